Context: an optimization exercise on an open-source flow, tuned for small area and few clock cycles per item. The choices shown serve that exercise and are no tape-out recipe.
At most, simulation tests tie the RTL to the original design; equivalence was not proved.
The runs stand in the order in which they began. Some may have run side by side, so a run need not build on the results above it, and the first need not be the original design.
Not every run is shown, and edits may drop behaviour that the tests do not exercise.
The RTL of runs 2 to 4 and 8 was laid out without a check of its function.
Power figures rest on the tool's default switching activity, not on a simulated workload.

$ cat design.v
package prdc_pkg;
  localparam int DATA_W     = 16;
  localparam int GAIN_W     = 16;
  localparam int LIMIT_W    = 15;
  localparam int ERR_W      = 17;
  localparam int DIFF_W     = 18;
  localparam int CFG_IDX_W  = 3;
  localparam int CFG_DATA_W = 16;
  typedef enum logic [CFG_IDX_W-1:0] {
    CFG_GAIN_P       = 3'd0,
    CFG_GAIN_I       = 3'd1,
    CFG_GAIN_D       = 3'd2,
    CFG_POLARITY     = 3'd3,
    CFG_DEADBAND     = 3'd4,
    CFG_OUTPUT_LIMIT = 3'd5
  } prdc_cfg_idx_t;
  localparam logic signed [1:0] POL_PASS   = 2'sb01;
  localparam logic signed [1:0] POL_INVERT = 2'sb11;
  localparam logic [LIMIT_W-1:0] LIMIT_RESET = 15'h7FFF;
  typedef struct packed {
    logic signed [DATA_W-1:0] measured;
    logic signed [DATA_W-1:0] setpoint;
  } prdc_in_t;
  typedef struct packed {
    logic signed [DATA_W-1:0] drive;
    logic                     clamped;
  } prdc_out_t;
  typedef struct packed {
    logic signed [GAIN_W-1:0] gain_p;
    logic signed [GAIN_W-1:0] gain_i;
    logic signed [GAIN_W-1:0] gain_d;
    logic signed [1:0]        polarity;
    logic [LIMIT_W-1:0]       deadband;
    logic [LIMIT_W-1:0]       output_limit;
  } prdc_cfg_t;
endpackage
module prdc_cfg_regs (
  input  logic                                clk,
  input  logic                                rst,
  input  logic                                cfg_we,
  input  logic [prdc_pkg::CFG_IDX_W-1:0]      cfg_index,
  input  logic [prdc_pkg::CFG_DATA_W-1:0]     cfg_data,
  output prdc_pkg::prdc_cfg_t                 cfg
);
  always_ff @(posedge clk) begin
    if (rst) begin
      cfg.gain_p       <= '0;
      cfg.gain_i       <= '0;
      cfg.gain_d       <= '0;
      cfg.polarity     <= '0;
      cfg.deadband     <= '0;
      cfg.output_limit <= prdc_pkg::LIMIT_RESET;
    end else if (cfg_we) begin
      case (cfg_index)
        prdc_pkg::CFG_GAIN_P:       cfg.gain_p       <= cfg_data;
        prdc_pkg::CFG_GAIN_I:       cfg.gain_i       <= cfg_data;
        prdc_pkg::CFG_GAIN_D:       cfg.gain_d       <= cfg_data;
        prdc_pkg::CFG_POLARITY:     cfg.polarity     <= cfg_data[1:0];
        prdc_pkg::CFG_DEADBAND:     cfg.deadband     <= cfg_data[prdc_pkg::LIMIT_W-1:0];
        prdc_pkg::CFG_OUTPUT_LIMIT: cfg.output_limit <= cfg_data[prdc_pkg::LIMIT_W-1:0];
        default: begin
        end
      endcase
    end
  end
endmodule
module prdc_error_stage #(
  parameter int SUM_WIDTH = 32
) (
  input  logic                                   clk,
  input  logic                                   rst,
  input  logic                                   in_valid,
  output logic                                   in_ready,
  input  logic signed [prdc_pkg::DATA_W-1:0]     measured,
  input  logic signed [prdc_pkg::DATA_W-1:0]     setpoint,
  input  logic [prdc_pkg::LIMIT_W-1:0]           deadband,
  output logic                                   out_valid,
  input  logic                                   out_ready,
  output logic signed [prdc_pkg::ERR_W-1:0]      err,
  output logic signed [prdc_pkg::DIFF_W-1:0]     diff,
  output logic signed [SUM_WIDTH-1:0]            sum
);
  localparam int EW = prdc_pkg::ERR_W;
  localparam int DW = prdc_pkg::DATA_W;
  logic signed [EW-1:0]        last_error;
  logic signed [SUM_WIDTH-1:0] error_sum;
  logic signed [prdc_pkg::DIFF_W-1:0] diff_q;
  logic                        valid_q;
  logic [DW:0]                 mag;
  logic signed [DW-1:0]        meas_eff;
  logic signed [EW-1:0]        err_next;
  logic signed [prdc_pkg::DIFF_W-1:0] diff_next;
  logic signed [SUM_WIDTH:0]   sum_wide;
  logic signed [SUM_WIDTH-1:0] sum_next;
  logic                        take;
  assign in_ready  = !valid_q || out_ready;
  assign take      = in_valid && in_ready;
  assign out_valid = valid_q;
  always_comb begin
    mag      = measured[DW-1] ? ((DW+1)'(0) - {1'b1, measured}) : {1'b0, measured};
    meas_eff = (mag < {{(DW+1-prdc_pkg::LIMIT_W){1'b0}}, deadband}) ? '0 : measured;
  end
  always_comb begin
    err_next  = {setpoint[DW-1], setpoint} - {meas_eff[DW-1], meas_eff};
    diff_next = {err_next[EW-1], err_next} - {last_error[EW-1], last_error};
  end
  always_comb begin
    sum_wide = {error_sum[SUM_WIDTH-1], error_sum}
             + {{(SUM_WIDTH+1-EW){err_next[EW-1]}}, err_next};
    if (sum_wide[SUM_WIDTH] != sum_wide[SUM_WIDTH-1]) begin
      sum_next = sum_wide[SUM_WIDTH] ? {1'b1, {(SUM_WIDTH-1){1'b0}}}
                                     : {1'b0, {(SUM_WIDTH-1){1'b1}}};
    end else begin
      sum_next = sum_wide[SUM_WIDTH-1:0];
    end
  end
  always_ff @(posedge clk) begin
    if (rst) begin
      valid_q    <= 1'b0;
      last_error <= '0;
      error_sum  <= '0;
    end else begin
      if (in_ready) begin
        valid_q <= in_valid;
      end
      if (take) begin
        last_error <= err_next;
        error_sum  <= sum_next;
      end
    end
  end
  always_ff @(posedge clk) begin
    if (take) begin
      diff_q <= diff_next;
    end
  end
  assign err  = last_error;
  assign sum  = error_sum;
  assign diff = diff_q;
endmodule
module prdc_product_stage #(
  parameter int SUM_WIDTH = 32
) (
  input  logic                                                   clk,
  input  logic                                                   rst,
  input  logic                                                   in_valid,
  output logic                                                   in_ready,
  input  logic signed [prdc_pkg::ERR_W-1:0]                      err,
  input  logic signed [prdc_pkg::DIFF_W-1:0]                     diff,
  input  logic signed [SUM_WIDTH-1:0]                            sum,
  input  prdc_pkg::prdc_cfg_t                                    cfg,
  output logic                                                   out_valid,
  input  logic                                                   out_ready,
  output logic signed [prdc_pkg::GAIN_W+prdc_pkg::ERR_W-1:0]     prod_p,
  output logic signed [prdc_pkg::GAIN_W+SUM_WIDTH-1:0]           prod_i,
  output logic signed [prdc_pkg::GAIN_W+prdc_pkg::DIFF_W-1:0]    prod_d
);
  localparam int PW = prdc_pkg::GAIN_W + prdc_pkg::ERR_W;
  localparam int IW = prdc_pkg::GAIN_W + SUM_WIDTH;
  localparam int DW = prdc_pkg::GAIN_W + prdc_pkg::DIFF_W;
  logic valid_q;
  logic take;
  assign in_ready  = !valid_q || out_ready;
  assign take      = in_valid && in_ready;
  assign out_valid = valid_q;
  always_ff @(posedge clk) begin
    if (rst) begin
      valid_q <= 1'b0;
    end else if (in_ready) begin
      valid_q <= in_valid;
    end
  end
  always_ff @(posedge clk) begin
    if (take) begin
      prod_p <= PW'(cfg.gain_p) * PW'(err);
      prod_i <= IW'(cfg.gain_i) * IW'(sum);
      prod_d <= DW'(cfg.gain_d) * DW'(diff);
    end
  end
endmodule
module prdc_output_stage #(
  parameter int SUM_WIDTH      = 32,
  parameter int GAIN_FRAC_BITS = 8
) (
  input  logic                                                   clk,
  input  logic                                                   rst,
  input  logic                                                   in_valid,
  output logic                                                   in_ready,
  input  logic signed [prdc_pkg::GAIN_W+prdc_pkg::ERR_W-1:0]     prod_p,
  input  logic signed [prdc_pkg::GAIN_W+SUM_WIDTH-1:0]           prod_i,
  input  logic signed [prdc_pkg::GAIN_W+prdc_pkg::DIFF_W-1:0]    prod_d,
  input  prdc_pkg::prdc_cfg_t                                    cfg,
  output logic                                                   out_valid,
  input  logic                                                   out_ready,
  output prdc_pkg::prdc_out_t                                    out_data
);
  localparam int ACC_W = SUM_WIDTH + prdc_pkg::GAIN_W + 3;
  localparam logic signed [ACC_W-1:0] ROUND_ADJ = ACC_W'((64'd1 << GAIN_FRAC_BITS) - 64'd1);
  logic                    valid_q;
  logic                    take;
  logic signed [ACC_W-1:0] acc;
  logic signed [ACC_W-1:0] acc_pol;
  logic signed [ACC_W-1:0] bound;
  logic signed [ACC_W-1:0] held;
  logic signed [ACC_W-1:0] adj;
  logic signed [ACC_W-1:0] shifted;
  logic                    clamped_next;
  assign in_ready  = !valid_q || out_ready;
  assign take      = in_valid && in_ready;
  assign out_valid = valid_q;
  always_comb begin
    acc = ACC_W'(prod_p) + ACC_W'(prod_i) + ACC_W'(prod_d);
    case (cfg.polarity)
      prdc_pkg::POL_PASS:   acc_pol = acc;
      prdc_pkg::POL_INVERT: acc_pol = -acc;
      default:              acc_pol = '0;
    endcase
  end
  always_comb begin
    bound = $signed({{(ACC_W-prdc_pkg::LIMIT_W){1'b0}}, cfg.output_limit}) <<< GAIN_FRAC_BITS;
    clamped_next = 1'b0;
    held         = acc_pol;
    if (acc_pol > bound) begin
      held         = bound;
      clamped_next = 1'b1;
    end else if (acc_pol < -bound) begin
      held         = -bound;
      clamped_next = 1'b1;
    end
    adj     = held[ACC_W-1] ? (held + ROUND_ADJ) : held;
    shifted = adj >>> GAIN_FRAC_BITS;
  end
  always_ff @(posedge clk) begin
    if (rst) begin
      valid_q <= 1'b0;
    end else if (in_ready) begin
      valid_q <= in_valid;
    end
  end
  always_ff @(posedge clk) begin
    if (take) begin
      out_data.drive   <= shifted[prdc_pkg::DATA_W-1:0];
      out_data.clamped <= clamped_next;
    end
  end
endmodule
module pid_regulator_deadband_clamp #(
  parameter int GAIN_FRAC_BITS = 8,
  parameter int SUM_WIDTH      = 32
) (
  input  logic                                clk,
  input  logic                                rst,
  input  logic                                cfg_we,
  input  logic [prdc_pkg::CFG_IDX_W-1:0]      cfg_index,
  input  logic [prdc_pkg::CFG_DATA_W-1:0]     cfg_data,
  input  logic                                in_valid,
  output logic                                in_stall,
  input  logic [2*prdc_pkg::DATA_W-1:0]       in_data,
  output logic                                out_valid,
  input  logic                                out_stall,
  output logic [prdc_pkg::DATA_W:0]           out_data
);
  prdc_pkg::prdc_in_t  in_pkt;
  prdc_pkg::prdc_out_t out_pkt;
  assign in_pkt   = in_data;
  assign out_data = out_pkt;
  prdc_pkg::prdc_cfg_t cfg;
  prdc_pkg::prdc_in_t  in_q;
  logic                in_q_valid;
  logic                in_ready;
  logic                                              err_ready;
  logic                                              err_valid;
  logic signed [prdc_pkg::ERR_W-1:0]                 err;
  logic signed [prdc_pkg::DIFF_W-1:0]                diff;
  logic signed [SUM_WIDTH-1:0]                       sum;
  logic                                              prod_ready;
  logic                                              prod_valid;
  logic signed [prdc_pkg::GAIN_W+prdc_pkg::ERR_W-1:0]  prod_p;
  logic signed [prdc_pkg::GAIN_W+SUM_WIDTH-1:0]        prod_i;
  logic signed [prdc_pkg::GAIN_W+prdc_pkg::DIFF_W-1:0] prod_d;
  logic                                              res_ready;
  prdc_cfg_regs u_cfg (
    .clk       (clk),
    .rst       (rst),
    .cfg_we    (cfg_we),
    .cfg_index (cfg_index),
    .cfg_data  (cfg_data),
    .cfg       (cfg)
  );
  assign in_ready = !in_q_valid || err_ready;
  assign in_stall = !in_ready;
  always_ff @(posedge clk) begin
    if (rst) begin
      in_q_valid <= 1'b0;
    end else if (in_ready) begin
      in_q_valid <= in_valid;
    end
  end
  always_ff @(posedge clk) begin
    if (in_valid && in_ready) begin
      in_q <= in_pkt;
    end
  end
  prdc_error_stage #(
    .SUM_WIDTH (SUM_WIDTH)
  ) u_error (
    .clk       (clk),
    .rst       (rst),
    .in_valid  (in_q_valid),
    .in_ready  (err_ready),
    .measured  (in_q.measured),
    .setpoint  (in_q.setpoint),
    .deadband  (cfg.deadband),
    .out_valid (err_valid),
    .out_ready (prod_ready),
    .err       (err),
    .diff      (diff),
    .sum       (sum)
  );
  prdc_product_stage #(
    .SUM_WIDTH (SUM_WIDTH)
  ) u_product (
    .clk       (clk),
    .rst       (rst),
    .in_valid  (err_valid),
    .in_ready  (prod_ready),
    .err       (err),
    .diff      (diff),
    .sum       (sum),
    .cfg       (cfg),
    .out_valid (prod_valid),
    .out_ready (res_ready),
    .prod_p    (prod_p),
    .prod_i    (prod_i),
    .prod_d    (prod_d)
  );
  prdc_output_stage #(
    .SUM_WIDTH      (SUM_WIDTH),
    .GAIN_FRAC_BITS (GAIN_FRAC_BITS)
  ) u_output (
    .clk       (clk),
    .rst       (rst),
    .in_valid  (prod_valid),
    .in_ready  (res_ready),
    .prod_p    (prod_p),
    .prod_i    (prod_i),
    .prod_d    (prod_d),
    .cfg       (cfg),
    .out_valid (out_valid),
    .out_ready (!out_stall),
    .out_data  (out_pkt)
  );
endmodule
$ cat config.mk
export PLATFORM = sky130hd
export DESIGN_NAME = pid_regulator_deadband_clamp
export DESIGN_NICKNAME = pid_regulator_deadband_clamp
export VERILOG_FILES = /design/flow/design.v
export SDC_FILE = /design/flow/constraint.sdc
export NUM_CORES = 4
export LEC_CHECK = 0
export CAP_MARGIN = 20
export CORE_MARGIN = 2
export CORE_UTILIZATION = 40
export SLEW_MARGIN = 20
$ cat constraint.sdc
create_clock -name core_clock -period 10.0 [get_ports {clk}]
set_input_delay 2.0000 -clock core_clock [delete_from_list [all_inputs] [get_ports {clk}]]
set_output_delay 2.0000 -clock core_clock [all_outputs]
set_load 0.01 [all_outputs]
$ cat run.sh
#!/bin/bash
# synth_recipe.tcl (not shown) runs the flow's synth.tcl, then flattens the netlist and writes it again
# the make line also repeats each setting of config.mk as NAME=value (left out here)
make -C /OpenROAD-flow-scripts/flow DESIGN_CONFIG=/design/flow/config.mk WORK_HOME=/design/flow/orfs CLKGATE_MAP_FILE= SYNTH_SCRIPT=/design/flow/synth_recipe.tcl finish
==> results.sh, run 1 <==
export IMPL_status="finished clean"
export IMPL_cts_made_buffers=40
export IMPL_pwr_share_clk_pct=25.0
export IMPL_die_w_um=392.0
export IMPL_p_sw_share_pct=45.21
export IMPL_cp_slowest_cell="or4_1"
export IMPL_htree_levels=2
export IMPL_die_height_um=392.0
export IMPL_avgSynthCellArea_um2=9.008
export IMPL_setup_viol=0
export IMPL_skew_ns=0.04260
export IMPL_grt_pass1_vias=47571
export IMPL_layout_drive_gt1_share_pct=3.402
export IMPL_finalHoldViolations=0
export IMPL_grtUsageMet3_pct=4.292
export IMPL_fill_cells=14674
export IMPL_startpoint="u_product.prod_i[1]$_DFFE_PP_"
export IMPL_finalInstanceArea_um2=64750
export IMPL_cp_start_kind="register"
export IMPL_fin_crit_ns=9.455
export IMPL_arrival_ns=9.81
export IMPL_power_density_nw_per_um2=99.04
export IMPL_power_share_combinational_pct=47.1
export IMPL_nets=8272
export IMPL_peakVddDrop_mv=0.1019
export IMPL_first_pass_iters=5
export IMPL_async_flop_share_pct=0
export IMPL_crit_family="simple AND/OR/NAND/NOR gates"
export IMPL_die_area_um2=153700
export IMPL_clockBufferDepth=3
export IMPL_via_per_inst=5.203
export IMPL_gp_congestion=0.9101
export IMPL_cts_sinks=315
export IMPL_power_share_sequential_pct=28.0
export IMPL_first_iter_violations=3351
export IMPL_cts_tree="done"
export IMPL_yosysWarningCount=5
export IMPL_start_util_pct=40.26
export IMPL_synth_distinct_cells=92
export IMPL_slew_headroom_pct=24.01
export IMPL_critPathKind="register to register"
export IMPL_seq_area_frac_synth_pct=13.50
export IMPL_cap_violations=0
export IMPL_slew_viol_final=0
export IMPL_grtUsageMet1_pct=31.13
export IMPL_ys_flop_type="edfxtp_1"
export IMPL_grt_max_degree=75
export IMPL_rsz0062_at_grt="false"
export IMPL_r2r_start="u_product.prod_i[1]$_DFFE_PP_"
export IMPL_drc=0
export IMPL_syn_to_final_growth_pct=7.504
export IMPL_min_from="u_error.last_error[9]$_SDFFE_PP0P_"
export IMPL_wl_um=170800
export IMPL_io_pins=75
export IMPL_cp_max_fo=13
export IMPL_met2_usage_pct=37.40
export IMPL_p_int_mw=3.513
export IMPL_max_freq_ghz=0.1058
export IMPL_synth_top_cell_area_share_pct=36.70
export IMPL_path_common_cell="a21o_1"
export IMPL_cp_data_required_time_ns=10.36
export IMPL_dp_cells=8610
export IMPL_num_rows=142
export IMPL_grt_ovfl_total=0
export IMPL_ys_ff_latch=315
export IMPL_cpPeakStageDelay_ns=0.60
export IMPL_power_mw=6.412
export IMPL_top_usage_layer="met2"
export IMPL_switchingPower_mw=2.899
export IMPL_wl_per_cell_um=19.66
export IMPL_fin_setup_tns_ns=0
export IMPL_syn_area_um2=60230
export IMPL_worstSetupEndpointType="register"
export IMPL_placed_area_um2=63240
export IMPL_cts_root_buf="clkbuf_16"
export IMPL_antenna_found_initial=8
export IMPL_track_usage_pct=22.94
export IMPL_syn_inst=6686
export IMPL_clk_pin_slew_ns=0.06
export IMPL_dp_hpwl_um=137000
export IMPL_synth_edff_count=182
export IMPL_yosysTopAreaCell="fa_1"
export IMPL_portBuffers=74
export IMPL_drtAntennaViolNets=0
export IMPL_clkLatencyLatePin_ns=0.64
export IMPL_cp_buffers_inverters=3
export IMPL_core_area_um2=149600
export IMPL_fin_crit_sh_pct=94.55
export IMPL_hp_class="register to register"
export IMPL_p_leak_nw=27.92
export IMPL_vias=45210
export IMPL_yosys_top_cells_area="fa_1, ha_1, edfxtp_1"
export IMPL_tightest_slew_ns=1.132
export IMPL_instances_no_fill=8689
export IMPL_grt_pass1_wl_um=274000
-- metrics by stage --
| stage | worst slack, ns | hold slack (ns) | utilization, % |
|---|---|---|---|
| after detailed placement | 0.5843 | 0.4472 | 42.27 |
| after global routing | 0.005339 | 0.4693 | 43.28 |
| after floorplan | 1.377 | 0.4363 | - |
| after global placement | 0.6123 | 0.4443 | 42.27 |
| final | 0.5454 | 0.4554 | 43.28 |
| after CTS | 0.5209 | 0.4553 | 43.23 |
-- flip-flops by register name (all words and copies together), names as in the netlist --
signal and count:
u_error.diff_q 18, u_product.prod_d 34, u_product.prod_p 33, in_q 32
in_q_valid 1, u_error.last_error 17, u_output.out_data 17, u_product.valid_q 1
u_product.prod_i 48, u_output.valid_q 1, u_cfg.cfg 80, u_error.valid_q 1
u_error.error_sum 32
-- layout by cell type (no fill, tap or decap), drive strengths merged, types with 73 or more instances in the layout --
| cell | n |
|---|---|
| a21o | 75 |
| xnor2 | 187 |
| and2 | 420 |
| edfxtp | 182 |
| dfxtp | 133 |
| ha | 472 |
| fa | 1104 |
| o21ai | 157 |
| inv | 1251 |
| clkdlybuf4s50 | 73 |
| xor2 | 77 |
| nand2 | 989 |
| nor3 | 73 |
| a21oi | 302 |
| nor2 | 247 |
| nand2b | 84 |
| buf | 99 |
-- final cells by class --
class	count	area, um2	share of cell area (%)
diodes	1	2.502	0.003865
clock buffers	45	1030	1.590
clock inverters	29	400.4	0.6184
inverters	1249	4688	7.241
multi-input cells	4862	46490	71.81
flip-flops and latches	315	8129	12.56
well taps	2016	2522	3.896
repair buffers	172	1481	2.288
-- cell families (layout without fill, tap and decap cells) --
kind of cell / after synthesis / in the layout / share of synthesized area (%)
AND/OR/NAND/NOR: 2100 / 2100 / 16.66
adder cells (fa/ha/maj): 1576 / 1576 / 46.50
buffers and inverters: 1509 / 1495 / 9.432
AO/OA/AOI/OAI: 898 / 898 / 9.671
flip-flops: 315 / 315 / 13.50
XOR/XNOR: 264 / 264 / 3.839
multiplexers: 24 / 24 / 0.4030
other: 0 / 1 / 0
-- power groups by stage --
| stage | Clock, mW | Sequential, mW | Combinational [mW] |
|---|---|---|---|
| floorplan | 0 | 1.62 | 2.02 |
| global placement | 0 | 1.81 | 2.90 |
| detailed placement | 0 | 1.82 | 2.93 |
| CTS | 1.63 | 1.79 | 2.95 |
| global route | 1.68 | 1.80 | 3.33 |
| finish | 1.60 | 1.79 | 3.02 |
-- path summary, 6_finish.rpt --
check / end / slack [ns] / cells after the start
worst max-delay path: u_output.out_data[8]$_DFFE_PP_ / 0.55 / 36
worst min-delay path: u_error.last_error[9]$_SDFFE_PP0P_ / 0.46 / 2
worst max register to register: u_output.out_data[8]$_DFFE_PP_ / 0.55 / 36
worst min register to register: u_error.last_error[9]$_SDFFE_PP0P_ / 0.46 / 2
-- layer usage --
metal | share of wire (%) | wire length (um) | up-vias
met1 | 44 | 75350 | 22735
met3 | 7.2 | 12270 | 243
met4 | 3.0 | 5157 | 2
met5 | 0.0070 | 12 | -
met2 | 46 | 78000 | 1270
li1 | - | - | 20960
-- synth_stat cells (10+ instances only) --
cell type     n
inv_1      1247
fa_1       1104
nand2_1     988
ha_1        472
and2_1      420
a21oi_1     302
nor2_1      247
clkbuf_1    239
xnor2_1     187
edfxtp_1    182
o21ai_0     150
dfxtp_1     133
nand2b_1     84
xor2_1       77
a21o_1       75
nor3_1       73
nand3_1      62
a211oi_1     55
o21a_1       49
o21bai_1     44
nand4_1      35
and3_1       31
or3_1        30
nor2b_1      29
o31ai_1      27
a31oi_1      25
mux2i_1      22
o211ai_1     21
nand3b_1     20
nor4_1       16
or2_2        15
a211o_1      14
buf_1        13
or4_1        11
a21boi_0     10
-- tightest hold or removal path: cells and delay by family (launching register included) --
family	cells	cell delay, ns
AOI/OAI and AO/OA	1	0.05
DFF	1	0.31
and+or+nand+nor	1	0.05
-- what timing repair did --
item                                    4_1_cts  5_1_grt
endpoints found under the setup margin        0       32
setup buffers                                 0        4
hold buffers                                  0        0
resized for setup                             0       14
Testbench counts, summed over its fixed seeds: cycles 16,708, items 16,384.
--- run 2: outline of the changes from run 1 ---
design.v: 353 -> 2483 lines; modules unchanged: 1
  prdc_error_stage: edited, 74 -> 47 lines
  prdc_product_stage: edited, 40 -> 2264 lines, shown in part
  prdc_output_stage: edited, 66 -> 25 lines
  pid_regulator_deadband_clamp: edited, 107 -> 81 lines
==> module prdc_error_stage as of run 2 <==
module prdc_error_stage (
  input  logic               clk,
  input  logic               rst,
  input  logic               take,
  input  logic signed [15:0] measured,
  input  logic signed [15:0] setpoint,
  input  logic [14:0]        deadband,
  output logic signed [16:0] e,
  output logic signed [31:0] s,
  output logic signed [17:0] d
);
  logic [14:0]        mag_op;
  logic [15:0]        db_sum;
  logic               dead;
  logic signed [15:0] meas_eff;
  logic signed [16:0] err_next;
  logic signed [17:0] diff_next;
  logic signed [32:0] sum_wide;
  logic signed [31:0] sum_next;
  always_comb begin
    mag_op   = measured[15] ? measured[14:0] : ~measured[14:0];
    db_sum   = {1'b0, deadband} + {1'b0, mag_op} + {15'd0, ~measured[15]};
    dead     = db_sum[15] & (|db_sum[14:0]);
    meas_eff = dead ? 16'sd0 : measured;
  end
  always_comb begin
    err_next  = {setpoint[15], setpoint} - {meas_eff[15], meas_eff};
    diff_next = {err_next[16], err_next} - {e[16], e};
    sum_wide  = {s[31], s} + {{16{err_next[16]}}, err_next};
    if (sum_wide[32] != sum_wide[31])
      sum_next = sum_wide[32] ? 32'sh8000_0000 : 32'sh7FFF_FFFF;
    else
      sum_next = sum_wide[31:0];
  end
  always_ff @(posedge clk) begin
    if (rst) begin
      e <= '0;
      s <= '0;
    end else if (take) begin
      e <= err_next;
      s <= sum_next;
    end
  end
  always_ff @(posedge clk) begin
    if (take) d <= diff_next;
  end
endmodule
==> module prdc_product_stage, changes in run 2, first 39 of 2303 lines <==
@@ -1,40 +1,2264 @@
-module prdc_product_stage #(
-  parameter int SUM_WIDTH = 32
-) (
-  input  logic                                                   clk,
-  input  logic                                                   rst,
-  input  logic                                                   in_valid,
-  output logic                                                   in_ready,
-  input  logic signed [prdc_pkg::ERR_W-1:0]                      err,
-  input  logic signed [prdc_pkg::DIFF_W-1:0]                     diff,
-  input  logic signed [SUM_WIDTH-1:0]                            sum,
-  input  prdc_pkg::prdc_cfg_t                                    cfg,
-  output logic                                                   out_valid,
-  input  logic                                                   out_ready,
-  output logic signed [prdc_pkg::GAIN_W+prdc_pkg::ERR_W-1:0]     prod_p,
-  output logic signed [prdc_pkg::GAIN_W+SUM_WIDTH-1:0]           prod_i,
-  output logic signed [prdc_pkg::GAIN_W+prdc_pkg::DIFF_W-1:0]    prod_d
+module prdc_product_stage (
+  input  logic signed [15:0] gain_p,
+  input  logic signed [15:0] gain_i,
+  input  logic signed [15:0] gain_d,
+  input  logic [1:0]         polarity,
+  input  logic signed [16:0] e,
+  input  logic signed [31:0] s,
+  input  logic signed [17:0] d,
+  output logic signed [47:0] acc
 );
-  localparam int PW = prdc_pkg::GAIN_W + prdc_pkg::ERR_W;
-  localparam int IW = prdc_pkg::GAIN_W + SUM_WIDTH;
-  localparam int DW = prdc_pkg::GAIN_W + prdc_pkg::DIFF_W;
-  logic valid_q;
-  logic take;
-  assign in_ready  = !valid_q || out_ready;
-  assign take      = in_valid && in_ready;
-  assign out_valid = valid_q;
-  always_ff @(posedge clk) begin
-    if (rst) begin
-      valid_q <= 1'b0;
-    end else if (in_ready) begin
==> module prdc_output_stage as of run 2 <==
module prdc_output_stage (
  input  logic signed [47:0] acc,
  input  logic [14:0]        limit,
  output logic [15:0]        drive,
  output logic               clamped
);
  logic        neg;
  logic        upper_nz;
  logic        low_nz;
  logic [14:0] mid;
  logic [15:0] cmp;
  logic [15:0] base;
  logic        inc;
  always_comb begin
    neg      = acc[47];
    upper_nz = acc[46:23] != {24{neg}};
    low_nz   = |acc[7:0];
    mid      = acc[22:8] ^ {15{neg}};
    cmp      = {1'b0, limit} + {1'b0, ~mid} + {15'd0, ~neg & ~low_nz};
    clamped  = upper_nz | ~cmp[15];
    base     = clamped ? (neg ? {1'b1, ~limit} : {1'b0, limit}) : {neg, acc[22:8]};
    inc      = neg & (clamped | low_nz);
    drive    = base + {15'd0, inc};
  end
endmodule
==> module pid_regulator_deadband_clamp as of run 2 <==
module pid_regulator_deadband_clamp #(
  parameter int GAIN_FRAC_BITS = 8,
  parameter int SUM_WIDTH      = 32
) (
  input  logic                                clk,
  input  logic                                rst,
  input  logic                                cfg_we,
  input  logic [prdc_pkg::CFG_IDX_W-1:0]      cfg_index,
  input  logic [prdc_pkg::CFG_DATA_W-1:0]     cfg_data,
  input  logic                                in_valid,
  output logic                                in_stall,
  input  logic [2*prdc_pkg::DATA_W-1:0]       in_data,
  output logic                                out_valid,
  input  logic                                out_stall,
  output logic [prdc_pkg::DATA_W:0]           out_data
);
  prdc_pkg::prdc_cfg_t cfg;
  logic                valid_q;
  logic                res_valid;
  logic                res_ready;
  logic                err_ready;
  logic                take;
  logic [15:0]         drive;
  logic                clamped;
  logic signed [16:0]  e;
  logic signed [31:0]  s;
  logic signed [17:0]  d;
  logic signed [47:0]  acc;
  prdc_cfg_regs u_cfg (
    .clk       (clk),
    .rst       (rst),
    .cfg_we    (cfg_we),
    .cfg_index (cfg_index),
    .cfg_data  (cfg_data),
    .cfg       (cfg)
  );
  assign res_ready = ~res_valid | ~out_stall;
  assign err_ready = ~valid_q | res_ready;
  assign in_stall  = ~err_ready;
  assign take      = in_valid & err_ready;
  assign out_valid = res_valid;
  always_ff @(posedge clk) begin
    if (rst) begin
      valid_q   <= 1'b0;
      res_valid <= 1'b0;
    end else begin
      if (err_ready) valid_q <= in_valid;
      if (res_ready) res_valid <= valid_q;
    end
  end
  always_ff @(posedge clk) begin
    if (valid_q && res_ready) out_data <= {drive, clamped};
  end
  prdc_error_stage u_error (
    .clk      (clk),
    .rst      (rst),
    .take     (take),
    .measured (in_data[31:16]),
    .setpoint (in_data[15:0]),
    .deadband (cfg.deadband),
    .e        (e),
    .s        (s),
    .d        (d)
  );
  prdc_product_stage u_product (
    .gain_p   (cfg.gain_p),
    .gain_i   (cfg.gain_i),
    .gain_d   (cfg.gain_d),
    .polarity (cfg.polarity),
    .e        (e),
    .s        (s),
    .d        (d),
    .acc      (acc)
  );
  prdc_output_stage u_output (
    .acc     (acc),
    .limit   (cfg.output_limit),
    .drive   (drive),
    .clamped (clamped)
  );
endmodule
==> run 2 against run 1 <==
The layout now fails its checks (negative setup slack). Sequential cell count decreased by 149. Clock power is 58% lower. Worst hold slack improved by 0.016 ns. Largest power group unchanged. Via count shrank 21%. Sequential power shrank 47%. Critical path type unchanged. Global-route usage up 5.1 points. Die area shrank 36%.
==> results.sh, run 2 <==
export IMPL_cts_made_buffers=17
export IMPL_via_per_inst=5.500
export IMPL_synth_common_cells="xnor2_1, inv_1, fa_1"
export IMPL_layout_drive_gt1_share_pct=22.93
export IMPL_syn_to_final_growth_pct=26.46
export IMPL_fill_cells=9055
export IMPL_status="complete, but fails checks"
export IMPL_skew_ns=0.01924
export IMPL_die_height_um=312.7
export IMPL_gp_congestion=0.9796
export IMPL_yosysTopAreaCell="fa_1"
export IMPL_core_area_um2=94730
export IMPL_synth_top_cell_area_share_pct=25.68
export IMPL_hp_class="register to register"
export IMPL_drc=0
export IMPL_worstSetupEndpointType="register"
export IMPL_clk_pin_slew_ns=0.08
export IMPL_syn_area_um2=38130
export IMPL_start_util_pct=40.25
export IMPL_cts_tree="done"
export IMPL_grt_ovfl_total=0
export IMPL_min_from="u_cfg.cfg[25]$_SDFFE_PP0P_"
export IMPL_grt_pass1_vias=35733
export IMPL_finalHoldViolations=0
export IMPL_reg_top3="u_cfg.cfg x80, u_error.s x32, u_error.d x18"
export IMPL_timing_hold_ws_ns=0.4714
export IMPL_track_usage_pct=28.01
export IMPL_instances_no_fill=6494
export IMPL_ys_flop_type="dfxtp_1"
export IMPL_rsz0062_at_grt="true"
export IMPL_grt_pass1_wl_um=212100
export IMPL_tightest_slew_ns=0.8481
export IMPL_reg2regPathDepth=45
export IMPL_clockBufferDepth=2
export IMPL_setup_viol=9
export IMPL_num_rows=113
export IMPL_synth_distinct_cells=95
export IMPL_die_w_um=312.7
export IMPL_wl_um=139100
export IMPL_seq_area_frac_synth_pct=9.635
export IMPL_portBuffers=74
export IMPL_wl_per_cell_um=21.41
export IMPL_crit_family="adder cells"
export IMPL_cpPeakStageDelay_ns=0.57
export IMPL_largest_register="u_cfg.cfg"
export IMPL_hold_path_end="u_cfg.cfg[25]$_SDFFE_PP0P_"
export IMPL_first_iter_violations=3322
export IMPL_first_pass_iters=6
export IMPL_htree_levels=4
export IMPL_drtAntennaViolNets=0
export IMPL_yosysWarningCount=4
export IMPL_slew_viol_final=0
export IMPL_clkLatencyLatePin_ns=0.49
export IMPL_cp_slowest_cell="fa_1"
export IMPL_fin_crit_sh_pct=101.4
export IMPL_fin_setup_tns_ns=-0.7476
export IMPL_finalInstanceArea_um2=48220
export IMPL_power_mw=5.503
export IMPL_setup_ws_ns=-0.1395
export IMPL_path_common_cell="fa_2"
export IMPL_rrSetupSlack_ns=-0.14
export IMPL_synth_most_common_cell="xnor2_1"
export IMPL_fin_crit_ns=10.14
export IMPL_peakVddDrop_mv=0.1207
export IMPL_yosys_top_cells_area="fa_1, xnor2_1, a22oi_1"
export IMPL_p_leak_nw=20.33
export IMPL_power_density_nw_per_um2=114.1
export IMPL_die_area_um2=97810
export IMPL_cap_violations=0
export IMPL_cp_max_fo=5
export IMPL_arrival_ns=10.37
export IMPL_cp_data_required_time_ns=10.23
export IMPL_cts_sinks=166
export IMPL_ys_ff_latch=166
export IMPL_dp_hpwl_um=116600
export IMPL_vias=35717
export IMPL_nets=5931
export IMPL_max_freq_ghz=0.09862
export IMPL_synth_edff_count=35
export IMPL_dp_slack_ns=-0.7756
export IMPL_reg2reg_to="out_data[14]$_DFFE_PP_"
export IMPL_layout_commonest_cell="buf_4"
export IMPL_min_path_cells=2
export IMPL_cp_start_kind="register"
export IMPL_n_antenna_cell=0
export IMPL_io_pins=75
export IMPL_syn_inst=4658
export IMPL_cts_root_buf="clkbuf_16"
export IMPL_antenna_found_initial=4
export IMPL_slew_headroom_pct=43.08
export IMPL_critPathKind="register to register"
export IMPL_so_faults="negative setup slack"
export IMPL_dp_cells=6401
export IMPL_mostFrequentLayoutCells="buf_4, xnor2_1, inv_1"
export IMPL_r2r_start="u_cfg.cfg[77]$_SDFFE_PP0P_"
export IMPL_placed_area_um2=46020
export IMPL_fin_util_pct=50.90
export IMPL_async_flop_share_pct=0
export IMPL_grt_max_degree=69
export IMPL_avgSynthCellArea_um2=8.185
export IMPL_cp_buffers_inverters=8
export IMPL_largest_reg_flops=80
[run 2: changes by cell type after synthesis, sizes merged, moves of 302 or more]
cell and change:
inv -662, fa -615, nand2 -577, a22oi +475, and2 -410, xnor2 +403, ha -302
[run 2: layout make-up]
type	count	area, um2	share of cell area, %
Clock buffer	19	452.9	0.9394
Tap cell	1265	1583	3.283
Multi-Input combinational cell	3518	32090	66.56
Timing Repair Buffer	923	8010	16.61
Sequential cell	166	3715	7.705
Inverter	589	2227	4.619
Clock inverter	13	126.4	0.2621
Timing Repair inverter	1	8.758	0.01817
[run 2: worst max-delay path by stage]
stage	startpoint	depth (start not counted)	slack [ns]	end
floorplan	u_cfg.cfg[61]$_SDFFE_PP0P_	46	-0.05	out_data[11]$_DFFE_PP_
global placement	in_data[31]	47	-0.56	u_error.s[28]$_SDFFE_PP0P_
detailed placement	in_data[31]	42	-0.78	u_error.s[28]$_SDFFE_PP0P_
CTS	u_cfg.cfg[69]$_SDFFE_PP0P_	45	-0.06	out_data[14]$_DFFE_PP_
global route	u_cfg.cfg[53]$_SDFFE_PP0P_	45	-0.59	out_data[12]$_DFFE_PP_
finish	u_cfg.cfg[77]$_SDFFE_PP0P_	45	-0.14	out_data[14]$_DFFE_PP_
[run 2: cells by family (layout without fill, tap and decap cells)]
group | Yosys count | in the layout | share of synthesized area [%]
buffers and inverters | 974 | 1545 | 9.674
AOI/OAI and AO/OA | 1141 | 1141 | 20.16
xor gates and xnor gates | 781 | 781 | 17.94
DFF | 166 | 166 | 9.635
muxes | 22 | 22 | 0.6005
and+or+nand+nor | 914 | 914 | 10.71
adders and majority gates | 660 | 660 | 31.28
[run 2: metal layers]
layer | up-vias | track usage (%) | part of all wire (%)
met2 | 1464 | 45.34 | 46
met3 | 269 | 5.478 | 8.4
met5 | - | 0 | 0.018
met4 | 4 | 8.873 | 3.5
li1 | 16534 | - | -
met1 | 17446 | 37.67 | 42
[run 2: worst register-to-register path: cells and delay by family, from the launching register on]
kind | cells | cell delay, ns
AO/OA/AOI/OAI | 13 | 2.17
XOR/XNOR | 3 | 0.35
adder cells (fa/ha/maj) | 10 | 4.29
buffers and inverters | 8 | 0.79
flip-flops | 1 | 0.34
multiplexers | 1 | 0.16
AND/OR/NAND/NOR | 10 | 1.79
[run 2: where the power goes]
group          internal (mW)  switching, mW  total, mW
combinational           1.75           2.13       3.88
clock                  0.344          0.333      0.677
sequential             0.813          0.132      0.944
[run 2: what timing repair did]
item / in CTS / in global routing
pin swaps: 75 / 85
endpoints found under the setup margin: 43 / 46
gates resized for setup: 155 / 120
setup buffers: 33 / 23
hold buffers: 0 / 0
cloned: 3 / 2
==> run 3: changes to the inputs <==
--- a/design.v
+++ b/design.v
@@ -43,24 +43,19 @@
   output prdc_pkg::prdc_cfg_t                 cfg
 );
+  logic [15:0] wdata_zero;    
+  logic [14:0] wdata_ones;    
+  logic [5:0]  wen;
+  assign wdata_zero = cfg_data & {16{~rst}};
+  assign wdata_ones = cfg_data[14:0] | {15{rst}};
+  always_comb begin
+    for (int k = 0; k < 6; k++) wen[k] = rst | (cfg_we && cfg_index == 3'(k));
+  end
   always_ff @(posedge clk) begin
-    if (rst) begin
-      cfg.gain_p       <= '0;
-      cfg.gain_i       <= '0;
-      cfg.gain_d       <= '0;
-      cfg.polarity     <= '0;
-      cfg.deadband     <= '0;
-      cfg.output_limit <= prdc_pkg::LIMIT_RESET;
-    end else if (cfg_we) begin
-      case (cfg_index)
-        prdc_pkg::CFG_GAIN_P:       cfg.gain_p       <= cfg_data;
-        prdc_pkg::CFG_GAIN_I:       cfg.gain_i       <= cfg_data;
-        prdc_pkg::CFG_GAIN_D:       cfg.gain_d       <= cfg_data;
-        prdc_pkg::CFG_POLARITY:     cfg.polarity     <= cfg_data[1:0];
-        prdc_pkg::CFG_DEADBAND:     cfg.deadband     <= cfg_data[prdc_pkg::LIMIT_W-1:0];
-        prdc_pkg::CFG_OUTPUT_LIMIT: cfg.output_limit <= cfg_data[prdc_pkg::LIMIT_W-1:0];
-        default: begin
-        end
-      endcase
-    end
+    if (wen[prdc_pkg::CFG_GAIN_P])       cfg.gain_p       <= wdata_zero;
+    if (wen[prdc_pkg::CFG_GAIN_I])       cfg.gain_i       <= wdata_zero;
+    if (wen[prdc_pkg::CFG_GAIN_D])       cfg.gain_d       <= wdata_zero;
+    if (wen[prdc_pkg::CFG_POLARITY])     cfg.polarity     <= wdata_zero[1:0];
+    if (wen[prdc_pkg::CFG_DEADBAND])     cfg.deadband     <= wdata_zero[prdc_pkg::LIMIT_W-1:0];
+    if (wen[prdc_pkg::CFG_OUTPUT_LIMIT]) cfg.output_limit <= wdata_ones;
   end
 endmodule
@@ -100,10 +95,7 @@
   end
   always_ff @(posedge clk) begin
-    if (rst) begin
-      e <= '0;
-      s <= '0;
-    end else if (take) begin
-      e <= err_next;
-      s <= sum_next;
+    if (take | rst) begin
+      e <= err_next & {17{~rst}};
+      s <= sum_next & {32{~rst}};
     end
   end
@@ -120,5 +112,8 @@
   input  logic signed [31:0] s,
   input  logic signed [17:0] d,
-  output logic signed [47:0] acc
+  output logic               neg,
+  output logic               upper_nz,
+  output logic [14:0]        mid,
+  output logic               low_nz
 );
   logic en, inv;
@@ -2374,27 +2369,29 @@
   assign ra = {1'b1, ~i_r7[32], c1042, c1040, c1038, c1036, c1034, c1032, c1030, c1028, c1026, c1024, c1022, c1020, c1018, c1016, c1014, c1012, c1010, c1008, c1006, c1004, c1002, c1000, c998, c996, c994, c992, c990, c988, c986, c984, c982, c980, c978, c976, c974, c972, c970, c968, c966, c964, c962, c960, c958, c956, c954, s865};
   assign rb = {1'b0, c1044, s1043, s1041, s1039, s1037, s1035, s1033, s1031, s1029, s1027, s1025, s1023, s1021, s1019, s1017, s1015, s1013, s1011, s1009, s1007, s1005, s1003, s1001, s999, s997, s995, s993, s991, s989, s987, s985, s983, s981, s979, s977, s975, s973, s971, s969, s967, s965, s963, s961, s959, s957, s955, s953};
+  logic [47:0] acc;
   assign acc = ra + rb;
+  assign neg      = acc[47];
+  assign upper_nz = acc[46:23] != {24{acc[47]}};
+  assign mid      = acc[22:8];
+  assign low_nz   = |acc[7:0];
 endmodule
 module prdc_output_stage (
-  input  logic signed [47:0] acc,
-  input  logic [14:0]        limit,
-  output logic [15:0]        drive,
-  output logic               clamped
+  input  logic        neg,
+  input  logic        upper_nz,
+  input  logic [14:0] mid,
+  input  logic        low_nz,
+  input  logic [14:0] limit,
+  output logic [15:0] drive,
+  output logic        clamped
 );
-  logic        neg;
-  logic        upper_nz;
-  logic        low_nz;
-  logic [14:0] mid;
+  logic [14:0] mag;
   logic [15:0] cmp;
   logic [15:0] base;
   logic        inc;
   always_comb begin
-    neg      = acc[47];
-    upper_nz = acc[46:23] != {24{neg}};
-    low_nz   = |acc[7:0];
-    mid      = acc[22:8] ^ {15{neg}};
-    cmp      = {1'b0, limit} + {1'b0, ~mid} + {15'd0, ~neg & ~low_nz};
+    mag      = mid ^ {15{neg}};
+    cmp      = {1'b0, limit} + {1'b0, ~mag} + {15'd0, ~neg & ~low_nz};
     clamped  = upper_nz | ~cmp[15];
-    base     = clamped ? (neg ? {1'b1, ~limit} : {1'b0, limit}) : {neg, acc[22:8]};
+    base     = clamped ? (neg ? {1'b1, ~limit} : {1'b0, limit}) : {neg, mid};
     inc      = neg & (clamped | low_nz);
     drive    = base + {15'd0, inc};
@@ -2423,10 +2420,11 @@
   logic                err_ready;
   logic                take;
-  logic [15:0]         drive;
-  logic                clamped;
+  logic                sum_neg, sum_upper_nz, sum_low_nz;
+  logic [14:0]         sum_mid;
+  logic                res_neg, res_upper_nz, res_low_nz;
+  logic [14:0]         res_mid;
   logic signed [16:0]  e;
   logic signed [31:0]  s;
   logic signed [17:0]  d;
-  logic signed [47:0]  acc;
   prdc_cfg_regs u_cfg (
     .clk       (clk),
@@ -2452,5 +2450,10 @@
   end
   always_ff @(posedge clk) begin
-    if (valid_q && res_ready) out_data <= {drive, clamped};
+    if (valid_q && res_ready) begin
+      res_neg      <= sum_neg;
+      res_upper_nz <= sum_upper_nz;
+      res_mid      <= sum_mid;
+      res_low_nz   <= sum_low_nz;
+    end
   end
   prdc_error_stage u_error (
@@ -2473,11 +2476,17 @@
     .s        (s),
     .d        (d),
-    .acc      (acc)
+    .neg      (sum_neg),
+    .upper_nz (sum_upper_nz),
+    .mid      (sum_mid),
+    .low_nz   (sum_low_nz)
   );
   prdc_output_stage u_output (
-    .acc     (acc),
-    .limit   (cfg.output_limit),
-    .drive   (drive),
-    .clamped (clamped)
+    .neg      (res_neg),
+    .upper_nz (res_upper_nz),
+    .mid      (res_mid),
+    .low_nz   (res_low_nz),
+    .limit    (cfg.output_limit),
+    .drive    (out_data[16:1]),
+    .clamped  (out_data[0])
   );
 endmodule
==> run 3 against run 2 <==
The run now finishes clean. Die area increased by 0.30%. Non-clock buffer count fell by 598. Fmax is 7.0% higher. Clock skew up 0.0028 ns. Design area is 13% lower. Utilization shrank 6.7 points. Sequential cell count rose by 1. Area after synthesis is 0.31% higher. Synthesized cell count decreased by 7.5%. First-iteration DRC count increased by 1.2%. Sequential share of layout area up 4.2 points. Clock-buffer cell count fell by 1.
==> results.sh, run 3 <==
export IMPL_status="finished clean"
export IMPL_max_freq_ghz=0.1056
export IMPL_ys_flop_type="edfxtp_1"
export IMPL_regArea_um2=4995
export IMPL_async_flop_share_pct=0
export IMPL_largest_register="u_cfg.cfg"
export IMPL_reg_top3="u_cfg.cfg x80, u_error.s x32, u_error.d x18"
export IMPL_synth_edff_count=165
export IMPL_drc=0
export IMPL_fill_cells=9215
export IMPL_critPathKind="input port to register"
export IMPL_synth_top_cell_area_share_pct=25.60
export IMPL_tightest_slew_ns=1.166
export IMPL_syn_inst=4310
export IMPL_die_area_um2=98100
export IMPL_reg2reg_to="res_upper_nz$_DFFE_PP_"
export IMPL_cp_data_required_time_ns=10.23
export IMPL_wl_per_cell_um=23.04
export IMPL_first_pass_iters=6
export IMPL_first_iter_violations=3363
export IMPL_clkLatencyLatePin_ns=0.49
export IMPL_yosysTopAreaCell="fa_1"
export IMPL_wl_um=129000
export IMPL_timing_hold_ws_ns=0.5323
export IMPL_htree_levels=4
export IMPL_fin_crit_sh_pct=94.74
export IMPL_gp_congestion=0.9555
export IMPL_worstSetupEndpointType="register"
export IMPL_cap_violations=0
export IMPL_placed_area_um2=41180
export IMPL_grt_pass1_vias=31764
export IMPL_vias=31988
export IMPL_slew_viol_final=0
export IMPL_drtAntennaViolNets=0
export IMPL_nets=5034
export IMPL_start_util_pct=40.31
export IMPL_cp_slowest_cell="clkdlybuf4s50_1"
export IMPL_avgSynthCellArea_um2=8.873
export IMPL_finalInstanceArea_um2=41910
export IMPL_yosys_top_cells_area="fa_1, edfxtp_1, xnor2_1"
export IMPL_num_rows=113
export IMPL_r2r_start="u_cfg.cfg[30]$_DFFE_PP_"
export IMPL_finalHoldViolations=0
export IMPL_slew_headroom_pct=22.25
export IMPL_n_antenna_cell=0
export IMPL_startpoint="in_data[16]"
export IMPL_min_from="valid_q$_SDFFE_PP0N_"
export IMPL_grt_pass1_wl_um=196700
export IMPL_syn_area_um2=38240
export IMPL_via_per_inst=5.715
export IMPL_io_pins=75
export IMPL_synth_distinct_cells=90
export IMPL_hp_class="register to register"
export IMPL_cts_made_buffers=17
export IMPL_cts_sinks=167
export IMPL_antenna_found_initial=2
export IMPL_cp_max_fo=8
export IMPL_cp_start_kind="input port"
export IMPL_core_area_um2=94870
export IMPL_layout_commonest_cell="inv_1"
export IMPL_cts_root_buf="clkbuf_16"
export IMPL_ys_ff_latch=167
export IMPL_grt_max_degree=60
export IMPL_grt_ovfl_total=0
export IMPL_cpPeakStageDelay_ns=0.52
export IMPL_arrival_ns=9.70
export IMPL_synth_common_cells="inv_1, xnor2_1, fa_1"
export IMPL_skew_ns=0.02209
export IMPL_syn_to_final_growth_pct=9.573
export IMPL_largest_reg_flops=80
export IMPL_setup_viol=0
export IMPL_postCtsHoldBufs=0
export IMPL_multi_input_area_um2=29670
export IMPL_synth_most_common_cell="inv_1"
export IMPL_track_usage_pct=26.22
export IMPL_die_height_um=313.2
export IMPL_portBuffers=74
export IMPL_clk_pin_slew_ns=0.07
export IMPL_yosysWarningCount=4
export IMPL_fin_util_pct=44.17
export IMPL_rrSetupSlack_ns=0.67
export IMPL_fin_crit_ns=9.474
export IMPL_die_w_um=313.2
export IMPL_dp_hpwl_um=104600
export IMPL_layout_drive_gt1_share_pct=9.326
export IMPL_clockBufferDepth=2
export IMPL_rsz0062_at_grt="false"
export IMPL_mostFrequentLayoutCells="inv_1, xnor2_1, fa_1"
export IMPL_reg2regPathDepth=29
export IMPL_seq_area_frac_synth_pct=13.06
export IMPL_crit_end="u_error.s[30]$_DFFE_PP_"
export IMPL_cts_tree="done"
==> run 3: changes by cell type after synthesis, sizes merged, moves of 45 or more <==
cell and change:
nor2 -84, edfxtp +130, nand2 -221, dfxtp -129, clkbuf -45, a21oi -89
==> run 3: critical path: cells and delay by family <==
kind	cells	cell delay, ns
adder cells (fa/ha/maj)	4	1.37
buffers and inverters	5	1.06
AO/OA/AOI/OAI	19	3.58
XOR/XNOR	2	0.29
AND/OR/NAND/NOR	8	1.40
==> run 3: cell type report <==
| class | instances | share of cell area, % |
|---|---|---|
| Multi-Input combinational cell | 3178 | 70.81 |
| Sequential cell | 167 | 11.92 |
| Timing Repair Buffer | 325 | 6.381 |
| Inverter | 630 | 5.643 |
| Tap cell | 1265 | 3.777 |
| Clock buffer | 18 | 1.024 |
| Clock inverter | 14 | 0.4419 |
==> run 3: cell families (layout without fill, tap and decap cells) <==
family                     Yosys count  in the layout  share of synthesized area [%]
adders and majority gates          659            659                          31.16
DFF                                167            167                          13.06
AOI/OAI and AO/OA                 1055           1055                          19.37
xor gates and xnor gates           754            754                          17.29
muxes                               19             19                         0.5005
and+or+nand+nor                    691            691                          8.987
buffers and inverters              965            987                          9.638
==> run 3: what timing repair did <==
action	4_1_cts	5_1_grt
hold endpoints to repair	0	0
setup buffers	0	4
endpoints found under the setup margin	0	32
resized for setup	0	21
==> run 3: metrics by stage <==
stage / setup TNS [ns] / setup WS, ns / cells
CTS: 0 / 0.1420 / 5592
detailed placement: -8.760 / -0.3191 / 5560
global placement: -8.002 / -0.2938 / 5560
finish: 0 / 0.5261 / 5597
global route: 0 / 0.01867 / 5597
floorplan: 0 / 0.04852 / 4310
==> run 3: worst min-delay path by stage <==
stage	slack (ns)	cells after the start	end
after floorplan	0.45	2	res_valid$_SDFFE_PP0P_
after detailed placement	0.54	2	res_valid$_SDFFE_PP0P_
after global placement	0.50	2	res_valid$_SDFFE_PP0P_
after global routing	0.56	2	res_valid$_SDFFE_PP0P_
final	0.53	2	res_valid$_SDFFE_PP0P_
after CTS	0.54	2	res_valid$_SDFFE_PP0P_
==> run 3: per-layer routing <==
layer  track usage (%)  vias up  wire length, um
li1                  -    14449                -
met1             35.23    15764            54540
met2             41.60     1532            57890
met3             5.809      241            11990
met4             9.276        2             4546
met5                 0        -               13
Power of run 3 is left out: the tool's default activity adds up to more than one toggle a clock period on the data nets, which glitch-free logic cannot reach.
--- run 4: outline of the changes from run 3 ---
design.v: 2492 -> 1997 lines; modules unchanged: 4
  prdc_fa: new, 10 lines
  prdc_ha: new, 9 lines
  prdc_product_stage: edited, 2272 -> 1758 lines, shown in part
==> module prdc_fa as of run 4 <==
module prdc_fa (
  input  logic a,
  input  logic b,
  input  logic c,
  output logic s,
  output logic co
);
  assign s  = a ^ b ^ c;
  assign co = (a & b) | (a & c) | (b & c);
endmodule
==> module prdc_ha as of run 4 <==
module prdc_ha (
  input  logic a,
  input  logic b,
  output logic s,
  output logic co
);
  assign s  = a ^ b;
  assign co = a & b;
endmodule
==> module prdc_product_stage as of run 4, first 66 of 1758 lines <==
module prdc_product_stage (
  input  logic signed [15:0] gain_p,
  input  logic signed [15:0] gain_i,
  input  logic signed [15:0] gain_d,
  input  logic [1:0]         polarity,
  input  logic signed [16:0] e,
  input  logic signed [31:0] s,
  input  logic signed [17:0] d,
  output logic               neg,
  output logic               upper_nz,
  output logic [14:0]        mid,
  output logic               low_nz
);
  logic en, inv;
  assign en  = polarity[0];
  assign inv = polarity[1];
  logic p_one0, p_two0, p_neg0;
  logic [17:0] p_r0;
  logic p_one1, p_two1, p_neg1;
  logic [17:0] p_r1;
  logic p_one2, p_two2, p_neg2;
  logic [17:0] p_r2;
  logic p_one3, p_two3, p_neg3;
  logic [17:0] p_r3;
  logic p_one4, p_two4, p_neg4;
  logic [17:0] p_r4;
  logic p_one5, p_two5, p_neg5;
  logic [17:0] p_r5;
  logic p_one6, p_two6, p_neg6;
  logic [17:0] p_r6;
  logic p_one7, p_two7, p_neg7;
  logic [17:0] p_r7;
  logic i_one0, i_two0, i_neg0;
  logic [32:0] i_r0;
  logic i_one1, i_two1, i_neg1;
  logic [32:0] i_r1;
  logic i_one2, i_two2, i_neg2;
  logic [32:0] i_r2;
  logic i_one3, i_two3, i_neg3;
  logic [32:0] i_r3;
  logic i_one4, i_two4, i_neg4;
  logic [32:0] i_r4;
  logic i_one5, i_two5, i_neg5;
  logic [32:0] i_r5;
  logic i_one6, i_two6, i_neg6;
  logic [32:0] i_r6;
  logic i_one7, i_two7, i_neg7;
  logic [32:0] i_r7;
  logic d_one0, d_two0, d_neg0;
  logic [18:0] d_r0;
  logic d_one1, d_two1, d_neg1;
  logic [18:0] d_r1;
  logic d_one2, d_two2, d_neg2;
  logic [18:0] d_r2;
  logic d_one3, d_two3, d_neg3;
  logic [18:0] d_r3;
  logic d_one4, d_two4, d_neg4;
  logic [18:0] d_r4;
  logic d_one5, d_two5, d_neg5;
  logic [18:0] d_r5;
  logic d_one6, d_two6, d_neg6;
  logic [18:0] d_r6;
  logic d_one7, d_two7, d_neg7;
  logic [18:0] d_r7;
  logic s1, c2;
  logic s3, c4;
--- a/config.mk
+++ b/config.mk
@@ -8,4 +8,6 @@
 export CAP_MARGIN = 20
 export CORE_MARGIN = 2
-export CORE_UTILIZATION = 40
+export CORE_UTILIZATION = 65
 export SLEW_MARGIN = 20
+export SYNTH_HIERARCHICAL = 1
+export SYNTH_MINIMUM_KEEP_SIZE = 0
==> run 4 against run 3 <==
Register-to-register slack worse by 0.06 ns. Fmax is 0.92% higher. Die area is 40% lower. Routed wire length is 1.4% lower. Sequential share of layout area is 1.0 points higher. Clock-buffer cell count stayed put. Cell count is 21% lower. Non-clock buffer count is 121 lower. Utilization is 24 points higher. Worst setup slack better by 0.086 ns.
==> results.sh, run 4 <==
export IMPL_status="finished clean"
export IMPL_yosys_top_cells_area="fa_1, xnor2_1, edfxtp_1"
export IMPL_die_height_um=241.7
export IMPL_async_flop_share_pct=0
export IMPL_setup_viol=0
export IMPL_first_pass_iters=9
export IMPL_wl_um=127200
export IMPL_synth_most_common_cell="xnor2_1"
export IMPL_synth_top_cell_area_share_pct=27.19
export IMPL_num_rows=87
export IMPL_drc=0
export IMPL_arrival_ns=9.66
export IMPL_drtAntennaViolNets=0
export IMPL_die_w_um=241.7
export IMPL_slew_viol_final=0
export IMPL_wl_per_cell_um=28.93
export IMPL_yosysTopAreaCell="fa_1"
export IMPL_grt_pass1_wl_um=191800
export IMPL_grt_max_degree=50
export IMPL_hp_class="register to register"
export IMPL_core_area_um2=56170
export IMPL_syn_area_um2=36730
export IMPL_avgSynthCellArea_um2=9.721
export IMPL_synth_distinct_cells=100
export IMPL_reg2regPathDepth=23
export IMPL_syn_inst=3779
export IMPL_startpoint="u_cfg.cfg[30]$_DFFE_PP_"
export IMPL_slew_headroom_pct=24.71
export IMPL_crit_end="res_upper_nz$_DFFE_PP_"
export IMPL_ys_flop_type="edfxtp_1"
export IMPL_mostFrequentLayoutCells="xnor2_1, a22oi_1, fa_1"
export IMPL_rrSetupSlack_ns=0.61
export IMPL_synth_edff_count=165
export IMPL_clkLatencyLatePin_ns=0.52
export IMPL_n_antenna_cell=0
export IMPL_crit_chain="nand2_1, inv_2, buf_4, xnor2_1, fa_1, fa_1, fa_1, fa_1, fa_1, fa_1, fa_1, ha_1, a21oi_1, o21bai_1, a221o_1, a31oi_1, a21bo_2, a31oi_4, a21oi_1, o21ai_0, nand2_1, and4bb_1, o211ai_1"
export IMPL_cp_max_fo=30
export IMPL_ys_ff_latch=167
export IMPL_fin_util_pct=68.65
export IMPL_via_per_inst=7.056
export IMPL_crit_family="adder cells"
export IMPL_largest_register="u_cfg.cfg"
export IMPL_cp_start_kind="register"
export IMPL_cts_tree="done"
export IMPL_layout_drive_gt1_share_pct=7.582
export IMPL_tightest_slew_ns=1.129
export IMPL_dp_hpwl_um=98400
export IMPL_cp_buffers_inverters=2
export IMPL_first_iter_violations=4105
export IMPL_grt_pass1_vias=31286
export IMPL_reg2reg_to="res_upper_nz$_DFFE_PP_"
export IMPL_rsz0062_at_grt="false"
export IMPL_cp_data_required_time_ns=10.28
export IMPL_synth_common_cells="xnor2_1, a22oi_1, fa_1"
export IMPL_finalHoldViolations=0
export IMPL_fin_setup_tns_ns=0
export IMPL_cpPeakStageDelay_ns=1.02
export IMPL_syn_to_final_growth_pct=4.970
export IMPL_gp_congestion=1.032
export IMPL_fin_crit_ns=9.388
export IMPL_critPathKind="register to register"
export IMPL_worst_path_stages=23
export IMPL_die_area_um2=58430
export IMPL_clk_pin_slew_ns=0.07
export IMPL_io_pins=75
export IMPL_cts_made_buffers=17
export IMPL_clockBufferDepth=2
export IMPL_reg_top3="u_cfg.cfg x80, u_error.s x32, u_error.d x18"
export IMPL_placed_area_um2=37880
export IMPL_worstSetupEndpointType="register"
export IMPL_htree_levels=4
export IMPL_cap_violations=0
export IMPL_cts_root_buf="clkbuf_16"
export IMPL_grt_ovfl_total=0
export IMPL_cp_slowest_cell="edfxtp_1"
export IMPL_nets=4351
export IMPL_max_freq_ghz=0.1065
export IMPL_yosysWarningCount=10
export IMPL_path_common_cell="fa_1"
export IMPL_vias=31019
export IMPL_antenna_found_initial=0
export IMPL_r2r_start="u_cfg.cfg[30]$_DFFE_PP_"
export IMPL_layout_commonest_cell="xnor2_1"
export IMPL_skew_ns=0.02896
export IMPL_fin_crit_sh_pct=93.88
export IMPL_track_usage_pct=43.28
export IMPL_start_util_pct=65.40
export IMPL_portBuffers=74
export IMPL_finalInstanceArea_um2=38560
export IMPL_cts_sinks=167
export IMPL_largest_reg_flops=80
export IMPL_seq_area_frac_synth_pct=13.60
==> run 4: cell count changes after synthesis, moves of 18 or more <==
cell	before	now
and2_1	16	91
clkbuf_1	264	229
a21oi_2	13	34
inv_1	619	67
buf_2	1	19
mux2i_1	18	46
nand3_1	51	33
a21oi_1	167	126
nor2_1	168	124
a22oi_1	483	509
buf_1	59	108
xor2_1	195	107
xnor2_1	558	650
==> run 4: layout make-up <==
type,count,area (um2)
multi-input combinational,3147,29910
fill,4388,17610
sequential,167,4995
timing repair buffer,204,1752
tap,756,945.9
clock buffer,18,429.2
inverter,90,337.8
clock inverter,14,186.4
==> run 4: worst min path at each step <==
stage                              to  slack [ns]  depth (start not counted)            startpoint
2_1_floorplan  res_valid$_SDFFE_PP0P_        0.47                          2  valid_q$_SDFFE_PP0P_
3_3_place_gp   res_valid$_SDFFE_PP0P_        0.48                          2  valid_q$_SDFFE_PP0P_
3_5_place_dp     valid_q$_SDFFE_PP0P_        0.51                          2  valid_q$_SDFFE_PP0P_
4_1_cts          valid_q$_SDFFE_PP0P_        0.51                          2  valid_q$_SDFFE_PP0P_
5_1_grt          valid_q$_SDFFE_PP0P_        0.53                          2  valid_q$_SDFFE_PP0P_
6_report         valid_q$_SDFFE_PP0P_        0.51                          2  valid_q$_SDFFE_PP0P_
==> run 4: modules after synthesis, one instance, submodules excluded <==
module,area [um2],flops+latches,copies in the design,cells inside
prdc_fa,20.02,0,494,1
prdc_product_stage,15130,0,1,2194
prdc_output_stage,1456,0,1,210
prdc_ha,12.51,0,20,1
prdc_error_stage,6673,67,1,709
prdc_cfg_regs,2709,80,1,124
pid_regulator_deadband_clamp,626.9,20,1,28
==> run 4: what timing repair did <==
item,CTS,global route
gates resized for setup,0,7
setup endpoints to repair,0,31
hold buffers,0,0
endpoints found under the hold margin,0,0
setup buffers,0,5
==> run 4: logic make-up (layout without fill, tap and decap cells) <==
| family | count (synthesis) | in the layout | synth area share [%] |
|---|---|---|---|
| simple gates | 662 | 662 | 9.350 |
| xor+xnor | 758 | 758 | 18.09 |
| flops | 167 | 167 | 13.60 |
| fa+ha+maj | 668 | 668 | 32.95 |
| mux | 47 | 47 | 1.284 |
| compound gates | 1012 | 1012 | 19.57 |
| buf+inv | 465 | 326 | 5.153 |
==> run 4: metrics by stage <==
stage | setup slack [ns] | hold WS (ns) | cells
2_1_floorplan | 0.2592 | 0.4720 | 3779
3_3_place_gp | 0.05163 | 0.4794 | 4359
3_5_place_dp | -0.1310 | 0.5052 | 4359
4_1_cts | 0.3791 | 0.5147 | 4391
5_1_grt | 0.07122 | 0.5305 | 4396
6_report | 0.6122 | 0.5106 | 4396
==> run 4: worst min-delay path, delay by kind of cell, from the launching register on <==
| family | cells | cell delay, ns |
|---|---|---|
| simple gates | 1 | 0.09 |
| flops | 1 | 0.33 |
| compound gates | 1 | 0.05 |
==> run 4: layer usage <==
metal	part of all wire (%)	wire length, um	global-route usage [%]
met2	43	55230	64.76
met5	0	0	0.2451
met4	5.1	6536	19.50
met3	15	19440	16.89
met1	36	45960	55.62
Power of run 4 is left out for the same reason.
==> run 5: changes to the inputs <==
--- a/design.v
+++ b/design.v
@@ -60,8 +60,23 @@
   end
 endmodule
+module prdc_sub_rca #(
+  parameter int N = 16
+) (
+  input  logic [N-1:0] a,
+  input  logic [N-1:0] b,
+  output logic [N-1:0] y
+);
+  logic [N:0] c;
+  assign y[0] = a[0] ^ b[0];
+  assign c[1] = a[0] | ~b[0];
+  for (genvar i = 1; i < N; i++) begin : g_bit
+    prdc_fa u_fa (.a(a[i]), .b(~b[i]), .c(c[i]), .s(y[i]), .co(c[i+1]));
+  end
+endmodule
 module prdc_error_stage (
   input  logic               clk,
   input  logic               rst,
   input  logic               take,
+  input  logic               load,
   input  logic signed [15:0] measured,
   input  logic signed [15:0] setpoint,
@@ -71,35 +86,60 @@
   output logic signed [17:0] d
 );
-  logic [14:0]        mag_op;
   logic [15:0]        db_sum;
+  logic [16:0]        db_c;
+  logic [14:0]        mag_op;
   logic               dead;
-  logic signed [15:0] meas_eff;
-  logic signed [16:0] err_next;
-  logic signed [17:0] diff_next;
-  logic signed [32:0] sum_wide;
+  logic [16:0]        err_full;
+  logic signed [16:0] err_in;
+  logic signed [16:0] err_q;
+  assign mag_op  = measured[15] ? measured[14:0] : ~measured[14:0];
+  assign db_c[0] = ~measured[15];
+  for (genvar i = 0; i < 15; i++) begin : g_db
+    prdc_fa u_fa (.a(deadband[i]), .b(mag_op[i]), .c(db_c[i]), .s(db_sum[i]), .co(db_c[i+1]));
+  end
+  assign db_sum[15] = db_c[15];
+  assign dead       = db_sum[15] & (|db_sum[14:0]);
+  prdc_sub_rca #(.N(17)) u_err (
+    .a ({setpoint[15], setpoint}),
+    .b ({measured[15], measured}),
+    .y (err_full)
+  );
+  assign err_in = dead ? {setpoint[15], setpoint} : err_full;
+  always_ff @(posedge clk) begin
+    if (take) err_q <= err_in;
+  end
+  logic [15:0]        lo_sum;
+  logic [16:0]        lo_c;
+  logic               step;         
+  logic [15:0]        run;          
+  logic [15:0]        hi_sum;
+  logic               ovf;
+  logic [17:0]        diff_next;
   logic signed [31:0] sum_next;
-  always_comb begin
-    mag_op   = measured[15] ? measured[14:0] : ~measured[14:0];
-    db_sum   = {1'b0, deadband} + {1'b0, mag_op} + {15'd0, ~measured[15]};
-    dead     = db_sum[15] & (|db_sum[14:0]);
-    meas_eff = dead ? 16'sd0 : measured;
+  assign lo_c[0] = 1'b0;
+  for (genvar i = 0; i < 16; i++) begin : g_lo
+    prdc_fa u_fa (.a(s[i]), .b(err_q[i]), .c(lo_c[i]), .s(lo_sum[i]), .co(lo_c[i+1]));
   end
+  assign step = lo_c[16] ^ err_q[16];
   always_comb begin
-    err_next  = {setpoint[15], setpoint} - {meas_eff[15], meas_eff};
-    diff_next = {err_next[16], err_next} - {e[16], e};
-    sum_wide  = {s[31], s} + {{16{err_next[16]}}, err_next};
-    if (sum_wide[32] != sum_wide[31])
-      sum_next = sum_wide[32] ? 32'sh8000_0000 : 32'sh7FFF_FFFF;
-    else
-      sum_next = sum_wide[31:0];
+    run[0] = 1'b1;
+    for (int i = 1; i < 16; i++) run[i] = run[i-1] & (s[15+i] ^ err_q[16]);
   end
+  assign hi_sum   = s[31:16] ^ ({16{step}} & run);
+  assign ovf      = step & run[15] & (s[31] == err_q[16]);
+  assign sum_next = ovf ? {err_q[16], {31{~err_q[16]}}} : {hi_sum, lo_sum};
+  prdc_sub_rca #(.N(18)) u_diff (
+    .a ({err_q[16], err_q}),
+    .b ({e[16], e}),
+    .y (diff_next)
+  );
   always_ff @(posedge clk) begin
-    if (take | rst) begin
-      e <= err_next & {17{~rst}};
+    if (load | rst) begin
+      e <= err_q & {17{~rst}};
       s <= sum_next & {32{~rst}};
     end
   end
   always_ff @(posedge clk) begin
-    if (take) d <= diff_next;
+    if (load) d <= diff_next;
   end
 endmodule
@@ -1875,5 +1915,231 @@
   assign rb = {1'b0, c1044, s1043, s1041, s1039, s1037, s1035, s1033, s1031, s1029, s1027, s1025, s1023, s1021, s1019, s1017, s1015, s1013, s1011, s1009, s1007, s1005, s1003, s1001, s999, s997, s995, s993, s991, s989, s987, s985, s983, s981, s979, s977, s975, s973, s971, s969, s967, s965, s963, s961, s959, s957, s955, s953};
   logic [47:0] acc;
-  assign acc = ra + rb;
+  logic [47:0] pg_g, pg_p;
+  prdc_ha u_pg0 (.a(s865), .b(s953), .s(pg_p[0]), .co(pg_g[0]));
+  prdc_ha u_pg1 (.a(c954), .b(s955), .s(pg_p[1]), .co(pg_g[1]));
+  prdc_ha u_pg2 (.a(c956), .b(s957), .s(pg_p[2]), .co(pg_g[2]));
+  prdc_ha u_pg3 (.a(c958), .b(s959), .s(pg_p[3]), .co(pg_g[3]));
+  prdc_ha u_pg4 (.a(c960), .b(s961), .s(pg_p[4]), .co(pg_g[4]));
+  prdc_ha u_pg5 (.a(c962), .b(s963), .s(pg_p[5]), .co(pg_g[5]));
+  prdc_ha u_pg6 (.a(c964), .b(s965), .s(pg_p[6]), .co(pg_g[6]));
+  prdc_ha u_pg7 (.a(c966), .b(s967), .s(pg_p[7]), .co(pg_g[7]));
+  prdc_ha u_pg8 (.a(c968), .b(s969), .s(pg_p[8]), .co(pg_g[8]));
+  prdc_ha u_pg9 (.a(c970), .b(s971), .s(pg_p[9]), .co(pg_g[9]));
+  prdc_ha u_pg10 (.a(c972), .b(s973), .s(pg_p[10]), .co(pg_g[10]));
+  prdc_ha u_pg11 (.a(c974), .b(s975), .s(pg_p[11]), .co(pg_g[11]));
+  prdc_ha u_pg12 (.a(c976), .b(s977), .s(pg_p[12]), .co(pg_g[12]));
+  prdc_ha u_pg13 (.a(c978), .b(s979), .s(pg_p[13]), .co(pg_g[13]));
+  prdc_ha u_pg14 (.a(c980), .b(s981), .s(pg_p[14]), .co(pg_g[14]));
+  prdc_ha u_pg15 (.a(c982), .b(s983), .s(pg_p[15]), .co(pg_g[15]));
+  prdc_ha u_pg16 (.a(c984), .b(s985), .s(pg_p[16]), .co(pg_g[16]));
+  prdc_ha u_pg17 (.a(c986), .b(s987), .s(pg_p[17]), .co(pg_g[17]));
+  prdc_ha u_pg18 (.a(c988), .b(s989), .s(pg_p[18]), .co(pg_g[18]));
+  prdc_ha u_pg19 (.a(c990), .b(s991), .s(pg_p[19]), .co(pg_g[19]));
+  prdc_ha u_pg20 (.a(c992), .b(s993), .s(pg_p[20]), .co(pg_g[20]));
+  prdc_ha u_pg21 (.a(c994), .b(s995), .s(pg_p[21]), .co(pg_g[21]));
+  prdc_ha u_pg22 (.a(c996), .b(s997), .s(pg_p[22]), .co(pg_g[22]));
+  prdc_ha u_pg23 (.a(c998), .b(s999), .s(pg_p[23]), .co(pg_g[23]));
+  prdc_ha u_pg24 (.a(c1000), .b(s1001), .s(pg_p[24]), .co(pg_g[24]));
+  prdc_ha u_pg25 (.a(c1002), .b(s1003), .s(pg_p[25]), .co(pg_g[25]));
+  prdc_ha u_pg26 (.a(c1004), .b(s1005), .s(pg_p[26]), .co(pg_g[26]));
+  prdc_ha u_pg27 (.a(c1006), .b(s1007), .s(pg_p[27]), .co(pg_g[27]));
+  prdc_ha u_pg28 (.a(c1008), .b(s1009), .s(pg_p[28]), .co(pg_g[28]));
+  prdc_ha u_pg29 (.a(c1010), .b(s1011), .s(pg_p[29]), .co(pg_g[29]));
+  prdc_ha u_pg30 (.a(c1012), .b(s1013), .s(pg_p[30]), .co(pg_g[30]));
+  prdc_ha u_pg31 (.a(c1014), .b(s1015), .s(pg_p[31]), .co(pg_g[31]));
+  prdc_ha u_pg32 (.a(c1016), .b(s1017), .s(pg_p[32]), .co(pg_g[32]));
+  prdc_ha u_pg33 (.a(c1018), .b(s1019), .s(pg_p[33]), .co(pg_g[33]));
+  prdc_ha u_pg34 (.a(c1020), .b(s1021), .s(pg_p[34]), .co(pg_g[34]));
+  prdc_ha u_pg35 (.a(c1022), .b(s1023), .s(pg_p[35]), .co(pg_g[35]));
+  prdc_ha u_pg36 (.a(c1024), .b(s1025), .s(pg_p[36]), .co(pg_g[36]));
+  prdc_ha u_pg37 (.a(c1026), .b(s1027), .s(pg_p[37]), .co(pg_g[37]));
+  prdc_ha u_pg38 (.a(c1028), .b(s1029), .s(pg_p[38]), .co(pg_g[38]));
+  prdc_ha u_pg39 (.a(c1030), .b(s1031), .s(pg_p[39]), .co(pg_g[39]));
+  prdc_ha u_pg40 (.a(c1032), .b(s1033), .s(pg_p[40]), .co(pg_g[40]));
+  prdc_ha u_pg41 (.a(c1034), .b(s1035), .s(pg_p[41]), .co(pg_g[41]));
+  prdc_ha u_pg42 (.a(c1036), .b(s1037), .s(pg_p[42]), .co(pg_g[42]));
+  prdc_ha u_pg43 (.a(c1038), .b(s1039), .s(pg_p[43]), .co(pg_g[43]));
+  prdc_ha u_pg44 (.a(c1040), .b(s1041), .s(pg_p[44]), .co(pg_g[44]));
+  prdc_ha u_pg45 (.a(c1042), .b(s1043), .s(pg_p[45]), .co(pg_g[45]));
+  prdc_ha u_pg46 (.a(~i_r7[32]), .b(c1044), .s(pg_p[46]), .co(pg_g[46]));
+  assign pg_g[47] = 1'b0;
+  assign pg_p[47] = 1'b1;
+  logic bk_g1; assign bk_g1 = pg_g[1] | (pg_p[1] & pg_g[0]);
+  logic bk_g2; assign bk_g2 = pg_g[3] | (pg_p[3] & pg_g[2]);
+  logic bk_p2; assign bk_p2 = pg_p[3] & pg_p[2];
+  logic bk_g3; assign bk_g3 = pg_g[5] | (pg_p[5] & pg_g[4]);
+  logic bk_p3; assign bk_p3 = pg_p[5] & pg_p[4];
+  logic bk_g4; assign bk_g4 = pg_g[7] | (pg_p[7] & pg_g[6]);
+  logic bk_p4; assign bk_p4 = pg_p[7] & pg_p[6];
+  logic bk_g5; assign bk_g5 = pg_g[9] | (pg_p[9] & pg_g[8]);
+  logic bk_p5; assign bk_p5 = pg_p[9] & pg_p[8];
+  logic bk_g6; assign bk_g6 = pg_g[11] | (pg_p[11] & pg_g[10]);
+  logic bk_p6; assign bk_p6 = pg_p[11] & pg_p[10];
+  logic bk_g7; assign bk_g7 = pg_g[13] | (pg_p[13] & pg_g[12]);
+  logic bk_p7; assign bk_p7 = pg_p[13] & pg_p[12];
+  logic bk_g8; assign bk_g8 = pg_g[15] | (pg_p[15] & pg_g[14]);
+  logic bk_p8; assign bk_p8 = pg_p[15] & pg_p[14];
+  logic bk_g9; assign bk_g9 = pg_g[17] | (pg_p[17] & pg_g[16]);
+  logic bk_p9; assign bk_p9 = pg_p[17] & pg_p[16];
+  logic bk_g10; assign bk_g10 = pg_g[19] | (pg_p[19] & pg_g[18]);
+  logic bk_p10; assign bk_p10 = pg_p[19] & pg_p[18];
+  logic bk_g11; assign bk_g11 = pg_g[21] | (pg_p[21] & pg_g[20]);
+  logic bk_p11; assign bk_p11 = pg_p[21] & pg_p[20];
+  logic bk_g12; assign bk_g12 = pg_g[23] | (pg_p[23] & pg_g[22]);
+  logic bk_p12; assign bk_p12 = pg_p[23] & pg_p[22];
+  logic bk_g13; assign bk_g13 = pg_g[25] | (pg_p[25] & pg_g[24]);
+  logic bk_p13; assign bk_p13 = pg_p[25] & pg_p[24];
+  logic bk_g14; assign bk_g14 = pg_g[27] | (pg_p[27] & pg_g[26]);
+  logic bk_p14; assign bk_p14 = pg_p[27] & pg_p[26];
+  logic bk_g15; assign bk_g15 = pg_g[29] | (pg_p[29] & pg_g[28]);
+  logic bk_p15; assign bk_p15 = pg_p[29] & pg_p[28];
+  logic bk_g16; assign bk_g16 = pg_g[31] | (pg_p[31] & pg_g[30]);
+  logic bk_p16; assign bk_p16 = pg_p[31] & pg_p[30];
+  logic bk_g17; assign bk_g17 = pg_g[33] | (pg_p[33] & pg_g[32]);
+  logic bk_p17; assign bk_p17 = pg_p[33] & pg_p[32];
+  logic bk_g18; assign bk_g18 = pg_g[35] | (pg_p[35] & pg_g[34]);
+  logic bk_p18; assign bk_p18 = pg_p[35] & pg_p[34];
+  logic bk_g19; assign bk_g19 = pg_g[37] | (pg_p[37] & pg_g[36]);
+  logic bk_p19; assign bk_p19 = pg_p[37] & pg_p[36];
+  logic bk_g20; assign bk_g20 = pg_g[39] | (pg_p[39] & pg_g[38]);
+  logic bk_p20; assign bk_p20 = pg_p[39] & pg_p[38];
+  logic bk_g21; assign bk_g21 = pg_g[41] | (pg_p[41] & pg_g[40]);
+  logic bk_p21; assign bk_p21 = pg_p[41] & pg_p[40];
+  logic bk_g22; assign bk_g22 = pg_g[43] | (pg_p[43] & pg_g[42]);
+  logic bk_p22; assign bk_p22 = pg_p[43] & pg_p[42];
+  logic bk_g23; assign bk_g23 = pg_g[45] | (pg_p[45] & pg_g[44]);
+  logic bk_p23; assign bk_p23 = pg_p[45] & pg_p[44];
+  logic bk_g24; assign bk_g24 = pg_g[47] | (pg_p[47] & pg_g[46]);
+  logic bk_p24; assign bk_p24 = pg_p[47] & pg_p[46];
+  logic bk_g25; assign bk_g25 = bk_g2 | (bk_p2 & bk_g1);
+  logic bk_g26; assign bk_g26 = bk_g4 | (bk_p4 & bk_g3);
+  logic bk_p26; assign bk_p26 = bk_p4 & bk_p3;
+  logic bk_g27; assign bk_g27 = bk_g6 | (bk_p6 & bk_g5);
+  logic bk_p27; assign bk_p27 = bk_p6 & bk_p5;
+  logic bk_g28; assign bk_g28 = bk_g8 | (bk_p8 & bk_g7);
+  logic bk_p28; assign bk_p28 = bk_p8 & bk_p7;
+  logic bk_g29; assign bk_g29 = bk_g10 | (bk_p10 & bk_g9);
+  logic bk_p29; assign bk_p29 = bk_p10 & bk_p9;
+  logic bk_g30; assign bk_g30 = bk_g12 | (bk_p12 & bk_g11);
+  logic bk_p30; assign bk_p30 = bk_p12 & bk_p11;
+  logic bk_g31; assign bk_g31 = bk_g14 | (bk_p14 & bk_g13);
+  logic bk_p31; assign bk_p31 = bk_p14 & bk_p13;
+  logic bk_g32; assign bk_g32 = bk_g16 | (bk_p16 & bk_g15);
+  logic bk_p32; assign bk_p32 = bk_p16 & bk_p15;
+  logic bk_g33; assign bk_g33 = bk_g18 | (bk_p18 & bk_g17);
+  logic bk_p33; assign bk_p33 = bk_p18 & bk_p17;
+  logic bk_g34; assign bk_g34 = bk_g20 | (bk_p20 & bk_g19);
+  logic bk_p34; assign bk_p34 = bk_p20 & bk_p19;
+  logic bk_g35; assign bk_g35 = bk_g22 | (bk_p22 & bk_g21);
+  logic bk_p35; assign bk_p35 = bk_p22 & bk_p21;
+  logic bk_g36; assign bk_g36 = bk_g24 | (bk_p24 & bk_g23);
+  logic bk_p36; assign bk_p36 = bk_p24 & bk_p23;
+  logic bk_g37; assign bk_g37 = bk_g26 | (bk_p26 & bk_g25);
+  logic bk_g38; assign bk_g38 = bk_g28 | (bk_p28 & bk_g27);
+  logic bk_p38; assign bk_p38 = bk_p28 & bk_p27;
+  logic bk_g39; assign bk_g39 = bk_g30 | (bk_p30 & bk_g29);
+  logic bk_p39; assign bk_p39 = bk_p30 & bk_p29;
+  logic bk_g40; assign bk_g40 = bk_g32 | (bk_p32 & bk_g31);
+  logic bk_p40; assign bk_p40 = bk_p32 & bk_p31;
+  logic bk_g41; assign bk_g41 = bk_g34 | (bk_p34 & bk_g33);
+  logic bk_p41; assign bk_p41 = bk_p34 & bk_p33;
+  logic bk_g42; assign bk_g42 = bk_g36 | (bk_p36 & bk_g35);
+  logic bk_p42; assign bk_p42 = bk_p36 & bk_p35;
+  logic bk_g43; assign bk_g43 = bk_g38 | (bk_p38 & bk_g37);
+  logic bk_g44; assign bk_g44 = bk_g40 | (bk_p40 & bk_g39);
+  logic bk_p44; assign bk_p44 = bk_p40 & bk_p39;
+  logic bk_g45; assign bk_g45 = bk_g42 | (bk_p42 & bk_g41);
+  logic bk_p45; assign bk_p45 = bk_p42 & bk_p41;
+  logic bk_g46; assign bk_g46 = bk_g44 | (bk_p44 & bk_g43);
+  logic bk_g47; assign bk_g47 = bk_g45 | (bk_p45 & bk_g46);
+  logic bk_g48; assign bk_g48 = bk_g39 | (bk_p39 & bk_g43);
+  logic bk_g49; assign bk_g49 = bk_g41 | (bk_p41 & bk_g46);
+  logic bk_g50; assign bk_g50 = bk_g27 | (bk_p27 & bk_g37);
+  logic bk_g51; assign bk_g51 = bk_g29 | (bk_p29 & bk_g43);
+  logic bk_g52; assign bk_g52 = bk_g31 | (bk_p31 & bk_g48);
+  logic bk_g53; assign bk_g53 = bk_g33 | (bk_p33 & bk_g46);
+  logic bk_g54; assign bk_g54 = bk_g35 | (bk_p35 & bk_g49);
+  logic bk_g55; assign bk_g55 = bk_g3 | (bk_p3 & bk_g25);
+  logic bk_g56; assign bk_g56 = bk_g5 | (bk_p5 & bk_g37);
+  logic bk_g57; assign bk_g57 = bk_g7 | (bk_p7 & bk_g50);
+  logic bk_g58; assign bk_g58 = bk_g9 | (bk_p9 & bk_g43);
+  logic bk_g59; assign bk_g59 = bk_g11 | (bk_p11 & bk_g51);
+  logic bk_g60; assign bk_g60 = bk_g13 | (bk_p13 & bk_g48);
+  logic bk_g61; assign bk_g61 = bk_g15 | (bk_p15 & bk_g52);
+  logic bk_g62; assign bk_g62 = bk_g17 | (bk_p17 & bk_g46);
+  logic bk_g63; assign bk_g63 = bk_g19 | (bk_p19 & bk_g53);
+  logic bk_g64; assign bk_g64 = bk_g21 | (bk_p21 & bk_g49);
+  logic bk_g65; assign bk_g65 = bk_g23 | (bk_p23 & bk_g54);
+  logic bk_g66; assign bk_g66 = pg_g[2] | (pg_p[2] & bk_g1);
+  logic bk_g67; assign bk_g67 = pg_g[4] | (pg_p[4] & bk_g25);
+  logic bk_g68; assign bk_g68 = pg_g[6] | (pg_p[6] & bk_g55);
+  logic bk_g69; assign bk_g69 = pg_g[8] | (pg_p[8] & bk_g37);
+  logic bk_g70; assign bk_g70 = pg_g[10] | (pg_p[10] & bk_g56);
+  logic bk_g71; assign bk_g71 = pg_g[12] | (pg_p[12] & bk_g50);
+  logic bk_g72; assign bk_g72 = pg_g[14] | (pg_p[14] & bk_g57);
+  logic bk_g73; assign bk_g73 = pg_g[16] | (pg_p[16] & bk_g43);
+  logic bk_g74; assign bk_g74 = pg_g[18] | (pg_p[18] & bk_g58);
+  logic bk_g75; assign bk_g75 = pg_g[20] | (pg_p[20] & bk_g51);
+  logic bk_g76; assign bk_g76 = pg_g[22] | (pg_p[22] & bk_g59);
+  logic bk_g77; assign bk_g77 = pg_g[24] | (pg_p[24] & bk_g48);
+  logic bk_g78; assign bk_g78 = pg_g[26] | (pg_p[26] & bk_g60);
+  logic bk_g79; assign bk_g79 = pg_g[28] | (pg_p[28] & bk_g52);
+  logic bk_g80; assign bk_g80 = pg_g[30] | (pg_p[30] & bk_g61);
+  logic bk_g81; assign bk_g81 = pg_g[32] | (pg_p[32] & bk_g46);
+  logic bk_g82; assign bk_g82 = pg_g[34] | (pg_p[34] & bk_g62);
+  logic bk_g83; assign bk_g83 = pg_g[36] | (pg_p[36] & bk_g53);
+  logic bk_g84; assign bk_g84 = pg_g[38] | (pg_p[38] & bk_g63);
+  logic bk_g85; assign bk_g85 = pg_g[40] | (pg_p[40] & bk_g49);
+  logic bk_g86; assign bk_g86 = pg_g[42] | (pg_p[42] & bk_g64);
+  logic bk_g87; assign bk_g87 = pg_g[44] | (pg_p[44] & bk_g54);
+  logic bk_g88; assign bk_g88 = pg_g[46] | (pg_p[46] & bk_g65);
+  assign acc[0] = pg_p[0];
+  assign acc[1] = pg_p[1] ^ pg_g[0];
+  assign acc[2] = pg_p[2] ^ bk_g1;
+  assign acc[3] = pg_p[3] ^ bk_g66;
+  assign acc[4] = pg_p[4] ^ bk_g25;
+  assign acc[5] = pg_p[5] ^ bk_g67;
+  assign acc[6] = pg_p[6] ^ bk_g55;
+  assign acc[7] = pg_p[7] ^ bk_g68;
+  assign acc[8] = pg_p[8] ^ bk_g37;
+  assign acc[9] = pg_p[9] ^ bk_g69;
+  assign acc[10] = pg_p[10] ^ bk_g56;
+  assign acc[11] = pg_p[11] ^ bk_g70;
+  assign acc[12] = pg_p[12] ^ bk_g50;
+  assign acc[13] = pg_p[13] ^ bk_g71;
+  assign acc[14] = pg_p[14] ^ bk_g57;
+  assign acc[15] = pg_p[15] ^ bk_g72;
+  assign acc[16] = pg_p[16] ^ bk_g43;
+  assign acc[17] = pg_p[17] ^ bk_g73;
+  assign acc[18] = pg_p[18] ^ bk_g58;
+  assign acc[19] = pg_p[19] ^ bk_g74;
+  assign acc[20] = pg_p[20] ^ bk_g51;
+  assign acc[21] = pg_p[21] ^ bk_g75;
+  assign acc[22] = pg_p[22] ^ bk_g59;
+  assign acc[23] = pg_p[23] ^ bk_g76;
+  assign acc[24] = pg_p[24] ^ bk_g48;
+  assign acc[25] = pg_p[25] ^ bk_g77;
+  assign acc[26] = pg_p[26] ^ bk_g60;
+  assign acc[27] = pg_p[27] ^ bk_g78;
+  assign acc[28] = pg_p[28] ^ bk_g52;
+  assign acc[29] = pg_p[29] ^ bk_g79;
+  assign acc[30] = pg_p[30] ^ bk_g61;
+  assign acc[31] = pg_p[31] ^ bk_g80;
+  assign acc[32] = pg_p[32] ^ bk_g46;
+  assign acc[33] = pg_p[33] ^ bk_g81;
+  assign acc[34] = pg_p[34] ^ bk_g62;
+  assign acc[35] = pg_p[35] ^ bk_g82;
+  assign acc[36] = pg_p[36] ^ bk_g53;
+  assign acc[37] = pg_p[37] ^ bk_g83;
+  assign acc[38] = pg_p[38] ^ bk_g63;
+  assign acc[39] = pg_p[39] ^ bk_g84;
+  assign acc[40] = pg_p[40] ^ bk_g49;
+  assign acc[41] = pg_p[41] ^ bk_g85;
+  assign acc[42] = pg_p[42] ^ bk_g64;
+  assign acc[43] = pg_p[43] ^ bk_g86;
+  assign acc[44] = pg_p[44] ^ bk_g54;
+  assign acc[45] = pg_p[45] ^ bk_g87;
+  assign acc[46] = pg_p[46] ^ bk_g65;
+  assign acc[47] = pg_p[47] ^ bk_g88;
   assign neg      = acc[47];
   assign upper_nz = acc[46:23] != {24{acc[47]}};
@@ -1890,15 +2156,30 @@
   output logic        clamped
 );
-  logic [14:0] mag;
-  logic [15:0] cmp;
-  logic [15:0] base;
-  logic        inc;
+  logic [14:0] nmag;
+  logic [15:0] cmp_c;
+  logic [14:0] cmp_s;
+  logic [15:0] neg_limit;
+  logic [15:0] neg_mid;
+  logic [15:0] lim_run;
+  logic [15:0] mid_run;
+  assign nmag     = ~(mid ^ {15{neg}});
+  assign cmp_c[0] = ~neg & ~low_nz;
+  for (genvar i = 0; i < 15; i++) begin : g_cmp
+    prdc_fa u_fa (.a(limit[i]), .b(nmag[i]), .c(cmp_c[i]), .s(cmp_s[i]), .co(cmp_c[i+1]));
+  end
+  assign clamped = upper_nz | ~cmp_c[15];
+  always_comb begin
+    lim_run[0] = 1'b1;
+    mid_run[0] = low_nz;
+    for (int i = 1; i < 16; i++) begin
+      lim_run[i] = lim_run[i-1] & ~limit[i-1];
+      mid_run[i] = mid_run[i-1] & mid[i-1];
+    end
+    neg_limit = ~{1'b0, limit} ^ lim_run;     
+    neg_mid   = {1'b1, mid} ^ mid_run;         
+  end
   always_comb begin
-    mag      = mid ^ {15{neg}};
-    cmp      = {1'b0, limit} + {1'b0, ~mag} + {15'd0, ~neg & ~low_nz};
-    clamped  = upper_nz | ~cmp[15];
-    base     = clamped ? (neg ? {1'b1, ~limit} : {1'b0, limit}) : {neg, mid};
-    inc      = neg & (clamped | low_nz);
-    drive    = base + {15'd0, inc};
+    if (clamped) drive = neg ? neg_limit : {1'b0, limit};
+    else         drive = neg ? neg_mid : {1'b0, mid};
   end
 endmodule
@@ -1920,8 +2201,10 @@
 );
   prdc_pkg::prdc_cfg_t cfg;
+  logic                in_q_valid;
   logic                valid_q;
   logic                res_valid;
   logic                res_ready;
   logic                err_ready;
+  logic                in_ready;
   logic                take;
   logic                sum_neg, sum_upper_nz, sum_low_nz;
@@ -1942,14 +2225,17 @@
   assign res_ready = ~res_valid | ~out_stall;
   assign err_ready = ~valid_q | res_ready;
-  assign in_stall  = ~err_ready;
-  assign take      = in_valid & err_ready;
+  assign in_ready  = ~in_q_valid | err_ready;
+  assign in_stall  = ~in_ready;
+  assign take      = in_valid & in_ready;
   assign out_valid = res_valid;
   always_ff @(posedge clk) begin
     if (rst) begin
-      valid_q   <= 1'b0;
-      res_valid <= 1'b0;
+      in_q_valid <= 1'b0;
+      valid_q    <= 1'b0;
+      res_valid  <= 1'b0;
     end else begin
-      if (err_ready) valid_q <= in_valid;
-      if (res_ready) res_valid <= valid_q;
+      if (in_ready)  in_q_valid <= in_valid;
+      if (err_ready) valid_q    <= in_q_valid;
+      if (res_ready) res_valid  <= valid_q;
     end
   end
@@ -1966,4 +2252,5 @@
     .rst      (rst),
     .take     (take),
+    .load     (in_q_valid & err_ready),
     .measured (in_data[31:16]),
     .setpoint (in_data[15:0]),
==> run 5 against run 4 <==
Synthesized cell count down 16%. Clock-buffer cell count is 1 lower. Still clean on timing, DRC and antenna. Worst hold slack worse by 0.036 ns. Area after synthesis fell by 6.4%. Clock skew down 0.011 ns. Design area is 5.2% lower. Register-to-register slack got worse by 0.09 ns. Die area is 6.3% lower. Fmax shrank 3.8%. First-iteration DRC count shrank 17%.
==> results.sh, run 5 <==
export IMPL_syn_area_um2=34380
export IMPL_cts_tree="done"
export IMPL_dp_slack_ns=0.1021
export IMPL_start_util_pct=65.55
export IMPL_setup_ws_ns=0.2393
export IMPL_die_area_um2=54740
export IMPL_reg_top3="u_cfg.cfg x80, u_error.s x32, u_error.d x18"
export IMPL_drtAntennaViolNets=0
export IMPL_die_height_um=234.0
export IMPL_layout_commonest_cell="xnor2_1"
export IMPL_multi_input_area_um2=26940
export IMPL_yosysWarningCount=10
export IMPL_worstSetupEndpointType="output port"
export IMPL_nets=3855
export IMPL_gp_congestion=1.043
export IMPL_clk_pin_slew_ns=0.07
export IMPL_synth_distinct_cells=83
export IMPL_fill_cells=3963
export IMPL_grt_pass1_wl_um=175900
export IMPL_avgSynthCellArea_um2=10.83
export IMPL_synth_common_cells="xnor2_1, fa_1, a22oi_1"
export IMPL_hp_class="register to register"
export IMPL_yosys_top_cells_area="fa_1, edfxtp_1, xnor2_1"
export IMPL_critPathKind="register to output port"
export IMPL_fin_util_pct=69.72
export IMPL_ys_ff_latch=185
export IMPL_num_rows=84
export IMPL_yosysTopAreaCell="fa_1"
export IMPL_cts_made_buffers=17
export IMPL_path_common_cell="fa_2"
export IMPL_clkLatencyLatePin_ns=0.46
export IMPL_wl_per_cell_um=31.38
export IMPL_ys_flop_type="edfxtp_1"
export IMPL_timing_hold_ws_ns=0.4741
export IMPL_first_pass_iters=7
export IMPL_cts_sinks=185
export IMPL_cp_buffers_inverters=2
export IMPL_largest_register="u_cfg.cfg"
export IMPL_slew_viol_final=0
export IMPL_wl_um=119300
export IMPL_track_usage_pct=44.78
export IMPL_core_area_um2=52450
export IMPL_cp_data_required_time_ns=8.00
export IMPL_dp_hpwl_um=92790
export IMPL_synth_top_cell_area_share_pct=33.37
export IMPL_regArea_um2=5525
export IMPL_finalHoldViolations=0
export IMPL_vias=26530
export IMPL_grt_ovfl_total=0
export IMPL_cap_violations=0
export IMPL_synth_most_common_cell="xnor2_1"
export IMPL_setup_viol=0
export IMPL_htree_levels=4
export IMPL_fin_crit_sh_pct=97.61
export IMPL_layout_drive_gt1_share_pct=10.63
export IMPL_cp_start_kind="register"
export IMPL_status="finished clean"
export IMPL_portBuffers=74
export IMPL_io_pins=75
export IMPL_cpPeakStageDelay_ns=0.48
export IMPL_grt_pass1_vias=27146
export IMPL_largest_reg_flops=80
export IMPL_max_freq_ghz=0.1025
export IMPL_die_w_um=234.0
export IMPL_arrival_ns=7.76
export IMPL_crit_family="adder cells"
export IMPL_antenna_found_initial=5
export IMPL_crit_chain="xnor2_2, fa_1, fa_2, fa_2, fa_2, fa_1, fa_1, fa_2, fa_1, fa_2, fa_1, fa_2, fa_2, fa_1, fa_2, fa_2, nand2b_4, buf_4, mux4_2, dlygate4sd2_1"
export IMPL_clockBufferDepth=2
export IMPL_syn_inst=3174
export IMPL_slew_headroom_pct=19.50
export IMPL_syn_to_final_growth_pct=6.362
export IMPL_fin_setup_tns_ns=0
export IMPL_via_per_inst=6.976
export IMPL_cp_slowest_cell="edfxtp_1"
export IMPL_synth_edff_count=182
export IMPL_grt_max_degree=108
export IMPL_drc=0
export IMPL_fin_crit_ns=9.761
export IMPL_first_iter_violations=3411
export IMPL_skew_ns=0.01752
export IMPL_async_flop_share_pct=0
export IMPL_mostFrequentLayoutCells="xnor2_1, fa_1, a22oi_1"
export IMPL_cts_root_buf="clkbuf_16"
export IMPL_cp_max_fo=7
export IMPL_tightest_slew_ns=1.207
export IMPL_seq_area_frac_synth_pct=16.07
## run 5: worst paths after layout
check	cells past startpoint	to	slack (ns)	startpoint
worst max-delay path	20	out_data[4]	0.24	res_neg$_DFFE_PP_
worst min register to register	2	valid_q$_SDFFE_PP0P_	0.47	in_q_valid$_SDFFE_PP0P_
worst min-delay path	2	valid_q$_SDFFE_PP0P_	0.47	in_q_valid$_SDFFE_PP0P_
worst max register to register	26	res_upper_nz$_DFFE_PP_	0.52	u_cfg.cfg[30]$_DFFE_PP_
## run 5: logic make-up (layout without fill, tap and decap cells)
family	after synthesis	after routing	synth area share (%)
fa+ha+maj	699	699	37.95
flops	185	185	16.07
buf+inv	465	404	5.710
xor+xnor	677	677	17.25
other cells	1	3	0.01091
simple gates	406	406	6.245
compound gates	672	672	14.11
mux	69	69	2.650
## run 5: Yosys stat by module (local to each module, per instance), a selection
module | flip-flops and latches | times used | cell area [um2] | cells inside
prdc_error_stage | 84 | 1 | 3882 | 275
prdc_fa | 0 | 573 | 20.02 | 1
pid_regulator_deadband_clamp | 21 | 1 | 661.9 | 33
prdc_output_stage | 0 | 1 | 996.0 | 86
prdc_product_stage | 0 | 1 | 13650 | 1975
prdc_cfg_regs | 80 | 1 | 2709 | 124
## run 5: layout make-up
| cell class | count | area share [%] |
|---|---|---|
| well taps | 688 | 2.354 |
| repair buffers | 269 | 6.111 |
| clock inverters | 15 | 0.5167 |
| diodes | 2 | 0.01369 |
| multi-input cells | 2524 | 73.67 |
| flip-flops and latches | 185 | 15.11 |
| clock buffers | 17 | 1.163 |
| inverters | 103 | 1.057 |
## run 5: routing by layer
layer  part of all wire (%)  track usage (%)  up-vias
met2                     44            66.73     1942
met3                     12            14.54      456
met1                     36            56.52    13470
li1                       -                -    10656
met4                    7.6            28.60        6
met5                  0.033                0        -
## run 5: worst register-to-register path: stages (launching register included)
cell and delay, ns:
edfxtp_1 0.42, buf_12 0.22, nand2_1 0.47, clkinv_1 0.57, xnor2_1 0.41, fa_1 0.50
fa_1 0.44, fa_1 0.58, fa_1 0.45, fa_1 0.41, fa_1 0.53, fa_1 0.41
ha_1 0.33, a21oi_1 0.29, o21ai_1 0.13, a221o_1 0.37, a21o_1 0.19, nor2_2 0.38
inv_2 0.09, a21o_4 0.23, a21o_1 0.17, a21o_1 0.17, ha_1 0.29, nand4_1 0.11
or4_1 0.50, nor4_1 0.25, a31oi_1 0.21
## run 5: repair_timing
item / 4_1_cts / 5_1_grt
hold buffers: 0 / 0
setup endpoints to repair: 16 / 17
pin swaps: 0 / 1
setup buffers: 8 / 2
gates resized for setup: 18 / 9
gates cloned: 0 / 0
## run 5: through the flow
stage	cell area (um2)	cells
after detailed placement	35850	3759
after CTS	36520	3799
after floorplan	34390	3174
after global routing	36560	3801
after global placement	35850	3759
final	36570	3803
Testbench counts for the RTL of run 5, summed over its fixed seeds: cycles 16,676, items 16,384.
Power of run 5 is left out for the same reason.
==> run 6: changes to the inputs <==
--- a/config.mk
+++ b/config.mk
@@ -8,5 +8,6 @@
 export CAP_MARGIN = 20
 export CORE_MARGIN = 2
-export CORE_UTILIZATION = 65
+export CORE_UTILIZATION = 50
+export GPL_TIMING_DRIVEN = 0
 export SLEW_MARGIN = 20
 export SYNTH_HIERARCHICAL = 1
==> run 6 against run 5 <==
Register-to-register slack worse by 0.34 ns. Clock-buffer cell count unchanged. Routed wire length increased by 12%. Cell count increased by 9.5%. Worst hold slack got worse by 0.0090 ns. Die area rose by 29%. Via count rose by 0.39%. Sequential cell count stayed put. Worst setup slack got worse by 0.090 ns. Largest cell class unchanged. Highest routed layer is now met4.
==> results.sh, run 6 <==
export IMPL_largest_reg_flops=80
export IMPL_postCtsHoldBufs=0
export IMPL_wl_per_cell_um=31.99
export IMPL_syn_to_final_growth_pct=7.858
export IMPL_cap_violations=0
export IMPL_yosysTopAreaCell="fa_1"
export IMPL_seq_area_frac_synth_pct=16.07
export IMPL_fin_crit_ns=9.851
export IMPL_avgSynthCellArea_um2=10.83
export IMPL_cp_start_kind="register"
export IMPL_fin_crit_sh_pct=98.51
export IMPL_slew_headroom_pct=26.00
export IMPL_synth_edff_count=182
export IMPL_synth_common_cells="xnor2_1, fa_1, a22oi_1"
export IMPL_io_pins=75
export IMPL_dp_slack_ns=-1.160
export IMPL_yosysWarningCount=10
export IMPL_rsz0062_at_grt="true"
export IMPL_async_flop_share_pct=0
export IMPL_synth_top_cell_area_share_pct=33.37
export IMPL_cp_data_required_time_ns=8.00
export IMPL_slew_viol_final=0
export IMPL_fin_setup_tns_ns=0
export IMPL_largest_register="u_cfg.cfg"
export IMPL_cts_sinks=185
export IMPL_die_w_um=266.2
export IMPL_num_rows=96
export IMPL_crit_chain="buf_6, buf_12, buf_12, xnor2_2, fa_2, fa_2, fa_2, fa_2, fa_2, fa_2, fa_2, fa_2, fa_2, fa_2, fa_2, fa_2, fa_2, fa_2, fa_2, nand2b_4, buf_12, mux4_2, buf_6"
export IMPL_setup_viol=0
export IMPL_reg_top3="u_cfg.cfg x80, u_error.s x32, u_error.d x18"
export IMPL_syn_inst=3174
export IMPL_htree_levels=4
export IMPL_yosys_top_cells_area="fa_1, edfxtp_1, xnor2_1"
export IMPL_die_area_um2=70870
export IMPL_synth_most_common_cell="xnor2_1"
export IMPL_path_common_cell="fa_2"
export IMPL_wl_um=133200
export IMPL_first_pass_iters=7
export IMPL_layout_drive_gt1_share_pct=8.620
export IMPL_synth_distinct_cells=83
export IMPL_drtAntennaViolNets=0
export IMPL_tightest_slew_ns=1.108
export IMPL_grt_pass1_wl_um=193000
export IMPL_cts_made_buffers=17
export IMPL_cp_max_fo=10
export IMPL_start_util_pct=50.30
export IMPL_portBuffers=74
export IMPL_skew_ns=0.03341
export IMPL_clkLatencyLatePin_ns=0.47
export IMPL_mostFrequentLayoutCells="xnor2_1, fa_1, a22oi_1"
export IMPL_r2r_start="u_cfg.cfg[53]$_DFFE_PP_"
export IMPL_grt_pass1_vias=27843
export IMPL_vias=26634
export IMPL_cp_slowest_cell="mux4_2"
export IMPL_first_iter_violations=3198
export IMPL_clk_pin_slew_ns=0.09
export IMPL_hp_class="register to register"
export IMPL_status="finished clean"
export IMPL_cts_tree="done"
export IMPL_startpoint="res_neg$_DFFE_PP_"
export IMPL_n_antenna_cell=0
export IMPL_core_area_um2=68350
export IMPL_syn_area_um2=34380
export IMPL_dp_cells=4130
export IMPL_arrival_ns=7.85
export IMPL_grt_max_degree=50
export IMPL_cts_root_buf="clkbuf_16"
export IMPL_ys_ff_latch=185
export IMPL_instances_no_fill=4165
export IMPL_worstSetupEndpointType="output port"
export IMPL_track_usage_pct=38.41
export IMPL_setup_ws_ns=0.1489
export IMPL_nets=4025
export IMPL_via_per_inst=6.395
export IMPL_finalHoldViolations=0
export IMPL_layout_commonest_cell="xnor2_1"
export IMPL_die_height_um=266.2
export IMPL_critPathKind="register to output port"
export IMPL_cpPeakStageDelay_ns=0.52
export IMPL_grt_ovfl_total=0
export IMPL_dp_hpwl_um=111700
export IMPL_drc=0
export IMPL_ys_flop_type="edfxtp_1"
export IMPL_min_from="in_q_valid$_SDFFE_PP0P_"
export IMPL_max_freq_ghz=0.1015
export IMPL_clockBufferDepth=2
export IMPL_antenna_found_initial=3
export IMPL_gp_congestion=0.9987
## run 6: path summary, 6_finish.rpt
kind                       endpoint  slack [ns]  cells after the start
max                     out_data[4]        0.15                     23
max reg2reg  res_upper_nz$_DFFE_PP_        0.18                     28
min            valid_q$_SDFFE_PP0P_        0.47                      2
min reg2reg    valid_q$_SDFFE_PP0P_        0.47                      2
## run 6: metrics by stage
stage               area [um2]  utilization [%]  hold slack (ns)
finish                   37080            54.25           0.4651
global route             37080            54.25           0.4823
CTS                      37000            54.14           0.4668
detailed placement       36240            53.03           0.4538
global placement         36230            53.01           0.4419
floorplan                34390                -           0.4283
## run 6: critical path: cells and delay by family (launching register included)
family	cells	cell delay, ns
adder cells (fa/ha/maj)	15	5.33
buffers and inverters	5	0.74
multiplexers	1	0.52
flip-flops	1	0.51
XOR/XNOR	1	0.14
AND/OR/NAND/NOR	1	0.13
## run 6: per-layer routing
metal,global-route usage (%),vias up,part of all wire (%)
met2,59.95,1485,46
met5,0,-,0
met4,27.18,0,8.9
met3,5.102,360,6.9
li1,-,11012,-
met1,49.61,13777,39
## run 6: cell type report
class	count	area (um2)
timing repair buffer	84	802.0
multi-input combinational	2524	27000
fill	6070	31270
tap	882	1104
clock buffer	17	425.4
buffer	355	1612
inverter	103	392.9
clock inverter	15	220.2
sequential	185	5525
## run 6: logic make-up after synthesis
group,count (synthesis),share of synthesized area [%]
xor gates and xnor gates,677,17.25
DFF,185,16.07
muxes,69,2.650
and+or+nand+nor,406,6.245
adders and majority gates,699,37.95
AOI/OAI and AO/OA,672,14.11
other,1,0.01091
buffers and inverters,465,5.710
## run 6: modules after synthesis, one instance, submodules excluded, a selection
module / flip-flops and latches / cells inside / cell area (um2)
prdc_fa: 0 / 1 / 20.02
prdc_error_stage: 84 / 275 / 3882
prdc_output_stage: 0 / 86 / 996.0
pid_regulator_deadband_clamp: 21 / 33 / 661.9
prdc_ha: 0 / 1 / 12.51
prdc_cfg_regs: 80 / 124 / 2709
prdc_product_stage: 0 / 1975 / 13650
## run 6: repair_timing
item                                    4_1_cts  5_1_grt
pin swaps                                     3        3
hold endpoints to repair                      0        0
gates cloned                                  1        0
endpoints found under the setup margin       35       34
resized for setup                            72       51
setup buffers                                 4        5
Power of run 6 is left out for the same reason.
==> run 7: changes to the inputs <==
--- a/config.mk
+++ b/config.mk
@@ -6,9 +6,8 @@
 export NUM_CORES = 4
 export LEC_CHECK = 0
-export CAP_MARGIN = 20
+export CAP_MARGIN = 5
 export CORE_MARGIN = 2
-export CORE_UTILIZATION = 50
-export GPL_TIMING_DRIVEN = 0
-export SLEW_MARGIN = 20
+export CORE_UTILIZATION = 65
+export SLEW_MARGIN = 5
 export SYNTH_HIERARCHICAL = 1
 export SYNTH_MINIMUM_KEEP_SIZE = 0
==> run 7 against run 6 <==
Sequential cell count is the same. Still clean on timing, DRC and antenna. Via count shrank 0.39%. Highest routed layer is now met5. Largest cell class unchanged. Routed wire length shrank 10%.
==> results.sh, run 7 <==
export IMPL_avgSynthCellArea_um2=10.83
export IMPL_synth_edff_count=182
export IMPL_yosysTopAreaCell="fa_1"
export IMPL_finalHoldViolations=0
export IMPL_critPathKind="register to output port"
export IMPL_dp_cells=3759
export IMPL_yosys_top_cells_area="fa_1, edfxtp_1, xnor2_1"
export IMPL_cp_max_fo=7
export IMPL_clkLatencyLatePin_ns=0.46
export IMPL_grt_max_degree=108
export IMPL_drc=0
export IMPL_mostFrequentLayoutCells="xnor2_1, fa_1, a22oi_1"
export IMPL_syn_inst=3174
export IMPL_status="finished clean"
export IMPL_cap_violations=0
export IMPL_portBuffers=74
export IMPL_tightest_slew_ns=1.207
export IMPL_seq_area_frac_synth_pct=16.07
export IMPL_crit_family="adder cells"
export IMPL_cts_tree="done"
export IMPL_clk_pin_slew_ns=0.07
export IMPL_path_common_cell="fa_2"
export IMPL_antenna_found_initial=5
export IMPL_synth_most_common_cell="xnor2_1"
export IMPL_cp_data_required_time_ns=8.00
export IMPL_io_pins=75
export IMPL_grt_pass1_wl_um=175900
export IMPL_vias=26530
export IMPL_start_util_pct=65.55
export IMPL_die_w_um=234.0
export IMPL_cts_sinks=185
export IMPL_synth_distinct_cells=83
export IMPL_via_per_inst=6.976
export IMPL_wl_um=119300
export IMPL_syn_to_final_growth_pct=6.362
export IMPL_fill_cells=3963
export IMPL_htree_levels=4
export IMPL_fin_crit_sh_pct=97.61
export IMPL_fin_setup_tns_ns=0
export IMPL_core_area_um2=52450
export IMPL_synth_top_cell_area_share_pct=33.37
export IMPL_die_area_um2=54740
export IMPL_dp_hpwl_um=92790
export IMPL_wl_per_cell_um=31.38
export IMPL_cp_buffers_inverters=2
export IMPL_drtAntennaViolNets=0
export IMPL_nets=3855
export IMPL_arrival_ns=7.76
export IMPL_ys_flop_type="edfxtp_1"
export IMPL_first_pass_iters=7
export IMPL_cp_slowest_cell="edfxtp_1"
export IMPL_largest_register="u_cfg.cfg"
export IMPL_track_usage_pct=44.78
export IMPL_grt_pass1_vias=27146
export IMPL_skew_ns=0.01752
export IMPL_largest_reg_flops=80
export IMPL_yosysWarningCount=10
export IMPL_cpPeakStageDelay_ns=0.48
export IMPL_fin_crit_ns=9.761
export IMPL_cp_start_kind="register"
export IMPL_gp_congestion=1.043
export IMPL_postCtsHoldBufs=0
export IMPL_hp_class="register to register"
export IMPL_clockBufferDepth=2
export IMPL_slew_viol_final=0
export IMPL_syn_area_um2=34380
export IMPL_first_iter_violations=3411
export IMPL_async_flop_share_pct=0
export IMPL_reg_top3="u_cfg.cfg x80, u_error.s x32, u_error.d x18"
export IMPL_setup_viol=0
export IMPL_die_height_um=234.0
export IMPL_max_freq_ghz=0.1025
export IMPL_synth_common_cells="xnor2_1, fa_1, a22oi_1"
export IMPL_cts_made_buffers=17
export IMPL_instances_no_fill=3803
export IMPL_ys_ff_latch=185
export IMPL_crit_chain="xnor2_2, fa_1, fa_2, fa_2, fa_2, fa_1, fa_1, fa_2, fa_1, fa_2, fa_1, fa_2, fa_2, fa_1, fa_2, fa_2, nand2b_4, buf_4, mux4_2, dlygate4sd2_1"
export IMPL_slew_headroom_pct=19.50
export IMPL_cts_root_buf="clkbuf_16"
export IMPL_layout_drive_gt1_share_pct=10.63
export IMPL_num_rows=84
export IMPL_grt_ovfl_total=0
export IMPL_layout_commonest_cell="xnor2_1"
export IMPL_worstSetupEndpointType="output port"
-- run 7: Yosys stat by module, one instance, submodules excluded, a selection --
module | cells | area (um2) | copies in the design
prdc_output_stage | 86 | 996.0 | 1
prdc_fa | 1 | 20.02 | 573
pid_regulator_deadband_clamp | 33 | 661.9 | 1
prdc_error_stage | 275 | 3882 | 1
prdc_ha | 1 | 12.51 | 67
prdc_product_stage | 1975 | 13650 | 1
-- run 7: stage by stage --
stage | hold WS (ns) | utilization (%) | worst slack (ns) | cell area, um2
6_report | 0.4741 | 69.72 | 0.2393 | 36570
5_1_grt | 0.4964 | 69.71 | -0.02160 | 36560
3_5_place_dp | 0.4625 | 68.36 | 0.1021 | 35850
3_3_place_gp | 0.4435 | 68.36 | 0.2552 | 35850
4_1_cts | 0.4723 | 69.63 | -0.06182 | 36520
2_1_floorplan | 0.4283 | - | 0.1240 | 34390
-- run 7: worst paths after layout --
| check | endpoint | cells after the start | slack (ns) | startpoint |
|---|---|---|---|---|
| max | out_data[4] | 20 | 0.24 | res_neg$_DFFE_PP_ |
| min | valid_q$_SDFFE_PP0P_ | 2 | 0.47 | in_q_valid$_SDFFE_PP0P_ |
| max reg2reg | res_upper_nz$_DFFE_PP_ | 26 | 0.52 | u_cfg.cfg[30]$_DFFE_PP_ |
| min reg2reg | valid_q$_SDFFE_PP0P_ | 2 | 0.47 | in_q_valid$_SDFFE_PP0P_ |
-- run 7: routing by layer --
| metal | share of wire [%] | global-route usage (%) | vias to the layer above |
|---|---|---|---|
| met5 | 0.033 | 0 | - |
| met4 | 7.6 | 28.60 | 6 |
| met3 | 12 | 14.54 | 456 |
| met2 | 44 | 66.73 | 1942 |
| met1 | 36 | 56.52 | 13470 |
| li1 | - | - | 10656 |
-- run 7: layout make-up --
| cell class | count | area [um2] | share of cell area [%] |
|---|---|---|---|
| Multi-Input combinational cell | 2524 | 26940 | 73.67 |
| Clock inverter | 15 | 188.9 | 0.5167 |
| Clock buffer | 17 | 425.4 | 1.163 |
| Tap cell | 688 | 860.8 | 2.354 |
| Sequential cell | 185 | 5525 | 15.11 |
| Inverter | 103 | 386.6 | 1.057 |
| Timing Repair Buffer | 269 | 2235 | 6.111 |
| Antenna cell | 2 | 5.005 | 0.01369 |
-- run 7: timing repair --
action                                  CTS  global route
endpoints found under the hold margin     0             0
pin swaps                                 0             1
setup buffers                             8             2
endpoints found under the setup margin   16            17
gates resized for setup                  18             9
-- run 7: cells by family (layout without fill, tap and decap cells) --
| group | Yosys count | in the layout | synth area share, % |
|---|---|---|---|
| AO/OA/AOI/OAI | 672 | 672 | 14.11 |
| XOR/XNOR | 677 | 677 | 17.25 |
| adder cells (fa/ha/maj) | 699 | 699 | 37.95 |
| buffers and inverters | 465 | 404 | 5.710 |
| flip-flops | 185 | 185 | 16.07 |
| multiplexers | 69 | 69 | 2.650 |
| other | 1 | 3 | 0.01091 |
| AND/OR/NAND/NOR | 406 | 406 | 6.245 |
-- run 7: worst reg2reg max path: stages (launching register included) --
cell      delay [ns]
edfxtp_1        0.42
buf_12          0.22
nand2_1         0.47
clkinv_1        0.57
xnor2_1         0.41
fa_1            0.50
fa_1            0.44
fa_1            0.58
fa_1            0.45
fa_1            0.41
fa_1            0.53
fa_1            0.41
ha_1            0.33
a21oi_1         0.29
o21ai_1         0.13
a221o_1         0.37
a21o_1          0.19
nor2_2          0.38
inv_2           0.09
a21o_4          0.23
a21o_1          0.17
a21o_1          0.17
ha_1            0.29
nand4_1         0.11
or4_1           0.50
nor4_1          0.25
a31oi_1         0.21
Power of run 7 is left out for the same reason.
==> run 8: changes to the inputs <==
--- a/design.v
+++ b/design.v
@@ -2158,29 +2158,21 @@
   logic [14:0] nmag;
   logic [15:0] cmp_c;
-  logic [14:0] cmp_s;
-  logic [15:0] neg_limit;
-  logic [15:0] neg_mid;
-  logic [15:0] lim_run;
-  logic [15:0] mid_run;
   assign nmag     = ~(mid ^ {15{neg}});
-  assign cmp_c[0] = ~neg & ~low_nz;
-  for (genvar i = 0; i < 15; i++) begin : g_cmp
-    prdc_fa u_fa (.a(limit[i]), .b(nmag[i]), .c(cmp_c[i]), .s(cmp_s[i]), .co(cmp_c[i+1]));
-  end
-  assign clamped = upper_nz | ~cmp_c[15];
   always_comb begin
-    lim_run[0] = 1'b1;
-    mid_run[0] = low_nz;
-    for (int i = 1; i < 16; i++) begin
-      lim_run[i] = lim_run[i-1] & ~limit[i-1];
-      mid_run[i] = mid_run[i-1] & mid[i-1];
-    end
-    neg_limit = ~{1'b0, limit} ^ lim_run;     
-    neg_mid   = {1'b1, mid} ^ mid_run;         
+    cmp_c[0] = ~neg & ~low_nz;
+    for (int i = 0; i < 15; i++)
+      cmp_c[i+1] = (limit[i] & nmag[i]) | (cmp_c[i] & (limit[i] | nmag[i]));
   end
+  assign clamped = upper_nz | ~cmp_c[15];
+  logic [14:0] base;
+  logic        inc;
+  logic [15:0] run;
+  assign base = clamped ? (limit ^ {15{neg}}) : mid;
+  assign inc  = neg & (clamped | low_nz);
   always_comb begin
-    if (clamped) drive = neg ? neg_limit : {1'b0, limit};
-    else         drive = neg ? neg_mid : {1'b0, mid};
+    run[0] = inc;
+    for (int i = 1; i < 16; i++) run[i] = run[i-1] & base[i-1];
   end
+  assign drive = {neg, base} ^ run;
 endmodule
 module pid_regulator_deadband_clamp #(
--- a/config.mk
+++ b/config.mk
@@ -6,8 +6,8 @@
 export NUM_CORES = 4
 export LEC_CHECK = 0
-export CAP_MARGIN = 5
+export CAP_MARGIN = 20
 export CORE_MARGIN = 2
 export CORE_UTILIZATION = 65
-export SLEW_MARGIN = 5
+export SLEW_MARGIN = 20
 export SYNTH_HIERARCHICAL = 1
 export SYNTH_MINIMUM_KEEP_SIZE = 0
==> run 8 against run 7 <==
Register-to-register slack got worse by 0.04 ns. Synthesized cell count increased by 0.79%. Via count increased by 1.3%. Sequential share of layout area increased by 0.057 points. Utilization increased by 0.86 points. Critical endpoint is now res_upper_nz$_DFFE_PP_. Non-clock buffer count increased by 11. Sequential cell count unchanged. Routed wire length increased by 0.20%. First-iteration DRC count increased by 4.3%. Fmax increased by 2.6%. Global-route usage increased by 0.45 points. Still clean. Worst setup slack improved by 0.24 ns.
==> results.sh, run 8 <==
export IMPL_min_path_cells=2
export IMPL_max_freq_ghz=0.1051
export IMPL_die_w_um=233.1
export IMPL_portBuffers=74
export IMPL_dp_hpwl_um=94430
export IMPL_synth_fa_ha_area_share_pct=36.86
export IMPL_first_pass_iters=7
export IMPL_wl_per_cell_um=31.21
export IMPL_fill_cells=3794
export IMPL_cts_tree="done"
export IMPL_synth_distinct_cells=88
export IMPL_cap_violations=0
export IMPL_yosys_top_cells_area="fa_1, edfxtp_1, xnor2_1"
export IMPL_cts_made_buffers=17
export IMPL_nets=3863
export IMPL_arrival_ns=9.68
export IMPL_start_util_pct=66.09
export IMPL_dp_slack_ns=0.1581
export IMPL_seq_area_frac_synth_pct=16.20
export IMPL_ys_flop_type="edfxtp_1"
export IMPL_fin_crit_ns=9.516
export IMPL_cp_start_kind="register"
export IMPL_gp_congestion=1.092
export IMPL_status="finished clean"
export IMPL_cp_max_fo=16
export IMPL_htree_levels=4
export IMPL_clockBufferDepth=2
export IMPL_rsz0062_at_grt="false"
export IMPL_num_rows=83
export IMPL_yosysTopAreaCell="fa_1"
export IMPL_cts_resized=0
export IMPL_worstSetupEndpointType="register"
export IMPL_critPathKind="register to register"
export IMPL_first_iter_violations=3559
export IMPL_grt_max_degree=78
export IMPL_cts_sinks=185
export IMPL_drtAntennaViolNets=0
export IMPL_ys_ff_latch=185
export IMPL_syn_inst=3199
export IMPL_yosys_area_share_simple_pct=6.492
export IMPL_slew_headroom_pct=19.33
export IMPL_tightest_slew_ns=1.197
export IMPL_postCtsHoldBufs=0
export IMPL_yosysWarningCount=10
export IMPL_track_usage_pct=45.24
export IMPL_clkLatencyLatePin_ns=0.48
export IMPL_cts_setup_buffers=0
export IMPL_synth_xor_area_share_pct=17.46
export IMPL_grt_pass1_wl_um=177300
export IMPL_synth_edff_count=182
export IMPL_fin_crit_sh_pct=95.16
export IMPL_avgSynthCellArea_um2=10.66
export IMPL_drc=0
export IMPL_vias=26873
export IMPL_cts_root_buf="clkbuf_16"
export IMPL_layout_commonest_cell="xnor2_1"
export IMPL_clk_pin_slew_ns=0.09
export IMPL_die_height_um=233.1
export IMPL_fin_util_pct=70.58
export IMPL_synth_compound_area_share_pct=15.16
export IMPL_antenna_found_initial=2
export IMPL_wl_um=119600
export IMPL_synth_common_cells="xnor2_1, fa_1, a22oi_1"
export IMPL_die_area_um2=54330
export IMPL_io_pins=75
export IMPL_core_area_um2=51610
export IMPL_layout_drive_gt1_share_pct=10.41
export IMPL_largest_register="u_cfg.cfg"
export IMPL_grt_pass1_vias=27538
export IMPL_setup_ws_ns=0.4836
export IMPL_synth_area_mux_share_pct=2.131
export IMPL_fin_setup_tns_ns=0
export IMPL_syn_to_final_growth_pct=6.793
export IMPL_slew_viol_final=0
export IMPL_setup_viol=0
export IMPL_largest_reg_flops=80
export IMPL_synth_top_cell_area_share_pct=32.75
export IMPL_skew_ns=0.01387
export IMPL_via_per_inst=7.015
export IMPL_syn_area_um2=34110
export IMPL_synth_comb_area_leader="adder cells"
export IMPL_async_flop_share_pct=0
export IMPL_reg2regPathDepth=27
export IMPL_reg_top3="u_cfg.cfg x80, u_error.s x32, u_error.d x18"
export IMPL_finalHoldViolations=0
export IMPL_synth_most_common_cell="xnor2_1"
export IMPL_hp_class="register to register"
export IMPL_grt_ovfl_total=0
export IMPL_cp_data_required_time_ns=10.16
export IMPL_mostFrequentLayoutCells="xnor2_1, fa_1, a22oi_1"
[run 8: layout make-up]
class                   instances  area (um2)  share of cell area [%]
multi-input cells            2549       26660                   73.18
flip-flops and latches        185        5525                   15.17
repair buffers                280        2352                   6.457
well taps                     680       850.8                   2.336
clock buffers                  18       429.2                   1.178
inverters                     104       390.4                   1.072
clock inverters                14       219.0                  0.6011
diodes                          1       2.502                0.006869
[run 8: critical path: stages, from the launching register on]
cell	delay [ns]
edfxtp_1	0.53
buf_4	0.35
xor2_1	0.35
nand2_1	0.29
inv_2	0.48
xnor2_1	0.19
fa_1	0.52
fa_1	0.47
fa_1	0.60
fa_1	0.45
fa_1	0.40
fa_1	0.53
fa_1	0.41
ha_1	0.33
a21oi_1	0.24
o21ai_1	0.13
a221o_1	0.39
a21o_1	0.20
nor2_2	0.27
inv_2	0.08
a21o_4	0.22
a21o_1	0.17
a21o_1	0.18
ha_1	0.31
nand4_1	0.13
or4_1	0.48
nor4_1	0.25
a31oi_1	0.19
[run 8: kinds of logic (layout without fill, tap and decap cells)]
group / count (synthesis) / count (layout)
XOR/XNOR: 680 / 680
AND/OR/NAND/NOR: 418 / 418
other: 1 / 2
AO/OA/AOI/OAI: 712 / 712
multiplexers: 68 / 68
buffers and inverters: 465 / 416
adder cells (fa/ha/maj): 670 / 670
flip-flops: 185 / 185
[run 8: worst paths after layout]
| kind | start | endpoint | slack [ns] |
|---|---|---|---|
| worst max-delay path | u_cfg.cfg[31]$_DFFE_PP_ | res_upper_nz$_DFFE_PP_ | 0.48 |
| worst min-delay path | in_q_valid$_SDFFE_PP0P_ | valid_q$_SDFFE_PP0P_ | 0.47 |
| worst max register to register | u_cfg.cfg[31]$_DFFE_PP_ | res_upper_nz$_DFFE_PP_ | 0.48 |
| worst min register to register | in_q_valid$_SDFFE_PP0P_ | valid_q$_SDFFE_PP0P_ | 0.47 |
[run 8: stage by stage]
stage | hold WS [ns] | area, um2 | instances
after global placement | 0.4440 | 35760 | 3797
final | 0.4709 | 36430 | 3831
after global routing | 0.5020 | 36430 | 3830
after detailed placement | 0.4642 | 35760 | 3797
after CTS | 0.4761 | 36410 | 3829
after floorplan | 0.4283 | 34120 | 3199
[run 8: Yosys stat by module, one instance, submodules excluded, excerpt]
module                        cell area [um2]  copies in the design  flops+latches
prdc_error_stage                         3882                     1             84
prdc_fa                                 20.02                   558              0
prdc_ha                                 12.51                    67              0
pid_regulator_deadband_clamp            661.9                     1             21
prdc_product_stage                      13650                     1              0
prdc_cfg_regs                            2709                     1             80
prdc_output_stage                        1030                     1              0
[run 8: layer usage]
metal	GRT usage, %	vias up	routed length (um)	part of all wire (%)
li1	-	10833	-	-
met1	57.91	13524	43400	36
met2	66.57	2010	51550	43
met3	13.48	504	14500	12
met4	30.39	2	10100	8.4
met5	0	-	13	0.011
Power of run 8 is left out for the same reason.
==> run 9: changes to the inputs <==
--- a/design.v
+++ b/design.v
@@ -154,4 +154,17 @@
   assign co = (a & b) | (a & c) | (b & c);
 endmodule
+module prdc_booth_enc (
+  input  logic hi,
+  input  logic mid,
+  input  logic lo,
+  input  logic inv,
+  output logic one,
+  output logic two,
+  output logic neg
+);
+  assign one = mid ^ lo;
+  assign two = (hi & ~mid & ~lo) | (~hi & mid & lo);
+  assign neg = hi ^ inv;
+endmodule
 module prdc_ha (
   input  logic a,
@@ -167,5 +180,5 @@
   input  logic signed [15:0] gain_i,
   input  logic signed [15:0] gain_d,
-  input  logic [1:0]         polarity,
+  input  logic               inv,
   input  logic signed [16:0] e,
   input  logic signed [31:0] s,
@@ -176,7 +189,4 @@
   output logic               low_nz
 );
-  logic en, inv;
-  assign en  = polarity[0];
-  assign inv = polarity[1];
   logic p_one0, p_two0, p_neg0;
   logic [17:0] p_r0;
@@ -749,7 +759,5 @@
   logic s1041, c1042;
   logic s1043, c1044;
-  assign p_one0 = en & (gain_p[0] ^ 1'b0);
-  assign p_two0 = en & ((gain_p[1] & ~gain_p[0] & ~1'b0) | (~gain_p[1] & gain_p[0] & 1'b0));
-  assign p_neg0 = en & (gain_p[1] ^ inv);
+  prdc_booth_enc u_enc_p0 (.hi(gain_p[1]), .mid(gain_p[0]), .lo(1'b0), .inv(inv), .one(p_one0), .two(p_two0), .neg(p_neg0));
   assign p_r0[0] = (p_one0 & e[0]) ^ p_neg0;
   assign p_r0[1] = ((p_one0 & e[1]) | (p_two0 & e[0])) ^ p_neg0;
@@ -770,7 +778,5 @@
   assign p_r0[16] = ((p_one0 & e[16]) | (p_two0 & e[15])) ^ p_neg0;
   assign p_r0[17] = ((p_one0 & e[16]) | (p_two0 & e[16])) ^ p_neg0;
-  assign p_one1 = en & (gain_p[2] ^ gain_p[1]);
-  assign p_two1 = en & ((gain_p[3] & ~gain_p[2] & ~gain_p[1]) | (~gain_p[3] & gain_p[2] & gain_p[1]));
-  assign p_neg1 = en & (gain_p[3] ^ inv);
+  prdc_booth_enc u_enc_p1 (.hi(gain_p[3]), .mid(gain_p[2]), .lo(gain_p[1]), .inv(inv), .one(p_one1), .two(p_two1), .neg(p_neg1));
   assign p_r1[0] = (p_one1 & e[0]) ^ p_neg1;
   assign p_r1[1] = ((p_one1 & e[1]) | (p_two1 & e[0])) ^ p_neg1;
@@ -791,7 +797,5 @@
   assign p_r1[16] = ((p_one1 & e[16]) | (p_two1 & e[15])) ^ p_neg1;
   assign p_r1[17] = ((p_one1 & e[16]) | (p_two1 & e[16])) ^ p_neg1;
-  assign p_one2 = en & (gain_p[4] ^ gain_p[3]);
-  assign p_two2 = en & ((gain_p[5] & ~gain_p[4] & ~gain_p[3]) | (~gain_p[5] & gain_p[4] & gain_p[3]));
-  assign p_neg2 = en & (gain_p[5] ^ inv);
+  prdc_booth_enc u_enc_p2 (.hi(gain_p[5]), .mid(gain_p[4]), .lo(gain_p[3]), .inv(inv), .one(p_one2), .two(p_two2), .neg(p_neg2));
   assign p_r2[0] = (p_one2 & e[0]) ^ p_neg2;
   assign p_r2[1] = ((p_one2 & e[1]) | (p_two2 & e[0])) ^ p_neg2;
@@ -812,7 +816,5 @@
   assign p_r2[16] = ((p_one2 & e[16]) | (p_two2 & e[15])) ^ p_neg2;
   assign p_r2[17] = ((p_one2 & e[16]) | (p_two2 & e[16])) ^ p_neg2;
-  assign p_one3 = en & (gain_p[6] ^ gain_p[5]);
-  assign p_two3 = en & ((gain_p[7] & ~gain_p[6] & ~gain_p[5]) | (~gain_p[7] & gain_p[6] & gain_p[5]));
-  assign p_neg3 = en & (gain_p[7] ^ inv);
+  prdc_booth_enc u_enc_p3 (.hi(gain_p[7]), .mid(gain_p[6]), .lo(gain_p[5]), .inv(inv), .one(p_one3), .two(p_two3), .neg(p_neg3));
   assign p_r3[0] = (p_one3 & e[0]) ^ p_neg3;
   assign p_r3[1] = ((p_one3 & e[1]) | (p_two3 & e[0])) ^ p_neg3;
@@ -833,7 +835,5 @@
   assign p_r3[16] = ((p_one3 & e[16]) | (p_two3 & e[15])) ^ p_neg3;
   assign p_r3[17] = ((p_one3 & e[16]) | (p_two3 & e[16])) ^ p_neg3;
-  assign p_one4 = en & (gain_p[8] ^ gain_p[7]);
-  assign p_two4 = en & ((gain_p[9] & ~gain_p[8] & ~gain_p[7]) | (~gain_p[9] & gain_p[8] & gain_p[7]));
-  assign p_neg4 = en & (gain_p[9] ^ inv);
+  prdc_booth_enc u_enc_p4 (.hi(gain_p[9]), .mid(gain_p[8]), .lo(gain_p[7]), .inv(inv), .one(p_one4), .two(p_two4), .neg(p_neg4));
   assign p_r4[0] = (p_one4 & e[0]) ^ p_neg4;
   assign p_r4[1] = ((p_one4 & e[1]) | (p_two4 & e[0])) ^ p_neg4;
@@ -854,7 +854,5 @@
   assign p_r4[16] = ((p_one4 & e[16]) | (p_two4 & e[15])) ^ p_neg4;
   assign p_r4[17] = ((p_one4 & e[16]) | (p_two4 & e[16])) ^ p_neg4;
-  assign p_one5 = en & (gain_p[10] ^ gain_p[9]);
-  assign p_two5 = en & ((gain_p[11] & ~gain_p[10] & ~gain_p[9]) | (~gain_p[11] & gain_p[10] & gain_p[9]));
-  assign p_neg5 = en & (gain_p[11] ^ inv);
+  prdc_booth_enc u_enc_p5 (.hi(gain_p[11]), .mid(gain_p[10]), .lo(gain_p[9]), .inv(inv), .one(p_one5), .two(p_two5), .neg(p_neg5));
   assign p_r5[0] = (p_one5 & e[0]) ^ p_neg5;
   assign p_r5[1] = ((p_one5 & e[1]) | (p_two5 & e[0])) ^ p_neg5;
@@ -875,7 +873,5 @@
   assign p_r5[16] = ((p_one5 & e[16]) | (p_two5 & e[15])) ^ p_neg5;
   assign p_r5[17] = ((p_one5 & e[16]) | (p_two5 & e[16])) ^ p_neg5;
-  assign p_one6 = en & (gain_p[12] ^ gain_p[11]);
-  assign p_two6 = en & ((gain_p[13] & ~gain_p[12] & ~gain_p[11]) | (~gain_p[13] & gain_p[12] & gain_p[11]));
-  assign p_neg6 = en & (gain_p[13] ^ inv);
+  prdc_booth_enc u_enc_p6 (.hi(gain_p[13]), .mid(gain_p[12]), .lo(gain_p[11]), .inv(inv), .one(p_one6), .two(p_two6), .neg(p_neg6));
   assign p_r6[0] = (p_one6 & e[0]) ^ p_neg6;
   assign p_r6[1] = ((p_one6 & e[1]) | (p_two6 & e[0])) ^ p_neg6;
@@ -896,7 +892,5 @@
   assign p_r6[16] = ((p_one6 & e[16]) | (p_two6 & e[15])) ^ p_neg6;
   assign p_r6[17] = ((p_one6 & e[16]) | (p_two6 & e[16])) ^ p_neg6;
-  assign p_one7 = en & (gain_p[14] ^ gain_p[13]);
-  assign p_two7 = en & ((gain_p[15] & ~gain_p[14] & ~gain_p[13]) | (~gain_p[15] & gain_p[14] & gain_p[13]));
-  assign p_neg7 = en & (gain_p[15] ^ inv);
+  prdc_booth_enc u_enc_p7 (.hi(gain_p[15]), .mid(gain_p[14]), .lo(gain_p[13]), .inv(inv), .one(p_one7), .two(p_two7), .neg(p_neg7));
   assign p_r7[0] = (p_one7 & e[0]) ^ p_neg7;
   assign p_r7[1] = ((p_one7 & e[1]) | (p_two7 & e[0])) ^ p_neg7;
@@ -917,7 +911,5 @@
   assign p_r7[16] = ((p_one7 & e[16]) | (p_two7 & e[15])) ^ p_neg7;
   assign p_r7[17] = ((p_one7 & e[16]) | (p_two7 & e[16])) ^ p_neg7;
-  assign i_one0 = en & (gain_i[0] ^ 1'b0);
-  assign i_two0 = en & ((gain_i[1] & ~gain_i[0] & ~1'b0) | (~gain_i[1] & gain_i[0] & 1'b0));
-  assign i_neg0 = en & (gain_i[1] ^ inv);
+  prdc_booth_enc u_enc_i0 (.hi(gain_i[1]), .mid(gain_i[0]), .lo(1'b0), .inv(inv), .one(i_one0), .two(i_two0), .neg(i_neg0));
   assign i_r0[0] = (i_one0 & s[0]) ^ i_neg0;
   assign i_r0[1] = ((i_one0 & s[1]) | (i_two0 & s[0])) ^ i_neg0;
@@ -953,7 +945,5 @@
   assign i_r0[31] = ((i_one0 & s[31]) | (i_two0 & s[30])) ^ i_neg0;
   assign i_r0[32] = ((i_one0 & s[31]) | (i_two0 & s[31])) ^ i_neg0;
-  assign i_one1 = en & (gain_i[2] ^ gain_i[1]);
-  assign i_two1 = en & ((gain_i[3] & ~gain_i[2] & ~gain_i[1]) | (~gain_i[3] & gain_i[2] & gain_i[1]));
-  assign i_neg1 = en & (gain_i[3] ^ inv);
+  prdc_booth_enc u_enc_i1 (.hi(gain_i[3]), .mid(gain_i[2]), .lo(gain_i[1]), .inv(inv), .one(i_one1), .two(i_two1), .neg(i_neg1));
   assign i_r1[0] = (i_one1 & s[0]) ^ i_neg1;
   assign i_r1[1] = ((i_one1 & s[1]) | (i_two1 & s[0])) ^ i_neg1;
@@ -989,7 +979,5 @@
   assign i_r1[31] = ((i_one1 & s[31]) | (i_two1 & s[30])) ^ i_neg1;
   assign i_r1[32] = ((i_one1 & s[31]) | (i_two1 & s[31])) ^ i_neg1;
-  assign i_one2 = en & (gain_i[4] ^ gain_i[3]);
-  assign i_two2 = en & ((gain_i[5] & ~gain_i[4] & ~gain_i[3]) | (~gain_i[5] & gain_i[4] & gain_i[3]));
-  assign i_neg2 = en & (gain_i[5] ^ inv);
+  prdc_booth_enc u_enc_i2 (.hi(gain_i[5]), .mid(gain_i[4]), .lo(gain_i[3]), .inv(inv), .one(i_one2), .two(i_two2), .neg(i_neg2));
   assign i_r2[0] = (i_one2 & s[0]) ^ i_neg2;
   assign i_r2[1] = ((i_one2 & s[1]) | (i_two2 & s[0])) ^ i_neg2;
@@ -1025,7 +1013,5 @@
   assign i_r2[31] = ((i_one2 & s[31]) | (i_two2 & s[30])) ^ i_neg2;
   assign i_r2[32] = ((i_one2 & s[31]) | (i_two2 & s[31])) ^ i_neg2;
-  assign i_one3 = en & (gain_i[6] ^ gain_i[5]);
-  assign i_two3 = en & ((gain_i[7] & ~gain_i[6] & ~gain_i[5]) | (~gain_i[7] & gain_i[6] & gain_i[5]));
-  assign i_neg3 = en & (gain_i[7] ^ inv);
+  prdc_booth_enc u_enc_i3 (.hi(gain_i[7]), .mid(gain_i[6]), .lo(gain_i[5]), .inv(inv), .one(i_one3), .two(i_two3), .neg(i_neg3));
   assign i_r3[0] = (i_one3 & s[0]) ^ i_neg3;
   assign i_r3[1] = ((i_one3 & s[1]) | (i_two3 & s[0])) ^ i_neg3;
@@ -1061,7 +1047,5 @@
   assign i_r3[31] = ((i_one3 & s[31]) | (i_two3 & s[30])) ^ i_neg3;
   assign i_r3[32] = ((i_one3 & s[31]) | (i_two3 & s[31])) ^ i_neg3;
-  assign i_one4 = en & (gain_i[8] ^ gain_i[7]);
-  assign i_two4 = en & ((gain_i[9] & ~gain_i[8] & ~gain_i[7]) | (~gain_i[9] & gain_i[8] & gain_i[7]));
-  assign i_neg4 = en & (gain_i[9] ^ inv);
+  prdc_booth_enc u_enc_i4 (.hi(gain_i[9]), .mid(gain_i[8]), .lo(gain_i[7]), .inv(inv), .one(i_one4), .two(i_two4), .neg(i_neg4));
   assign i_r4[0] = (i_one4 & s[0]) ^ i_neg4;
   assign i_r4[1] = ((i_one4 & s[1]) | (i_two4 & s[0])) ^ i_neg4;
@@ -1097,7 +1081,5 @@
   assign i_r4[31] = ((i_one4 & s[31]) | (i_two4 & s[30])) ^ i_neg4;
   assign i_r4[32] = ((i_one4 & s[31]) | (i_two4 & s[31])) ^ i_neg4;
-  assign i_one5 = en & (gain_i[10] ^ gain_i[9]);
-  assign i_two5 = en & ((gain_i[11] & ~gain_i[10] & ~gain_i[9]) | (~gain_i[11] & gain_i[10] & gain_i[9]));
-  assign i_neg5 = en & (gain_i[11] ^ inv);
+  prdc_booth_enc u_enc_i5 (.hi(gain_i[11]), .mid(gain_i[10]), .lo(gain_i[9]), .inv(inv), .one(i_one5), .two(i_two5), .neg(i_neg5));
   assign i_r5[0] = (i_one5 & s[0]) ^ i_neg5;
   assign i_r5[1] = ((i_one5 & s[1]) | (i_two5 & s[0])) ^ i_neg5;
@@ -1133,7 +1115,5 @@
   assign i_r5[31] = ((i_one5 & s[31]) | (i_two5 & s[30])) ^ i_neg5;
   assign i_r5[32] = ((i_one5 & s[31]) | (i_two5 & s[31])) ^ i_neg5;
-  assign i_one6 = en & (gain_i[12] ^ gain_i[11]);
-  assign i_two6 = en & ((gain_i[13] & ~gain_i[12] & ~gain_i[11]) | (~gain_i[13] & gain_i[12] & gain_i[11]));
-  assign i_neg6 = en & (gain_i[13] ^ inv);
+  prdc_booth_enc u_enc_i6 (.hi(gain_i[13]), .mid(gain_i[12]), .lo(gain_i[11]), .inv(inv), .one(i_one6), .two(i_two6), .neg(i_neg6));
   assign i_r6[0] = (i_one6 & s[0]) ^ i_neg6;
   assign i_r6[1] = ((i_one6 & s[1]) | (i_two6 & s[0])) ^ i_neg6;
@@ -1169,7 +1149,5 @@
   assign i_r6[31] = ((i_one6 & s[31]) | (i_two6 & s[30])) ^ i_neg6;
   assign i_r6[32] = ((i_one6 & s[31]) | (i_two6 & s[31])) ^ i_neg6;
-  assign i_one7 = en & (gain_i[14] ^ gain_i[13]);
-  assign i_two7 = en & ((gain_i[15] & ~gain_i[14] & ~gain_i[13]) | (~gain_i[15] & gain_i[14] & gain_i[13]));
-  assign i_neg7 = en & (gain_i[15] ^ inv);
+  prdc_booth_enc u_enc_i7 (.hi(gain_i[15]), .mid(gain_i[14]), .lo(gain_i[13]), .inv(inv), .one(i_one7), .two(i_two7), .neg(i_neg7));
   assign i_r7[0] = (i_one7 & s[0]) ^ i_neg7;
   assign i_r7[1] = ((i_one7 & s[1]) | (i_two7 & s[0])) ^ i_neg7;
@@ -1205,7 +1183,5 @@
   assign i_r7[31] = ((i_one7 & s[31]) | (i_two7 & s[30])) ^ i_neg7;
   assign i_r7[32] = ((i_one7 & s[31]) | (i_two7 & s[31])) ^ i_neg7;
-  assign d_one0 = en & (gain_d[0] ^ 1'b0);
-  assign d_two0 = en & ((gain_d[1] & ~gain_d[0] & ~1'b0) | (~gain_d[1] & gain_d[0] & 1'b0));
-  assign d_neg0 = en & (gain_d[1] ^ inv);
+  prdc_booth_enc u_enc_d0 (.hi(gain_d[1]), .mid(gain_d[0]), .lo(1'b0), .inv(inv), .one(d_one0), .two(d_two0), .neg(d_neg0));
   assign d_r0[0] = (d_one0 & d[0]) ^ d_neg0;
   assign d_r0[1] = ((d_one0 & d[1]) | (d_two0 & d[0])) ^ d_neg0;
@@ -1227,7 +1203,5 @@
   assign d_r0[17] = ((d_one0 & d[17]) | (d_two0 & d[16])) ^ d_neg0;
   assign d_r0[18] = ((d_one0 & d[17]) | (d_two0 & d[17])) ^ d_neg0;
-  assign d_one1 = en & (gain_d[2] ^ gain_d[1]);
-  assign d_two1 = en & ((gain_d[3] & ~gain_d[2] & ~gain_d[1]) | (~gain_d[3] & gain_d[2] & gain_d[1]));
-  assign d_neg1 = en & (gain_d[3] ^ inv);
+  prdc_booth_enc u_enc_d1 (.hi(gain_d[3]), .mid(gain_d[2]), .lo(gain_d[1]), .inv(inv), .one(d_one1), .two(d_two1), .neg(d_neg1));
   assign d_r1[0] = (d_one1 & d[0]) ^ d_neg1;
   assign d_r1[1] = ((d_one1 & d[1]) | (d_two1 & d[0])) ^ d_neg1;
@@ -1249,7 +1223,5 @@
   assign d_r1[17] = ((d_one1 & d[17]) | (d_two1 & d[16])) ^ d_neg1;
   assign d_r1[18] = ((d_one1 & d[17]) | (d_two1 & d[17])) ^ d_neg1;
-  assign d_one2 = en & (gain_d[4] ^ gain_d[3]);
-  assign d_two2 = en & ((gain_d[5] & ~gain_d[4] & ~gain_d[3]) | (~gain_d[5] & gain_d[4] & gain_d[3]));
-  assign d_neg2 = en & (gain_d[5] ^ inv);
+  prdc_booth_enc u_enc_d2 (.hi(gain_d[5]), .mid(gain_d[4]), .lo(gain_d[3]), .inv(inv), .one(d_one2), .two(d_two2), .neg(d_neg2));
   assign d_r2[0] = (d_one2 & d[0]) ^ d_neg2;
   assign d_r2[1] = ((d_one2 & d[1]) | (d_two2 & d[0])) ^ d_neg2;
@@ -1271,7 +1243,5 @@
   assign d_r2[17] = ((d_one2 & d[17]) | (d_two2 & d[16])) ^ d_neg2;
   assign d_r2[18] = ((d_one2 & d[17]) | (d_two2 & d[17])) ^ d_neg2;
-  assign d_one3 = en & (gain_d[6] ^ gain_d[5]);
-  assign d_two3 = en & ((gain_d[7] & ~gain_d[6] & ~gain_d[5]) | (~gain_d[7] & gain_d[6] & gain_d[5]));
-  assign d_neg3 = en & (gain_d[7] ^ inv);
+  prdc_booth_enc u_enc_d3 (.hi(gain_d[7]), .mid(gain_d[6]), .lo(gain_d[5]), .inv(inv), .one(d_one3), .two(d_two3), .neg(d_neg3));
   assign d_r3[0] = (d_one3 & d[0]) ^ d_neg3;
   assign d_r3[1] = ((d_one3 & d[1]) | (d_two3 & d[0])) ^ d_neg3;
@@ -1293,7 +1263,5 @@
   assign d_r3[17] = ((d_one3 & d[17]) | (d_two3 & d[16])) ^ d_neg3;
   assign d_r3[18] = ((d_one3 & d[17]) | (d_two3 & d[17])) ^ d_neg3;
-  assign d_one4 = en & (gain_d[8] ^ gain_d[7]);
-  assign d_two4 = en & ((gain_d[9] & ~gain_d[8] & ~gain_d[7]) | (~gain_d[9] & gain_d[8] & gain_d[7]));
-  assign d_neg4 = en & (gain_d[9] ^ inv);
+  prdc_booth_enc u_enc_d4 (.hi(gain_d[9]), .mid(gain_d[8]), .lo(gain_d[7]), .inv(inv), .one(d_one4), .two(d_two4), .neg(d_neg4));
   assign d_r4[0] = (d_one4 & d[0]) ^ d_neg4;
   assign d_r4[1] = ((d_one4 & d[1]) | (d_two4 & d[0])) ^ d_neg4;
@@ -1315,7 +1283,5 @@
   assign d_r4[17] = ((d_one4 & d[17]) | (d_two4 & d[16])) ^ d_neg4;
   assign d_r4[18] = ((d_one4 & d[17]) | (d_two4 & d[17])) ^ d_neg4;
-  assign d_one5 = en & (gain_d[10] ^ gain_d[9]);
-  assign d_two5 = en & ((gain_d[11] & ~gain_d[10] & ~gain_d[9]) | (~gain_d[11] & gain_d[10] & gain_d[9]));
-  assign d_neg5 = en & (gain_d[11] ^ inv);
+  prdc_booth_enc u_enc_d5 (.hi(gain_d[11]), .mid(gain_d[10]), .lo(gain_d[9]), .inv(inv), .one(d_one5), .two(d_two5), .neg(d_neg5));
   assign d_r5[0] = (d_one5 & d[0]) ^ d_neg5;
   assign d_r5[1] = ((d_one5 & d[1]) | (d_two5 & d[0])) ^ d_neg5;
@@ -1337,7 +1303,5 @@
   assign d_r5[17] = ((d_one5 & d[17]) | (d_two5 & d[16])) ^ d_neg5;
   assign d_r5[18] = ((d_one5 & d[17]) | (d_two5 & d[17])) ^ d_neg5;
-  assign d_one6 = en & (gain_d[12] ^ gain_d[11]);
-  assign d_two6 = en & ((gain_d[13] & ~gain_d[12] & ~gain_d[11]) | (~gain_d[13] & gain_d[12] & gain_d[11]));
-  assign d_neg6 = en & (gain_d[13] ^ inv);
+  prdc_booth_enc u_enc_d6 (.hi(gain_d[13]), .mid(gain_d[12]), .lo(gain_d[11]), .inv(inv), .one(d_one6), .two(d_two6), .neg(d_neg6));
   assign d_r6[0] = (d_one6 & d[0]) ^ d_neg6;
   assign d_r6[1] = ((d_one6 & d[1]) | (d_two6 & d[0])) ^ d_neg6;
@@ -1359,7 +1323,5 @@
   assign d_r6[17] = ((d_one6 & d[17]) | (d_two6 & d[16])) ^ d_neg6;
   assign d_r6[18] = ((d_one6 & d[17]) | (d_two6 & d[17])) ^ d_neg6;
-  assign d_one7 = en & (gain_d[14] ^ gain_d[13]);
-  assign d_two7 = en & ((gain_d[15] & ~gain_d[14] & ~gain_d[13]) | (~gain_d[15] & gain_d[14] & gain_d[13]));
-  assign d_neg7 = en & (gain_d[15] ^ inv);
+  prdc_booth_enc u_enc_d7 (.hi(gain_d[15]), .mid(gain_d[14]), .lo(gain_d[13]), .inv(inv), .one(d_one7), .two(d_two7), .neg(d_neg7));
   assign d_r7[0] = (d_one7 & d[0]) ^ d_neg7;
   assign d_r7[1] = ((d_one7 & d[1]) | (d_two7 & d[0])) ^ d_neg7;
@@ -2234,8 +2196,8 @@
   always_ff @(posedge clk) begin
     if (valid_q && res_ready) begin
-      res_neg      <= sum_neg;
-      res_upper_nz <= sum_upper_nz;
-      res_mid      <= sum_mid;
-      res_low_nz   <= sum_low_nz;
+      res_neg      <= sum_neg & cfg.polarity[0];
+      res_upper_nz <= sum_upper_nz & cfg.polarity[0];
+      res_mid      <= sum_mid & {15{cfg.polarity[0]}};
+      res_low_nz   <= sum_low_nz & cfg.polarity[0];
     end
   end
@@ -2256,5 +2218,5 @@
     .gain_i   (cfg.gain_i),
     .gain_d   (cfg.gain_d),
-    .polarity (cfg.polarity),
+    .inv      (cfg.polarity[1]),
     .e        (e),
     .s        (s),
==> run 9 against run 8 <==
Die area shrank 2.3%. Design area shrank 1.3%. Non-clock buffer count shrank 8. Area after synthesis shrank 2.4%. Sequential cell count is the same. Sequential share of layout area grew 0.20 points. Critical path depth is the same. Register-to-register slack lost 0.21 ns. Worst hold slack lost 0.00063 ns. First-iteration DRC count shrank 3.8%. Still clean on timing, DRC and antenna. Worst setup slack lost 0.21 ns.
==> results.sh, run 9 <==
export IMPL_rsz0062_at_grt="false"
export IMPL_mostFrequentLayoutCells="xnor2_1, fa_1, a22oi_1"
export IMPL_syn_to_final_growth_pct=7.942
export IMPL_cap_violations=0
export IMPL_num_rows=82
export IMPL_cts_resized=0
export IMPL_die_height_um=230.4
export IMPL_hp_class="register to register"
export IMPL_n_antenna_cell=0
export IMPL_grt_max_degree=78
export IMPL_setup_viol=0
export IMPL_reg_top3="u_cfg.cfg x80, u_error.s x32, u_error.d x18"
export IMPL_antenna_found_initial=1
export IMPL_cts_made_buffers=17
export IMPL_critPathKind="register to register"
export IMPL_clk_pin_slew_ns=0.08
export IMPL_yosysWarningCount=10
export IMPL_first_iter_violations=3425
export IMPL_via_per_inst=7.011
export IMPL_synth_common_cells="xnor2_1, fa_1, a22oi_1"
export IMPL_io_pins=75
export IMPL_tightest_slew_ns=1.120
export IMPL_skew_ns=0.01356
export IMPL_htree_levels=4
export IMPL_worstSetupEndpointType="register"
export IMPL_avgSynthCellArea_um2=10.98
export IMPL_portBuffers=74
export IMPL_gp_congestion=1.081
export IMPL_drtAntennaViolNets=0
export IMPL_slew_headroom_pct=25.10
export IMPL_fin_crit_sh_pct=97.30
export IMPL_finalHoldViolations=0
export IMPL_synth_distinct_cells=86
export IMPL_grt_pass1_vias=26671
export IMPL_nets=3704
export IMPL_start_util_pct=66.11
export IMPL_ys_flop_type="edfxtp_1"
export IMPL_cts_sinks=185
export IMPL_wl_um=114600
export IMPL_synth_most_common_cell="xnor2_1"
export IMPL_fin_setup_tns_ns=0
export IMPL_cp_data_required_time_ns=10.21
export IMPL_multi_input_area_um2=26400
export IMPL_arrival_ns=9.94
export IMPL_die_w_um=230.4
export IMPL_cts_root_buf="clkbuf_16"
export IMPL_yosys_top_cells_area="fa_1, edfxtp_1, xnor2_1"
export IMPL_clkLatencyLatePin_ns=0.45
export IMPL_vias=25682
export IMPL_ys_ff_latch=185
export IMPL_fin_crit_ns=9.730
export IMPL_grt_pass1_wl_um=171100
export IMPL_status="finished clean"
export IMPL_cp_start_kind="register"
export IMPL_layout_commonest_cell="xnor2_1"
export IMPL_largest_reg_flops=80
export IMPL_clockBufferDepth=2
export IMPL_layout_drive_gt1_share_pct=12.37
export IMPL_max_freq_ghz=0.1028
export IMPL_largest_register="u_cfg.cfg"
export IMPL_slew_viol_final=0
export IMPL_core_area_um2=50380
export IMPL_syn_area_um2=33300
export IMPL_cp_max_fo=22
export IMPL_postCtsHoldBufs=0
export IMPL_track_usage_pct=44.09
export IMPL_grt_ovfl_total=0
export IMPL_die_area_um2=53060
export IMPL_async_flop_share_pct=0
export IMPL_first_pass_iters=9
export IMPL_wl_per_cell_um=31.29
export IMPL_syn_inst=3033
export IMPL_cts_tree="done"
export IMPL_synth_edff_count=182
export IMPL_yosysTopAreaCell="fa_1"
export IMPL_dp_hpwl_um=88700
export IMPL_cts_setup_buffers=0
export IMPL_fill_cells=3644
export IMPL_regArea_um2=5525
export IMPL_drc=0
export IMPL_synth_top_cell_area_share_pct=33.54
export IMPL_seq_area_frac_synth_pct=16.59
run 9: cell type report:
type	instances	area share (%)
Timing Repair Buffer	272	6.251
Clock buffer	17	1.183
Clock inverter	15	0.5673
Inverter	81	0.8457
Sequential cell	185	15.37
Tap cell	672	2.339
Multi-Input combinational cell	2421	73.44
run 9: cells by family (layout without fill, tap and decap cells):
kind of cell               count (synthesis)  count (layout)  share of synthesized area [%]
xor gates and xnor gates                 684             684                          17.99
and+or+nand+nor                          308             308                          5.079
buffers and inverters                    435             385                          5.278
other                                      2              10                        0.02255
DFF                                      185             185                          16.59
muxes                                     35              35                          1.191
AOI/OAI and AO/OA                        714             714                          16.10
adders and majority gates                670             670                          37.75
run 9: path summary, 6_finish.rpt:
path,start,to,slack [ns],cells after the start
hold / removal,in_q_valid$_SDFFE_PP0P_,valid_q$_SDFFE_PP0P_,0.47,2
hold reg to reg,in_q_valid$_SDFFE_PP0P_,valid_q$_SDFFE_PP0P_,0.47,2
setup reg to reg,u_cfg.cfg[57]$_DFFE_PP_,res_upper_nz$_DFFE_PP_,0.27,27
setup / recovery,u_cfg.cfg[57]$_DFFE_PP_,res_upper_nz$_DFFE_PP_,0.27,27
run 9: per-module statistics from Yosys (local to each module, per instance), a selection:
module	flops+latches	cell area, um2
pid_regulator_deadband_clamp	21	803.3
prdc_booth_enc	0	40.04
prdc_cfg_regs	80	2709
prdc_error_stage	84	3882
prdc_fa	0	20.02
prdc_ha	0	12.51
prdc_output_stage	0	1030
prdc_product_stage	0	11740
run 9: per-stage QoR:
step	instance area [um2]	hold slack (ns)	instances	worst slack (ns)	utilization [%]
2_1_floorplan	33340	0.4283	3041	0.1240	-
3_3_place_gp	35310	0.4428	3631	0.1838	70.09
3_5_place_dp	35310	0.4581	3631	0.07015	70.10
4_1_cts	35940	0.4694	3663	0.5126	71.35
5_1_grt	35950	0.5049	3663	0.06938	71.36
6_report	35950	0.4703	3663	0.2702	71.36
run 9: worst max-delay path, cell delays in order, from the launching register on:
cell and delay [ns]:
edfxtp_1 0.61, nand2b_1 0.13, o22ai_2 0.59, buf_4 0.44
a22oi_1 0.17, xnor2_1 0.19, fa_1 0.42, fa_1 0.46
fa_1 0.62, fa_1 0.46, fa_1 0.40, fa_1 0.58
fa_1 0.48, ha_1 0.34, and4_1 0.22, a221o_1 0.32
a21o_1 0.19, nor2_2 0.39, inv_2 0.09, a21o_4 0.23
a21o_1 0.17, a21o_1 0.17, ha_1 0.29, nand4_1 0.13
or4_1 0.48, nor4_1 0.28, a31oi_1 0.25, and2_2 0.35
run 9: per-layer routing:
layer / routed length (um) / global-route usage [%]
met1: 42260 / 57.77
met2: 50840 / 66.67
met4: 7037 / 22.86
met5: 13 / 0
met3: 14470 / 13.27
Testbench counts for the RTL of run 9, summed over its fixed seeds: cycles 16,676, items 16,384.
Power of run 9 is left out for the same reason.
==> run 10: changes to the inputs <==
--- a/config.mk
+++ b/config.mk
@@ -9,4 +9,6 @@
 export CORE_MARGIN = 2
 export CORE_UTILIZATION = 65
+export CTS_BUF_LIST = sky130_fd_sc_hd__clkbuf_8
+export CTS_CLUSTER_SIZE = 7
 export SLEW_MARGIN = 20
 export SYNTH_HIERARCHICAL = 1
==> run 10 against run 9 <==
Still clean on timing, DRC and antenna. Utilization down 0.38 points. Synthesized cell count unchanged. Register-to-register slack got worse by 0.03 ns. Worst setup slack got worse by 0.030 ns. Critical path depth unchanged. Design area decreased by 0.53%. Global-route usage is 0.055 points lower. Fmax is 0.30% lower. Routed wire length decreased by 0.23%. Non-clock buffer count stayed put. Critical path type unchanged. Largest cell class unchanged.
==> results.sh, run 10 <==
export IMPL_core_area_um2=50380
export IMPL_rsz0062_at_grt="false"
export IMPL_cts_resized=0
export IMPL_arrival_ns=10.01
export IMPL_syn_area_um2=33300
export IMPL_portBuffers=74
export IMPL_drc=0
export IMPL_clkLatencyLatePin_ns=0.50
export IMPL_grt_pass1_wl_um=171100
export IMPL_regArea_um2=5525
export IMPL_die_w_um=230.4
export IMPL_tightest_slew_ns=1.167
export IMPL_min_from="in_q_valid$_SDFFE_PP0P_"
export IMPL_cts_root_buf="clkbuf_8"
export IMPL_num_rows=82
export IMPL_synth_distinct_cells=86
export IMPL_nets=3704
export IMPL_multi_input_area_um2=26400
export IMPL_grt_pass1_vias=26632
export IMPL_min_path_cells=2
export IMPL_fin_setup_tns_ns=0
export IMPL_dp_hpwl_um=88700
export IMPL_worstSetupEndpointType="register"
export IMPL_vias=25531
export IMPL_finalHoldViolations=0
export IMPL_drtAntennaViolNets=0
export IMPL_largest_reg_flops=80
export IMPL_first_iter_violations=3555
export IMPL_synth_common_cells="xnor2_1, fa_1, a22oi_1"
export IMPL_startpoint="u_cfg.cfg[57]$_DFFE_PP_"
export IMPL_reg_top3="u_cfg.cfg x80, u_error.s x32, u_error.d x18"
export IMPL_syn_inst=3033
export IMPL_seq_area_frac_synth_pct=16.59
export IMPL_grt_max_degree=78
export IMPL_ys_flop_type="edfxtp_1"
export IMPL_cp_data_required_time_ns=10.25
export IMPL_gp_congestion=1.081
export IMPL_timing_hold_ws_ns=0.4734
export IMPL_placed_area_um2=35310
export IMPL_cts_made_buffers=17
export IMPL_synth_most_common_cell="xnor2_1"
export IMPL_cts_tree="done"
export IMPL_reg2regPathDepth=27
export IMPL_yosys_top_cells_area="fa_1, edfxtp_1, xnor2_1"
export IMPL_die_area_um2=53060
export IMPL_skew_ns=0.02641
export IMPL_first_pass_iters=9
export IMPL_finalInstanceArea_um2=35760
export IMPL_clockBufferDepth=2
export IMPL_max_freq_ghz=0.1025
export IMPL_start_util_pct=66.11
export IMPL_status="finished clean"
export IMPL_critPathKind="register to register"
export IMPL_top_layer_used="met5"
export IMPL_syn_to_final_growth_pct=7.375
export IMPL_cts_setup_buffers=0
export IMPL_fill_cells=3680
export IMPL_cp_max_fo=22
export IMPL_avgSynthCellArea_um2=10.98
export IMPL_die_height_um=230.4
export IMPL_wl_um=114300
export IMPL_cp_start_kind="register"
export IMPL_yosysWarningCount=10
export IMPL_antenna_found_initial=3
export IMPL_fin_crit_ns=9.759
export IMPL_fin_crit_sh_pct=97.59
export IMPL_synth_top_cell_area_share_pct=33.54
export IMPL_htree_levels=4
export IMPL_grt_ovfl_total=0
export IMPL_async_flop_share_pct=0
export IMPL_layout_drive_gt1_share_pct=12.37
export IMPL_slew_viol_final=0
export IMPL_via_per_inst=6.968
export IMPL_cap_violations=0
export IMPL_hp_class="register to register"
export IMPL_met3_length_um=14400
export IMPL_synth_edff_count=182
export IMPL_io_pins=75
export IMPL_track_usage_pct=44.03
export IMPL_postCtsHoldBufs=0
export IMPL_yosysTopAreaCell="fa_1"
export IMPL_clk_pin_slew_ns=0.11
export IMPL_ys_ff_latch=185
export IMPL_met1_length_um=42270
export IMPL_setup_viol=0
export IMPL_mostFrequentLayoutCells="xnor2_1, fa_1, a22oi_1"
export IMPL_layout_commonest_cell="xnor2_1"
export IMPL_route_met2_wl_um=50630
export IMPL_largest_register="u_cfg.cfg"
export IMPL_wl_per_cell_um=31.21
export IMPL_cts_sinks=185
export IMPL_slew_headroom_pct=21.96
export IMPL_r2r_start="u_cfg.cfg[57]$_DFFE_PP_"
-- run 10: path summary, 6_finish.rpt --
check | slack (ns) | to
hold / removal | 0.47 | valid_q$_SDFFE_PP0P_
setup / recovery | 0.24 | res_upper_nz$_DFFE_PP_
hold reg to reg | 0.47 | valid_q$_SDFFE_PP0P_
setup reg to reg | 0.24 | res_upper_nz$_DFFE_PP_
-- run 10: area by class of cell --
cell class	instances	area share, %
Clock inverter	15	0.5703
Sequential cell	185	15.45
Antenna cell	1	0.006998
Multi-Input combinational cell	2421	73.83
Clock buffer	17	0.6543
Inverter	81	0.8502
Timing Repair Buffer	272	6.284
Tap cell	672	2.351
-- run 10: per-layer routing --
| layer | vias to the layer above | GRT usage, % |
|---|---|---|
| li1 | 10312 | - |
| met1 | 12955 | 57.99 |
| met2 | 1855 | 66.43 |
| met3 | 407 | 12.85 |
| met4 | 2 | 23.13 |
| met5 | - | 0 |
-- run 10: stage by stage --
stage | utilization, % | std cells | setup slack (ns)
6_report | 70.99 | 3664 | 0.2406
5_1_grt | 70.98 | 3663 | 0.07750
4_1_cts | 70.97 | 3663 | 0.4982
3_5_place_dp | 70.10 | 3631 | 0.07015
3_3_place_gp | 70.09 | 3631 | 0.1838
2_1_floorplan | - | 3041 | 0.1240
-- run 10: logic make-up after synthesis --
logic type,after synthesis,share of synthesized area [%]
mux,35,1.191
fa+ha+maj,670,37.75
compound gates,714,16.10
buf+inv,435,5.278
flops,185,16.59
other cells,2,0.02255
xor+xnor,684,17.99
simple gates,308,5.079
-- run 10: worst max-delay path, cell delays in order (launching register included) --
cell and delay [ns]:
edfxtp_1 0.63, nand2b_1 0.13, o22ai_2 0.60, buf_4 0.44, a22oi_1 0.17, xnor2_1 0.19, fa_1 0.42, fa_1 0.46
fa_1 0.62, fa_1 0.46, fa_1 0.40, fa_1 0.59, fa_1 0.48, ha_1 0.34, and4_1 0.23, a221o_1 0.32
a21o_1 0.19, nor2_2 0.39, inv_2 0.09, a21o_4 0.23, a21o_1 0.17, a21o_1 0.17, ha_1 0.29, nand4_1 0.13
or4_1 0.48, nor4_1 0.28, a31oi_1 0.26, and2_2 0.36
-- run 10: Yosys stat by module, one instance, submodules excluded, excerpt --
module                        flip-flops and latches  area, um2
prdc_product_stage                                 0      11740
prdc_ha                                            0      12.51
pid_regulator_deadband_clamp                      21      803.3
prdc_output_stage                                  0       1030
prdc_error_stage                                  84       3882
prdc_booth_enc                                     0      40.04
prdc_cfg_regs                                     80       2709
prdc_fa                                            0      20.02
Power of run 10 is left out for the same reason.
==> run 11: changes to the inputs <==
--- a/config.mk
+++ b/config.mk
@@ -8,5 +8,5 @@
 export CAP_MARGIN = 20
 export CORE_MARGIN = 2
-export CORE_UTILIZATION = 65
+export CORE_UTILIZATION = 55
 export CTS_BUF_LIST = sky130_fd_sc_hd__clkbuf_8
 export CTS_CLUSTER_SIZE = 7
==> run 11 against run 10 <==
Critical path depth increased by 1. Register-to-register slack improved by 0.17 ns. Clock-buffer cell count unchanged. Non-clock buffer count is 15 higher. Worst setup slack improved by 0.17 ns. Sequential cell count is the same. Design area increased by 0.76%. Clock skew decreased by 0.0044 ns. Worst hold slack got worse by 0.0029 ns. Critical endpoint unchanged.
==> results.sh, run 11 <==
export IMPL_die_area_um2=62540
export IMPL_cp_max_fo=19
export IMPL_num_rows=90
export IMPL_instances_no_fill=3790
export IMPL_worstSetupEndpointType="register"
export IMPL_grt_max_degree=78
export IMPL_die_height_um=250.1
export IMPL_synth_most_common_cell="xnor2_1"
export IMPL_cts_root_buf="clkbuf_8"
export IMPL_cts_made_buffers=17
export IMPL_largest_reg_flops=80
export IMPL_postCtsHoldBufs=0
export IMPL_synth_top_cell_area_share_pct=33.54
export IMPL_syn_to_final_growth_pct=8.190
export IMPL_dp_slack_ns=0.01778
export IMPL_die_w_um=250.1
export IMPL_arrival_ns=9.84
export IMPL_grt_pass1_wl_um=174100
export IMPL_ys_flop_type="edfxtp_1"
export IMPL_path_common_cell="fa_1"
export IMPL_via_per_inst=6.626
export IMPL_fin_setup_tns_ns=0
export IMPL_largest_register="u_cfg.cfg"
export IMPL_max_freq_ghz=0.1043
export IMPL_dp_hpwl_um=92960
export IMPL_syn_area_um2=33300
export IMPL_first_pass_iters=6
export IMPL_track_usage_pct=38.15
export IMPL_setup_ws_ns=0.4101
export IMPL_rsz0062_at_grt="false"
export IMPL_status="finished clean"
export IMPL_skew_ns=0.02205
export IMPL_cts_tree="done"
export IMPL_antenna_found_initial=3
export IMPL_vias=25113
export IMPL_io_pins=75
export IMPL_cts_setup_buffers=0
export IMPL_cp_slowest_cell="edfxtp_1"
export IMPL_yosysTopAreaCell="fa_1"
export IMPL_synth_edff_count=182
export IMPL_hp_class="register to register"
export IMPL_critPathKind="register to register"
export IMPL_mostFrequentLayoutCells="xnor2_1, fa_1, a22oi_1"
export IMPL_fin_crit_sh_pct=95.90
export IMPL_reg_top3="u_cfg.cfg x80, u_error.s x32, u_error.d x18"
export IMPL_grt_pass1_vias=26375
export IMPL_drc=0
export IMPL_cts_resized=0
export IMPL_syn_inst=3033
export IMPL_cpPeakStageDelay_ns=0.64
export IMPL_cp_start_kind="register"
export IMPL_drtAntennaViolNets=0
export IMPL_clockBufferDepth=2
export IMPL_setup_viol=0
export IMPL_first_iter_violations=2901
export IMPL_htree_levels=4
export IMPL_layout_drive_gt1_share_pct=12.81
export IMPL_fin_crit_ns=9.590
export IMPL_layout_commonest_cell="xnor2_1"
export IMPL_slew_headroom_pct=23.45
export IMPL_nets=3719
export IMPL_slew_viol_final=0
export IMPL_ys_ff_latch=185
export IMPL_clkLatencyLatePin_ns=0.50
export IMPL_cp_data_required_time_ns=10.25
export IMPL_synth_distinct_cells=86
export IMPL_grt_ovfl_total=0
export IMPL_yosys_top_cells_area="fa_1, edfxtp_1, xnor2_1"
export IMPL_finalHoldViolations=0
export IMPL_avgSynthCellArea_um2=10.98
export IMPL_core_area_um2=60130
export IMPL_wl_um=117400
export IMPL_seq_area_frac_synth_pct=16.59
export IMPL_yosysWarningCount=10
export IMPL_cap_violations=0
export IMPL_start_util_pct=55.38
export IMPL_synth_common_cells="xnor2_1, fa_1, a22oi_1"
export IMPL_clk_pin_slew_ns=0.12
export IMPL_async_flop_share_pct=0
export IMPL_wl_per_cell_um=30.98
export IMPL_cts_sinks=185
export IMPL_dp_cells=3755
export IMPL_portBuffers=74
export IMPL_tightest_slew_ns=1.148
export IMPL_gp_congestion=1.073
run 11: routing by layer:
| layer | track usage, % | share of wire, % | wire length (um) | up-vias |
|---|---|---|---|---|
| li1 | - | - | - | 10339 |
| met1 | 50.52 | 39 | 45510 | 12965 |
| met2 | 59.94 | 46 | 53700 | 1486 |
| met3 | 7.763 | 9.3 | 10960 | 321 |
| met4 | 19.38 | 6.2 | 7226 | 2 |
| met5 | 0 | 0.0094 | 11 | - |
run 11: final cells by class:
cell class	count	area [um2]
diodes	2	5.005
flip-flops and latches	185	5525
inverters	81	304.0
clock buffers	17	234.0
fillers	5024	24100
clock inverters	15	187.7
well taps	782	978.4
multi-input cells	2421	26400
repair buffers	287	2395
run 11: critical path: cells and delay by family, from the launching register on:
family                     cells  cell delay (ns)
adders and majority gates      9             3.89
AOI/OAI and AO/OA             10             2.43
and+or+nand+nor                6             1.65
DFF                            1             0.64
buffers and inverters          2             0.51
xor gates and xnor gates       1             0.21
run 11: logic make-up after synthesis:
family | count (synthesis) | synth area share [%]
mux | 35 | 1.191
fa+ha+maj | 670 | 37.75
compound gates | 714 | 16.10
xor+xnor | 684 | 17.99
simple gates | 308 | 5.079
other cells | 2 | 0.02255
buf+inv | 435 | 5.278
flops | 185 | 16.59
run 11: Yosys stat by module (local to each module, per instance), a selection:
| module | cell area, um2 | times used | cells inside | flip-flops and latches |
|---|---|---|---|---|
| prdc_fa | 20.02 | 558 | 1 | 0 |
| prdc_output_stage | 1030 | 1 | 126 | 0 |
| prdc_booth_enc | 40.04 | 24 | 5 | 0 |
| pid_regulator_deadband_clamp | 803.3 | 1 | 52 | 21 |
| prdc_cfg_regs | 2709 | 1 | 124 | 80 |
| prdc_error_stage | 3882 | 1 | 275 | 84 |
| prdc_product_stage | 11740 | 1 | 1670 | 0 |
| prdc_ha | 12.51 | 67 | 1 | 0 |
run 11: worst paths after layout:
kind	from	to	slack [ns]	cells past startpoint
worst max-delay path	u_cfg.cfg[59]$_DFFE_PP_	res_upper_nz$_DFFE_PP_	0.41	28
worst min-delay path	in_q_valid$_SDFFE_PP0P_	valid_q$_SDFFE_PP0P_	0.47	2
worst max register to register	u_cfg.cfg[59]$_DFFE_PP_	res_upper_nz$_DFFE_PP_	0.41	28
worst min register to register	in_q_valid$_SDFFE_PP0P_	valid_q$_SDFFE_PP0P_	0.47	2
run 11: stage by stage:
step | cell area, um2 | util [%] | hold WS (ns)
2_1_floorplan | 33340 | - | 0.4283
4_1_cts | 36010 | 59.89 | 0.4666
3_3_place_gp | 35590 | 59.19 | 0.4426
3_5_place_dp | 35590 | 59.19 | 0.4562
6_report | 36030 | 59.92 | 0.4705
5_1_grt | 36030 | 59.91 | 0.4934
Power of run 11 is left out for the same reason.
==> run 12: changes to the inputs <==
--- a/config.mk
+++ b/config.mk
@@ -8,5 +8,5 @@
 export CAP_MARGIN = 20
 export CORE_MARGIN = 2
-export CORE_UTILIZATION = 55
+export CORE_UTILIZATION = 75
 export CTS_BUF_LIST = sky130_fd_sc_hd__clkbuf_8
 export CTS_CLUSTER_SIZE = 7
==> run 12 against run 11 <==
Global-route usage up 12 points. Via count rose by 5.1%. Worst setup slack got worse by 0.30 ns. First-iteration DRC count is 28% higher. Worst hold slack better by 0.025 ns. Utilization increased by 21 points. Critical path type unchanged. Critical endpoint unchanged.
==> results.sh, run 12 <==
export IMPL_status="finished clean"
export IMPL_die_w_um=214.7
export IMPL_reg_top3="u_cfg.cfg x80, u_error.s x32, u_error.d x18"
export IMPL_drtAntennaViolNets=0
export IMPL_syn_inst=3033
export IMPL_yosys_area_share_simple_pct=5.079
export IMPL_wl_per_cell_um=31.96
export IMPL_cts_sinks=185
export IMPL_rrSetupSlack_ns=0.11
export IMPL_cpPeakStageDelay_ns=0.66
export IMPL_min_path_cells=2
export IMPL_via_per_inst=7.394
export IMPL_first_iter_violations=3710
export IMPL_layout_drive_gt1_share_pct=11.87
export IMPL_cts_tree="done"
export IMPL_start_util_pct=75.64
export IMPL_startpoint="u_cfg.cfg[69]$_DFFE_PP_"
export IMPL_num_rows=77
export IMPL_synth_most_common_cell="xnor2_1"
export IMPL_htree_levels=4
export IMPL_setup_viol=0
export IMPL_core_area_um2=44030
export IMPL_worstSetupEndpointType="register"
export IMPL_hp_class="register to register"
export IMPL_grt_pass1_wl_um=171000
export IMPL_synth_fa_ha_area_share_pct=37.75
export IMPL_synth_common_cells="xnor2_1, fa_1, a22oi_1"
export IMPL_hold_path_end="valid_q$_SDFFE_PP0P_"
export IMPL_die_height_um=214.7
export IMPL_met3_length_um=18080
export IMPL_skew_ns=0.01516
export IMPL_tightest_slew_ns=1.325
export IMPL_seq_area_frac_synth_pct=16.59
export IMPL_clk_pin_slew_ns=0.11
export IMPL_slew_viol_final=0
export IMPL_cp_start_kind="register"
export IMPL_cp_data_required_time_ns=10.27
export IMPL_cp_slowest_cell="o22ai_2"
export IMPL_cts_root_buf="clkbuf_8"
export IMPL_synth_area_mux_share_pct=1.191
export IMPL_critPathKind="register to register"
export IMPL_max_freq_ghz=0.1011
export IMPL_synth_edff_count=182
export IMPL_clkLatencyLatePin_ns=0.51
export IMPL_syn_area_um2=33300
export IMPL_layout_commonest_cell="xnor2_1"
export IMPL_async_flop_share_pct=0
export IMPL_die_area_um2=46110
export IMPL_largest_register="u_cfg.cfg"
export IMPL_path_common_cell="fa_1"
export IMPL_drc=0
export IMPL_yosys_top_cells_area="fa_1, edfxtp_1, xnor2_1"
export IMPL_cap_violations=0
export IMPL_synth_comb_area_leader="adder cells"
export IMPL_met1_length_um=38110
export IMPL_yosysTopAreaCell="fa_1"
export IMPL_largest_reg_flops=80
export IMPL_fin_util_pct=80.67
export IMPL_yosysWarningCount=10
export IMPL_gp_congestion=1.061
export IMPL_synth_distinct_cells=86
export IMPL_grt_max_degree=78
export IMPL_route_met2_wl_um=49290
export IMPL_nets=3688
export IMPL_syn_to_final_growth_pct=6.650
export IMPL_finalHoldViolations=0
export IMPL_first_pass_iters=7
export IMPL_reg2regPathDepth=27
export IMPL_synth_top_cell_area_share_pct=33.54
export IMPL_top_layer_used="met5"
export IMPL_portBuffers=74
export IMPL_arrival_ns=10.16
export IMPL_io_pins=75
export IMPL_wl_um=114100
export IMPL_avgSynthCellArea_um2=10.98
export IMPL_grt_ovfl_total=0
export IMPL_clockBufferDepth=2
export IMPL_antenna_found_initial=4
export IMPL_vias=26398
export IMPL_timing_hold_ws_ns=0.4958
export IMPL_ys_ff_latch=185
export IMPL_cp_buffers_inverters=1
export IMPL_track_usage_pct=50.44
export IMPL_fin_crit_ns=9.890
export IMPL_slew_headroom_pct=10.73
export IMPL_reg2reg_to="res_upper_nz$_DFFE_PP_"
export IMPL_fin_crit_sh_pct=98.90
export IMPL_r2r_start="u_cfg.cfg[69]$_DFFE_PP_"
export IMPL_finalInstanceArea_um2=35520
export IMPL_synth_compound_area_share_pct=16.10
export IMPL_synth_xor_area_share_pct=17.99
export IMPL_ys_flop_type="edfxtp_1"
export IMPL_mostFrequentLayoutCells="xnor2_1, fa_1, a22oi_1"
export IMPL_min_from="in_q_valid$_SDFFE_PP0P_"
export IMPL_placed_area_um2=35050
export IMPL_grt_pass1_vias=27658
export IMPL_dp_hpwl_um=87470
export IMPL_cp_max_fo=11
export IMPL_crit_family="adder cells"
export IMPL_cts_made_buffers=17
run 12: repair_timing:
action | CTS | global route
gates resized for setup | 0 | 1
setup endpoints to repair | 0 | 1
setup buffers | 0 | 3
hold buffers | 0 | 0
endpoints found under the hold margin | 0 | 0
run 12: per-layer routing:
layer  vias up  track usage, %
met4         4           31.04
met2      2437           73.81
met5         -           2.292
met3       598           20.69
met1     13064           62.62
li1      10295               -
run 12: cells by family (layout without fill, tap and decap cells):
group	Yosys count	after routing
AO/OA/AOI/OAI	714	714
XOR/XNOR	684	684
adder cells (fa/ha/maj)	670	670
buffers and inverters	435	369
flip-flops	185	185
multiplexers	35	35
other	2	13
AND/OR/NAND/NOR	308	308
run 12: stage by stage:
stage                     worst slack [ns]   TNS [ns]  std cells
after global routing             -0.002120  -0.002120       3567
after global placement              0.2517          0       3532
after detailed placement          -0.05351    -0.6608       3532
after CTS                           0.3713          0       3564
final                               0.1099          0       3570
after floorplan                     0.1240          0       3041
run 12: Yosys stat by module (local to each module, per instance), a selection:
module | copies in the design | cell area [um2] | flops+latches | cells
prdc_cfg_regs | 1 | 2709 | 80 | 124
prdc_ha | 67 | 12.51 | 0 | 1
prdc_error_stage | 1 | 3882 | 84 | 275
prdc_product_stage | 1 | 11740 | 0 | 1670
prdc_output_stage | 1 | 1030 | 0 | 126
prdc_fa | 558 | 20.02 | 0 | 1
prdc_booth_enc | 24 | 40.04 | 0 | 5
pid_regulator_deadband_clamp | 1 | 803.3 | 21 | 52
run 12: worst max-delay path by stage:
stage / endpoint / depth (start not counted)
global placement: u_error.err_q[1]$_DFFE_PP_ / 21
detailed placement: u_error.err_q[10]$_DFFE_PP_ / 21
global route: res_upper_nz$_DFFE_PP_ / 28
CTS: res_upper_nz$_DFFE_PP_ / 27
finish: res_upper_nz$_DFFE_PP_ / 27
floorplan: u_error.err_q[10]$_DFFE_PP_ / 22
run 12: cell type report:
cell class,instances,area (um2)
multi-input combinational,2421,26410
fill,2650,8509
sequential,185,5525
timing repair buffer,256,2115
tap,592,740.7
inverter,81,304.0
clock buffer,17,234.0
clock inverter,15,182.7
antenna,3,7.507
run 12: worst min-delay path, delay by kind of cell, from the launching register on:
family / cells / cell delay [ns]
compound gates: 1 / 0.06
flops: 1 / 0.34
buf+inv: 1 / 0.06
Power of run 12 is left out for the same reason.
==> run 13: changes to the inputs <==
--- a/config.mk
+++ b/config.mk
@@ -6,7 +6,8 @@
 export NUM_CORES = 4
 export LEC_CHECK = 0
+export ABC_AREA = 1
 export CAP_MARGIN = 20
 export CORE_MARGIN = 2
-export CORE_UTILIZATION = 75
+export CORE_UTILIZATION = 65
 export CTS_BUF_LIST = sky130_fd_sc_hd__clkbuf_8
 export CTS_CLUSTER_SIZE = 7
==> run 13 against run 12 <==
Sequential share of layout area is 0.23 points higher. Critical path depth grew 6. Fmax rose by 5.0%.
==> results.sh, run 13 <==
export IMPL_status="finished clean"
export IMPL_clk_pin_slew_ns=0.11
export IMPL_die_height_um=229.7
export IMPL_setup_viol=0
export IMPL_tightest_slew_ns=1.089
export IMPL_hold_path_end="valid_q$_SDFFE_PP0P_"
export IMPL_postCtsHoldBufs=0
export IMPL_cap_violations=0
export IMPL_cts_root_buf="clkbuf_8"
export IMPL_largest_reg_flops=80
export IMPL_wl_um=115000
export IMPL_layout_drive_gt1_share_pct=6.428
export IMPL_yosysTopAreaCell="fa_1"
export IMPL_drtAntennaViolNets=0
export IMPL_grt_pass1_vias=27940
export IMPL_seq_area_frac_synth_pct=16.69
export IMPL_critPathKind="register to register"
export IMPL_crit_family="adder cells"
export IMPL_synth_common_cells="xor2_1, fa_1, o22ai_1"
export IMPL_worstSetupEndpointType="register"
export IMPL_grt_ovfl_total=0
export IMPL_vias=27249
export IMPL_num_rows=82
export IMPL_fin_setup_tns_ns=0
export IMPL_syn_to_final_growth_pct=5.710
export IMPL_nets=4042
export IMPL_start_util_pct=65.99
export IMPL_wl_per_cell_um=28.73
export IMPL_die_w_um=229.7
export IMPL_mostFrequentLayoutCells="xor2_1, fa_1, o22ai_1"
export IMPL_gp_congestion=1.075
export IMPL_reg2reg_to="res_upper_nz$_DFFE_PP_"
export IMPL_synth_distinct_cells=51
export IMPL_cts_made_buffers=17
export IMPL_slew_viol_final=0
export IMPL_cts_resized=0
export IMPL_htree_levels=4
export IMPL_arrival_ns=9.79
export IMPL_layout_commonest_cell="xor2_1"
export IMPL_r2r_start="u_cfg.cfg[31]$_DFFE_PP_"
export IMPL_yosys_top_cells_area="fa_1, xor2_1, edfxtp_1"
export IMPL_rsz0062_at_grt="false"
export IMPL_reg2regPathDepth=33
export IMPL_min_from="in_q_valid$_SDFFE_PP0P_"
export IMPL_clkLatencyLatePin_ns=0.50
export IMPL_cp_buffers_inverters=3
export IMPL_fill_cells=3881
export IMPL_synth_most_common_cell="xor2_1"
export IMPL_synth_edff_count=182
export IMPL_antenna_found_initial=3
export IMPL_cp_data_required_time_ns=10.36
export IMPL_cts_sinks=185
export IMPL_clockBufferDepth=2
export IMPL_reg_top3="u_cfg.cfg x80, u_error.s x32, u_error.d x18"
export IMPL_ys_ff_latch=185
export IMPL_fin_crit_sh_pct=94.22
export IMPL_avgSynthCellArea_um2=9.839
export IMPL_grt_max_degree=50
export IMPL_dp_hpwl_um=86090
export IMPL_path_common_cell="nand2_1"
export IMPL_cts_tree="done"
export IMPL_rrSetupSlack_ns=0.58
export IMPL_portBuffers=74
export IMPL_skew_ns=0.01442
export IMPL_io_pins=75
export IMPL_synth_top_cell_area_share_pct=33.74
export IMPL_syn_inst=3365
export IMPL_drc=0
export IMPL_hp_class="register to register"
export IMPL_cts_setup_buffers=0
export IMPL_async_flop_share_pct=0
export IMPL_die_area_um2=52760
export IMPL_via_per_inst=6.807
export IMPL_slew_headroom_pct=27.32
export IMPL_first_iter_violations=3975
export IMPL_min_path_cells=2
export IMPL_ys_flop_type="edfxtp_1"
export IMPL_max_freq_ghz=0.1061
export IMPL_fin_crit_ns=9.422
export IMPL_cp_slowest_cell="edfxtp_1"
export IMPL_largest_register="u_cfg.cfg"
export IMPL_cp_max_fo=19
export IMPL_cpPeakStageDelay_ns=1.01
export IMPL_core_area_um2=50170
export IMPL_syn_area_um2=33110
export IMPL_cp_start_kind="register"
export IMPL_first_pass_iters=6
export IMPL_grt_pass1_wl_um=172400
export IMPL_yosysWarningCount=10
export IMPL_finalHoldViolations=0
export IMPL_track_usage_pct=44.29
## run 13: cell types whose count changed after synthesis, sizes merged, moves of 86 or more
cell    change
nand3      +86
clkbuf    -127
o22ai     +486
nand2     +252
a22oi     -513
xor2      +530
xnor2     -531
inv       +298
## run 13: cell type report
class / instances / area [um2] / area share [%]
Multi-Input combinational cell: 2542 / 25240 / 72.11
Timing Repair Buffer: 172 / 1501 / 4.290
Sequential cell: 185 / 5525 / 15.79
Tap cell: 672 / 840.8 / 2.402
Antenna cell: 2 / 5.005 / 0.01430
Clock inverter: 15 / 158.9 / 0.4540
Clock buffer: 17 / 234.0 / 0.6685
Inverter: 398 / 1496 / 4.276
## run 13: worst max-delay path by stage
stage / from / to / slack [ns] / cells after the start
finish: u_cfg.cfg[31]$_DFFE_PP_ / res_upper_nz$_DFFE_PP_ / 0.58 / 33
global route: u_cfg.cfg[31]$_DFFE_PP_ / res_upper_nz$_DFFE_PP_ / 0.31 / 33
CTS: in_data[31] / u_error.err_q[15]$_DFFE_PP_ / 0.77 / 23
detailed placement: in_data[31] / u_error.err_q[15]$_DFFE_PP_ / 0.25 / 23
global placement: in_data[31] / u_error.err_q[15]$_DFFE_PP_ / 0.36 / 23
floorplan: in_data[31] / u_error.err_q[10]$_DFFE_PP_ / 0.28 / 25
## run 13: tightest hold or removal path: stages, from the launching register on
cell and delay (ns):
dfxtp_1 0.34, inv_1 0.07, a21oi_2 0.05
## run 13: cells by family after synthesis
kind of cell / Yosys count / share of synthesized area [%]
buffers and inverters: 646 / 8.069
adders and majority gates: 670 / 37.97
DFF: 185 / 16.69
AOI/OAI and AO/OA: 611 / 11.51
other: 2 / 0.02268
xor gates and xnor gates: 683 / 18.07
and+or+nand+nor: 568 / 7.664
## run 13: modules after synthesis, one instance, submodules excluded, excerpt
module	cell area (um2)	cells inside	times used	flip-flops and latches
pid_regulator_deadband_clamp	835.8	74	1	21
prdc_booth_enc	42.54	8	24	0
prdc_cfg_regs	2716	155	1	80
prdc_error_stage	3970	369	1	84
prdc_fa	20.02	1	558	0
prdc_ha	12.51	1	67	0
prdc_output_stage	1057	181	1	0
prdc_product_stage	11330	1728	1	0
## run 13: metal layers
metal	global-route usage, %	wire (um)
met4	24.86	7937
met2	65.07	49540
met3	15.36	16060
met1	57.48	41370
met5	0.8272	77
## run 13: stage by stage
stage               worst slack (ns)  instances  hold slack [ns]  cell area (um2)  util (%)
finish                        0.5783       4003           0.4957            35000     69.76
global route                  0.3146       4001           0.5246            34990     69.75
CTS                           0.7727       4001           0.4964            34980     69.72
detailed placement            0.2488       3969           0.4812            34590     68.94
global placement              0.3551       3969           0.4661            34590     68.94
floorplan                     0.2831       3373           0.4475            33140         -
Power of run 13 is left out for the same reason.
==> run 14: changes to the inputs <==
--- a/config.mk
+++ b/config.mk
@@ -9,5 +9,5 @@
 export CAP_MARGIN = 20
 export CORE_MARGIN = 2
-export CORE_UTILIZATION = 65
+export CORE_UTILIZATION = 75
 export CTS_BUF_LIST = sky130_fd_sc_hd__clkbuf_8
 export CTS_CLUSTER_SIZE = 7
==> run 14 against run 13 <==
Sequential cell count stayed put. Synthesized cell count is the same. Utilization increased by 10 points. Still clean. Critical path depth shrank 9. Cell count down 2.4%. Clock skew up 0.0027 ns. Register-to-register slack improved by 0.29 ns. Die area down 13%. Fmax increased by 0.74%. Worst hold slack better by 0.0077 ns.
==> results.sh, run 14 <==
export IMPL_ys_ff_latch=185
export IMPL_syn_area_um2=33110
export IMPL_reg_top3="u_cfg.cfg x80, u_error.s x32, u_error.d x18"
export IMPL_cp_data_required_time_ns=10.27
export IMPL_portBuffers=74
export IMPL_gp_congestion=1.088
export IMPL_max_freq_ghz=0.1069
export IMPL_die_w_um=214.1
export IMPL_die_area_um2=45840
export IMPL_wl_per_cell_um=30.32
export IMPL_cts_root_buf="clkbuf_8"
export IMPL_finalHoldViolations=0
export IMPL_crit_chain="clkdlybuf4s50_1, buf_4, inv_1, fa_1, fa_1, fa_1, fa_1, fa_1, fa_1, fa_1, fa_1, fa_1, fa_1, fa_1, fa_1, fa_1, fa_1, fa_1, nor3_1, nand4_1, nand2_1, inv_1, nand2_1, nand2_1"
export IMPL_die_height_um=214.1
export IMPL_drtAntennaViolNets=0
export IMPL_largest_register="u_cfg.cfg"
export IMPL_synth_edff_count=182
export IMPL_yosysTopAreaCell="fa_1"
export IMPL_cp_slowest_cell="clkdlybuf4s50_1"
export IMPL_first_pass_iters=14
export IMPL_wl_um=118400
export IMPL_fin_crit_ns=9.353
export IMPL_core_area_um2=43360
export IMPL_slew_headroom_pct=14.84
export IMPL_setup_ws_ns=0.6474
export IMPL_clkLatencyLatePin_ns=0.50
export IMPL_htree_levels=4
export IMPL_nets=4030
export IMPL_slew_viol_final=0
export IMPL_async_flop_share_pct=0
export IMPL_crit_family="adder cells"
export IMPL_num_rows=76
export IMPL_ys_flop_type="edfxtp_1"
export IMPL_setup_viol=0
export IMPL_clk_pin_slew_ns=0.11
export IMPL_grt_pass1_wl_um=177000
export IMPL_critPathKind="input port to register"
export IMPL_status="finished clean"
export IMPL_hp_class="register to register"
export IMPL_clockBufferDepth=2
export IMPL_cts_resized=0
export IMPL_skew_ns=0.01712
export IMPL_cts_made_buffers=17
export IMPL_path_common_cell="fa_1"
export IMPL_tightest_slew_ns=1.276
export IMPL_worstSetupEndpointType="register"
export IMPL_cts_sinks=185
export IMPL_rsz0062_at_grt="false"
export IMPL_cp_buffers_inverters=4
export IMPL_fin_crit_sh_pct=93.53
export IMPL_cp_max_fo=16
export IMPL_syn_inst=3365
export IMPL_cts_setup_buffers=0
export IMPL_seq_area_frac_synth_pct=16.69
export IMPL_vias=28441
export IMPL_yosysWarningCount=10
export IMPL_avgSynthCellArea_um2=9.839
export IMPL_start_util_pct=76.35
export IMPL_antenna_found_initial=4
export IMPL_postCtsHoldBufs=0
export IMPL_cp_start_kind="input port"
export IMPL_yosys_top_cells_area="fa_1, xor2_1, edfxtp_1"
export IMPL_synth_top_cell_area_share_pct=33.74
export IMPL_synth_common_cells="xor2_1, fa_1, o22ai_1"
export IMPL_synth_most_common_cell="xor2_1"
export IMPL_grt_ovfl_total=0
export IMPL_synth_distinct_cells=51
export IMPL_mostFrequentLayoutCells="xor2_1, fa_1, o22ai_1"
export IMPL_syn_to_final_growth_pct=5.030
export IMPL_arrival_ns=9.63
export IMPL_cap_violations=0
export IMPL_largest_reg_flops=80
export IMPL_dp_slack_ns=0.1570
export IMPL_via_per_inst=7.281
export IMPL_layout_drive_gt1_share_pct=6.060
export IMPL_grt_pass1_vias=29526
export IMPL_track_usage_pct=52.22
export IMPL_rrSetupSlack_ns=0.87
export IMPL_cpPeakStageDelay_ns=0.55
export IMPL_first_iter_violations=4893
export IMPL_grt_max_degree=50
export IMPL_cts_tree="done"
export IMPL_dp_hpwl_um=86860
export IMPL_io_pins=75
export IMPL_drc=0
export IMPL_fin_setup_tns_ns=0
export IMPL_layout_commonest_cell="xor2_1"
## run 14: cell counts after synthesis
Identical to the previous run, type by type.
## run 14: worst paths after layout
| check | start | end | cells past startpoint |
|---|---|---|---|
| worst max-delay path | in_data[31] | u_error.err_q[16]$_DFFE_PP_ | 24 |
| worst min-delay path | in_q_valid$_SDFFE_PP0P_ | valid_q$_SDFFE_PP0P_ | 2 |
| worst max register to register | u_cfg.cfg[31]$_DFFE_PP_ | res_upper_nz$_DFFE_PP_ | 27 |
| worst min register to register | in_q_valid$_SDFFE_PP0P_ | valid_q$_SDFFE_PP0P_ | 2 |
## run 14: layer usage
layer / part of all wire (%) / GRT usage [%] / wire length, um / up-vias
met2: 41 / 73.05 / 48650 / 3054
met3: 18 / 24.60 / 20840 / 941
met5: 0.11 / 1.458 / 128 / -
li1: - / - / - / 10954
met1: 32 / 64.53 / 38140 / 13486
met4: 9.0 / 35.02 / 10660 / 6
## run 14: through the flow
step	hold slack (ns)	cells	cell area (um2)	util, %
floorplan	0.4475	3373	33140	-
global placement	0.4597	3870	34360	79.25
detailed placement	0.4879	3870	34360	79.25
CTS	0.5031	3902	34760	80.16
global route	0.5133	3904	34770	80.18
finish	0.5034	3906	34770	80.19
## run 14: kinds of logic after synthesis
logic type	synth area share [%]
and+or+nand+nor	7.664
adders and majority gates	37.97
other	0.02268
AOI/OAI and AO/OA	11.51
buffers and inverters	8.069
xor gates and xnor gates	18.07
DFF	16.69
## run 14: Yosys stat by module (local to each module, per instance), excerpt
| module | cells inside | copies in the design | cell area (um2) |
|---|---|---|---|
| prdc_cfg_regs | 155 | 1 | 2716 |
| prdc_product_stage | 1728 | 1 | 11330 |
| prdc_ha | 1 | 67 | 12.51 |
| pid_regulator_deadband_clamp | 74 | 1 | 835.8 |
| prdc_output_stage | 181 | 1 | 1057 |
| prdc_fa | 1 | 558 | 20.02 |
| prdc_error_stage | 369 | 1 | 3970 |
| prdc_booth_enc | 8 | 24 | 42.54 |
## run 14: layout make-up
| class | instances | area, um2 |
|---|---|---|
| Fill cell | 2766 | 8589 |
| Tap cell | 585 | 732.0 |
| Clock buffer | 17 | 234.0 |
| Antenna cell | 4 | 10.01 |
| Multi-Input combinational cell | 2542 | 25230 |
| Timing Repair Buffer | 160 | 1386 |
| Clock inverter | 15 | 161.4 |
| Sequential cell | 185 | 5525 |
| Inverter | 398 | 1496 |
## run 14: worst min-delay path, stage by stage (launching register included)
cell and delay, ns:
dfxtp_1 0.34, inv_1 0.07, a21oi_2 0.05
Power of run 14 is left out for the same reason.

## port drivers added, routing unchanged
The results above use ideal ports. As a check the final layouts listed here were re-extracted and re-timed, cells and wires unchanged.
Step 1: set_driving_cell puts a clkbuf_16 on clk and a buf_2 on each other input, an assumption about the parent block.
Step 2, shift: input delay + t, output delay - t, t = (earliest + latest rising clock arrival at the registers) / 2. This alone moves slack from input paths to output paths.
Slacks: ideal ports / drivers / drivers and shift; pairs: ideal ports / drivers.
run | shift t [ns] | setup WS [ns] | cell pins on the clock port's net
run 1 | 0.691 | 0.545 / 0.545 / 0.545 | 1
run 2 | 0.538 | -0.139 / -0.139 / -0.139 | 1
run 3 | 0.554 | 0.526 / 0.579 / 0.025 | 1
run 4 | 0.571 | 0.612 / 0.612 / 0.165 | 1
run 5 | 0.505 | 0.239 / 0.183 / 0.107 | 1
run 6 | 0.514 | 0.149 / 0.086 / -0.110 | 1
run 7 | 0.505 | 0.239 / 0.183 / 0.107 | 1
run 8 | 0.527 | 0.484 / 0.484 / 0.090 | 1
run 9 | 0.502 | 0.270 / 0.270 / 0.095 | 1
run 10 | 0.540 | 0.241 / 0.241 / 0.113 | 1
run 11 | 0.540 | 0.410 / 0.410 / 0.059 | 1
run 12 | 0.543 | 0.110 / 0.110 / -0.068 | 1
run 13 | 0.540 | 0.578 / 0.578 / 0.212 | 1
run 14 | 0.557 | 0.647 / 0.687 / 0.130 | 1
With both steps, setup timing fails in run 6 and run 12, where it was met with ideal ports. The setup slack of run 14, which loses most, moves by +0.040 ns with the drivers and by -0.517 ns with both steps.
